What follows belongs to an exercise in optimizing a design on an open flow for small area; a production flow would make more cautious choices. Where RTL was checked, it was by simulation tests only, not by an equivalence proof against the original. Runs are listed by start time; runs that overlapped did not see each other's results, and the first one shown may already differ from the original design. The series may have gaps, and a smaller design here may also do less where the tests do not look. No functional check of the RTL was part of runs 7 to 13. Power figures rest on the tool's default switching activity, not on a simulated workload. No driver is modelled on the clock port, so clocking that relies on it looks cheaper here than on a real chip.

==> design.v <==
package rv_pkg;
	typedef logic [32-1:0] word_t;  
	typedef logic [31:0] instr_t;  
	typedef logic [$clog2(32)-1:0] reg_idx_t;  
	typedef logic [3:0] alu_op_t;  
	typedef struct packed {
		alu_op_t op;  
		word_t a;  
		word_t b;  
		reg_idx_t rd;  
		logic write;  
		logic illegal;  
	} dec_op_t;
	typedef struct packed {
		reg_idx_t rd;  
		word_t value;  
		logic write;  
		logic illegal;  
	} result_t;
endpackage
`timescale 1ns/1ns
module int_core_top (
	input logic clk,
	input logic rst,
	input logic in_valid,
	output logic in_ready,
	input logic [31:0] in_instr,
	output logic res_valid,
	input logic res_ready,
	output logic [4:0] res_rd,
	output logic [31:0] res_value,
	output logic res_write,
	output logic res_illegal
);
	logic [4:0] ph;  
	logic clr;  
	logic v0;  
	logic rdy2;  
	logic in2;  
	logic cy;  
	logic lt;  
	logic [4:0] sh;  
	logic [31:0] opa;  
	logic res_w;
	logic [6:0] opcode;
	logic [2:0] f3;
	logic [6:0] f7;
	logic [4:0] rd, rs1, rs2;
	logic is_op, is_imm, is_lui, legal, inv_b;
	assign opcode = in_instr[6:0];
	assign f3 = in_instr[14:12];
	assign f7 = in_instr[31:25];
	assign rd = in_instr[11:7];
	assign rs1 = in_instr[19:15];
	assign rs2 = in_instr[24:20];
	assign is_op = (opcode == 7'b0110011);
	assign is_imm = (opcode == 7'b0010011);
	assign is_lui = (opcode == 7'b0110111);
	always_comb begin
		legal = is_lui;
		if (is_op)
			legal = (f7 == 7'h00) || (f7 == 7'h20 && (f3 == 3'd0 || f3 == 3'd5));
		if (is_imm)
			legal = (f3 == 3'd1) ? (f7 == 7'h00) :
				(f3 == 3'd5) ? (f7 == 7'h00 || f7 == 7'h20) : 1'b1;
	end
	assign inv_b = (is_op && f3 == 3'd0 && f7[5]) || f3 == 3'd2 || f3 == 3'd3;
	logic [31:0] tail;  
	logic [31:0] wsel;  
	logic wbit;
	logic [31:0] ring [1:31];
	assign tail[0] = 1'b0;
	genvar r;
	generate
		for (r = 1; r < 32; r++) begin : g_ring
			assign tail[r] = ring[r][0];
			always_ff @(posedge clk) begin
				ring[r] <= {wsel[r] ? wbit : ring[r][0], ring[r][31:1]};
			end
		end
	endgenerate
	logic a_bit, b_reg, b_bit, imm_bit;
	assign a_bit = tail[rs1] & !clr;
	assign b_reg = tail[rs2] & !clr;
	always_comb begin
		if (is_lui)
			imm_bit = (ph >= 5'd12) ? in_instr[ph] : 1'b0;
		else
			imm_bit = (ph < 5'd12) ? in_instr[5'd20 + ph] : in_instr[31];
	end
	assign b_bit = is_op ? b_reg : imm_bit;
	logic bb, cin, sum, cout;
	assign bb = b_bit ^ inv_b;
	assign cin = (ph == 5'd0) ? inv_b : cy;
	assign sum = a_bit ^ bb ^ cin;
	assign cout = (a_bit & bb) | (a_bit & cin) | (bb & cin);
	logic [4:0] sidx;
	logic [5:0] spos;
	logic sfill, sbit;
	assign sidx = f3[2] ? sh : (5'd0 - sh);
	assign spos = {1'b0, ph} + {1'b0, sh};  
	always_comb begin
		if (f3[2])
			sbit = spos[5] ? (f7[5] & res_value[31]) : opa[sidx];
		else
			sbit = (ph < sh) ? 1'b0 : opa[sidx];
	end
	logic rbit;
	always_comb begin
		case (f3)
			3'd0: rbit = sum;
			3'd1: rbit = sbit;
			3'd2, 3'd3: rbit = (ph == 5'd0) & lt;
			3'd4: rbit = a_bit ^ b_bit;
			3'd5: rbit = sbit;
			3'd6: rbit = a_bit | b_bit;
			default: rbit = a_bit & b_bit;
		endcase
		if (is_lui)
			rbit = b_bit;
		if (!legal)
			rbit = 1'b0;
	end
	logic go2, act2, accept;
	assign go2 = rdy2 && (!res_valid || res_ready);
	assign act2 = ((ph == 5'd0) ? go2 : in2) && in_valid;
	assign accept = act2 && ph == 5'd31;
	assign in_ready = accept;
	assign wbit = rbit & !clr;
	always_comb begin
		for (int i = 0; i < 32; i++)
			wsel[i] = clr || (act2 && legal && rd == i[4:0]);
	end
	always_ff @(posedge clk) begin
		if (rst) begin
			ph <= 5'd0;
			clr <= 1'b1;
			rdy2 <= 1'b0;
			in2 <= 1'b0;
			res_valid <= 1'b0;
		end else begin
			ph <= ph + 5'd1;
			if (ph == 5'd31)
				clr <= 1'b0;
			if (!in_valid)
				rdy2 <= 1'b0;
			else if (ph == 5'd31)
				rdy2 <= !accept && (rdy2 || v0);
			in2 <= act2 && ph != 5'd31;
			if (accept)
				res_valid <= 1'b1;
			else if (res_ready)
				res_valid <= 1'b0;
		end
	end
	always_ff @(posedge clk) begin
		v0 <= in_valid && (ph == 5'd0 || v0);
		cy <= cout;
		if (ph == 5'd31)
			lt <= f3[0] ? !cout : ((a_bit ^ b_bit) ? a_bit : !cout);
		for (int i = 0; i < 5; i++)
			if (ph == i[4:0])
				sh[i] <= b_bit;
		opa <= {a_bit, opa[31:1]};
		if (act2)
			res_value <= {rbit, res_value[31:1]};
		if (accept) begin
			res_rd <= rd;
			res_w <= legal;
		end
	end
	assign res_write = res_w;
	assign res_illegal = !res_w;
endmodule
==> run.sh <==
#!/bin/bash
# synth_recipe.tcl (not shown) runs the flow's synth.tcl, then flattens the netlist and writes it again
# the make line also repeats each setting of config.mk as NAME=value (left out here)
make -C /OpenROAD-flow-scripts/flow DESIGN_CONFIG=/design/flow/config.mk WORK_HOME=/design/flow/orfs CLKGATE_MAP_FILE= SYNTH_SCRIPT=/design/flow/synth_recipe.tcl finish
==> config.mk <==
export PLATFORM = sky130hd
export DESIGN_NAME = int_core_top
export DESIGN_NICKNAME = int_core_top
export VERILOG_FILES = /design/flow/design.v
export SDC_FILE = /design/flow/constraint.sdc
export NUM_CORES = 4
export LEC_CHECK = 0
export CAP_MARGIN = 20
export CORE_MARGIN = 2
export CORE_UTILIZATION = 40
export SLEW_MARGIN = 20
==> constraint.sdc <==
create_clock -name core_clock -period 6.0 [get_ports {clk}]
set_input_delay 1.2000 -clock core_clock [delete_from_list [all_inputs] [get_ports {clk}]]
set_output_delay 1.2000 -clock core_clock [all_outputs]
set_load 0.01 [all_outputs]
==> metrics.csv, run 1 <==
metric;value;unit
CTS hold repair buffers;0;
overall power of the completed layout;13.6;mW
Fin. Hold Viols;0;
fin area;0.0302;mm^2
detail-routed via count per cell;4.19;
number of buffers created by CTS;96;
global-route congestion overflow total;0;
Critical Path Start Type;primary input;
DIE WIDTH;254;um
average routed wire per standard cell;14.4;um
worst supply voltage drop on vdd;0.281;mV
Post-Route WL;36400;um
top cell type by total area after synthesis;sky130_fd_sc_hd__dfxtp_1;
number of remaining DRC errors;0;
post-synthesis sequential area ratio;88.0;%
pin count of the biggest net entering global routing;36;
Post-CTS Setup Inserts;0;
top post-synthesis cells by area;sky130_fd_sc_hd__dfxtp_1 (83%), sky130_fd_sc_hd__edfxtp_1 (5.3%), sky130_fd_sc_hd__mux4_2 (2.7%), sky130_fd_sc_hd__ha_1 (0.95%), sky130_fd_sc_hd__a21oi_1 (0.74%);
leading cell type by number of instances after synthesis;sky130_fd_sc_hd__dfxtp_1;
Max H-tree Level;3;
CTS tree;done;
critical-path maximum fanout;7;
final design utilization;48.9;%
number of input and output port buffers inserted;76;
number of flops mapped to enable cells by yosys;44;
result of the run;timing/DRC/antenna clean;
worst slew pin tran;0.783;ns
relative slew slack;47.4;%
flip-flop cell with the highest count after synthesis;sky130_fd_sc_hd__dfxtp_1;
post-synth cell types;60;
first-pass GRT wire length;56900;um
vias in the first global route;10445;
maximum buffer depth of the clock tree;3;
worst setup slack after layout;0.929;ns
Setup TNS Final;0;ns
number of nets still failing antenna checks after routing;0;
top cell type's share of synthesized area;82.7;%
fraction of final layout cells sized beyond drive strength 1;13.4;%
cells traversed along the worst timing path;clkdlybuf4s50_1, mux4_2, mux4_2, nand2_1, o21ai_0, nand3b_1, o211ai_1, xnor2_1, fa_1, o21ai_0, a32o_1, o211ai_1, a21oi_1, nor3_2, inv_1;
path type of the worst min-delay path;reg -> reg;
timing-limited maximum frequency;197;MHz
Sinks on Clock Net;1079;
Worst EP arrival;5.43;ns
clock tree skew after final layout;0.0174;ns
count of standard-cell rows;91;
required time reported for the critical path endpoint;6.36;ns
kind of critical path;in -> reg;
leakage power of the design;11.7;nW
synthesis-stage register bit count;1079;
period utilisation layout;84.5;%
area of the die;0.0647;mm^2
cells after synthesis;1448;
final critical delay including setup and external delays;5.07;ns
vias after detailed routing;10592;
area used by multi-input combinational logic;0.00282;mm^2
Placed Cells;2347;
hold_ws;0.312;ns
worst stage delay on the critical path;0.76;ns
number of maximum-capacitance violations;0;
Final Non-Filler Cells;2527;
Commonest cells post-synth;sky130_fd_sc_hd__dfxtp_1 (1035), sky130_fd_sc_hd__edfxtp_1 (44), sky130_fd_sc_hd__a21oi_1 (37);
number of antenna violations at the first check in global routing;1;
fill cell count;5079;
final HPWL from detailed placement;22500;um
area of the mapped netlist;0.0251;mm^2
Placeable Area;0.0618;mm^2
routability cong.;0.811;
RSZ-0062 raised after global routing;false;
area delta synth->final;20.6;%
number of gates resized after cts;0;
standard cell with the maximum stage delay on the critical path;sky130_fd_sc_hd__clkdlybuf4s50_1;
count of routing violations after the opening detailed-route iteration;597;
die height;254;um
number of nets in the finished design;1664;
global-route total usage across every layer;11.4;%
Avg Cell Area, Syn;17.3;um^2
CP top delay family;multiplexers;
placed instance area;0.0269;mm^2
Bufs and invs on worst path;2;
initial standard-cell utilization of the core;40.5;%
area of all sequential standard cells;0.0220;mm^2
number of pins with negative max-slew slack in the final report;0;
number of primary I/O pins;77;
worst-skew pair later-pin latency;0.63;ns
drt first pass iters;6;
Warnings, synthesis;2;
Root Buffer;sky130_fd_sc_hd__clkbuf_16;
number of setup violations in the final report;0;
Clock transition at path regs;0.06;ns
Async SR Flop Fraction;0;%
element type at the critical path end;flip-flop;
power density cells;451;mW/mm^2
Post-Place Setup Slack;0.296;ns
power by group:
part           switching (mW)  internal [mW]  leakage, nW  total, mW
Sequential             0.0110           7.21         8.73       7.22
Clock                    2.55           3.65         1.63       6.20
Combinational           0.106         0.0920         1.39      0.198
per-layer routing:
| metal | track usage (%) | wire, um | up-vias |
|---|---|---|---|
| met4 | 4.66 | 974 | 0 |
| met3 | 3.99 | 2690 | 90 |
| li1 | - | - | 5171 |
| met1 | 15.7 | 17800 | 5055 |
| met5 | 0 | 0 | - |
| met2 | 16.4 | 14900 | 276 |
sequential cells by signal, summed over array words and instances, names as in the netlist:
signal and cells:
clr 1, rdy2 1, res_value 32, opa 32, sh 5, res_valid 1, lt 1, res_rd 5
ring 992, cy 1, v0 1, in2 1, ph 5, res_w 1
cell families after synthesis:
| group | synth area share [%] |
|---|---|
| DFF | 88.0 |
| AOI/OAI and AO/OA | 3.36 |
| and+or+nand+nor | 2.57 |
| muxes | 3.92 |
| buffers and inverters | 0.859 |
| adders and majority gates | 1.03 |
| xor gates and xnor gates | 0.315 |
placed cells by master (no fill, tap or decap), drive strengths merged, types with 13 or more instances in the layout:
| cell | n |
|---|---|
| clkbuf | 139 |
| a21oi | 37 |
| clkinv | 20 |
| ha | 19 |
| nand2 | 15 |
| o21ai | 18 |
| o31ai | 14 |
| buf | 15 |
| nor2b | 15 |
| nand2b | 13 |
| mux2i | 17 |
| mux4 | 30 |
| clkdlybuf4s50 | 76 |
| nor2 | 22 |
| inv | 27 |
| edfxtp | 44 |
| dfxtp | 1035 |
worst register-to-register path: stages (launching register included):
cell	delay, ns
sky130_fd_sc_hd__dfxtp_1	0.61
sky130_fd_sc_hd__buf_4	0.31
sky130_fd_sc_hd__mux4_2	0.54
sky130_fd_sc_hd__nand4_1	0.10
sky130_fd_sc_hd__nand4_1	0.12
sky130_fd_sc_hd__o31ai_1	0.48
sky130_fd_sc_hd__o211ai_1	0.24
sky130_fd_sc_hd__xnor2_1	0.21
sky130_fd_sc_hd__fa_1	0.50
sky130_fd_sc_hd__o21ai_0	0.08
sky130_fd_sc_hd__a32o_1	0.21
sky130_fd_sc_hd__o211ai_1	0.22
sky130_fd_sc_hd__a21oi_1	0.14
sky130_fd_sc_hd__nor3_2	0.57
sky130_fd_sc_hd__inv_1	0.08
cell type report:
cell class                 instances  area share [%]
multi-input combinational        319            9.32
antenna                            4          0.0331
inverter                          21           0.261
clock buffer                     139            9.29
clock inverter                    37            1.78
timing repair buffer              91            2.89
sequential                      1079            73.0
tap                              837            3.47
final timing paths:
kind | startpoint | to | slack [ns] | depth (start not counted)
min | ring[14][7] | ring[14][6] | 0.31 | 0
max reg2reg | ph[0] | res_value[31] | 1.30 | 14
max | in_instr[20] | res_value[31] | 0.93 | 15
min reg2reg | ring[14][7] | ring[14][6] | 0.31 | 0
==> run 2: changes to the inputs <==
--- a/config.mk
+++ b/config.mk
@@ -8,4 +8,5 @@
 export CAP_MARGIN = 20
 export CORE_MARGIN = 2
 export CORE_UTILIZATION = 40
+export CTS_BUF_LIST = sky130_fd_sc_hd__clkbuf_4
 export SLEW_MARGIN = 20
==> run 2 against run 1 <==
Effect of this change: sequential share of layout area increased by 0.38 points; largest cell class unchanged; register-to-register slack better by 0.05 ns; sequential power about the same; clock skew grew 0.068 ns; synthesized area stayed put; first-iteration DRC count shrank 9.9%; highest routed layer unchanged; cell count grew 11%; fmax rose by 3.2%; routed wire length up 3.6%.
==> metrics.csv, run 2 <==
metric;value;unit;change
result of the run;timing/DRC/antenna clean;;
area of the mapped netlist;0.0251;mm^2;unchanged
detail-routed via count per cell;4.15;;-0.92%
most frequent standard cell in the layout excluding fill and tap cells;sky130_fd_sc_hd__dfxtp_1;;
Fin. Hold Viols;0;;unchanged
routability cong.;0.811;;unchanged
register with the most flip-flops;ring;;
number of buffers created by CTS;274;;+190%
number of nets in the finished design;1842;;+11%
number of setup violations in the final report;0;;unchanged
number of nets still failing antenna checks after routing;0;;unchanged
Placeable Area;0.0618;mm^2;unchanged
kind of critical path;reg -> out;;
worst supply voltage drop on vdd;0.217;mV;-23%
CTS hold repair buffers;0;;unchanged
leading cell type by number of instances after synthesis;sky130_fd_sc_hd__dfxtp_1;;
standard cell with the maximum stage delay on the critical path;sky130_fd_sc_hd__clkdlybuf4s50_1;;
post-synthesis sequential area ratio;88.0;%;unchanged
element type at the critical path end;output port;;
DIE WIDTH;254;um;unchanged
top cell type's share of synthesized area;82.7;%;unchanged
maximum buffer depth of the clock tree;4;;+1
final critical delay including setup and external delays;4.91;ns;-0.159 ns
number of maximum-capacitance violations;0;;unchanged
Post-CTS Setup Inserts;0;;unchanged
RSZ-0062 raised after global routing;false;;
leakage power of the design;12.0;nW;+2.4%
placed instance area;0.0269;mm^2;unchanged
path type of the worst min-delay path;reg -> reg;;
Setup TNS Final;0;ns;unchanged
critical-path maximum fanout;12;;+5
period utilisation layout;81.9;%;-2.6 points
global-route total usage across every layer;12.2;%;+0.75 points
Root Buffer;sky130_fd_sc_hd__clkbuf_4;;
Commonest cells post-synth;sky130_fd_sc_hd__dfxtp_1 (1035), sky130_fd_sc_hd__edfxtp_1 (44), sky130_fd_sc_hd__a21oi_1 (37);;
Avg Cell Area, Syn;17.3;um^2;unchanged
number of pins with negative max-slew slack in the final report;0;;unchanged
final HPWL from detailed placement;22500;um;unchanged
required time reported for the critical path endpoint;4.80;ns;-1.56 ns
crit-path most repeated cell;sky130_fd_sc_hd__inv_1;;
pin count of the biggest net entering global routing;36;;unchanged
number of primary I/O pins;77;;unchanged
area of the die;0.0647;mm^2;unchanged
number of input and output port buffers inserted;76;;unchanged
start point of the worst min-delay path;ring[29][2];;
Async SR Flop Fraction;0;%;unchanged
cells traversed along the worst timing path;inv_1, ha_1, nand3b_1, inv_1, nand3_1, a21boi_4, nand2_1, inv_1, clkdlybuf4s50_1;;
Worst Setup SP;ph[3];;
Warnings, synthesis;2;;unchanged
Clock transition at path regs;0.06;ns;about the same
top cell type by total area after synthesis;sky130_fd_sc_hd__dfxtp_1;;
overall power of the completed layout;13.0;mW;-4.5%
global-route congestion overflow total;0;;unchanged
first-pass GRT wire length;60300;um;+5.9%
vias in the first global route;12059;;+15%
CTS tree;done;;
number of flip-flops in the largest register;992;;unchanged
count of routing violations after the opening detailed-route iteration;538;;-9.9%
top post-synthesis cells by area;sky130_fd_sc_hd__dfxtp_1 (83%), sky130_fd_sc_hd__edfxtp_1 (5.3%), sky130_fd_sc_hd__mux4_2 (2.7%), sky130_fd_sc_hd__ha_1 (0.95%), sky130_fd_sc_hd__a21oi_1 (0.74%);;
Post-Route WL;37700;um;+3.6%
number of remaining DRC errors;0;;unchanged
worst-skew pair later-pin latency;0.99;ns;+0.36 ns
fraction of final layout cells sized beyond drive strength 1;24.2;%;+11 points
vias after detailed routing;11603;;+9.5%
Critical Path Start Type;flip-flop;;
cells after synthesis;1448;;unchanged
clock tree skew after final layout;0.0851;ns;+0.0677 ns
fill cell count;5323;;+4.8%
post-synth cell types;60;;unchanged
relative slew slack;47.2;%;-0.27 points
worst stage delay on the critical path;0.65;ns;-0.11 ns
timing-limited maximum frequency;204;MHz;+3.2%
number of flops mapped to enable cells by yosys;44;;unchanged
count of standard-cell rows;91;;unchanged
power density cells;433;mW/mm^2;-4.0%
flip-flop cell with the highest count after synthesis;sky130_fd_sc_hd__dfxtp_1;;
average routed wire per standard cell;13.5;um;-6.3%
biggest registers after layout;ring (992), opa (32), res_value (32);;
synthesis-stage register bit count;1079;;unchanged
area of all sequential standard cells;0.0220;mm^2;unchanged
highest-count cells in the layout ignoring fill and taps;sky130_fd_sc_hd__dfxtp_1 (1035), sky130_fd_sc_hd__clkbuf_4 (385), sky130_fd_sc_hd__clkdlybuf4s50_1 (76), sky130_fd_sc_hd__edfxtp_1 (44), sky130_fd_sc_hd__clkinv_1 (40);;
area used by multi-input combinational logic;0.00282;mm^2;unchanged
CP top delay family;buffers and inverters;;
drt first pass iters;5;;-1
startpoint of the lowest-slack register-to-register path;ph[0];;
number of gates resized after cts;0;;unchanged
worst slew pin tran;0.787;ns;+0.00397 ns
initial standard-cell utilization of the core;40.5;%;unchanged
Sinks on Clock Net;1079;;unchanged
area delta synth->final;19.9;%;
fin area;0.0301;mm^2;-0.52%
Final Non-Filler Cells;2794;;+11%
Worst EP arrival;3.71;ns;-1.72 ns
Max H-tree Level;5;;+2
Bufs and invs on worst path;4;;+2
Placed Cells;2347;;unchanged
die height;254;um;unchanged
number of antenna violations at the first check in global routing;3;;+2
## run 2: cell count changes in the layout (fill, tap and decap cells not counted), sizes merged
cell      previous run  this run
clkbuf             139       385
diode                4         8
inv                 27        28
clkinv              20        43
bufinv               8         3
clkinvlp             3         1
## run 2: layout make-up
class	count	area share, %
multi-input combinational	319	9.37
inverter	21	0.262
antenna	8	0.0666
clock buffer	385	9.62
timing repair buffer	91	2.91
clock inverter	54	0.962
sequential	1079	73.3
tap	837	3.48
## run 2: logic make-up after synthesis
| family | count (synthesis) | share of synthesized area (%) |
|---|---|---|
| flip-flops | 1079 | 88.0 |
| AO/OA/AOI/OAI | 118 | 3.36 |
| AND/OR/NAND/NOR | 114 | 2.57 |
| multiplexers | 58 | 3.92 |
| buffers and inverters | 50 | 0.859 |
| adder cells (fa/ha/maj) | 20 | 1.03 |
| XOR/XNOR | 9 | 0.315 |
## run 2: worst paths after layout
check                  endpoint  slack, ns  cells past startpoint
setup / recovery       in_ready       1.09                      9
hold / removal      ring[29][1]       0.26                      0
setup reg to reg  res_value[31]       1.35                     14
hold reg to reg     ring[29][1]       0.26                      0
## run 2: routing by layer
layer | vias to the layer above | track usage [%] | part of all wire [%]
li1 | 5684 | - | -
met1 | 5494 | 15.3 | 47
met2 | 353 | 17.0 | 43
met3 | 72 | 5.15 | 7.3
met4 | 0 | 8.24 | 2.1
met5 | - | 0 | 0
## run 2: stage by stage
stage / hold slack, ns / worst slack (ns) / utilization, %
after floorplan: 0.310 / 0.978 / -
after global placement: 0.310 / 0.331 / 43.4
after detailed placement: 0.312 / 0.296 / 43.4
after CTS: 0.259 / 0.862 / 48.6
after global routing: 0.261 / 0.732 / 48.6
final: 0.260 / 1.09 / 48.6
## run 2: power by group
part           leakage (nW)  switching [mW]  internal (mW)
Sequential             8.73          0.0110           7.21
Combinational          1.39           0.106         0.0920
Clock                  1.92            2.52           3.06
Total                  12.0            2.64           10.4
==> run 3: changes to the inputs <==
--- a/config.mk
+++ b/config.mk
@@ -8,5 +8,5 @@
 export CAP_MARGIN = 20
 export CORE_MARGIN = 2
 export CORE_UTILIZATION = 40
-export CTS_BUF_LIST = sky130_fd_sc_hd__clkbuf_4
+export CTS_BUF_LIST = sky130_fd_sc_hd__clkbuf_8
 export SLEW_MARGIN = 20
==> run 3 against run 2 <==
Effect of this change: core utilization grew 0.12 points; count of clock-buffer cells in the layout shrank 198; largest power group unchanged; largest cell class unchanged; critical path depth grew 6; still clean on timing, DRC and antenna; clock skew shrank 0.053 ns.
==> metrics.csv, run 3 <==
metric;value;unit;change
end point of the most critical hold path;ring[9][16];;
leading cell type by number of instances after synthesis;sky130_fd_sc_hd__dfxtp_1;;
detail-routed via count per cell;4.16;;+0.17%
area of the mapped netlist;0.0251;mm^2;unchanged
portion of total power attributed to combinational logic;1.5;%;about the same
Adder-Cell Fraction of Synth Area;1.03;%;unchanged
dominant combinational cell family by area after synthesis;multiplexers;;
fin area;0.0301;mm^2;+0.25%
critical-path maximum fanout;7;;-5
leakage power of the design;12.0;nW;-0.56%
power density cells;439;mW/mm^2;+1.3%
startpoint of the lowest-slack register-to-register path;ph[0];;
worst stage delay on the critical path;0.78;ns;+0.13 ns
Worst EP arrival;5.45;ns;+1.74 ns
clock tree skew after final layout;0.0322;ns;-0.0529 ns
Post-CTS Setup Inserts;0;;unchanged
number of flip-flops in the largest register;992;;unchanged
Clk pwr share;43.8;%;+0.9 points
most frequent standard cell in the layout excluding fill and tap cells;sky130_fd_sc_hd__dfxtp_1;;
period utilisation layout;82.7;%;+0.84 points
vias after detailed routing;10924;;-5.9%
Worst Setup SP;in_instr[20];;
Post-Route WL;36800;um;-2.6%
standard cell with the maximum stage delay on the critical path;sky130_fd_sc_hd__clkdlybuf4s50_1;;
number of maximum-capacitance violations;0;;unchanged
Commonest cells post-synth;sky130_fd_sc_hd__dfxtp_1 (1035), sky130_fd_sc_hd__edfxtp_1 (44), sky130_fd_sc_hd__a21oi_1 (37);;
fill cell count;5159;;-3.1%
Min-Delay Path Depth;0;;unchanged
number of nets in the finished design;1723;;-6.5%
placed instance area;0.0269;mm^2;unchanged
path type of the worst min-delay path;reg -> reg;;
area delta synth->final;20.2;%;
element type at the critical path end;flip-flop;;
worst supply voltage drop on vdd;0.195;mV;-10%
drt first pass iters;5;;unchanged
fraction of final layout cells sized beyond drive strength 1;16.6;%;-7.5 points
Max H-tree Level;4;;-1
cells traversed along the worst timing path;clkdlybuf4s50_1, mux4_2, mux4_2, nand2_1, o21ai_0, nand3b_1, o211ai_1, xnor2_1, fa_1, o21ai_0, a32o_1, o211ai_1, a21oi_1, nor3_2, inv_1;;
number of gates resized after cts;0;;unchanged
post-synthesis sequential area ratio;88.0;%;unchanged
RSZ-0062 raised after global routing;false;;
Warnings, synthesis;2;;unchanged
number of primary I/O pins;77;;unchanged
switching part of the total;20.8;%;+0.55 points
Flop pwr share;54.7;%;-0.8 points
Sinks on Clock Net;1079;;unchanged
Async SR Flop Fraction;0;%;unchanged
Critical Path Start Type;primary input;;
synthesis-stage register bit count;1079;;unchanged
highest-count cells in the layout ignoring fill and taps;sky130_fd_sc_hd__dfxtp_1 (1035), sky130_fd_sc_hd__clkbuf_8 (187), sky130_fd_sc_hd__clkdlybuf4s50_1 (76), sky130_fd_sc_hd__inv_1 (69), sky130_fd_sc_hd__edfxtp_1 (44);;
result of the run;timing/DRC/antenna clean;;
overall power of the completed layout;13.2;mW;+1.6%
number of input and output port buffers inserted;76;;unchanged
start point of the worst min-delay path;ring[9][17];;
routability cong.;0.811;;unchanged
Clock transition at path regs;0.07;ns;about the same
global-route total usage across every layer;11.7;%;-0.45 points
count of standard-cell rows;91;;unchanged
count of cells along the worst register-to-register path;14;;unchanged
XOR/XNOR Fraction of Synth Area;0.315;%;unchanged
number of antenna violations at the first check in global routing;1;;-2
Placeable Area;0.0618;mm^2;unchanged
Avg Cell Area, Syn;17.3;um^2;unchanged
top cell type by total area after synthesis;sky130_fd_sc_hd__dfxtp_1;;
number of nets still failing antenna checks after routing;0;;unchanged
die height;254;um;unchanged
global-route congestion overflow total;0;;unchanged
worst-skew pair later-pin latency;0.77;ns;-0.22 ns
relative slew slack;47.1;%;about the same
number of buffers created by CTS;155;;-43%
count of routing violations after the opening detailed-route iteration;486;;-9.7%
top post-synthesis cells by area;sky130_fd_sc_hd__dfxtp_1 (83%), sky130_fd_sc_hd__edfxtp_1 (5.3%), sky130_fd_sc_hd__mux4_2 (2.7%), sky130_fd_sc_hd__ha_1 (0.95%), sky130_fd_sc_hd__a21oi_1 (0.74%);;
first-pass GRT wire length;57700;um;-4.3%
post-synth cell types;60;;unchanged
kind of critical path;in -> reg;;
multiplexer fraction of the synthesized cell area;3.92;%;unchanged
area of the die;0.0647;mm^2;unchanged
top cell type's share of synthesized area;82.7;%;unchanged
final critical delay including setup and external delays;4.96;ns;+0.0501 ns
number of remaining DRC errors;0;;unchanged
maximum buffer depth of the clock tree;3;;-1
register with the most flip-flops;ring;;
number of flops mapped to enable cells by yosys;44;;unchanged
flip-flop cell with the highest count after synthesis;sky130_fd_sc_hd__dfxtp_1;;
number of setup violations in the final report;0;;unchanged
DIE WIDTH;254;um;unchanged
Setup TNS Final;0;ns;unchanged
internal power;10.5;mW;+0.90%
cells after synthesis;1448;;unchanged
average routed wire per standard cell;14.0;um;+3.7%
Fin. Hold Viols;0;;unchanged
share of the synthesized area in compound gates (AO/OA/AOI/OAI);3.36;%;unchanged
CTS hold repair buffers;0;;unchanged
FF-to-FF End;res_value[31];;
basic-gate share of the synthesized area counting and, or, nand and nor cells;2.57;%;unchanged
Root Buffer;sky130_fd_sc_hd__clkbuf_8;;
timing-limited maximum frequency;202;MHz;-1.0%
biggest registers after layout;ring (992), opa (32), res_value (32);;
CTS tree;done;;
vias in the first global route;10849;;-10%
initial standard-cell utilization of the core;40.5;%;unchanged
required time reported for the critical path endpoint;6.49;ns;+1.69 ns
number of pins with negative max-slew slack in the final report;0;;unchanged
worst slew pin tran;0.787;ns;+0.000354 ns
pin count of the biggest net entering global routing;36;;unchanged
final HPWL from detailed placement;22500;um;unchanged
Sw Pwr;2.75;mW;+4.3%
register-to-register setup slack;1.26;ns;-0.09 ns
-- run 3: cell type report --
type / instances / area [um^2] / share of cell area (%)
inverters: 21 / 78.8 / 0.262
clock buffers: 187 / 2570 / 8.54
multi-input cells: 319 / 2820 / 9.34
repair buffers: 91 / 873 / 2.90
clock inverters: 88 / 689 / 2.29
flip-flops and latches: 1079 / 22000 / 73.2
diodes: 4 / 10.0 / 0.0332
well taps: 837 / 1050 / 3.48
-- run 3: logic make-up (layout without fill, tap and decap cells) --
| family | count (synthesis) | count (layout) |
|---|---|---|
| adders and majority gates | 20 | 20 |
| AOI/OAI and AO/OA | 118 | 118 |
| and+or+nand+nor | 114 | 114 |
| other | 0 | 4 |
| DFF | 1079 | 1079 |
| buffers and inverters | 50 | 387 |
| xor gates and xnor gates | 9 | 9 |
| muxes | 58 | 58 |
-- run 3: power groups by stage --
stage | clock network (mW) | logic (mW) | registers, mW
6_report | 5.79 | 0.198 | 7.23
5_1_grt | 6.31 | 0.215 | 7.22
4_1_cts | 5.99 | 0.199 | 7.23
3_5_place_dp | 0 | 0.197 | 7.38
3_3_place_gp | 0 | 0.197 | 7.38
2_1_floorplan | 0 | 0.131 | 7.38
-- run 3: how the worst max path moves through the flow --
stage,endpoint
6_report,res_value[31]
4_1_cts,in_ready
3_5_place_dp,res_value[31]
5_1_grt,res_value[31]
3_3_place_gp,res_value[31]
2_1_floorplan,res_value[31]
-- run 3: critical path, delay by kind of cell --
family          cells  cell delay, ns
compound gates      6            0.90
mux                 2            1.03
buf+inv             2            0.86
fa+ha+maj           1            0.50
simple gates        3            0.76
xor+xnor            1            0.21
-- run 3: metal layers --
layer | part of all wire (%) | track usage, % | wire length (um) | vias to the layer above
li1 | - | - | - | 5317
met1 | 49 | 15.6 | 18000 | 5221
met2 | 41 | 16.5 | 15200 | 295
met3 | 6.9 | 4.56 | 2540 | 91
met4 | 2.7 | 6.15 | 996 | 0
met5 | 0 | 0 | 0 | -
-- run 3: through the flow --
step	std cells	hold slack (ns)	util, %	setup slack, ns
floorplan	1448	0.310	-	0.978
global placement	2347	0.310	43.4	0.331
detailed placement	2347	0.312	43.4	0.296
CTS	2622	0.293	48.7	1.11
global route	2622	0.289	48.7	0.754
finish	2626	0.293	48.7	1.04
==> run 4: changes to the inputs <==
--- a/design.v
+++ b/design.v
@@ -34,19 +34,17 @@
 );
 	logic [4:0] ph;  
 	logic clr;  
-	logic v0;  
-	logic rdy2;  
+	logic in1;  
 	logic in2;  
 	logic cy;  
 	logic lt;  
 	logic [4:0] sh;  
-	logic [31:0] opa;  
 	logic res_w;
 	logic [6:0] opcode;
 	logic [2:0] f3;
 	logic [6:0] f7;
 	logic [4:0] rd, rs1, rs2;
-	logic is_op, is_imm, is_lui, legal, inv_b;
+	logic is_op, is_imm, is_lui, legal, inv_b, is_shift;
 	assign opcode = in_instr[6:0];
 	assign f3 = in_instr[14:12];
 	assign f7 = in_instr[31:25];
@@ -56,6 +54,7 @@
 	assign is_op = (opcode == 7'b0110011);
 	assign is_imm = (opcode == 7'b0010011);
 	assign is_lui = (opcode == 7'b0110111);
+	assign is_shift = !is_lui && f3[1:0] == 2'b01;
 	always_comb begin
 		legal = is_lui;
 		if (is_op)
@@ -94,38 +93,49 @@
 	assign cin = (ph == 5'd0) ? inv_b : cy;
 	assign sum = a_bit ^ bb ^ cin;
 	assign cout = (a_bit & bb) | (a_bit & cin) | (bb & cin);
-	logic [4:0] sidx;
-	logic [5:0] spos;
-	logic sfill, sbit;
-	assign sidx = f3[2] ? sh : (5'd0 - sh);
-	assign spos = {1'b0, ph} + {1'b0, sh};  
-	always_comb begin
-		if (f3[2])
-			sbit = spos[5] ? (f7[5] & res_value[31]) : opa[sidx];
-		else
-			sbit = (ph < sh) ? 1'b0 : opa[sidx];
-	end
+	logic [5:0] t;  
+	logic shl_run;  
+	logic [5:0] sidx;
+	logic [32:0] sv;
+	logic sbit;
+	assign t = f3[2] ? {1'b0, sh} : (6'd32 - {1'b0, sh});
+	assign shl_run = {1'b0, ph} < t;
+	assign sidx = shl_run ? t : {1'b0, ph};
+	assign sv = {a_bit, res_value};
+	assign sbit = sv[sidx];
 	logic rbit;
 	always_comb begin
 		case (f3)
 			3'd0: rbit = sum;
-			3'd1: rbit = sbit;
 			3'd2, 3'd3: rbit = (ph == 5'd0) & lt;
 			3'd4: rbit = a_bit ^ b_bit;
-			3'd5: rbit = sbit;
 			3'd6: rbit = a_bit | b_bit;
-			default: rbit = a_bit & b_bit;
+			3'd7: rbit = a_bit & b_bit;
+			default: rbit = sbit;
 		endcase
 		if (is_lui)
 			rbit = b_bit;
 		if (!legal)
 			rbit = 1'b0;
 	end
-	logic go2, act2, accept;
-	assign go2 = rdy2 && (!res_valid || res_ready);
-	assign act2 = ((ph == 5'd0) ? go2 : in2) && in_valid;
+	logic act1, act2, accept;
+	assign act1 = ((ph == 5'd0) ? (!in2 && (!res_valid || res_ready)) : in1) && in_valid;
+	assign act2 = in2 && in_valid;
 	assign accept = act2 && ph == 5'd31;
 	assign in_ready = accept;
+	logic oin, oen;
+	always_comb begin
+		if (act1) begin
+			oin = a_bit & f3[2];  
+			oen = 1'b1;
+		end else if (is_shift && legal) begin
+			oin = f3[2] ? (f7[5] & res_value[31]) : a_bit;
+			oen = act2 && shl_run;
+		end else begin
+			oin = rbit;
+			oen = act2;
+		end
+	end
 	assign wbit = rbit & !clr;
 	always_comb begin
 		for (int i = 0; i < 32; i++)
@@ -135,18 +145,16 @@
 		if (rst) begin
 			ph <= 5'd0;
 			clr <= 1'b1;
-			rdy2 <= 1'b0;
+			in1 <= 1'b0;
 			in2 <= 1'b0;
 			res_valid <= 1'b0;
 		end else begin
 			ph <= ph + 5'd1;
 			if (ph == 5'd31)
 				clr <= 1'b0;
-			if (!in_valid)
-				rdy2 <= 1'b0;
-			else if (ph == 5'd31)
-				rdy2 <= !accept && (rdy2 || v0);
-			in2 <= act2 && ph != 5'd31;
+			in1 <= act1 && ph != 5'd31;
+			if (ph == 5'd31)
+				in2 <= act1;
 			if (accept)
 				res_valid <= 1'b1;
 			else if (res_ready)
@@ -154,16 +162,14 @@
 		end
 	end
 	always_ff @(posedge clk) begin
-		v0 <= in_valid && (ph == 5'd0 || v0);
 		cy <= cout;
 		if (ph == 5'd31)
 			lt <= f3[0] ? !cout : ((a_bit ^ b_bit) ? a_bit : !cout);
 		for (int i = 0; i < 5; i++)
 			if (ph == i[4:0])
 				sh[i] <= b_bit;
-		opa <= {a_bit, opa[31:1]};
-		if (act2)
-			res_value <= {rbit, res_value[31:1]};
+		if (oen)
+			res_value <= {oin, res_value[31:1]};
 		if (accept) begin
 			res_rd <= rd;
 			res_w <= legal;
==> flow/run.sh (new file) <==
#!/bin/bash
# Own layout flow: the standard ORFS flow (standard.sh, unchanged synthesis)
# with two changes: ports are buffered with the smallest buffer, and the clock
# tree is built without dummy loads and with the clock buffers listed here.
set -euo pipefail
export BUFFER_PORTS_ARGS="-buffer_cell sky130_fd_sc_hd__buf_1"
export CTS_ARGS="-sink_clustering_enable -repair_clock_nets -dont_use_dummy_load -buf_list sky130_fd_sc_hd__clkbuf_8"
bash standard.sh > standard.log 2>&1
==> standard.sh (new file) <==
#!/bin/bash
# synth_recipe.tcl (not shown) runs the flow's synth.tcl, then flattens the netlist and writes it again
# the make line also repeats each setting of config.mk as NAME=value (left out here)
make -C /OpenROAD-flow-scripts/flow DESIGN_CONFIG=/design/flow/config.mk WORK_HOME=/design/flow/orfs CLKGATE_MAP_FILE= SYNTH_SCRIPT=/design/flow/synth_recipe.tcl "${@:-finish}"
--- a/config.mk
+++ b/config.mk
@@ -8,5 +8,4 @@
 export CAP_MARGIN = 20
 export CORE_MARGIN = 2
 export CORE_UTILIZATION = 40
-export CTS_BUF_LIST = sky130_fd_sc_hd__clkbuf_8
 export SLEW_MARGIN = 20
removed: run.sh
==> run 4 against run 3 <==
Effect of this change: still clean; cell count decreased by 7.6%; via count decreased by 2.5%; worst setup slack got worse by 0.070 ns; die area decreased by 2.0%; global-route usage increased by 0.24 points; routed wire length decreased by 1.4%; final area decreased by 7.8%; critical path depth decreased by 1; fmax decreased by 1.4%; sequential share of layout area increased by 3.8 points; core utilization decreased by 2.8 points; critical path type is now reg -> reg.
==> metrics.csv, run 4 <==
metric;value;unit;change
result of the run;timing/DRC/antenna clean;;
first-pass GRT wire length;58400;um;+1.2%
register with the most flip-flops;ring;;
average routed wire per standard cell;14.9;um;+6.8%
pin count of the biggest net entering global routing;33;;-8.3%
number of gates resized after cts;0;;unchanged
Post-Place Setup Slack;0.288;ns;-0.00876 ns
die height;252;um;-1.0%
routability cong.;0.824;;+1.6%
relative slew slack;34.3;%;-13 points
required time reported for the critical path endpoint;6.60;ns;+0.11 ns
Setup TNS Final;0;ns;unchanged
period utilisation layout;83.9;%;+1.2 points
worst-skew pair later-pin latency;0.75;ns;-0.02 ns
vias in the first global route;10921;;+0.66%
vias after detailed routing;10654;;-2.5%
Clk pwr share;37.0;%;-6.8 points
worst slew pin tran;0.984;ns;+0.197 ns
Max H-tree Level;4;;unchanged
Flop pwr share;60.4;%;+5.7 points
global-route congestion overflow total;0;;unchanged
global-route total usage across every layer;12.0;%;+0.24 points
number of antenna violations at the first check in global routing;2;;+1
Post-CTS Setup Inserts;0;;unchanged
top cell type by total area after synthesis;sky130_fd_sc_hd__dfxtp_1;;
Async SR Flop Fraction;0;%;unchanged
leakage power of the design;10.7;nW;-11%
standard cell with the maximum stage delay on the critical path;sky130_fd_sc_hd__dfxtp_1;;
Warnings, synthesis;2;;unchanged
power density cells;421;mW/mm^2;-4.0%
portion of total power attributed to combinational logic;2.7;%;+1.2 points
RSZ-0062 raised after global routing;false;;
number of pins with negative max-slew slack in the final report;0;;unchanged
area of the die;0.0634;mm^2;-2.0%
final HPWL from detailed placement;22600;um;+0.65%
post-synthesis sequential area ratio;87.1;%;-0.88 points
fraction of final layout cells sized beyond drive strength 1;13.5;%;-3.2 points
final design utilization;46.0;%;-2.8 points
timing-limited maximum frequency;199;MHz;-1.4%
number of maximum-capacitance violations;0;;unchanged
kind of critical path;reg -> reg;;
area of the mapped netlist;0.0246;mm^2;-2.0%
critical-path maximum fanout;31;;+24
detail-routed via count per cell;4.39;;+5.6%
Avg Cell Area, Syn;17.0;um^2;-1.6%
number of flip-flops in the largest register;992;;unchanged
number of nets in the finished design;1697;;-1.5%
number of nets still failing antenna checks after routing;0;;unchanged
number of primary I/O pins;77;;unchanged
number of buffers created by CTS;150;;-3.2%
cells traversed along the worst timing path;buf_4, mux4_2, mux4_2, a22oi_2, o41ai_1, a21oi_1, xnor2_1, fa_1, a21oi_1, o221ai_1, nand3_1, a21o_1, or4_1, o21ai_1;;
worst stage delay on the critical path;0.60;ns;-0.18 ns
Sw Pwr;2.34;mW;-15%
Post-Route WL;36300;um;-1.4%
top cell type's share of synthesized area;81.7;%;-0.98 points
CTS hold repair buffers;0;;unchanged
Commonest cells post-synth;sky130_fd_sc_hd__dfxtp_1 (1002), sky130_fd_sc_hd__edfxtp_1 (44), sky130_fd_sc_hd__mux4_2 (28);;
DIE WIDTH;252;um;-1.0%
internal power;9.35;mW;-11%
number of remaining DRC errors;0;;unchanged
maximum buffer depth of the clock tree;3;;unchanged
Placeable Area;0.0605;mm^2;-2.2%
leading cell type by number of instances after synthesis;sky130_fd_sc_hd__dfxtp_1;;
count of standard-cell rows;90;;-1.1%
number of flops mapped to enable cells by yosys;44;;unchanged
count of routing violations after the opening detailed-route iteration;440;;-9.5%
post-synth cell types;82;;+37%
Root Buffer;sky130_fd_sc_hd__clkbuf_8;;
most frequent standard cell in the layout excluding fill and tap cells;sky130_fd_sc_hd__dfxtp_1;;
CTS tree;done;;
worst supply voltage drop on vdd;0.184;mV;-5.4%
synthesis-stage register bit count;1046;;-3.1%
path type of the worst min-delay path;reg -> reg;;
flip-flop cell with the highest count after synthesis;sky130_fd_sc_hd__dfxtp_1;;
cells after synthesis;1442;;-0.41%
Fin. Hold Viols;0;;unchanged
Clock transition at path regs;0.06;ns;about the same
worst setup slack after layout;0.968;ns;-0.0699 ns
highest-count cells in the layout ignoring fill and taps;sky130_fd_sc_hd__dfxtp_1 (1002), sky130_fd_sc_hd__clkbuf_8 (150), sky130_fd_sc_hd__buf_1 (76), sky130_fd_sc_hd__edfxtp_1 (44), sky130_fd_sc_hd__mux4_2 (28);;
Sinks on Clock Net;1046;;-3.1%
area delta synth->final;13.2;%;
element type at the critical path end;flip-flop;;
initial standard-cell utilization of the core;40.6;%;+0.070 points
Critical Path Start Type;flip-flop;;
switching part of the total;20.0;%;-0.82 points
top post-synthesis cells by area;sky130_fd_sc_hd__dfxtp_1 (82%), sky130_fd_sc_hd__edfxtp_1 (5.4%), sky130_fd_sc_hd__mux4_2 (2.6%), sky130_fd_sc_hd__o211ai_1 (0.83%), sky130_fd_sc_hd__ha_1 (0.76%);;
final critical delay including setup and external delays;5.03;ns;+0.0699 ns
number of setup violations in the final report;0;;unchanged
drt first pass iters;5;;unchanged
clock tree skew after final layout;0.0949;ns;+0.0627 ns
biggest registers after layout;ring (992), res_value (32);;
number of input and output port buffers inserted;76;;unchanged
Worst EP arrival;5.63;ns;+0.18 ns
[run 4: cell types whose count changed in the layout (fill, tap and decap cells not counted), moves of 13 or more]
| cell | change |
|---|---|
| sky130_fd_sc_hd__o211ai_1 | +25 |
| sky130_fd_sc_hd__inv_1 | -52 |
| sky130_fd_sc_hd__clkinv_2 | -14 |
| sky130_fd_sc_hd__a21oi_1 | -20 |
| sky130_fd_sc_hd__clkdlybuf4s50_1 | -76 |
| sky130_fd_sc_hd__dfxtp_1 | -33 |
| sky130_fd_sc_hd__clkbuf_8 | -37 |
| sky130_fd_sc_hd__nand3_1 | +13 |
| sky130_fd_sc_hd__buf_1 | +76 |
| sky130_fd_sc_hd__or3_1 | +26 |
| sky130_fd_sc_hd__o21ai_1 | +27 |
[run 4: kinds of logic after synthesis]
group | Yosys count | synth area share [%]
compound gates | 124 | 3.56
fa+ha+maj | 16 | 0.846
buf+inv | 51 | 0.948
flops | 1046 | 87.1
simple gates | 145 | 3.54
mux | 52 | 3.74
xor+xnor | 8 | 0.285
[run 4: power by group through the flow]
stage	logic, mW	clock network, mW	registers, mW
3_5_place_dp	0.311	0	7.21
3_3_place_gp	0.309	0	7.21
4_1_cts	0.313	4.52	7.06
2_1_floorplan	0.216	0	7.20
5_1_grt	0.339	4.82	7.06
6_report	0.311	4.33	7.06
[run 4: metal layers]
metal | GRT usage, % | vias to the layer above | share of wire (%)
li1 | - | 5150 | -
met2 | 16.4 | 319 | 41
met1 | 16.6 | 5116 | 50
met4 | 5.88 | 0 | 2.3
met3 | 4.32 | 69 | 6.5
met5 | 0 | - | 0
[run 4: path summary, 6_finish.rpt]
kind | slack [ns] | startpoint | endpoint | cells after the start
min | 0.26 | ring[23][20] | ring[23][19] | 0
max reg2reg | 0.97 | ph[0] | ring[3][31] | 14
max | 0.97 | ph[0] | ring[3][31] | 14
min reg2reg | 0.26 | ring[23][20] | ring[23][19] | 0
[run 4: critical path, delay by kind of cell, from the launching register on]
kind	cells	cell delay [ns]
AND/OR/NAND/NOR	2	0.72
multiplexers	2	1.03
AO/OA/AOI/OAI	7	1.57
flip-flops	1	0.60
XOR/XNOR	1	0.15
adder cells (fa/ha/maj)	1	0.51
buffers and inverters	1	0.30
[run 4: through the flow]
stage / cells / cell area [um^2] / hold WS (ns) / total power [mW]
2_1_floorplan: 1442 / 24600 / 0.310 / 7.42
3_3_place_gp: 2275 / 25700 / 0.310 / 7.52
3_5_place_dp: 2275 / 25700 / 0.312 / 7.52
4_1_cts: 2425 / 27800 / 0.258 / 11.9
5_1_grt: 2425 / 27800 / 0.256 / 12.2
6_report: 2426 / 27800 / 0.261 / 11.7
[run 4: layout make-up]
cell class	count	area, um^2
Fill cell	5262	32700
Sequential cell	1046	21400
Multi-Input combinational cell	345	2950
Clock buffer	150	2060
Tap cell	782	978
Timing Repair Buffer	85	353
Inverter	17	63.8
Antenna cell	1	2.50
==> run 5: changes to the inputs <==
==> flow/run.sh (replaced) <==
#!/bin/bash
# Own layout flow: the standard ORFS flow (standard.sh, unchanged synthesis)
# with two changes: ports are buffered with the smallest buffer, and the clock
# tree is built without dummy loads and with the clock buffers listed here.
set -euo pipefail
export BUFFER_PORTS_ARGS="-buffer_cell sky130_fd_sc_hd__buf_1"
export CTS_ARGS="-sink_clustering_enable -repair_clock_nets -dont_use_dummy_load -buf_list sky130_fd_sc_hd__clkbuf_16 -sink_clustering_size 30 -sink_clustering_max_diameter 100"
bash standard.sh > standard.log 2>&1
--- a/config.mk
+++ b/config.mk
@@ -5,6 +5,7 @@
 export SDC_FILE = /design/flow/constraint.sdc
 export NUM_CORES = 4
 export LEC_CHECK = 0
+export ABC_AREA = 1
 export CAP_MARGIN = 20
 export CORE_MARGIN = 2
 export CORE_UTILIZATION = 40
==> run 5 against run 4 <==
Effect of this change: critical endpoint is now ring[30][31]; cell count up 3.8%; total power is 11% lower; sequential cell count did not move; critical path depth is 4 higher; synthesized area rose by 0.98%; routed wire length up 1.8%; clock skew is 0.054 ns lower; register-to-register slack improved by 0.68 ns.
==> metrics.csv, run 5 <==
metric;value;unit;change
result of the run;timing/DRC/antenna clean;;
area of the die;0.0640;mm^2;+0.97%
highest-count cells in the layout ignoring fill and taps;sky130_fd_sc_hd__dfxtp_1 (1002), sky130_fd_sc_hd__nand2_1 (96), sky130_fd_sc_hd__o21ai_0 (87), sky130_fd_sc_hd__buf_1 (76), sky130_fd_sc_hd__nand3_1 (69);;
number of nets in the finished design;1778;;+4.8%
fraction of final layout cells sized beyond drive strength 1;6.15;%;-7.3 points
worst supply voltage drop on vdd;0.165;mV;-10%
number of flops mapped to enable cells by yosys;44;;unchanged
required time reported for the critical path endpoint;6.44;ns;-0.16 ns
number of buffers created by CTS;41;;-73%
number of primary I/O pins;77;;unchanged
worst-skew pair later-pin latency;0.59;ns;-0.16 ns
fin area;0.0270;mm^2;-3.0%
worst slew pin tran;0.933;ns;-0.0504 ns
final design utilization;43.8;%;-2.1 points
detail-routed via count per cell;4.33;;-1.3%
Async SR Flop Fraction;0;%;unchanged
internal power;8.36;mW;-11%
fill cell count;5518;;+4.9%
area of all sequential standard cells;0.0214;mm^2;unchanged
timing-limited maximum frequency;214;MHz;+7.7%
number of gates resized after cts;0;;unchanged
fraction of met1 tracks used by global routing;16.8;%;+0.20 points
initial standard-cell utilization of the core;40.3;%;-0.28 points
routability cong.;0.854;;+3.6%
Worst EP arrival;5.11;ns;-0.52 ns
critical-path maximum fanout;18;;-42%
Warnings, synthesis;2;;unchanged
Flop pwr share;67.5;%;+7.1 points
CTS hold repair buffers;0;;unchanged
Root Buffer;sky130_fd_sc_hd__clkbuf_16;;
pin count of the biggest net entering global routing;35;;+6.1%
placed instance area;0.0259;mm^2;+0.75%
number of nets still failing antenna checks after routing;0;;unchanged
biggest registers after layout;ring (992), res_value (32);;
power density cells;387;mW/mm^2;-7.9%
busiest layer in global routing;met2;;
number of flip-flops in the largest register;992;;unchanged
portion of total power attributed to combinational logic;3.0;%;+0.3 points
die height;253;um;+0.48%
Fin. Hold Viols;0;;unchanged
most frequent standard cell in the layout excluding fill and tap cells;sky130_fd_sc_hd__dfxtp_1;;
Post-Route WL;36900;um;+1.8%
register with the most flip-flops;ring;;
average routed wire per standard cell;14.7;um;-1.9%
cells after synthesis;1631;;+13%
top post-synthesis cells by area;sky130_fd_sc_hd__dfxtp_1 (81%), sky130_fd_sc_hd__edfxtp_1 (5.3%), sky130_fd_sc_hd__a21oi_4 (2.0%), sky130_fd_sc_hd__o21ai_0 (1.8%), sky130_fd_sc_hd__nand2_1 (1.5%);;
number of maximum-capacitance violations;0;;unchanged
hold_ws;0.314;ns;+0.0534 ns
switching part of the total;20.0;%;-0.061 points
flip-flop cell with the highest count after synthesis;sky130_fd_sc_hd__dfxtp_1;;
leakage power of the design;10.4;nW;-2.5%
first-pass GRT wire length;58000;um;-0.71%
Post-CTS Setup Inserts;0;;unchanged
Commonest cells post-synth;sky130_fd_sc_hd__dfxtp_1 (1002), sky130_fd_sc_hd__nand2_1 (96), sky130_fd_sc_hd__o21ai_0 (87);;
drt first pass iters;5;;unchanged
top cell type's share of synthesized area;80.9;%;-0.80 points
count of standard-cell rows;91;;+1.1%
number of pins with negative max-slew slack in the final report;0;;unchanged
RSZ-0062 raised after global routing;false;;
number of setup violations in the final report;0;;unchanged
maximum buffer depth of the clock tree;3;;unchanged
Sinks on Clock Net;1046;;unchanged
Clock transition at path regs;0.10;ns;+0.04 ns
global-route congestion overflow total;0;;unchanged
Post-Place Setup Slack;0.757;ns;+0.469 ns
DIE WIDTH;253;um;+0.48%
period utilisation layout;77.9;%;-6.0 points
Placeable Area;0.0615;mm^2;+1.7%
number of remaining DRC errors;0;;unchanged
number of antenna violations at the first check in global routing;6;;+4
CTS tree;done;;
routing usage on met2;17.2;%;+0.76 points
number of input and output port buffers inserted;76;;unchanged
synthesis-stage register bit count;1046;;unchanged
worst setup slack after layout;1.33;ns;+0.359 ns
vias after detailed routing;10906;;+2.4%
post-synth cell types;45;;-45%
clock tree skew after final layout;0.0410;ns;-0.0540 ns
global-route total usage across every layer;11.6;%;-0.41 points
Max H-tree Level;2;;-2
final HPWL from detailed placement;23900;um;+5.4%
Setup TNS Final;0;ns;unchanged
area delta synth->final;8.70;%;
top cell type by total area after synthesis;sky130_fd_sc_hd__dfxtp_1;;
post-synthesis sequential area ratio;86.2;%;-0.85 points
Clk pwr share;29.5;%;-7.5 points
leading cell type by number of instances after synthesis;sky130_fd_sc_hd__dfxtp_1;;
area of the mapped netlist;0.0248;mm^2;+0.98%
kind of critical path;in -> reg;;
final critical delay including setup and external delays;4.67;ns;-0.359 ns
relative slew slack;37.7;%;+3.4 points
Sw Pwr;2.08;mW;-11%
Avg Cell Area, Syn;15.2;um^2;-11%
count of routing violations after the opening detailed-route iteration;638;;+45%
element type at the critical path end;flip-flop;;
path type of the worst min-delay path;reg -> reg;;
Critical Path Start Type;primary input;;
area used by multi-input combinational logic;0.00294;mm^2;-0.34%
vias in the first global route;10439;;-4.4%
GR Util met3;2.38;%;-1.9 points
==> run 5: cell count changes in the layout (fill, tap and decap cells not counted), moves of 41 or more <==
cell / change
sky130_fd_sc_hd__clkbuf_8: -150
sky130_fd_sc_hd__inv_1: +44
sky130_fd_sc_hd__clkbuf_16: +41
sky130_fd_sc_hd__o21ai_0: +79
sky130_fd_sc_hd__nand3_1: +50
sky130_fd_sc_hd__nor2_1: +44
sky130_fd_sc_hd__nand2_1: +76
==> run 5: layout make-up <==
| cell class | count | area share [%] |
|---|---|---|
| sequential | 1046 | 79.3 |
| inverter | 69 | 1.02 |
| clock buffer | 41 | 3.81 |
| tap | 790 | 3.67 |
| antenna | 3 | 0.0279 |
| multi-input combinational | 487 | 10.9 |
| timing repair buffer | 81 | 1.24 |
==> run 5: per-stage QoR <==
stage	cells	power, mW
2_1_floorplan	1631	7.43
3_3_place_gp	2473	7.52
3_5_place_dp	2473	7.52
4_1_cts	2514	10.6
5_1_grt	2514	10.9
6_report	2517	10.4
==> run 5: worst max-delay path, cell delays in order <==
cell and delay (ns):
sky130_fd_sc_hd__buf_1 0.43, sky130_fd_sc_hd__clkinv_1 0.56, sky130_fd_sc_hd__o21ai_0 0.30, sky130_fd_sc_hd__o22ai_1 0.09, sky130_fd_sc_hd__o211ai_1 0.22, sky130_fd_sc_hd__nand3_1 0.13, sky130_fd_sc_hd__nand4_1 0.10, sky130_fd_sc_hd__nand2_1 0.10
sky130_fd_sc_hd__a21oi_2 0.23, sky130_fd_sc_hd__xor2_1 0.22, sky130_fd_sc_hd__fa_1 0.44, sky130_fd_sc_hd__nand2_1 0.08, sky130_fd_sc_hd__nand4_1 0.09, sky130_fd_sc_hd__nand2_1 0.09, sky130_fd_sc_hd__nand2_2 0.06, sky130_fd_sc_hd__nand2_4 0.37
sky130_fd_sc_hd__buf_12 0.29, sky130_fd_sc_hd__a21oi_4 0.07
==> run 5: metal layers <==
metal  wire [um]  part of all wire [%]
met4         860                   2.3
met2       15300                    41
met5          28                 0.076
met1       18900                    51
met3        1840                   5.0
==> run 5: final timing paths <==
path / slack, ns / to / cells after the start / start
min: 0.31 / ring[28][27] / 0 / ring[28][28]
max: 1.33 / ring[30][31] / 18 / in_instr[20]
max reg2reg: 1.65 / ring[30][31] / 19 / ph[1]
min reg2reg: 0.31 / ring[28][27] / 0 / ring[28][28]
==> run 5: cells by family (layout without fill, tap and decap cells) <==
kind of cell    after synthesis  in the layout  share of synthesized area [%]
mux                           1              1                         0.0404
fa+ha+maj                    16             16                          0.838
other cells                   0              3                              0
flops                      1046           1046                           86.2
buf+inv                      98            191                           1.91
compound gates              186            186                           5.59
simple gates                280            280                           5.25
xor+xnor                      4              4                          0.141
==> run 5: power by group through the flow <==
stage | clock network (mW) | registers [mW] | logic [mW]
CTS | 3.22 | 7.05 | 0.319
floorplan | 0 | 7.20 | 0.227
global placement | 0 | 7.21 | 0.314
global route | 3.45 | 7.05 | 0.360
finish | 3.08 | 7.05 | 0.318
detailed placement | 0 | 7.21 | 0.318
==> run 6: changes to the inputs <==
==> flow/run.sh (replaced) <==
#!/bin/bash
# Own layout flow: the standard ORFS flow (standard.sh, unchanged synthesis)
# with two changes: ports are buffered with the smallest buffer, and the clock
# tree is built without dummy loads and with the clock buffers listed here.
set -euo pipefail
export BUFFER_PORTS_ARGS="-buffer_cell sky130_fd_sc_hd__buf_1"
export CTS_ARGS="-sink_clustering_enable -repair_clock_nets -dont_use_dummy_load -buf_list sky130_fd_sc_hd__clkbuf_16 -sink_clustering_size 35 -sink_clustering_max_diameter 80"
bash standard.sh > standard.log 2>&1
--- a/config.mk
+++ b/config.mk
@@ -5,7 +5,6 @@
 export SDC_FILE = /design/flow/constraint.sdc
 export NUM_CORES = 4
 export LEC_CHECK = 0
-export ABC_AREA = 1
 export CAP_MARGIN = 20
 export CORE_MARGIN = 2
 export CORE_UTILIZATION = 40
==> run 6 against run 5 <==
Effect of this change: still clean on timing, DRC and antenna; sequential cell count is the same; critical path depth shrank 4; final area shrank 1.0%.
==> metrics.csv, run 6 <==
metric;value;unit;change
drt first pass iters;5;;unchanged
hold_ws;0.255;ns;-0.0592 ns
global-route congestion overflow total;0;;unchanged
vias after detailed routing;10026;;-8.1%
number of pins with negative max-slew slack in the final report;0;;unchanged
Setup TNS Final;0;ns;unchanged
Root Buffer;sky130_fd_sc_hd__clkbuf_16;;
overall power of the completed layout;10.3;mW;-1.2%
routability cong.;0.824;;-3.5%
average routed wire per standard cell;14.9;um;+1.5%
number of flops mapped to enable cells by yosys;44;;unchanged
post-synthesis sequential area ratio;87.1;%;+0.85 points
synthesis-stage register bit count;1046;;unchanged
worst slew pin tran;0.958;ns;+0.0251 ns
first-pass GRT wire length;54700;um;-5.6%
CTS tree;done;;
number of flip-flops in the largest register;992;;unchanged
result of the run;timing/DRC/antenna clean;;
Commonest cells post-synth;sky130_fd_sc_hd__dfxtp_1 (1002), sky130_fd_sc_hd__edfxtp_1 (44), sky130_fd_sc_hd__mux4_2 (28);;
number of remaining DRC errors;0;;unchanged
element type at the critical path end;flip-flop;;
initial standard-cell utilization of the core;40.6;%;+0.28 points
number of primary I/O pins;77;;unchanged
fill cell count;5302;;-3.9%
flip-flop cell with the highest count after synthesis;sky130_fd_sc_hd__dfxtp_1;;
Avg Cell Area, Syn;17.0;um^2;+12%
path type of the worst min-delay path;reg -> reg;;
number of antenna violations at the first check in global routing;1;;-5
number of setup violations in the final report;0;;unchanged
Sinks on Clock Net;1046;;unchanged
top post-synthesis cells by area;sky130_fd_sc_hd__dfxtp_1 (82%), sky130_fd_sc_hd__edfxtp_1 (5.4%), sky130_fd_sc_hd__mux4_2 (2.6%), sky130_fd_sc_hd__o211ai_1 (0.83%), sky130_fd_sc_hd__ha_1 (0.76%);;
count of routing violations after the opening detailed-route iteration;615;;-3.6%
worst-skew pair later-pin latency;0.61;ns;+0.02 ns
most frequent standard cell in the layout excluding fill and tap cells;sky130_fd_sc_hd__dfxtp_1;;
Async SR Flop Fraction;0;%;unchanged
top cell type by total area after synthesis;sky130_fd_sc_hd__dfxtp_1;;
post-synth cell types;82;;+82%
leakage power of the design;10.1;nW;-3.3%
area of the mapped netlist;0.0246;mm^2;-0.97%
die height;252;um;-0.48%
Post-CTS Setup Inserts;0;;unchanged
period utilisation layout;84.9;%;+7.0 points
Worst EP arrival;5.55;ns;+0.44 ns
count of standard-cell rows;90;;-1.1%
Critical Path Start Type;primary input;;
required time reported for the critical path endpoint;6.46;ns;+0.02 ns
Placeable Area;0.0605;mm^2;-1.6%
Max H-tree Level;2;;unchanged
Clock transition at path regs;0.11;ns;about the same
register with the most flip-flops;ring;;
number of maximum-capacitance violations;0;;unchanged
area delta synth->final;8.67;%;about the same
relative slew slack;36.0;%;-1.7 points
fraction of final layout cells sized beyond drive strength 1;7.12;%;+0.97 points
top cell type's share of synthesized area;81.7;%;+0.80 points
kind of critical path;in -> reg;;
number of gates resized after cts;0;;unchanged
Warnings, synthesis;2;;unchanged
maximum buffer depth of the clock tree;3;;unchanged
Fin. Hold Viols;0;;unchanged
vias in the first global route;9838;;-5.8%
number of nets in the finished design;1585;;-11%
number of nets still failing antenna checks after routing;0;;unchanged
RSZ-0062 raised after global routing;false;;
final HPWL from detailed placement;22600;um;-5.1%
number of input and output port buffers inserted;76;;unchanged
DIE WIDTH;252;um;-0.48%
worst supply voltage drop on vdd;0.201;mV;+22%
final design utilization;44.1;%;+0.29 points
area of the die;0.0634;mm^2;-0.96%
global-route total usage across every layer;11.0;%;-0.55 points
final critical delay including setup and external delays;5.10;ns;+0.422 ns
biggest registers after layout;ring (992), res_value (32);;
CTS hold repair buffers;0;;unchanged
Post-Route WL;34500;um;-6.6%
critical-path maximum fanout;31;;+13
pin count of the biggest net entering global routing;36;;+2.9%
leading cell type by number of instances after synthesis;sky130_fd_sc_hd__dfxtp_1;;
cells after synthesis;1442;;-12%
power density cells;387;mW/mm^2;-0.15%
clock tree skew after final layout;0.0890;ns;+0.0481 ns
timing-limited maximum frequency;196;MHz;-8.3%
number of buffers created by CTS;38;;-7.3%
highest-count cells in the layout ignoring fill and taps;sky130_fd_sc_hd__dfxtp_1 (1002), sky130_fd_sc_hd__buf_1 (76), sky130_fd_sc_hd__edfxtp_1 (44), sky130_fd_sc_hd__clkbuf_16 (38), sky130_fd_sc_hd__mux4_2 (28);;
detail-routed via count per cell;4.33;;about the same
==> run 6: cell count changes after synthesis, moves of 26 or more <==
cell	delta
sky130_fd_sc_hd__inv_1	-44
sky130_fd_sc_hd__or3_1	+26
sky130_fd_sc_hd__nor2_1	-44
sky130_fd_sc_hd__mux4_2	+28
sky130_fd_sc_hd__o21ai_0	-79
sky130_fd_sc_hd__nand2_1	-76
sky130_fd_sc_hd__a21oi_4	-29
sky130_fd_sc_hd__nand3_1	-50
==> run 6: report_power, final <==
part | total, mW | internal [mW] | switching (mW) | leakage (nW)
combinational | 0.311 | 0.122 | 0.188 | 1.11
clock | 2.96 | 1.15 | 1.81 | 0.468
sequential | 7.05 | 7.02 | 0.0289 | 8.48
==> run 6: cell families after synthesis <==
kind of cell | synth area share [%]
DFF | 87.1
adders and majority gates | 0.846
buffers and inverters | 0.948
muxes | 3.74
AOI/OAI and AO/OA | 3.56
xor gates and xnor gates | 0.285
and+or+nand+nor | 3.54
==> run 6: path summary, 6_finish.rpt <==
kind / cells past startpoint / slack (ns) / to / from
worst max-delay path: 14 / 0.90 / ring[9][31] / in_instr[20]
worst min-delay path: 0 / 0.26 / ring[26][15] / ring[26][16]
worst max register to register: 14 / 0.95 / ring[9][31] / ph[0]
worst min register to register: 0 / 0.26 / ring[26][15] / ring[26][16]
==> run 6: cell type report <==
| type | instances | area (um^2) | area share (%) |
|---|---|---|---|
| clock buffers | 38 | 951 | 3.56 |
| diodes | 2 | 5.00 | 0.0188 |
| repair buffers | 85 | 353 | 1.32 |
| flip-flops and latches | 1046 | 21400 | 80.1 |
| inverters | 17 | 63.8 | 0.239 |
| multi-input cells | 345 | 2950 | 11.1 |
| well taps | 782 | 978 | 3.67 |
==> run 6: metal layers <==
layer / global-route usage [%] / wire (um) / up-vias
met4: 3.40 / 821 / 0
met5: 0 / 0 / -
met2: 15.9 / 13900 / 207
li1: - / - / 4932
met1: 16.4 / 18000 / 4831
met3: 2.41 / 1750 / 56
==> run 6: stage by stage <==
step                      cell area, um^2  std cells  worst slack (ns)
after CTS                           26700       2313             0.882
after global routing                26700       2313             0.536
after detailed placement            25700       2275             0.288
final                               26700       2315             0.904
after floorplan                     24600       1442              1.02
after global placement              25700       2275             0.393
==> run 6: worst max-delay path, cell delays in order <==
cell and delay [ns]:
sky130_fd_sc_hd__buf_1 0.48, sky130_fd_sc_hd__mux4_2 0.57, sky130_fd_sc_hd__mux4_2 0.49, sky130_fd_sc_hd__a21oi_1 0.19, sky130_fd_sc_hd__o41ai_1 0.08, sky130_fd_sc_hd__a21oi_1 0.30, sky130_fd_sc_hd__xnor2_1 0.15, sky130_fd_sc_hd__fa_1 0.51
sky130_fd_sc_hd__a21oi_1 0.06, sky130_fd_sc_hd__o221ai_1 0.21, sky130_fd_sc_hd__nand3_1 0.13, sky130_fd_sc_hd__a21o_1 0.48, sky130_fd_sc_hd__or3_2 0.58, sky130_fd_sc_hd__o21ai_2 0.11
==> run 7: changes to the inputs <==
--- a/design.v
+++ b/design.v
@@ -93,15 +93,15 @@
 	assign cin = (ph == 5'd0) ? inv_b : cy;
 	assign sum = a_bit ^ bb ^ cin;
 	assign cout = (a_bit & bb) | (a_bit & cin) | (bb & cin);
-	logic [5:0] t;  
+	logic [5:0] psum;
 	logic shl_run;  
-	logic [5:0] sidx;
-	logic [32:0] sv;
+	logic [4:0] sidx;
+	logic [31:0] sv;
 	logic sbit;
-	assign t = f3[2] ? {1'b0, sh} : (6'd32 - {1'b0, sh});
-	assign shl_run = {1'b0, ph} < t;
-	assign sidx = shl_run ? t : {1'b0, ph};
-	assign sv = {a_bit, res_value};
+	assign psum = {1'b0, ph} + {1'b0, sh};
+	assign shl_run = f3[2] ? (ph < sh) : !psum[5];
+	assign sidx = !shl_run ? ph : f3[2] ? sh : (5'd0 - sh);
+	assign sv = {res_value[31:1], a_bit};
 	assign sbit = sv[sidx];
 	logic rbit;
 	always_comb begin
==> run 7 against run 6 <==
Effect of this change: critical endpoint is now ring[31][31]; count of clock-buffer cells in the layout rose by 2; sequential power barely moved; global-route usage barely moved; critical path depth rose by 3; synthesized cell count fell by 0.97%; core utilization barely moved; total power rose by 0.33%.
==> metrics.csv, run 7 <==
metric;value;unit;change
vias in the first global route;9642;;-2.0%
number of nets in the finished design;1586;;+0.063%
fill cell count;5254;;-0.91%
number of flip-flops in the largest register;992;;unchanged
Async SR Flop Fraction;0;%;unchanged
flip-flop cell with the highest count after synthesis;sky130_fd_sc_hd__dfxtp_1;;
initial standard-cell utilization of the core;40.5;%;-0.13 points
Max H-tree Level;2;;unchanged
number of flops mapped to enable cells by yosys;44;;unchanged
Placed Cells;2270;;-0.22%
Final Non-Filler Cells;2310;;-0.22%
worst-skew pair later-pin latency;0.61;ns;about the same
cell count along the critical path;17;;+3
number of nets still failing antenna checks after routing;0;;unchanged
Post-CTS Setup Inserts;0;;unchanged
cells after synthesis;1428;;-0.97%
area delta synth->final;9.04;%;
relative slew slack;39.0;%;+3.0 points
FF-to-FF End;ring[31][31];;
number of gates resized after cts;0;;unchanged
path type of the worst min-delay path;reg -> reg;;
CTS hold repair buffers;0;;unchanged
final critical delay including setup and external delays;4.97;ns;-0.129 ns
Min-Delay Path Depth;0;;unchanged
kind of critical path;in -> reg;;
Critical Path Start Type;primary input;;
start point of the worst min-delay path;ring[25][26];;
crit-path most repeated cell;sky130_fd_sc_hd__a21oi_1;;
Commonest cells post-synth;sky130_fd_sc_hd__dfxtp_1 (1002), sky130_fd_sc_hd__edfxtp_1 (44), sky130_fd_sc_hd__nand3b_1 (34);;
element type at the critical path end;flip-flop;;
power density cells;388;mW/mm^2;+0.32%
Avg Cell Area, Syn;17.1;um^2;+0.65%
CP top delay family;compound AO/OA/AOI/OAI gates;;
required time reported for the critical path endpoint;6.44;ns;-0.02 ns
vias after detailed routing;9929;;-0.97%
post-synthesis sequential area ratio;87.4;%;+0.28 points
final HPWL from detailed placement;22800;um;+0.58%
post-synth cell types;60;;-27%
number of maximum-capacitance violations;0;;unchanged
worst slew pin tran;0.913;ns;-0.0452 ns
fraction of final layout cells sized beyond drive strength 1;7.66;%;+0.54 points
worst stage delay on the critical path;0.58;ns;about the same
die height;251;um;-0.16%
biggest registers after layout;ring (992), res_value (32);;
DIE WIDTH;251;um;-0.16%
CTS tree;done;;
worst supply voltage drop on vdd;0.198;mV;-1.3%
number of primary I/O pins;77;;unchanged
Root Buffer;sky130_fd_sc_hd__clkbuf_16;;
top cell type's share of synthesized area;82.0;%;+0.27 points
startpoint of the lowest-slack register-to-register path;ph[0];;
drt first pass iters;5;;unchanged
average routed wire per standard cell;15.1;um;+1.3%
period utilisation layout;82.8;%;-2.1 points
detail-routed via count per cell;4.30;;-0.75%
top post-synthesis cells by area;sky130_fd_sc_hd__dfxtp_1 (82%), sky130_fd_sc_hd__edfxtp_1 (5.4%), sky130_fd_sc_hd__mux4_2 (2.6%), sky130_fd_sc_hd__nand3b_1 (1.0%), sky130_fd_sc_hd__ha_1 (0.97%);;
Post-Route WL;34800;um;+1.0%
timing-limited maximum frequency;201;MHz;+2.6%
Fin. Hold Viols;0;;unchanged
number of antenna violations at the first check in global routing;2;;+1
pin count of the biggest net entering global routing;36;;unchanged
Bufs and invs on worst path;2;;+1
number of pins with negative max-slew slack in the final report;0;;unchanged
critical-path maximum fanout;31;;unchanged
number of setup violations in the final report;0;;unchanged
number of antenna cells inserted;0;;-2
area of the die;0.0632;mm^2;-0.32%
leading cell type by number of instances after synthesis;sky130_fd_sc_hd__dfxtp_1;;
synthesis-stage register bit count;1046;;unchanged
highest-count cells in the layout ignoring fill and taps;sky130_fd_sc_hd__dfxtp_1 (1002), sky130_fd_sc_hd__buf_1 (76), sky130_fd_sc_hd__edfxtp_1 (44), sky130_fd_sc_hd__clkbuf_16 (40), sky130_fd_sc_hd__nand3b_1 (34);;
count of cells along the worst register-to-register path;16;;+2
global-route congestion overflow total;0;;unchanged
maximum buffer depth of the clock tree;3;;unchanged
number of remaining DRC errors;0;;unchanged
leakage power of the design;10.1;nW;+0.85%
cells traversed along the worst timing path;buf_1, mux4_2, mux4_2, mux2i_1, nor3_1, a211oi_1, xnor2_1, fa_1, a21oi_1, o22ai_1, a21oi_1, a21oi_1, o21ai_0, nor2_1, nand4_2, buf_12, o21ai_0;;
end point of the most critical hold path;ring[25][25];;
Warnings, synthesis;2;;unchanged
register with the most flip-flops;ring;;
first-pass GRT wire length;54000;um;-1.3%
most frequent standard cell in the layout excluding fill and tap cells;sky130_fd_sc_hd__dfxtp_1;;
Clock transition at path regs;0.11;ns;about the same
number of input and output port buffers inserted;76;;unchanged
area of the mapped netlist;0.0245;mm^2;-0.33%
Sinks on Clock Net;1046;;unchanged
Placeable Area;0.0605;mm^2;unchanged
result of the run;timing/DRC/antenna clean;;
global-route total usage across every layer;11.0;%;+0.040 points
number of buffers created by CTS;40;;+5.3%
RSZ-0062 raised after global routing;false;;
register-to-register setup slack;1.09;ns;+0.14 ns
Setup TNS Final;0;ns;unchanged
count of standard-cell rows;90;;unchanged
top cell type by total area after synthesis;sky130_fd_sc_hd__dfxtp_1;;
Worst EP arrival;5.41;ns;-0.14 ns
clock tree skew after final layout;0.0680;ns;-0.0210 ns
standard cell with the maximum stage delay on the critical path;sky130_fd_sc_hd__mux4_2;;
count of routing violations after the opening detailed-route iteration;559;;-9.1%
routability cong.;0.815;;-1.0%
==> run 7: changes by cell type after synthesis, sizes merged, moves of 6 or more <==
cell / before / now
mux2i: 14 / 22
clkbuf: 20 / 10
o211ai: 27 / 4
or3: 28 / 0
a21oi: 18 / 12
nand2: 20 / 31
nand3b: 1 / 34
==> run 7: area by class of cell <==
type                       instances  area (um^2)  area share (%)
sequential                      1046        21400            80.1
multi-input combinational        337         2880            10.8
clock buffer                      40         1000            3.75
tap                              782          978            3.67
inverter                          19         71.3           0.267
timing repair buffer              86          373            1.40
==> run 7: stage by stage <==
stage               area, um^2  setup slack [ns]  utilization (%)  total power [mW]  hold WS, ns
floorplan                24500              1.04                -              7.37        0.310
global placement         25700             0.467             42.5              7.46        0.310
detailed placement       25700             0.404             42.5              7.46        0.312
CTS                      26700             0.973             44.1              10.5        0.269
global route             26700             0.627             44.1              10.7        0.265
finish                   26700              1.03             44.1              10.4        0.263
==> run 7: report_power, final <==
| group | internal [mW] | leakage [nW] | switching [mW] |
|---|---|---|---|
| sequential | 7.02 | 8.48 | 0.0310 |
| combinational | 0.104 | 1.17 | 0.148 |
| clock | 1.21 | 0.493 | 1.85 |
| total | 8.33 | 10.1 | 2.03 |
==> run 7: worst reg2reg max path, delay by kind of cell, from the launching register on <==
kind | cells | cell delay (ns)
DFF | 1 | 0.94
AOI/OAI and AO/OA | 8 | 1.40
muxes | 3 | 1.30
and+or+nand+nor | 2 | 0.24
adders and majority gates | 1 | 0.44
xor gates and xnor gates | 1 | 0.21
buffers and inverters | 1 | 0.23
==> run 7: kinds of logic after synthesis <==
| logic type | after synthesis | synth area share, % |
|---|---|---|
| AOI/OAI and AO/OA | 93 | 2.95 |
| adders and majority gates | 20 | 1.05 |
| and+or+nand+nor | 161 | 3.74 |
| DFF | 1046 | 87.4 |
| xor gates and xnor gates | 7 | 0.251 |
| muxes | 56 | 3.78 |
| buffers and inverters | 45 | 0.864 |
==> run 7: worst max-delay path by stage <==
stage          slack, ns           end          from
6_report            1.03  ring[31][31]  in_instr[20]
5_1_grt             0.63  ring[31][31]         ph[0]
4_1_cts             0.97  ring[31][31]         ph[0]
3_5_place_dp        0.40  ring[31][31]  in_instr[20]
3_3_place_gp        0.47  ring[31][31]  in_instr[20]
2_1_floorplan       1.04  ring[23][31]  in_instr[20]
==> run 7: per-layer routing <==
metal  part of all wire [%]  global-route usage [%]  vias to the layer above
met5                  0.037                       0                        -
met4                    2.8                    4.06                        2
met3                    4.6                    2.36                       58
met2                     41                    16.2                      184
met1                     51                    16.0                     4814
li1                       -                       -                     4871
==> run 8: changes to the inputs <==
==> flow/run.sh (replaced) <==
#!/bin/bash
# Own layout flow: the standard ORFS flow (standard.sh, unchanged synthesis)
# with two changes: ports are buffered with the smallest buffer, and the clock
# tree is built without dummy loads, with the clock buffers and clustering
# given here.
set -euo pipefail
export BUFFER_PORTS_ARGS="-buffer_cell sky130_fd_sc_hd__buf_1"
export CTS_ARGS="-sink_clustering_enable -repair_clock_nets -dont_use_dummy_load -buf_list sky130_fd_sc_hd__clkbuf_8 -sink_clustering_size 20 -sink_clustering_max_diameter 60"
bash standard.sh > standard.log 2>&1
==> run 8 against run 7 <==
Effect of this change: still clean; clock skew grew 0.011 ns; routed wire length up 0.23%; critical path depth decreased by 1; sequential power barely moved; synthesized area is the same; fmax grew 1.0%; clock power shrank 11%; critical path type is now reg -> reg; largest power group unchanged; highest routed layer unchanged.
==> metrics.csv, run 8 <==
metric;value;unit;change
Fin. Hold Viols;0;;unchanged
post-synthesis sequential area ratio;87.4;%;unchanged
highest-count cells in the layout ignoring fill and taps;sky130_fd_sc_hd__dfxtp_1 (1002), sky130_fd_sc_hd__buf_1 (76), sky130_fd_sc_hd__clkbuf_8 (60), sky130_fd_sc_hd__edfxtp_1 (44), sky130_fd_sc_hd__nand3b_1 (34);;
Setup TNS Final;0;ns;unchanged
number of setup violations in the final report;0;;unchanged
initial standard-cell utilization of the core;40.5;%;unchanged
vias in the first global route;9937;;+3.1%
Worst EP arrival;5.48;ns;+0.07 ns
number of flops mapped to enable cells by yosys;44;;unchanged
area of the mapped netlist;0.0245;mm^2;unchanged
global-route congestion overflow total;0;;unchanged
Max H-tree Level;2;;unchanged
Commonest cells post-synth;sky130_fd_sc_hd__dfxtp_1 (1002), sky130_fd_sc_hd__edfxtp_1 (44), sky130_fd_sc_hd__nand3b_1 (34);;
worst supply voltage drop on vdd;0.175;mV;-12%
placed instance area;0.0257;mm^2;unchanged
Async SR Flop Fraction;0;%;unchanged
RSZ-0062 raised after global routing;false;;
maximum buffer depth of the clock tree;3;;unchanged
Root Buffer;sky130_fd_sc_hd__clkbuf_8;;
number of buffers created by CTS;60;;+50%
element type at the critical path end;flip-flop;;
area of the die;0.0632;mm^2;unchanged
count of routing violations after the opening detailed-route iteration;551;;-1.4%
Post-Route WL;34900;um;+0.23%
leakage power of the design;10.1;nW;-0.61%
power density cells;378;mW/mm^2;-2.6%
Critical Path Start Type;flip-flop;;
final critical delay including setup and external delays;4.92;ns;-0.0512 ns
standard cell with the maximum stage delay on the critical path;sky130_fd_sc_hd__dfxtp_1;;
first-pass GRT wire length;54800;um;+1.5%
CTS tree;done;;
clock tree skew after final layout;0.0788;ns;+0.0108 ns
Clock transition at path regs;0.11;ns;about the same
number of pins with negative max-slew slack in the final report;0;;unchanged
worst stage delay on the critical path;0.95;ns;+0.37 ns
number of flip-flops in the largest register;992;;unchanged
number of remaining DRC errors;0;;unchanged
global-route total usage across every layer;11.2;%;+0.14 points
flip-flop cell with the highest count after synthesis;sky130_fd_sc_hd__dfxtp_1;;
fin area;0.0265;mm^2;-0.66%
worst slew pin tran;0.927;ns;+0.0143 ns
relative slew slack;38.1;%;-0.95 points
final HPWL from detailed placement;22800;um;unchanged
pin count of the biggest net entering global routing;36;;unchanged
number of antenna cells inserted;0;;unchanged
drt first pass iters;4;;-1
Final Non-Filler Cells;2330;;+0.87%
hold_ws;0.255;ns;-0.00778 ns
number of maximum-capacitance violations;0;;unchanged
detail-routed via count per cell;4.29;;-0.16%
register with the most flip-flops;ring;;
vias after detailed routing;9999;;+0.71%
biggest registers after layout;ring (992), res_value (32);;
top cell type by total area after synthesis;sky130_fd_sc_hd__dfxtp_1;;
number of antenna violations at the first check in global routing;2;;unchanged
synthesis-stage register bit count;1046;;unchanged
worst-skew pair later-pin latency;0.69;ns;+0.08 ns
fraction of final layout cells sized beyond drive strength 1;8.85;%;+1.2 points
Warnings, synthesis;2;;unchanged
area delta synth->final;8.32;%;
Sinks on Clock Net;1046;;unchanged
number of primary I/O pins;77;;unchanged
cells after synthesis;1428;;unchanged
Placeable Area;0.0605;mm^2;unchanged
critical-path maximum fanout;31;;unchanged
leading cell type by number of instances after synthesis;sky130_fd_sc_hd__dfxtp_1;;
cells traversed along the worst timing path;mux4_2, mux4_2, mux2i_1, a211oi_1, a211oi_1, xnor2_1, fa_1, a21oi_1, o22ai_1, a21oi_1, a21oi_1, o21ai_0, nor2_1, nand4_2, buf_12, mux2i_1;;
path type of the worst min-delay path;reg -> reg;;
number of nets still failing antenna checks after routing;0;;unchanged
DIE WIDTH;251;um;unchanged
kind of critical path;reg -> reg;;
top post-synthesis cells by area;sky130_fd_sc_hd__dfxtp_1 (82%), sky130_fd_sc_hd__edfxtp_1 (5.4%), sky130_fd_sc_hd__mux4_2 (2.6%), sky130_fd_sc_hd__nand3b_1 (1.0%), sky130_fd_sc_hd__ha_1 (0.97%);;
die height;251;um;unchanged
average routed wire per standard cell;15.0;um;-0.63%
Avg Cell Area, Syn;17.1;um^2;unchanged
Post-CTS Setup Inserts;0;;unchanged
CTS hold repair buffers;0;;unchanged
post-synth cell types;60;;unchanged
Placed Cells;2270;;unchanged
result of the run;timing/DRC/antenna clean;;
required time reported for the critical path endpoint;6.57;ns;+0.13 ns
routability cong.;0.815;;unchanged
most frequent standard cell in the layout excluding fill and tap cells;sky130_fd_sc_hd__dfxtp_1;;
CP top delay family;multiplexers;;
Bufs and invs on worst path;1;;-1
timing-limited maximum frequency;203;MHz;+1.0%
number of gates resized after cts;0;;unchanged
top cell type's share of synthesized area;82.0;%;unchanged
period utilisation layout;81.9;%;-0.85 points
crit-path most repeated cell;sky130_fd_sc_hd__a21oi_1;;
number of nets in the finished design;1606;;+1.3%
count of standard-cell rows;90;;unchanged
fill cell count;5303;;+0.93%
number of input and output port buffers inserted;76;;unchanged
## run 8: cell counts after synthesis
Identical to the previous run, type by type.
## run 8: path summary, 6_finish.rpt
path / slack [ns] / from / cells past startpoint / to
setup reg to reg: 1.08 / ph[0] / 16 / ring[8][31]
hold / removal: 0.26 / ring[17][10] / 0 / ring[17][9]
setup / recovery: 1.08 / ph[0] / 16 / ring[8][31]
hold reg to reg: 0.26 / ring[17][10] / 0 / ring[17][9]
## run 8: final cells by class
type / instances / area, um^2 / area share [%]
Tap cell: 782 / 978 / 3.69
Multi-Input combinational cell: 337 / 2880 / 10.9
Clock buffer: 60 / 826 / 3.11
Inverter: 19 / 71.3 / 0.269
Timing Repair Buffer: 86 / 373 / 1.41
Sequential cell: 1046 / 21400 / 80.6
## run 8: routing by layer
layer / share of wire (%) / vias to the layer above / global-route usage (%)
met1: 50 / 4802 / 16.0
met4: 2.9 / 2 / 4.39
met3: 5.6 / 72 / 2.52
li1: - / 4905 / -
met2: 41 / 218 / 16.5
met5: 0.049 / - / 0
## run 8: through the flow
step / worst slack, ns / util (%) / total power, mW
3_5_place_dp: 0.404 / 42.5 / 7.46
3_3_place_gp: 0.467 / 42.5 / 7.46
6_report: 1.08 / 43.8 / 10.0
2_1_floorplan: 1.04 / - / 7.37
4_1_cts: 0.997 / 43.8 / 10.2
5_1_grt: 0.666 / 43.8 / 10.4
## run 8: cells by family after synthesis
logic type,Yosys count,synth area share [%]
fa+ha+maj,20,1.05
mux,56,3.78
xor+xnor,7,0.251
flops,1046,87.4
buf+inv,45,0.864
compound gates,93,2.95
simple gates,161,3.74
## run 8: worst register-to-register path: cells and delay by family, from the launching register on
family	cells	cell delay, ns
fa+ha+maj	1	0.44
mux	4	1.44
compound gates	7	1.27
flops	1	0.95
simple gates	2	0.25
xor+xnor	1	0.21
buf+inv	1	0.24
## run 8: power breakdown
part           switching [mW]  internal [mW]  leakage, nW
clock network            1.82          0.898        0.431
logic                   0.148          0.104         1.17
registers              0.0311           7.02         8.48
total                    2.00           8.02         10.1
==> run 9: changes to the inputs <==
--- a/flow/run.sh
+++ b/flow/run.sh
@@ -5,5 +5,5 @@
 # given here.
 set -euo pipefail
 export BUFFER_PORTS_ARGS="-buffer_cell sky130_fd_sc_hd__buf_1"
-export CTS_ARGS="-sink_clustering_enable -repair_clock_nets -dont_use_dummy_load -buf_list sky130_fd_sc_hd__clkbuf_8 -sink_clustering_size 20 -sink_clustering_max_diameter 60"
+export CTS_ARGS="-sink_clustering_enable -repair_clock_nets -dont_use_dummy_load -buf_list {sky130_fd_sc_hd__clkbuf_4 sky130_fd_sc_hd__clkbuf_8} -sink_clustering_size 20 -sink_clustering_max_diameter 60"
 bash standard.sh > standard.log 2>&1
==> run 9 against run 8 <==
Effect of this change: fmax unchanged; combinational power about the same; synthesized area unchanged; critical path depth unchanged; clock power about the same; clock skew unchanged; sequential cell count unchanged.
==> metrics.csv, run 9 <==
metric;value;unit;change
result of the run;timing/DRC/antenna clean;;
Worst Setup SP;ph[0];;
DIE WIDTH;251;um;unchanged
Sw Pwr;2.00;mW;unchanged
element type at the critical path end;flip-flop;;
portion of total power attributed to combinational logic;2.5;%;about the same
Sinks on Clock Net;1046;;unchanged
leakage power of the design;10.1;nW;unchanged
Async SR Flop Fraction;0;%;unchanged
register with the most flip-flops;ring;;
highest-count cells in the layout ignoring fill and taps;sky130_fd_sc_hd__dfxtp_1 (1002), sky130_fd_sc_hd__buf_1 (76), sky130_fd_sc_hd__clkbuf_8 (60), sky130_fd_sc_hd__edfxtp_1 (44), sky130_fd_sc_hd__nand3b_1 (34);;
most frequent standard cell in the layout excluding fill and tap cells;sky130_fd_sc_hd__dfxtp_1;;
RSZ-0062 raised after global routing;false;;
timing-limited maximum frequency;203;MHz;unchanged
path type of the worst min-delay path;reg -> reg;;
number of primary I/O pins;77;;unchanged
Final Non-Filler Cells;2330;;unchanged
Critical Path Start Type;flip-flop;;
Fin. Hold Viols;0;;unchanged
worst slew pin tran;0.927;ns;unchanged
number of flip-flops in the largest register;992;;unchanged
cells traversed along the worst timing path;mux4_2, mux4_2, mux2i_1, a211oi_1, a211oi_1, xnor2_1, fa_1, a21oi_1, o22ai_1, a21oi_1, a21oi_1, o21ai_0, nor2_1, nand4_2, buf_12, mux2i_1;;
drt first pass iters;4;;unchanged
area delta synth->final;8.32;%;unchanged
relative slew slack;38.1;%;unchanged
number of gates resized after cts;0;;unchanged
Warnings, synthesis;2;;unchanged
Post-Route WL;34900;um;unchanged
top post-synthesis cells by area;sky130_fd_sc_hd__dfxtp_1 (82%), sky130_fd_sc_hd__edfxtp_1 (5.4%), sky130_fd_sc_hd__mux4_2 (2.6%), sky130_fd_sc_hd__nand3b_1 (1.0%), sky130_fd_sc_hd__ha_1 (0.97%);;
global-route congestion overflow total;0;;unchanged
required time reported for the critical path endpoint;6.57;ns;about the same
die height;251;um;unchanged
number of setup violations in the final report;0;;unchanged
crit-path most repeated cell;sky130_fd_sc_hd__a21oi_1;;
start point of the worst min-delay path;ring[17][10];;
maximum buffer depth of the clock tree;3;;unchanged
Placed Cells;2270;;unchanged
vias in the first global route;9937;;unchanged
Worst EP arrival;5.48;ns;about the same
synthesis-stage register bit count;1046;;unchanged
clock tree skew after final layout;0.0788;ns;unchanged
number of nets in the finished design;1606;;unchanged
number of antenna cells inserted;0;;unchanged
pin count of the biggest net entering global routing;36;;unchanged
top cell type's share of synthesized area;82.0;%;unchanged
post-synthesis sequential area ratio;87.4;%;unchanged
final HPWL from detailed placement;22800;um;unchanged
final design utilization;43.8;%;unchanged
fraction of final layout cells sized beyond drive strength 1;8.85;%;unchanged
first-pass GRT wire length;54800;um;unchanged
flip-flop cell with the highest count after synthesis;sky130_fd_sc_hd__dfxtp_1;;
Placeable Area;0.0605;mm^2;unchanged
count of routing violations after the opening detailed-route iteration;551;;unchanged
Post-CTS Setup Inserts;0;;unchanged
Post-Place Setup Slack;0.404;ns;unchanged
hold_ws;0.255;ns;unchanged
worst supply voltage drop on vdd;0.175;mV;unchanged
CTS tree;done;;
area of the mapped netlist;0.0245;mm^2;unchanged
CTS hold repair buffers;0;;unchanged
worst setup slack after layout;1.08;ns;unchanged
worst-skew pair later-pin latency;0.69;ns;about the same
switching part of the total;19.9;%;unchanged
vias after detailed routing;9999;;unchanged
worst stage delay on the critical path;0.95;ns;about the same
critical-path maximum fanout;31;;unchanged
kind of critical path;reg -> reg;;
Setup TNS Final;0;ns;unchanged
number of flops mapped to enable cells by yosys;44;;unchanged
number of maximum-capacitance violations;0;;unchanged
Avg Cell Area, Syn;17.1;um^2;unchanged
internal power;8.02;mW;unchanged
number of pins with negative max-slew slack in the final report;0;;unchanged
Clk pwr share;27.1;%;about the same
Root Buffer;sky130_fd_sc_hd__clkbuf_8;;
startpoint of the lowest-slack register-to-register path;ph[0];;
routability cong.;0.815;;unchanged
Clock transition at path regs;0.11;ns;about the same
area of all sequential standard cells;0.0214;mm^2;unchanged
initial standard-cell utilization of the core;40.5;%;unchanged
post-synth cell types;60;;unchanged
detail-routed via count per cell;4.29;;unchanged
number of antenna violations at the first check in global routing;2;;unchanged
global-route total usage across every layer;11.2;%;unchanged
biggest registers after layout;ring (992), res_value (32);;
count of standard-cell rows;90;;unchanged
average routed wire per standard cell;15.0;um;unchanged
cells after synthesis;1428;;unchanged
number of buffers created by CTS;60;;unchanged
standard cell with the maximum stage delay on the critical path;sky130_fd_sc_hd__dfxtp_1;;
Max H-tree Level;2;;unchanged
Commonest cells post-synth;sky130_fd_sc_hd__dfxtp_1 (1002), sky130_fd_sc_hd__edfxtp_1 (44), sky130_fd_sc_hd__nand3b_1 (34);;
power density cells;378;mW/mm^2;unchanged
leading cell type by number of instances after synthesis;sky130_fd_sc_hd__dfxtp_1;;
number of remaining DRC errors;0;;unchanged
period utilisation layout;81.9;%;unchanged
area of the die;0.0632;mm^2;unchanged
fill cell count;5303;;unchanged
number of nets still failing antenna checks after routing;0;;unchanged
top cell type by total area after synthesis;sky130_fd_sc_hd__dfxtp_1;;
area used by multi-input combinational logic;0.00288;mm^2;unchanged
final critical delay including setup and external delays;4.92;ns;unchanged
Flop pwr share;70.4;%;about the same
number of input and output port buffers inserted;76;;unchanged
[run 9: per-stage QoR]
step           total power [mW]  instance area, um^2
3_3_place_gp               7.46                25700
6_report                   10.0                26500
4_1_cts                    10.2                26500
5_1_grt                    10.4                26500
3_5_place_dp               7.46                25700
2_1_floorplan              7.37                24500
[run 9: path summary, 6_finish.rpt]
path              cells after the start     endpoint  slack [ns]
setup reg to reg                     16  ring[8][31]        1.08
hold reg to reg                       0  ring[17][9]        0.26
setup / recovery                     16  ring[8][31]        1.08
hold / removal                        0  ring[17][9]        0.26
[run 9: critical path: cells and delay by family, from the launching register on]
kind	cells	cell delay [ns]
DFF	1	0.95
and+or+nand+nor	2	0.25
adders and majority gates	1	0.44
xor gates and xnor gates	1	0.21
muxes	4	1.40
buffers and inverters	1	0.24
AOI/OAI and AO/OA	7	1.27
[run 9: layout make-up]
type | instances | share of cell area [%]
Tap cell | 782 | 3.69
Inverter | 19 | 0.269
Timing Repair Buffer | 86 | 1.41
Sequential cell | 1046 | 80.6
Clock buffer | 60 | 3.11
Multi-Input combinational cell | 337 | 10.9
[run 9: logic make-up (layout without fill, tap and decap cells)]
kind of cell	count (synthesis)	count (layout)	share of synthesized area, %
fa+ha+maj	20	20	1.05
compound gates	93	93	2.95
xor+xnor	7	7	0.251
simple gates	161	161	3.74
flops	1046	1046	87.4
buf+inv	45	165	0.864
mux	56	56	3.78
[run 9: per-layer routing]
layer	vias up	share of wire, %	GRT usage (%)
li1	4905	-	-
met1	4802	50	16.0
met2	218	41	16.5
met3	72	5.6	2.52
met4	2	2.9	4.39
met5	-	0.049	0
[run 9: power by group through the flow]
| stage | Clock [mW] | Combinational [mW] | Sequential (mW) |
|---|---|---|---|
| after floorplan | 0 | 0.174 | 7.20 |
| after CTS | 2.87 | 0.254 | 7.05 |
| after detailed placement | 0 | 0.253 | 7.21 |
| final | 2.72 | 0.252 | 7.05 |
| after global placement | 0 | 0.249 | 7.21 |
| after global routing | 3.11 | 0.275 | 7.06 |
==> run 10: changes to the inputs <==
==> flow/run.sh (replaced) <==
#!/bin/bash
# Own layout flow: the standard ORFS flow (standard.sh, unchanged synthesis)
# with two changes: ports are buffered with the smallest buffer, and the clock
# tree is built without dummy loads, with the clock buffers and clustering
# given here.
set -euo pipefail
export BUFFER_PORTS_ARGS="-buffer_cell sky130_fd_sc_hd__buf_1"
export CTS_ARGS="-sink_clustering_enable -repair_clock_nets -dont_use_dummy_load -buf_list sky130_fd_sc_hd__clkbuf_16 -sink_clustering_size 30 -sink_clustering_max_diameter 60"
bash standard.sh > standard.log 2>&1
==> run 10 against run 9 <==
Effect of this change: largest power group unchanged; synthesized cell count is the same; sequential share of layout area shrank 1.1 points; clock power is 21% higher; worst setup slack worse by 0.017 ns; clock skew increased by 0.011 ns; final area is 1.3% higher; critical endpoint unchanged.
==> metrics.csv, run 10 <==
metric;value;unit;change
number of flops mapped to enable cells by yosys;44;;unchanged
routability cong.;0.815;;unchanged
crit-path most repeated cell;sky130_fd_sc_hd__a21oi_1;;
Worst EP arrival;5.41;ns;-0.07 ns
required time reported for the critical path endpoint;6.48;ns;-0.09 ns
Post-Route WL;35000;um;+0.15%
area of the mapped netlist;0.0245;mm^2;unchanged
post-synth cell types;60;;unchanged
cells after synthesis;1428;;unchanged
number of primary I/O pins;77;;unchanged
leakage power of the design;10.2;nW;+1.5%
number of pins with negative max-slew slack in the final report;0;;unchanged
top cell type by total area after synthesis;sky130_fd_sc_hd__dfxtp_1;;
top cell type's share of synthesized area;82.0;%;unchanged
pin count of the biggest net entering global routing;36;;unchanged
Clock transition at path regs;0.10;ns;about the same
worst supply voltage drop on vdd;0.219;mV;+25%
number of maximum-capacitance violations;0;;unchanged
count of routing violations after the opening detailed-route iteration;559;;+1.5%
number of setup violations in the final report;0;;unchanged
FF-to-FF End;ring[8][31];;
Commonest cells post-synth;sky130_fd_sc_hd__dfxtp_1 (1002), sky130_fd_sc_hd__edfxtp_1 (44), sky130_fd_sc_hd__nand3b_1 (34);;
fraction of final layout cells sized beyond drive strength 1;8.08;%;-0.77 points
Max H-tree Level;2;;unchanged
maximum buffer depth of the clock tree;3;;unchanged
Bufs and invs on worst path;2;;+1
element type at the critical path end;flip-flop;;
placed instance area;0.0257;mm^2;unchanged
number of flip-flops in the largest register;992;;unchanged
fin area;0.0269;mm^2;+1.3%
vias after detailed routing;9890;;-1.1%
kind of critical path;in -> reg;;
Root Buffer;sky130_fd_sc_hd__clkbuf_16;;
number of nets in the finished design;1593;;-0.81%
count of standard-cell rows;90;;unchanged
area used by multi-input combinational logic;0.00288;mm^2;unchanged
number of antenna violations at the first check in global routing;2;;unchanged
Fin. Hold Viols;0;;unchanged
start point of the worst min-delay path;ring[17][10];;
Post-CTS Setup Inserts;0;;unchanged
worst-skew pair later-pin latency;0.63;ns;-0.06 ns
area of all sequential standard cells;0.0214;mm^2;unchanged
number of input and output port buffers inserted;76;;unchanged
drt first pass iters;4;;unchanged
DIE WIDTH;251;um;unchanged
detail-routed via count per cell;4.27;;-0.58%
end point of the most critical hold path;ring[17][9];;
post-synthesis sequential area ratio;87.4;%;unchanged
synthesis-stage register bit count;1046;;unchanged
global-route congestion overflow total;0;;unchanged
register with the most flip-flops;ring;;
final HPWL from detailed placement;22800;um;unchanged
count of cells along the worst register-to-register path;16;;unchanged
fill cell count;5243;;-1.1%
cells traversed along the worst timing path;buf_1, mux4_2, mux4_2, mux2i_1, nor3_1, a211oi_1, xnor2_1, fa_1, a21oi_1, o22ai_1, a21oi_1, a21oi_1, o21ai_0, nor2_1, nand4_2, buf_12, mux2i_1;;
Async SR Flop Fraction;0;%;unchanged
Avg Cell Area, Syn;17.1;um^2;unchanged
biggest registers after layout;ring (992), res_value (32);;
die height;251;um;unchanged
Warnings, synthesis;2;;unchanged
relative slew slack;38.7;%;+0.59 points
average routed wire per standard cell;15.1;um;+0.66%
initial standard-cell utilization of the core;40.5;%;unchanged
leading cell type by number of instances after synthesis;sky130_fd_sc_hd__dfxtp_1;;
Critical Path Start Type;primary input;;
register-to-register setup slack;1.11;ns;+0.03 ns
first-pass GRT wire length;54400;um;-0.59%
number of buffers created by CTS;47;;-22%
area of the die;0.0632;mm^2;unchanged
vias in the first global route;9713;;-2.3%
path type of the worst min-delay path;reg -> reg;;
critical-path maximum fanout;31;;unchanged
flip-flop cell with the highest count after synthesis;sky130_fd_sc_hd__dfxtp_1;;
CTS tree;done;;
period utilisation layout;82.2;%;+0.29 points
timing-limited maximum frequency;203;MHz;-0.35%
RSZ-0062 raised after global routing;false;;
hold_ws;0.235;ns;-0.0196 ns
top post-synthesis cells by area;sky130_fd_sc_hd__dfxtp_1 (82%), sky130_fd_sc_hd__edfxtp_1 (5.4%), sky130_fd_sc_hd__mux4_2 (2.6%), sky130_fd_sc_hd__nand3b_1 (1.0%), sky130_fd_sc_hd__ha_1 (0.97%);;
standard cell with the maximum stage delay on the critical path;sky130_fd_sc_hd__mux4_2;;
power density cells;394;mW/mm^2;+4.4%
clock tree skew after final layout;0.0902;ns;+0.0113 ns
Setup TNS Final;0;ns;unchanged
startpoint of the lowest-slack register-to-register path;ph[0];;
number of nets still failing antenna checks after routing;0;;unchanged
Sinks on Clock Net;1046;;unchanged
CP top delay family;multiplexers;;
result of the run;timing/DRC/antenna clean;;
global-route total usage across every layer;11.1;%;-0.056 points
CTS hold repair buffers;0;;unchanged
number of gates resized after cts;0;;unchanged
Placeable Area;0.0605;mm^2;unchanged
final critical delay including setup and external delays;4.93;ns;+0.0175 ns
number of remaining DRC errors;0;;unchanged
highest-count cells in the layout ignoring fill and taps;sky130_fd_sc_hd__dfxtp_1 (1002), sky130_fd_sc_hd__buf_1 (76), sky130_fd_sc_hd__clkbuf_16 (47), sky130_fd_sc_hd__edfxtp_1 (44), sky130_fd_sc_hd__nand3b_1 (34);;
Min-Delay Path Depth;0;;unchanged
most frequent standard cell in the layout excluding fill and tap cells;sky130_fd_sc_hd__dfxtp_1;;
worst slew pin tran;0.919;ns;-0.00885 ns
worst stage delay on the critical path;0.58;ns;-0.37 ns
area delta synth->final;9.76;%;
-- run 10: changes by cell type in the layout (fill, tap and decap cells not counted) --
cell                        previous run  this run
sky130_fd_sc_hd__clkbuf_8             60         0
sky130_fd_sc_hd__clkbuf_16             0        47
sky130_fd_sc_hd__diode_2               0         1
-- run 10: cells by family after synthesis --
logic type	count (synthesis)	synth area share (%)
buffers and inverters	45	0.864
and+or+nand+nor	161	3.74
adders and majority gates	20	1.05
AOI/OAI and AO/OA	93	2.95
muxes	56	3.78
xor gates and xnor gates	7	0.251
DFF	1046	87.4
-- run 10: where the power goes --
part	internal, mW	leakage (nW)	switching (mW)
clock network	1.40	0.579	1.89
registers	7.02	8.48	0.0313
logic	0.104	1.17	0.148
total	8.52	10.2	2.07
-- run 10: worst max path at each step --
stage / startpoint / to / depth (start not counted)
CTS: ph[0] / ring[8][31] / 16
detailed placement: in_instr[20] / ring[31][31] / 17
global placement: in_instr[20] / ring[31][31] / 17
floorplan: in_instr[20] / ring[23][31] / 17
global route: ph[0] / ring[31][31] / 16
finish: in_instr[20] / ring[8][31] / 17
-- run 10: layer usage --
layer	routed length [um]	vias to the layer above	share of wire, %	track usage (%)
li1	-	4889	-	-
met1	17800	4740	51	16.2
met2	14300	189	41	16.2
met3	1830	70	5.2	2.53
met4	980	2	2.8	4.20
met5	17	-	0.049	0
-- run 10: layout make-up --
class,instances,share of cell area [%]
flip-flops and latches,1046,79.6
multi-input cells,337,10.7
clock buffers,47,4.38
well taps,782,3.64
repair buffers,86,1.39
inverters,19,0.265
diodes,1,0.00932
-- run 10: worst reg2reg max path, stage by stage, from the launching register on --
cell and delay (ns):
sky130_fd_sc_hd__dfxtp_1 0.92, sky130_fd_sc_hd__mux4_2 0.68, sky130_fd_sc_hd__mux4_2 0.49, sky130_fd_sc_hd__mux2i_1 0.14
sky130_fd_sc_hd__a211oi_1 0.10, sky130_fd_sc_hd__a211oi_1 0.47, sky130_fd_sc_hd__xnor2_1 0.21, sky130_fd_sc_hd__fa_1 0.44
sky130_fd_sc_hd__a21oi_1 0.15, sky130_fd_sc_hd__o22ai_1 0.09, sky130_fd_sc_hd__a21oi_1 0.14, sky130_fd_sc_hd__a21oi_1 0.05
sky130_fd_sc_hd__o21ai_0 0.27, sky130_fd_sc_hd__nor2_1 0.10, sky130_fd_sc_hd__nand4_2 0.15, sky130_fd_sc_hd__buf_12 0.24
sky130_fd_sc_hd__mux2i_1 0.14
-- run 10: metrics by stage --
stage / setup slack, ns / total power [mW] / std cells / utilization, %
6_report: 1.07 / 10.6 / 2318 / 44.4
5_1_grt: 0.687 / 11.0 / 2317 / 44.4
4_1_cts: 1.02 / 10.7 / 2317 / 44.4
3_5_place_dp: 0.404 / 7.46 / 2270 / 42.5
3_3_place_gp: 0.467 / 7.46 / 2270 / 42.5
2_1_floorplan: 1.04 / 7.37 / 1428 / -
==> run 11: changes to the inputs <==
--- a/flow/run.sh
+++ b/flow/run.sh
@@ -5,5 +5,5 @@
 # given here.
 set -euo pipefail
 export BUFFER_PORTS_ARGS="-buffer_cell sky130_fd_sc_hd__buf_1"
-export CTS_ARGS="-sink_clustering_enable -repair_clock_nets -dont_use_dummy_load -buf_list sky130_fd_sc_hd__clkbuf_16 -sink_clustering_size 30 -sink_clustering_max_diameter 60"
+export CTS_ARGS="-sink_clustering_enable -repair_clock_nets -dont_use_dummy_load -buf_list sky130_fd_sc_hd__clkbuf_8 -sink_clustering_size 24 -sink_clustering_max_diameter 45"
 bash standard.sh > standard.log 2>&1
==> run 11 against run 10 <==
Effect of this change: core utilization down 0.074 points; cell count rose by 1.6%; register-to-register slack barely moved; largest cell class unchanged.
==> metrics.csv, run 11 <==
metric;value;unit;change
count of standard-cell rows;90;;unchanged
number of flops mapped to enable cells by yosys;44;;unchanged
synthesis-stage register bit count;1046;;unchanged
worst-skew pair later-pin latency;0.71;ns;+0.08 ns
highest-count cells in the layout ignoring fill and taps;sky130_fd_sc_hd__dfxtp_1 (1002), sky130_fd_sc_hd__clkbuf_8 (82), sky130_fd_sc_hd__buf_1 (76), sky130_fd_sc_hd__edfxtp_1 (44), sky130_fd_sc_hd__nand3b_1 (34);;
basic-gate share of the synthesized area counting and, or, nand and nor cells;3.74;%;unchanged
global-route congestion overflow total;0;;unchanged
timing-limited maximum frequency;204;MHz;+0.68%
initial standard-cell utilization of the core;40.5;%;unchanged
most frequent standard cell in the layout excluding fill and tap cells;sky130_fd_sc_hd__dfxtp_1;;
number of buffers created by CTS;82;;+74%
leading cell type by number of instances after synthesis;sky130_fd_sc_hd__dfxtp_1;;
worst stage delay on the critical path;0.92;ns;+0.34 ns
number of maximum-capacitance violations;0;;unchanged
number of antenna violations at the first check in global routing;3;;+1
area of the mapped netlist;0.0245;mm^2;unchanged
vias in the first global route;10104;;+4.0%
Critical Path Start Type;flip-flop;;
XOR/XNOR Fraction of Synth Area;0.251;%;unchanged
pin count of the biggest net entering global routing;36;;unchanged
worst supply voltage drop on vdd;0.236;mV;+7.7%
DIE WIDTH;251;um;unchanged
count of routing violations after the opening detailed-route iteration;499;;-11%
power density cells;388;mW/mm^2;-1.5%
Fin. Hold Viols;0;;unchanged
global-route total usage across every layer;11.4;%;+0.23 points
top cell type by total area after synthesis;sky130_fd_sc_hd__dfxtp_1;;
result of the run;timing/DRC/antenna clean;;
placed instance area;0.0257;mm^2;unchanged
Root Buffer;sky130_fd_sc_hd__clkbuf_8;;
path type of the worst min-delay path;reg -> reg;;
fin area;0.0268;mm^2;-0.17%
CTS tree;done;;
Worst EP arrival;5.43;ns;+0.02 ns
Adder-Cell Fraction of Synth Area;1.05;%;unchanged
average routed wire per standard cell;14.9;um;-0.86%
area of the die;0.0632;mm^2;unchanged
Clock transition at path regs;0.10;ns;about the same
final design utilization;44.3;%;-0.074 points
post-synthesis sequential area ratio;87.4;%;unchanged
number of gates resized after cts;0;;unchanged
leakage power of the design;10.2;nW;+0.10%
post-synth cell types;60;;unchanged
vias after detailed routing;10091;;+2.0%
period utilisation layout;81.7;%;-0.55 points
CTS hold repair buffers;0;;unchanged
crit-path most repeated cell;sky130_fd_sc_hd__a21oi_1;;
top post-synthesis cells by area;sky130_fd_sc_hd__dfxtp_1 (82%), sky130_fd_sc_hd__edfxtp_1 (5.4%), sky130_fd_sc_hd__mux4_2 (2.6%), sky130_fd_sc_hd__nand3b_1 (1.0%), sky130_fd_sc_hd__ha_1 (0.97%);;
Sinks on Clock Net;1046;;unchanged
overall power of the completed layout;10.4;mW;-1.7%
Avg Cell Area, Syn;17.1;um^2;unchanged
flip-flop cell with the highest count after synthesis;sky130_fd_sc_hd__dfxtp_1;;
RSZ-0062 raised after global routing;false;;
clock tree skew after final layout;0.112;ns;+0.0218 ns
Warnings, synthesis;2;;unchanged
Setup TNS Final;0;ns;unchanged
multiplexer fraction of the synthesized cell area;3.78;%;unchanged
required time reported for the critical path endpoint;6.53;ns;+0.05 ns
element type at the critical path end;flip-flop;;
critical-path maximum fanout;31;;unchanged
dominant combinational cell family by area after synthesis;multiplexers;;
Post-Route WL;35200;um;+0.68%
cells after synthesis;1428;;unchanged
number of nets in the finished design;1628;;+2.2%
share of the synthesized area in compound gates (AO/OA/AOI/OAI);2.95;%;unchanged
Commonest cells post-synth;sky130_fd_sc_hd__dfxtp_1 (1002), sky130_fd_sc_hd__edfxtp_1 (44), sky130_fd_sc_hd__nand3b_1 (34);;
register with the most flip-flops;ring;;
final HPWL from detailed placement;22800;um;unchanged
top cell type's share of synthesized area;82.0;%;unchanged
cells traversed along the worst timing path;mux4_2, mux4_2, mux2i_1, a211oi_1, a211oi_1, xnor2_1, fa_1, a21oi_1, o22ai_1, a21oi_1, a21oi_1, o21ai_0, nor2_1, nand4_2, buf_12, o21ai_0;;
number of setup violations in the final report;0;;unchanged
kind of critical path;reg -> reg;;
Async SR Flop Fraction;0;%;unchanged
biggest registers after layout;ring (992), res_value (32);;
Final Non-Filler Cells;2354;;+1.6%
number of remaining DRC errors;0;;unchanged
number of nets still failing antenna checks after routing;0;;unchanged
first-pass GRT wire length;55200;um;+1.4%
number of pins with negative max-slew slack in the final report;0;;unchanged
Max H-tree Level;3;;+1
standard cell with the maximum stage delay on the critical path;sky130_fd_sc_hd__dfxtp_1;;
Post-CTS Setup Inserts;0;;unchanged
fraction of final layout cells sized beyond drive strength 1;10.1;%;+2.0 points
number of primary I/O pins;77;;unchanged
maximum buffer depth of the clock tree;3;;unchanged
Placed Cells;2270;;unchanged
die height;251;um;unchanged
Placeable Area;0.0605;mm^2;unchanged
worst slew pin tran;0.931;ns;+0.0120 ns
number of flip-flops in the largest register;992;;unchanged
final critical delay including setup and external delays;4.90;ns;-0.0332 ns
detail-routed via count per cell;4.29;;+0.47%
relative slew slack;37.9;%;-0.80 points
area delta synth->final;9.58;%;
number of input and output port buffers inserted;76;;unchanged
routability cong.;0.815;;unchanged
drt first pass iters;5;;+1
## run 11: changes by cell type in the layout (fill, tap and decap cells not counted)
cell | previous run | this run
sky130_fd_sc_hd__diode_2 | 1 | 2
sky130_fd_sc_hd__clkbuf_16 | 47 | 0
sky130_fd_sc_hd__clkbuf_8 | 0 | 82
## run 11: kinds of logic after synthesis
| kind of cell | after synthesis |
|---|---|
| mux | 56 |
| compound gates | 93 |
| fa+ha+maj | 20 |
| flops | 1046 |
| simple gates | 161 |
| buf+inv | 45 |
| xor+xnor | 7 |
## run 11: final cells by class
type                    count  area [um^2]
fillers                  5273        33700
flip-flops and latches   1046        21400
multi-input cells         337         2880
clock buffers              82         1130
well taps                 782          978
repair buffers             86          373
inverters                  19         71.3
diodes                      2         5.00
## run 11: final timing paths
check	start	to	slack [ns]	depth (start not counted)
worst min-delay path	ring[31][6]	ring[31][5]	0.24	0
worst max-delay path	ph[0]	ring[31][31]	1.10	16
worst min register to register	ring[31][6]	ring[31][5]	0.24	0
worst max register to register	ph[0]	ring[31][31]	1.10	16
## run 11: per-stage QoR
| stage | worst slack (ns) | hold slack, ns |
|---|---|---|
| after floorplan | 1.04 | 0.310 |
| after detailed placement | 0.404 | 0.312 |
| after CTS | 1.03 | 0.238 |
| final | 1.10 | 0.242 |
| after global placement | 0.467 | 0.310 |
| after global routing | 0.704 | 0.245 |
## run 11: report_power, final
part           switching (mW)  leakage, nW  internal, mW
registers              0.0310         8.48          7.02
logic                   0.148         1.17         0.104
clock network            1.89        0.590          1.22
## run 11: metal layers
| metal | wire length (um) | global-route usage [%] | up-vias |
|---|---|---|---|
| met5 | 0 | 0 | - |
| met4 | 1090 | 4.63 | 0 |
| met3 | 1970 | 3.34 | 85 |
| met2 | 14500 | 16.5 | 231 |
| met1 | 17600 | 15.9 | 4825 |
| li1 | - | - | 4950 |
## run 11: worst max-delay path, delay by kind of cell (launching register included)
family,cells,cell delay (ns)
AND/OR/NAND/NOR,2,0.24
flip-flops,1,0.92
multiplexers,3,1.30
adder cells (fa/ha/maj),1,0.44
AO/OA/AOI/OAI,8,1.40
buffers and inverters,1,0.22
XOR/XNOR,1,0.21
==> run 12: changes to the inputs <==
--- a/design.v
+++ b/design.v
@@ -19,6 +19,46 @@
 	} result_t;
 endpackage
 `timescale 1ns/1ns
+module reg_ring (
+	input logic clk,
+	input logic sel_a,
+	input logic sel_b,
+	input logic wbit,
+	output logic tail
+);
+	logic [31:0] q;
+	assign tail = q[0];
+	always_ff @(posedge clk) begin
+		q <= {(sel_a && sel_b) ? wbit : q[0], q[31:1]};
+	end
+endmodule
+`timescale 1ns/1ns
+module mux32 (
+	input logic [31:0] d,
+	input logic [4:0] sel,
+	output logic y
+);
+	logic [7:0] l1;
+	logic [1:0] l2;
+	genvar i;
+	generate
+		for (i = 0; i < 8; i++) begin : g_l1
+			mux4 u_m (.d (d[4*i +: 4]), .sel (sel[1:0]), .y (l1[i]));
+		end
+		for (i = 0; i < 2; i++) begin : g_l2
+			mux4 u_m (.d (l1[4*i +: 4]), .sel (sel[3:2]), .y (l2[i]));
+		end
+	endgenerate
+	assign y = sel[4] ? l2[1] : l2[0];
+endmodule
+module mux4 (
+	input logic [3:0] d,
+	input logic [1:0] sel,
+	output logic y
+);
+	assign y = d[sel];
+endmodule
+`timescale 1ns/1ns
 module int_core_top (
 	input logic clk,
 	input logic rst,
@@ -37,7 +77,6 @@
 	logic in1;  
 	logic in2;  
 	logic cy;  
-	logic lt;  
 	logic [4:0] sh;  
 	logic res_w;
 	logic [6:0] opcode;
@@ -65,49 +104,53 @@
 	end
 	assign inv_b = (is_op && f3 == 3'd0 && f7[5]) || f3 == 3'd2 || f3 == 3'd3;
 	logic [31:0] tail;  
-	logic [31:0] wsel;  
+	logic [3:0] sel_lo;  
+	logic [7:0] sel_hi;
 	logic wbit;
-	logic [31:0] ring [1:31];
 	assign tail[0] = 1'b0;
 	genvar r;
 	generate
 		for (r = 1; r < 32; r++) begin : g_ring
-			assign tail[r] = ring[r][0];
-			always_ff @(posedge clk) begin
-				ring[r] <= {wsel[r] ? wbit : ring[r][0], ring[r][31:1]};
-			end
+			reg_ring u_ring (
+				.clk (clk),
+				.sel_a (sel_lo[r % 4]),
+				.sel_b (sel_hi[r / 4]),
+				.wbit (wbit),
+				.tail (tail[r])
+			);
 		end
 	endgenerate
 	logic a_bit, b_reg, b_bit, imm_bit;
-	assign a_bit = tail[rs1] & !clr;
-	assign b_reg = tail[rs2] & !clr;
-	always_comb begin
-		if (is_lui)
-			imm_bit = (ph >= 5'd12) ? in_instr[ph] : 1'b0;
-		else
-			imm_bit = (ph < 5'd12) ? in_instr[5'd20 + ph] : in_instr[31];
-	end
+	logic a_tail, b_tail;
+	mux32 u_mux_a (.d (tail), .sel (rs1), .y (a_tail));
+	mux32 u_mux_b (.d (tail), .sel (rs2), .y (b_tail));
+	assign a_bit = a_tail & !clr;
+	assign b_reg = b_tail & !clr;
+	logic [31:0] imm_u;
+	logic [15:0] imm_i;
+	assign imm_u = {in_instr[31:12], 12'b0};
+	assign imm_i = {{4{in_instr[31]}}, in_instr[31:20]};
+	assign imm_bit = is_lui ? imm_u[ph] : (ph[4] ? in_instr[31] : imm_i[ph[3:0]]);
 	assign b_bit = is_op ? b_reg : imm_bit;
 	logic bb, cin, sum, cout;
 	assign bb = b_bit ^ inv_b;
 	assign cin = (ph == 5'd0) ? inv_b : cy;
 	assign sum = a_bit ^ bb ^ cin;
 	assign cout = (a_bit & bb) | (a_bit & cin) | (bb & cin);
-	logic [5:0] psum;
+	assign sh = res_rd;
 	logic shl_run;  
 	logic [4:0] sidx;
 	logic [31:0] sv;
 	logic sbit;
-	assign psum = {1'b0, ph} + {1'b0, sh};
-	assign shl_run = f3[2] ? (ph < sh) : !psum[5];
-	assign sidx = !shl_run ? ph : f3[2] ? sh : (5'd0 - sh);
+	assign shl_run = (ph < sh) || (!f3[2] && sh == 5'd0);
+	assign sidx = shl_run ? sh : ph;
 	assign sv = {res_value[31:1], a_bit};
-	assign sbit = sv[sidx];
+	mux32 u_mux_s (.d (sv), .sel (sidx), .y (sbit));
 	logic rbit;
 	always_comb begin
 		case (f3)
 			3'd0: rbit = sum;
-			3'd2, 3'd3: rbit = (ph == 5'd0) & lt;
+			3'd2, 3'd3: rbit = (ph == 5'd0) & cy;
 			3'd4: rbit = a_bit ^ b_bit;
 			3'd6: rbit = a_bit | b_bit;
 			3'd7: rbit = a_bit & b_bit;
@@ -138,8 +181,10 @@
 	end
 	assign wbit = rbit & !clr;
 	always_comb begin
-		for (int i = 0; i < 32; i++)
-			wsel[i] = clr || (act2 && legal && rd == i[4:0]);
+		for (int i = 0; i < 4; i++)
+			sel_lo[i] = clr || (act2 && legal && rd[1:0] == i[1:0]);
+		for (int i = 0; i < 8; i++)
+			sel_hi[i] = clr || rd[4:2] == i[2:0];
 	end
 	always_ff @(posedge clk) begin
 		if (rst) begin
@@ -162,14 +207,17 @@
 		end
 	end
 	always_ff @(posedge clk) begin
-		cy <= cout;
-		if (ph == 5'd31)
-			lt <= f3[0] ? !cout : ((a_bit ^ b_bit) ? a_bit : !cout);
-		for (int i = 0; i < 5; i++)
-			if (ph == i[4:0])
-				sh[i] <= b_bit;
+		if (f3[1:0] == 2'b01)
+			cy <= (ph != 5'd0 && cy) || b_bit;
+		else if (ph == 5'd31)
+			cy <= f3[0] ? !cout : ((a_bit ^ b_bit) ? a_bit : !cout);
+		else
+			cy <= cout;
 		if (oen)
 			res_value <= {oin, res_value[31:1]};
+		for (int i = 0; i < 5; i++)
+			if (act1 && ph == i[4:0])
+				res_rd[i] <= b_bit ^ (!f3[2] && ph != 5'd0 && cy);
 		if (accept) begin
 			res_rd <= rd;
 			res_w <= legal;
--- a/flow/run.sh
+++ b/flow/run.sh
@@ -5,5 +5,5 @@
 # given here.
 set -euo pipefail
 export BUFFER_PORTS_ARGS="-buffer_cell sky130_fd_sc_hd__buf_1"
-export CTS_ARGS="-sink_clustering_enable -repair_clock_nets -dont_use_dummy_load -buf_list sky130_fd_sc_hd__clkbuf_8 -sink_clustering_size 24 -sink_clustering_max_diameter 45"
+export CTS_ARGS="-sink_clustering_enable -repair_clock_nets -dont_use_dummy_load -buf_list sky130_fd_sc_hd__clkbuf_8 -sink_clustering_size 20 -sink_clustering_max_diameter 60"
 bash standard.sh > standard.log 2>&1
--- a/config.mk
+++ b/config.mk
@@ -9,3 +9,5 @@
 export CORE_MARGIN = 2
 export CORE_UTILIZATION = 40
 export SLEW_MARGIN = 20
+export SYNTH_HIERARCHICAL = 1
+export SYNTH_MINIMUM_KEEP_SIZE = 0
==> run 12 against run 11 <==
Effect of this change: still clean on timing, DRC and antenna; non-clock buffer count rose by 1; sequential cell count down 6; via count decreased by 4.3%; final area shrank 2.6%; first-iteration DRC count is 26% higher; largest cell class unchanged.
==> metrics.csv, run 12 <==
metric;value;unit;change
end point of the most critical hold path;g_ring[7].u_ring.q[18];;
Placeable Area;0.0590;mm^2;-2.4%
area delta synth->final;9.26;%;
critical-path maximum fanout;31;;unchanged
final critical delay including setup and external delays;5.11;ns;+0.212 ns
top cell type's share of synthesized area;83.9;%;+1.9 points
timing-limited maximum frequency;196;MHz;-4.1%
Max H-tree Level;3;;unchanged
number of input and output port buffers inserted;76;;unchanged
Min-Delay Path Depth;0;;unchanged
fill cell count;5154;;-2.3%
Root Buffer;sky130_fd_sc_hd__clkbuf_8;;
Warnings, synthesis;8;;+6
period utilisation layout;85.2;%;+3.5 points
overall power of the completed layout;10.0;mW;-3.8%
routability cong.;0.857;;+5.2%
area of the mapped netlist;0.0239;mm^2;-2.3%
count of cells along the worst register-to-register path;18;;+2
GR Util met3;4.19;%;+0.84 points
placed instance area;0.0252;mm^2;-1.9%
first-pass GRT wire length;52400;um;-5.1%
path type of the worst min-delay path;reg -> reg;;
top cell type by total area after synthesis;sky130_fd_sc_hd__dfxtp_1;;
global-route total usage across every layer;11.0;%;-0.36 points
final HPWL from detailed placement;22100;um;-2.9%
register-to-register setup slack;1.30;ns;+0.20 ns
CTS hold repair buffers;0;;unchanged
Clock transition at path regs;0.10;ns;about the same
Setup TNS Final;0;ns;unchanged
top post-synthesis cells by area;sky130_fd_sc_hd__dfxtp_1 (84%), sky130_fd_sc_hd__edfxtp_1 (4.8%), sky130_fd_sc_hd__mux4_2 (3.0%), sky130_fd_sc_hd__mux2_4 (2.2%), sky130_fd_sc_hd__nand2_1 (0.88%);;
fin area;0.0261;mm^2;-2.6%
number of setup violations in the final report;0;;unchanged
RSZ-0062 raised after global routing;false;;
worst-skew pair later-pin latency;0.66;ns;-0.05 ns
cells traversed along the worst timing path;buf_1, buf_4, mux4_2, mux4_2, mux2_4, and3_1, a311o_1, a21oi_4, or2_4, inv_4, xnor2_2, fa_1, o21bai_1, a41oi_1, a221o_1, a21oi_1, o21ai_0, nor2_2, buf_12, mux2_4;;
number of primary I/O pins;77;;unchanged
area of the die;0.0617;mm^2;-2.3%
Post-Place Setup Slack;0.215;ns;-0.190 ns
post-synth cell types;61;;+1.7%
worst supply voltage drop on vdd;0.260;mV;+10%
worst slew pin tran;0.985;ns;+0.0546 ns
most frequent standard cell in the layout excluding fill and tap cells;sky130_fd_sc_hd__dfxtp_1;;
vias in the first global route;9243;;-8.5%
internal power;8.05;mW;-3.6%
post-synthesis sequential area ratio;88.7;%;+1.3 points
element type at the critical path end;flip-flop;;
result of the run;timing/DRC/antenna clean;;
clock tree skew after final layout;0.0790;ns;-0.0330 ns
Avg Cell Area, Syn;17.7;um^2;+3.2%
startpoint of the lowest-slack register-to-register path;g_ring[11].u_ring.q[0];;
die height;248;um;-1.1%
hold_ws;0.267;ns;+0.0241 ns
flip-flop cell with the highest count after synthesis;sky130_fd_sc_hd__dfxtp_1;;
CTS tree;done;;
Worst EP arrival;5.65;ns;+0.22 ns
Commonest cells post-synth;sky130_fd_sc_hd__dfxtp_1 (1002), sky130_fd_sc_hd__nand2_1 (56), sky130_fd_sc_hd__edfxtp_1 (38);;
fraction of met1 tracks used by global routing;15.3;%;-0.57 points
start point of the worst min-delay path;g_ring[7].u_ring.q[19];;
Flop pwr share;69.8;%;+2.1 points
pin count of the biggest net entering global routing;33;;-8.3%
number of buffers created by CTS;66;;-20%
relative slew slack;33.6;%;-4.3 points
count of routing violations after the opening detailed-route iteration;628;;+26%
leakage power of the design;10.2;nW;about the same
number of antenna violations at the first check in global routing;1;;-2
switching part of the total;19.7;%;-0.20 points
Sinks on Clock Net;1040;;-0.57%
number of maximum-capacitance violations;0;;unchanged
drt first pass iters;5;;unchanged
number of flops mapped to enable cells by yosys;38;;-14%
worst setup slack after layout;0.889;ns;-0.212 ns
number of pins with negative max-slew slack in the final report;0;;unchanged
highest-count cells in the layout ignoring fill and taps;sky130_fd_sc_hd__dfxtp_1 (1002), sky130_fd_sc_hd__buf_1 (76), sky130_fd_sc_hd__clkbuf_8 (66), sky130_fd_sc_hd__nand2_1 (56), sky130_fd_sc_hd__edfxtp_1 (38);;
DIE WIDTH;248;um;-1.1%
required time reported for the critical path endpoint;6.54;ns;about the same
initial standard-cell utilization of the core;40.5;%;about the same
Critical Path Start Type;primary input;;
standard cell with the maximum stage delay on the critical path;sky130_fd_sc_hd__mux4_2;;
busiest layer in global routing;met2;;
Clk pwr share;28.3;%;-1.6 points
detail-routed via count per cell;4.25;;-0.77%
Fin. Hold Viols;0;;unchanged
kind of critical path;in -> reg;;
leading cell type by number of instances after synthesis;sky130_fd_sc_hd__dfxtp_1;;
power density cells;384;mW/mm^2;-1.2%
Post-Route WL;33900;um;-3.7%
portion of total power attributed to combinational logic;1.9;%;-0.5 points
count of standard-cell rows;89;;-1.1%
number of flip-flops in the largest register;992;;unchanged
Async SR Flop Fraction;0;%;unchanged
biggest registers after layout;g_ring.u_ring.q (992), res_value (32);;
average routed wire per standard cell;14.9;um;-0.10%
number of gates resized after cts;0;;unchanged
vias after detailed routing;9656;;-4.3%
routing usage on met2;15.6;%;-0.91 points
synthesis-stage register bit count;1040;;-0.57%
number of remaining DRC errors;0;;unchanged
worst stage delay on the critical path;0.53;ns;-0.39 ns
cells after synthesis;1352;;-5.3%
number of nets still failing antenna checks after routing;0;;unchanged
number of nets in the finished design;1544;;-5.2%
global-route congestion overflow total;0;;unchanged
fraction of final layout cells sized beyond drive strength 1;10.6;%;+0.45 points
register with the most flip-flops;g_ring.u_ring.q;;
Post-CTS Setup Inserts;0;;unchanged
Sw Pwr;1.97;mW;-4.8%
FF-to-FF End;g_ring[7].u_ring.q[31];;
maximum buffer depth of the clock tree;3;;unchanged
==> run 12: cell types whose count changed after synthesis, sizes merged, moves of 8 or more <==
cell / previous run / this run
nand2: 31 / 56
nand3b: 34 / 1
ha: 19 / 11
o21ai: 39 / 22
mux2: 6 / 37
mux2i: 22 / 7
buf: 16 / 3
==> run 12: Yosys stat by module, one instance, submodules excluded <==
module | flops+latches | cells
mux32 | 0 | 1
reg_ring | 32 | 34
mux4 | 0 | 1
int_core_top | 48 | 265
==> run 12: worst max-delay path: cells and delay by family <==
| family | cells | cell delay (ns) |
|---|---|---|
| fa+ha+maj | 1 | 0.51 |
| simple gates | 3 | 0.43 |
| xor+xnor | 1 | 0.13 |
| compound gates | 7 | 1.29 |
| buf+inv | 4 | 0.48 |
| mux | 4 | 1.59 |
==> run 12: layout make-up <==
type / count / area [um^2] / area share [%]
well taps: 773 / 967 / 3.70
inverters: 21 / 81.3 / 0.311
multi-input cells: 280 / 2580 / 9.87
clock buffers: 66 / 908 / 3.48
repair buffers: 87 / 380 / 1.46
flip-flops and latches: 1040 / 21200 / 81.2
diodes: 3 / 7.51 / 0.0287
==> run 12: cells by family after synthesis <==
kind of cell             synth area share [%]
adder cells (fa/ha/maj)                 0.659
XOR/XNOR                                0.141
other                                  0.0157
AND/OR/NAND/NOR                          2.49
multiplexers                             5.71
flip-flops                               88.7
buffers and inverters                   0.570
AO/OA/AOI/OAI                            1.74
==> run 12: routing by layer <==
layer	wire [um]	vias to the layer above
met1	16300	4611
li1	-	4672
met4	1010	2
met5	15	-
met2	13900	291
met3	2710	80
==> run 12: how the worst max path moves through the flow <==
stage | from | to | slack (ns) | cells after the start
6_report | in_instr[20] | g_ring[7].u_ring.q[31] | 0.89 | 20
5_1_grt | in_instr[20] | g_ring[10].u_ring.q[31] | 0.65 | 20
4_1_cts | in_instr[20] | g_ring[10].u_ring.q[31] | 0.93 | 20
3_5_place_dp | in_instr[20] | g_ring[25].u_ring.q[31] | 0.21 | 20
3_3_place_gp | in_instr[20] | g_ring[17].u_ring.q[31] | 0.34 | 20
2_1_floorplan | in_instr[20] | g_ring[10].u_ring.q[31] | 0.26 | 17
==> run 12: through the flow <==
stage,util (%),cells
floorplan,-,1353
global placement,42.7,2201
detailed placement,42.7,2201
CTS,44.3,2267
global route,44.3,2267
finish,44.3,2270
==> run 12: power by group through the flow <==
| stage | registers, mW | clock network, mW | logic [mW] |
|---|---|---|---|
| floorplan | 7.15 | 0 | 0.117 |
| global placement | 7.15 | 0 | 0.192 |
| detailed placement | 7.15 | 0 | 0.193 |
| CTS | 6.99 | 2.98 | 0.195 |
| global route | 7.00 | 3.21 | 0.213 |
| finish | 6.99 | 2.84 | 0.193 |
==> run 13: changes to the inputs <==
--- a/design.v
+++ b/design.v
@@ -165,7 +165,7 @@
 	assign act1 = ((ph == 5'd0) ? (!in2 && (!res_valid || res_ready)) : in1) && in_valid;
 	assign act2 = in2 && in_valid;
 	assign accept = act2 && ph == 5'd31;
-	assign in_ready = accept;
+	assign in_ready = in2 && ph == 5'd31;  
 	logic oin, oen;
 	always_comb begin
 		if (act1) begin
--- a/config.mk
+++ b/config.mk
@@ -6,8 +6,8 @@
 export NUM_CORES = 4
 export LEC_CHECK = 0
 export CAP_MARGIN = 20
-export CORE_MARGIN = 2
-export CORE_UTILIZATION = 40
+export CORE_AREA = 2 2 246.485 246.485
+export DIE_AREA = 0 0 248.485 248.485
 export SLEW_MARGIN = 20
 export SYNTH_HIERARCHICAL = 1
 export SYNTH_MINIMUM_KEEP_SIZE = 0
==> run 13 against run 12 <==
Effect of this change: critical path depth fell by 6; sequential share of layout area is 0.28 points higher; count of clock-buffer cells in the layout decreased by 5; largest cell class unchanged; still clean on timing, DRC and antenna; largest power group unchanged.
==> metrics.csv, run 13 <==
metric;value;unit;change
Post-CTS Setup Inserts;0;;unchanged
number of setup violations in the final report;0;;unchanged
area used by multi-input combinational logic;0.00260;mm^2;+0.87%
global-route congestion overflow total;0;;unchanged
worst supply voltage drop on vdd;0.292;mV;+12%
average routed wire per standard cell;14.8;um;-1.1%
Avg Cell Area, Syn;17.8;um^2;+0.59%
routability cong.;0.838;;-2.2%
number of nets still failing antenna checks after routing;0;;unchanged
vias after detailed routing;9440;;-2.2%
worst-skew pair later-pin latency;0.69;ns;+0.03 ns
CTS hold repair buffers;0;;unchanged
relative slew slack;37.8;%;+4.2 points
number of gates resized after cts;0;;unchanged
top post-synthesis cells by area;sky130_fd_sc_hd__dfxtp_1 (84%), sky130_fd_sc_hd__edfxtp_1 (4.8%), sky130_fd_sc_hd__mux4_2 (3.0%), sky130_fd_sc_hd__mux2_4 (2.3%), sky130_fd_sc_hd__nand2_1 (0.77%);;
count of standard-cell rows;89;;unchanged
number of input and output port buffers inserted;76;;unchanged
power density cells;380;mW/mm^2;-0.86%
final HPWL from detailed placement;21700;um;-2.0%
count of routing violations after the opening detailed-route iteration;414;;-34%
post-synth cell types;58;;-4.9%
fill cell count;5150;;-0.078%
kind of critical path;in -> reg;;
area of the die;0.0617;mm^2;unchanged
maximum buffer depth of the clock tree;3;;unchanged
switching part of the total;19.6;%;-0.13 points
Root Buffer;sky130_fd_sc_hd__clkbuf_8;;
final design utilization;44.1;%;-0.15 points
cells after synthesis;1346;;-0.44%
number of maximum-capacitance violations;0;;unchanged
area of all sequential standard cells;0.0212;mm^2;unchanged
Clk pwr share;27.4;%;-0.9 points
DIE WIDTH;248;um;unchanged
first-pass GRT wire length;52500;um;+0.24%
leading cell type by number of instances after synthesis;sky130_fd_sc_hd__dfxtp_1;;
register with the most flip-flops;g_ring.u_ring.q;;
highest-count cells in the layout ignoring fill and taps;sky130_fd_sc_hd__dfxtp_1 (1002), sky130_fd_sc_hd__buf_1 (76), sky130_fd_sc_hd__clkbuf_8 (61), sky130_fd_sc_hd__nand2_1 (49), sky130_fd_sc_hd__edfxtp_1 (38);;
number of remaining DRC errors;0;;unchanged
global-route total usage across every layer;10.9;%;-0.15 points
Critical Path Start Type;primary input;;
vias in the first global route;9450;;+2.2%
Worst EP arrival;5.60;ns;-0.05 ns
Fin. Hold Viols;0;;unchanged
biggest registers after layout;g_ring.u_ring.q (992), res_value (32);;
number of pins with negative max-slew slack in the final report;0;;unchanged
Sinks on Clock Net;1040;;unchanged
timing-limited maximum frequency;198;MHz;+1.3%
Clock transition at path regs;0.11;ns;about the same
number of antenna violations at the first check in global routing;1;;unchanged
Warnings, synthesis;8;;unchanged
result of the run;timing/DRC/antenna clean;;
die height;248;um;unchanged
number of flops mapped to enable cells by yosys;38;;unchanged
number of nets in the finished design;1528;;-1.0%
Async SR Flop Fraction;0;%;unchanged
Max H-tree Level;2;;-1
number of flip-flops in the largest register;992;;unchanged
area delta synth->final;8.73;%;
synthesis-stage register bit count;1040;;unchanged
period utilisation layout;84.1;%;-1.1 points
Placeable Area;0.0590;mm^2;unchanged
startpoint of the lowest-slack register-to-register path;ph[0];;
area of the mapped netlist;0.0239;mm^2;+0.14%
hold_ws;0.261;ns;-0.00598 ns
number of buffers created by CTS;61;;-7.6%
internal power;7.97;mW;-1.0%
path type of the worst min-delay path;reg -> reg;;
clock tree skew after final layout;0.0644;ns;-0.0146 ns
flip-flop cell with the highest count after synthesis;sky130_fd_sc_hd__dfxtp_1;;
CTS tree;done;;
top cell type's share of synthesized area;83.8;%;-0.12 points
initial standard-cell utilization of the core;40.6;%;+0.057 points
drt first pass iters;4;;-1
Worst Setup SP;in_instr[15];;
leakage power of the design;10.2;nW;-0.28%
portion of total power attributed to combinational logic;1.9;%;about the same
element type at the critical path end;flip-flop;;
top cell type by total area after synthesis;sky130_fd_sc_hd__dfxtp_1;;
RSZ-0062 raised after global routing;false;;
detail-routed via count per cell;4.19;;-1.5%
Flop pwr share;70.7;%;+0.9 points
post-synthesis sequential area ratio;88.5;%;-0.13 points
pin count of the biggest net entering global routing;33;;unchanged
start point of the worst min-delay path;g_ring[30].u_ring.q[30];;
final critical delay including setup and external delays;5.04;ns;-0.0672 ns
required time reported for the critical path endpoint;6.55;ns;about the same
Post-Route WL;33300;um;-1.9%
critical-path maximum fanout;31;;unchanged
number of primary I/O pins;77;;unchanged
Commonest cells post-synth;sky130_fd_sc_hd__dfxtp_1 (1002), sky130_fd_sc_hd__nand2_1 (49), sky130_fd_sc_hd__edfxtp_1 (38);;
Sw Pwr;1.94;mW;-1.8%
worst slew pin tran;0.923;ns;-0.0618 ns
Setup TNS Final;0;ns;unchanged
fraction of final layout cells sized beyond drive strength 1;10.2;%;-0.36 points
most frequent standard cell in the layout excluding fill and tap cells;sky130_fd_sc_hd__dfxtp_1;;
-- run 13: cell types whose count changed after synthesis, moves of 5 or more --
cell,previous run,this run
sky130_fd_sc_hd__inv_1,20,25
sky130_fd_sc_hd__nor2_1,23,29
sky130_fd_sc_hd__o211ai_1,0,6
sky130_fd_sc_hd__nand2_1,56,49
sky130_fd_sc_hd__o21ai_0,22,8
-- run 13: worst max-delay path: stages --
cell	delay, ns
sky130_fd_sc_hd__buf_1	0.55
sky130_fd_sc_hd__mux4_2	0.59
sky130_fd_sc_hd__mux4_2	0.48
sky130_fd_sc_hd__mux2_4	0.28
sky130_fd_sc_hd__nand2_1	0.21
sky130_fd_sc_hd__inv_1	0.14
sky130_fd_sc_hd__mux4_2	0.47
sky130_fd_sc_hd__mux4_2	0.48
sky130_fd_sc_hd__mux2_4	0.29
sky130_fd_sc_hd__a21oi_1	0.11
sky130_fd_sc_hd__o21ai_0	0.09
sky130_fd_sc_hd__nand3_1	0.18
sky130_fd_sc_hd__nor2_4	0.17
sky130_fd_sc_hd__mux2_4	0.32
-- run 13: path summary, 6_finish.rpt --
kind | to | slack, ns | cells after the start
worst max register to register | g_ring[2].u_ring.q[31] | 1.09 | 15
worst min-delay path | g_ring[30].u_ring.q[29] | 0.26 | 0
worst min register to register | g_ring[30].u_ring.q[29] | 0.26 | 0
worst max-delay path | g_ring[2].u_ring.q[31] | 0.96 | 14
-- run 13: layout make-up --
cell class / instances / area share, %
Antenna cell: 2 / 0.0192
Tap cell: 773 / 3.72
Timing Repair Buffer: 81 / 1.24
Inverter: 26 / 0.375
Sequential cell: 1040 / 81.4
Multi-Input combinational cell: 270 / 9.99
Clock buffer: 61 / 3.22
-- run 13: cells by family after synthesis --
family,Yosys count,share of synthesized area (%)
flip-flops,1040,88.5
AND/OR/NAND/NOR,119,2.42
multiplexers,82,6.00
AO/OA/AOI/OAI,52,1.58
buffers and inverters,37,0.674
adder cells (fa/ha/maj),12,0.658
XOR/XNOR,3,0.110
other,1,0.0157
-- run 13: modules after synthesis, one instance, submodules excluded --
module | cells inside | times used | flops+latches | cell area (um^2)
int_core_top | 259 | 1 | 48 | 2780
mux4 | 1 | 30 | 0 | 22.5
reg_ring | 34 | 31 | 32 | 659
mux32 | 1 | 3 | 0 | 15.0
-- run 13: metal layers --
| metal | global-route usage (%) | routed length [um] | vias to the layer above |
|---|---|---|---|
| met5 | 0 | 0 | - |
| met4 | 4.65 | 1120 | 0 |
| met3 | 2.25 | 1730 | 72 |
| met2 | 16.3 | 14100 | 203 |
| met1 | 15.3 | 16300 | 4549 |
| li1 | - | - | 4616 |
-- run 13: power groups by stage --
| stage | clock [mW] | sequential (mW) | combinational [mW] |
|---|---|---|---|
| floorplan | 0 | 7.15 | 0.115 |
| global placement | 0 | 7.16 | 0.188 |
| detailed placement | 0 | 7.16 | 0.186 |
| CTS | 2.86 | 7.00 | 0.188 |
| global route | 3.09 | 7.00 | 0.204 |
| finish | 2.72 | 7.00 | 0.187 |
-- run 13: per-stage QoR --
| stage | std cells | total power [mW] | setup WS (ns) | area (um^2) |
|---|---|---|---|---|
| finish | 2253 | 9.90 | 0.956 | 26000 |
| global route | 2251 | 10.3 | 0.680 | 26000 |
| CTS | 2251 | 10.1 | 0.983 | 26000 |
| detailed placement | 2190 | 7.34 | 0.247 | 25200 |
| global placement | 2190 | 7.34 | 0.0210 | 25200 |
| floorplan | 1347 | 7.27 | 0.858 | 23900 |
==> run 14: changes to the inputs <==
--- a/design.v
+++ b/design.v
@@ -23,13 +23,13 @@
 	input logic clk,
 	input logic sel_a,
 	input logic sel_b,
-	input logic wbit,
+	input logic wbit_n,
 	output logic tail
 );
 	logic [31:0] q;
 	assign tail = q[0];
 	always_ff @(posedge clk) begin
-		q <= {(sel_a && sel_b) ? wbit : q[0], q[31:1]};
+		q <= {!((sel_a && sel_b) ? wbit_n : q[0]), q[31:1]};
 	end
 endmodule
 `timescale 1ns/1ns
@@ -106,8 +106,9 @@
 	logic [31:0] tail;  
 	logic [3:0] sel_lo;  
 	logic [7:0] sel_hi;
-	logic wbit;
-	assign tail[0] = 1'b0;
+	logic wbit, wbit_n;
+	logic par;  
+	assign tail[0] = par;  
 	genvar r;
 	generate
 		for (r = 1; r < 32; r++) begin : g_ring
@@ -115,7 +116,7 @@
 				.clk (clk),
 				.sel_a (sel_lo[r % 4]),
 				.sel_b (sel_hi[r / 4]),
-				.wbit (wbit),
+				.wbit_n (wbit_n),
 				.tail (tail[r])
 			);
 		end
@@ -124,8 +125,8 @@
 	logic a_tail, b_tail;
 	mux32 u_mux_a (.d (tail), .sel (rs1), .y (a_tail));
 	mux32 u_mux_b (.d (tail), .sel (rs2), .y (b_tail));
-	assign a_bit = a_tail & !clr;
-	assign b_reg = b_tail & !clr;
+	assign a_bit = (a_tail ^ par) & !clr;
+	assign b_reg = (b_tail ^ par) & !clr;
 	logic [31:0] imm_u;
 	logic [15:0] imm_i;
 	assign imm_u = {in_instr[31:12], 12'b0};
@@ -142,7 +143,14 @@
 	logic [4:0] sidx;
 	logic [31:0] sv;
 	logic sbit;
-	assign shl_run = (ph < sh) || (!f3[2] && sh == 5'd0);
+	logic ph_lt;
+	always_comb begin
+		ph_lt = 1'b0;
+		for (int i = 0; i < 5; i++)
+			if (ph[i] != sh[i])
+				ph_lt = sh[i];
+	end
+	assign shl_run = ph_lt || (!f3[2] && sh == 5'd0);
 	assign sidx = shl_run ? sh : ph;
 	assign sv = {res_value[31:1], a_bit};
 	mux32 u_mux_s (.d (sv), .sel (sidx), .y (sbit));
@@ -180,6 +188,7 @@
 		end
 	end
 	assign wbit = rbit & !clr;
+	assign wbit_n = wbit ^ par;
 	always_comb begin
 		for (int i = 0; i < 4; i++)
 			sel_lo[i] = clr || (act2 && legal && rd[1:0] == i[1:0]);
@@ -189,12 +198,16 @@
 	always_ff @(posedge clk) begin
 		if (rst) begin
 			ph <= 5'd0;
+			par <= 1'b0;
 			clr <= 1'b1;
 			in1 <= 1'b0;
 			in2 <= 1'b0;
 			res_valid <= 1'b0;
 		end else begin
-			ph <= ph + 5'd1;
+			for (int i = 0; i < 5; i++)
+				ph[i] <= ph[i] ^ (&(ph | ~((5'd1 << i) - 5'd1)));  
+			if (ph == 5'd31)
+				par <= !par;
 			if (ph == 5'd31)
 				clr <= 1'b0;
 			in1 <= act1 && ph != 5'd31;
==> run 14 against run 13 <==
Effect of this change: clock skew up 0.014 ns; critical endpoint is now g_ring[4].u_ring.q[31]; final area down 0.86%; combinational power down 3%; routed wire length down 4.3%; register-to-register slack worse by 0.20 ns; core utilization down 0.38 points; count of clock-buffer cells in the layout unchanged; fmax down 4.0%.
==> metrics.csv, run 14 <==
metric;value;unit;change
result of the run;timing/DRC/antenna clean;;
drt first pass iters;5;;+1
leakage power of the design;9.98;nW;-2.3%
number of primary I/O pins;77;;unchanged
worst setup slack after layout;0.746;ns;-0.210 ns
number of nets still failing antenna checks after routing;0;;unchanged
number of maximum-capacitance violations;0;;unchanged
register with the most flip-flops;g_ring.u_ring.q;;
post-synth cell types;53;;-8.6%
startpoint of the lowest-slack register-to-register path;res_rd[0];;
vias in the first global route;9453;;+0.032%
average routed wire per standard cell;14.2;um;-3.9%
Warnings, synthesis;8;;unchanged
cells after synthesis;1332;;-1.0%
flip-flop cell with the highest count after synthesis;sky130_fd_sc_hd__dfxtp_1;;
start point of the worst min-delay path;g_ring[15].u_ring.q[7];;
Sinks on Clock Net;1041;;+0.096%
final critical delay including setup and external delays;5.25;ns;+0.210 ns
worst supply voltage drop on vdd;0.278;mV;-4.8%
pin count of the biggest net entering global routing;33;;unchanged
die height;248;um;unchanged
Worst EP arrival;5.80;ns;+0.20 ns
kind of critical path;in -> reg;;
top cell type by total area after synthesis;sky130_fd_sc_hd__dfxtp_1;;
number of flip-flops in the largest register;992;;unchanged
routability cong.;0.824;;-1.7%
most frequent standard cell in the layout excluding fill and tap cells;sky130_fd_sc_hd__dfxtp_1;;
number of input and output port buffers inserted;76;;unchanged
Fin. Hold Viols;0;;unchanged
path type of the worst min-delay path;reg -> reg;;
worst slew pin tran;0.763;ns;-0.160 ns
power density cells;383;mW/mm^2;+0.73%
timing-limited maximum frequency;190;MHz;-4.0%
highest-count cells in the layout ignoring fill and taps;sky130_fd_sc_hd__dfxtp_1 (1003), sky130_fd_sc_hd__buf_1 (76), sky130_fd_sc_hd__clkbuf_8 (61), sky130_fd_sc_hd__nand2_1 (54), sky130_fd_sc_hd__edfxtp_1 (38);;
fill cell count;5218;;+1.3%
count of standard-cell rows;89;;unchanged
number of remaining DRC errors;0;;unchanged
Avg Cell Area, Syn;17.8;um^2;about the same
Clock transition at path regs;0.11;ns;about the same
period utilisation layout;87.6;%;+3.5 points
number of antenna violations at the first check in global routing;0;;-1
post-synthesis sequential area ratio;89.6;%;+1.1 points
number of nets in the finished design;1511;;-1.1%
number of buffers created by CTS;61;;unchanged
global-route congestion overflow total;0;;unchanged
Critical Path Start Type;primary input;;
biggest registers after layout;g_ring.u_ring.q (992), res_value (32);;
number of pins with negative max-slew slack in the final report;0;;unchanged
maximum buffer depth of the clock tree;3;;unchanged
number of gates resized after cts;0;;unchanged
end point of the most critical hold path;g_ring[15].u_ring.q[6];;
Root Buffer;sky130_fd_sc_hd__clkbuf_8;;
count of routing violations after the opening detailed-route iteration;504;;+22%
detail-routed via count per cell;4.18;;-0.16%
area of the mapped netlist;0.0237;mm^2;-1.1%
area used by multi-input combinational logic;0.00235;mm^2;-9.5%
top post-synthesis cells by area;sky130_fd_sc_hd__dfxtp_1 (85%), sky130_fd_sc_hd__edfxtp_1 (4.8%), sky130_fd_sc_hd__mux4_2 (3.3%), sky130_fd_sc_hd__mux2i_1 (1.4%), sky130_fd_sc_hd__nand2_1 (0.86%);;
worst-skew pair later-pin latency;0.69;ns;about the same
vias after detailed routing;9383;;-0.60%
RSZ-0062 raised after global routing;false;;
area of all sequential standard cells;0.0212;mm^2;about the same
hold_ws;0.260;ns;-0.000598 ns
number of setup violations in the final report;0;;unchanged
synthesis-stage register bit count;1041;;+0.096%
critical-path maximum fanout;31;;unchanged
relative slew slack;48.7;%;+11 points
Min-Delay Path Depth;0;;unchanged
Commonest cells post-synth;sky130_fd_sc_hd__dfxtp_1 (1003), sky130_fd_sc_hd__nand2_1 (54), sky130_fd_sc_hd__edfxtp_1 (38);;
initial standard-cell utilization of the core;40.1;%;-0.46 points
area of the die;0.0617;mm^2;unchanged
CTS hold repair buffers;0;;unchanged
FF-to-FF End;g_ring[4].u_ring.q[31];;
element type at the critical path end;flip-flop;;
Post-CTS Setup Inserts;0;;unchanged
number of flops mapped to enable cells by yosys;38;;unchanged
Async SR Flop Fraction;0;%;unchanged
required time reported for the critical path endpoint;6.55;ns;about the same
leading cell type by number of instances after synthesis;sky130_fd_sc_hd__dfxtp_1;;
area delta synth->final;9.03;%;
CTS tree;done;;
clock tree skew after final layout;0.0788;ns;+0.0144 ns
Max H-tree Level;2;;unchanged
overall power of the completed layout;9.89;mW;-0.13%
Setup TNS Final;0;ns;unchanged
top cell type's share of synthesized area;84.8;%;+1.0 points
count of cells along the worst register-to-register path;17;;+2
final HPWL from detailed placement;20300;um;-6.2%
final design utilization;43.7;%;-0.38 points
fraction of final layout cells sized beyond drive strength 1;7.99;%;-2.2 points
DIE WIDTH;248;um;unchanged
global-route total usage across every layer;10.5;%;-0.35 points
first-pass GRT wire length;51400;um;-2.1%
Post-Place Setup Slack;0.0680;ns;-0.179 ns
register-to-register setup slack;0.89;ns;-0.20 ns
Post-Route WL;31800;um;-4.3%
Placeable Area;0.0590;mm^2;unchanged
-- run 14: changes by cell type after synthesis, moves of 5 or more --
cell / before / now
sky130_fd_sc_hd__nor3_1: 1 / 10
sky130_fd_sc_hd__mux2i_1: 10 / 34
sky130_fd_sc_hd__nand2_1: 49 / 54
sky130_fd_sc_hd__nand3_1: 12 / 7
sky130_fd_sc_hd__mux2_4: 36 / 3
sky130_fd_sc_hd__o21ai_0: 8 / 13
sky130_fd_sc_hd__inv_1: 25 / 13
sky130_fd_sc_hd__nor2b_1: 3 / 11
sky130_fd_sc_hd__nor4_1: 2 / 7
sky130_fd_sc_hd__nor2_1: 29 / 16
-- run 14: routing by layer --
layer / GRT usage [%] / part of all wire (%)
met3: 2.90 / 6.7
met4: 4.05 / 3.2
met5: 0 / 0
met2: 15.0 / 41
met1: 15.1 / 50
-- run 14: layout make-up --
| class | count | share of cell area (%) |
|---|---|---|
| diodes | 6 | 0.0582 |
| multi-input cells | 265 | 9.12 |
| flip-flops and latches | 1041 | 82.2 |
| clock buffers | 61 | 3.25 |
| repair buffers | 83 | 1.41 |
| inverters | 14 | 0.204 |
| well taps | 773 | 3.75 |
-- run 14: worst max path at each step --
stage	startpoint	slack [ns]	depth (start not counted)	to
final	in_instr[20]	0.75	18	g_ring[4].u_ring.q[31]
after global routing	in_instr[20]	0.53	18	g_ring[12].u_ring.q[31]
after CTS	in_instr[20]	0.82	18	g_ring[4].u_ring.q[31]
after detailed placement	in_instr[20]	0.07	18	g_ring[29].u_ring.q[31]
after global placement	in_instr[20]	0.11	18	g_ring[13].u_ring.q[31]
after floorplan	in_instr[20]	0.08	15	g_ring[10].u_ring.q[31]
-- run 14: where the power goes --
part	switching (mW)	total, mW	internal [mW]
Sequential	0.0200	7.00	6.98
Clock	1.80	2.71	0.912
Combinational	0.104	0.181	0.0775
-- run 14: cell families (layout without fill, tap and decap cells) --
| family | count (synthesis) | in the layout | share of synthesized area, % |
|---|---|---|---|
| buffers and inverters | 26 | 158 | 0.486 |
| muxes | 75 | 75 | 5.10 |
| DFF | 1041 | 1041 | 89.6 |
| other | 0 | 6 | 0 |
| adders and majority gates | 12 | 12 | 0.645 |
| xor gates and xnor gates | 8 | 8 | 0.296 |
| AOI/OAI and AO/OA | 46 | 46 | 1.32 |
| and+or+nand+nor | 124 | 124 | 2.51 |
-- run 14: worst max-delay path, stage by stage --
cell	delay, ns
sky130_fd_sc_hd__buf_1	0.14
sky130_fd_sc_hd__buf_12	0.16
sky130_fd_sc_hd__mux4_2	0.49
sky130_fd_sc_hd__mux4_2	0.47
sky130_fd_sc_hd__mux2_4	0.29
sky130_fd_sc_hd__xnor2_1	0.19
sky130_fd_sc_hd__nor3_1	0.08
sky130_fd_sc_hd__a211o_1	0.35
sky130_fd_sc_hd__xnor2_1	0.24
sky130_fd_sc_hd__fa_1	0.44
sky130_fd_sc_hd__nor2b_1	0.13
sky130_fd_sc_hd__o311ai_0	0.34
sky130_fd_sc_hd__a2bb2oi_1	0.11
sky130_fd_sc_hd__nor4_1	0.37
sky130_fd_sc_hd__o21ai_0	0.25
sky130_fd_sc_hd__xnor2_2	0.25
sky130_fd_sc_hd__buf_12	0.21
sky130_fd_sc_hd__mux2i_1	0.08
-- run 14: stage by stage --
stage	instances	area, um^2
finish	2243	25800
floorplan	1332	23700
global placement	2176	25000
detailed placement	2176	25000
global route	2237	25800
CTS	2237	25800
-- run 14: Yosys stat by module, one instance, submodules excluded --
module / cells / flops+latches / copies in the design / area, um^2
int_core_top: 245 / 49 / 1 / 2670
mux4: 1 / 0 / 30 / 22.5
mux32: 1 / 0 / 3 / 15.0
reg_ring: 34 / 32 / 31 / 654
==> run 15: changes to the inputs <==
--- a/flow/run.sh
+++ b/flow/run.sh
@@ -5,5 +5,5 @@
 # given here.
 set -euo pipefail
 export BUFFER_PORTS_ARGS="-buffer_cell sky130_fd_sc_hd__buf_1"
-export CTS_ARGS="-sink_clustering_enable -repair_clock_nets -dont_use_dummy_load -buf_list sky130_fd_sc_hd__clkbuf_8 -sink_clustering_size 20 -sink_clustering_max_diameter 60"
+export CTS_ARGS="-sink_clustering_enable -repair_clock_nets -dont_use_dummy_load -buf_list sky130_fd_sc_hd__clkbuf_8 -sink_clustering_size 22 -sink_clustering_max_diameter 60"
 bash standard.sh > standard.log 2>&1
--- a/config.mk
+++ b/config.mk
@@ -6,8 +6,8 @@
 export NUM_CORES = 4
 export LEC_CHECK = 0
 export CAP_MARGIN = 20
-export CORE_AREA = 2 2 246.485 246.485
-export DIE_AREA = 0 0 248.485 248.485
+export CORE_AREA = 2 2 198 198
+export DIE_AREA = 0 0 200 200
 export SLEW_MARGIN = 20
 export SYNTH_HIERARCHICAL = 1
 export SYNTH_MINIMUM_KEEP_SIZE = 0
==> run 15 against run 14 <==
Effect of this change: via count down 1.8%; sequential cell count stayed put; register-to-register slack improved by 0.07 ns; fmax rose by 0.35%; final area down 1.4%; synthesized area unchanged; count of clock-buffer cells in the layout is 5 lower; core utilization rose by 24 points; non-clock buffer count increased by 4; global-route usage is 5.8 points higher; critical path type unchanged; critical endpoint is now g_ring[12].u_ring.q[31]; highest routed layer is now met5.
==> metrics.csv, run 15 <==
metric;value;unit;change
count of routing violations after the opening detailed-route iteration;316;;-37%
final critical delay including setup and external delays;5.24;ns;-0.0184 ns
Bufs and invs on worst path;3;;unchanged
leading cell type by number of instances after synthesis;sky130_fd_sc_hd__dfxtp_1;;
kind of critical path;in -> reg;;
RSZ-0062 raised after global routing;false;;
number of input and output port buffers inserted;76;;unchanged
worst supply voltage drop on vdd;0.350;mV;+26%
area delta synth->final;7.49;%;
standard cell with the maximum stage delay on the critical path;sky130_fd_sc_hd__mux4_2;;
highest-count cells in the layout ignoring fill and taps;sky130_fd_sc_hd__dfxtp_1 (1003), sky130_fd_sc_hd__buf_1 (76), sky130_fd_sc_hd__clkbuf_8 (56), sky130_fd_sc_hd__nand2_1 (54), sky130_fd_sc_hd__edfxtp_1 (38);;
hold_ws;0.278;ns;+0.0181 ns
vias in the first global route;9097;;-3.8%
result of the run;timing/DRC/antenna clean;;
worst-skew pair later-pin latency;0.67;ns;-0.02 ns
cells traversed along the worst timing path;buf_1, buf_12, mux4_2, mux4_2, mux2_4, xnor2_1, nor3_1, a211o_1, xnor2_1, fa_1, nor2b_1, o311ai_0, a2bb2oi_1, nor4_1, o21ai_0, xnor2_2, buf_12, mux2i_1;;
vias after detailed routing;9217;;-1.8%
Max H-tree Level;2;;unchanged
pin count of the biggest net entering global routing;32;;-3.0%
Post-Route WL;31800;um;-0.19%
top post-synthesis cells by area;sky130_fd_sc_hd__dfxtp_1 (85%), sky130_fd_sc_hd__edfxtp_1 (4.8%), sky130_fd_sc_hd__mux4_2 (3.3%), sky130_fd_sc_hd__mux2i_1 (1.4%), sky130_fd_sc_hd__nand2_1 (0.86%);;
number of pins with negative max-slew slack in the final report;0;;unchanged
drt first pass iters;5;;unchanged
path type of the worst min-delay path;reg -> reg;;
register with the most flip-flops;g_ring.u_ring.q;;
biggest registers after layout;g_ring.u_ring.q (992), res_value (32);;
global-route total usage across every layer;16.3;%;+5.8 points
Commonest cells post-synth;sky130_fd_sc_hd__dfxtp_1 (1003), sky130_fd_sc_hd__nand2_1 (54), sky130_fd_sc_hd__edfxtp_1 (38);;
area of the mapped netlist;0.0237;mm^2;unchanged
synthesis-stage register bit count;1041;;unchanged
top cell type's share of synthesized area;84.8;%;unchanged
Warnings, synthesis;8;;unchanged
area used by multi-input combinational logic;0.00235;mm^2;unchanged
Clock transition at path regs;0.12;ns;about the same
timing-limited maximum frequency;191;MHz;+0.35%
Sinks on Clock Net;1041;;unchanged
Fin. Hold Viols;0;;unchanged
maximum buffer depth of the clock tree;3;;unchanged
clock tree skew after final layout;0.105;ns;+0.0265 ns
number of buffers created by CTS;56;;-8.2%
number of primary I/O pins;77;;unchanged
fill cell count;2560;;-51%
number of nets in the finished design;1510;;-0.066%
Critical Path Start Type;primary input;;
first-pass GRT wire length;49100;um;-4.6%
DIE WIDTH;200;um;-20%
Setup TNS Final;0;ns;unchanged
worst slew pin tran;1.07;ns;+0.310 ns
number of flip-flops in the largest register;992;;unchanged
critical-path maximum fanout;31;;unchanged
area of the die;0.0400;mm^2;-35%
Post-CTS Setup Inserts;0;;unchanged
CP top delay family;multiplexers;;
die height;200;um;-20%
leakage power of the design;9.96;nW;-0.12%
Worst EP arrival;5.70;ns;-0.10 ns
most frequent standard cell in the layout excluding fill and tap cells;sky130_fd_sc_hd__dfxtp_1;;
number of nets still failing antenna checks after routing;0;;unchanged
cells after synthesis;1332;;unchanged
post-synthesis sequential area ratio;89.6;%;unchanged
number of remaining DRC errors;0;;unchanged
fraction of final layout cells sized beyond drive strength 1;7.93;%;-0.063 points
CTS hold repair buffers;0;;unchanged
count of standard-cell rows;71;;-20%
number of setup violations in the final report;0;;unchanged
detail-routed via count per cell;4.66;;+12%
overall power of the completed layout;9.80;mW;-0.86%
Root Buffer;sky130_fd_sc_hd__clkbuf_8;;
element type at the critical path end;flip-flop;;
number of antenna violations at the first check in global routing;1;;+1
power density cells;385;mW/mm^2;+0.56%
post-synth cell types;53;;unchanged
top cell type by total area after synthesis;sky130_fd_sc_hd__dfxtp_1;;
Avg Cell Area, Syn;17.8;um^2;unchanged
relative slew slack;27.9;%;-21 points
worst stage delay on the critical path;0.49;ns;about the same
flip-flop cell with the highest count after synthesis;sky130_fd_sc_hd__dfxtp_1;;
number of maximum-capacitance violations;0;;unchanged
number of gates resized after cts;0;;unchanged
average routed wire per standard cell;16.1;um;+13%
initial standard-cell utilization of the core;62.7;%;+23 points
required time reported for the critical path endpoint;6.46;ns;-0.09 ns
routability cong.;0.810;;-1.7%
Placeable Area;0.0378;mm^2;-36%
global-route congestion overflow total;0;;unchanged
Async SR Flop Fraction;0;%;unchanged
period utilisation layout;87.3;%;-0.31 points
area of all sequential standard cells;0.0212;mm^2;unchanged
CTS tree;done;;
final HPWL from detailed placement;20500;um;+0.78%
number of flops mapped to enable cells by yosys;38;;unchanged
-- run 15: modules after synthesis (local to each module, per instance) --
module,times used,flops+latches,area [um^2]
mux4,30,0,22.5
int_core_top,1,49,2670
reg_ring,31,32,654
mux32,3,0,15.0
-- run 15: area by class of cell --
class	instances	area share [%]
Timing Repair Buffer	87	1.59
Clock buffer	56	3.03
Inverter	14	0.207
Multi-Input combinational cell	265	9.25
Tap cell	511	2.51
Antenna cell	2	0.0197
Sequential cell	1041	83.4
-- run 15: final timing paths --
path	end	slack (ns)	startpoint	cells after the start
setup / recovery	g_ring[12].u_ring.q[31]	0.76	in_instr[20]	18
hold / removal	g_ring[12].u_ring.q[24]	0.28	g_ring[12].u_ring.q[25]	0
setup reg to reg	g_ring[12].u_ring.q[31]	0.96	res_rd[0]	17
hold reg to reg	g_ring[12].u_ring.q[24]	0.28	g_ring[12].u_ring.q[25]	0
-- run 15: where the power goes --
group | leakage, nW | switching [mW] | internal, mW | total (mW)
combinational | 1.08 | 0.103 | 0.0808 | 0.184
clock | 0.403 | 1.78 | 0.843 | 2.62
sequential | 8.48 | 0.0184 | 6.98 | 7.00
total | 9.96 | 1.90 | 7.90 | 9.80
-- run 15: cells by family after synthesis --
| group | count (synthesis) | share of synthesized area [%] |
|---|---|---|
| flip-flops | 1041 | 89.6 |
| multiplexers | 75 | 5.10 |
| adder cells (fa/ha/maj) | 12 | 0.645 |
| buffers and inverters | 26 | 0.486 |
| AND/OR/NAND/NOR | 124 | 2.51 |
| XOR/XNOR | 8 | 0.296 |
| AO/OA/AOI/OAI | 46 | 1.32 |
-- run 15: per-layer routing --
metal  vias to the layer above  global-route usage (%)  wire length [um]
met1                      4385                    24.0             16200
met5                         -                       0                13
met3                        64                    4.03              1680
li1                       4568                       -                 -
met4                         2                    5.57               810
met2                       198                    24.0             13100
-- run 15: metrics by stage --
stage,cell area (um^2),instances,setup slack [ns],utilization [%]
after floorplan,23700,1332,0.0758,-
after global placement,24700,1918,0.222,65.3
after detailed placement,24700,1918,0.133,65.3
after CTS,25400,1974,0.788,67.4
after global routing,25400,1974,0.426,67.4
final,25400,1976,0.765,67.4
==> run 16: changes to the inputs <==
--- a/config.mk
+++ b/config.mk
@@ -5,9 +5,9 @@
 export SDC_FILE = /design/flow/constraint.sdc
 export NUM_CORES = 4
 export LEC_CHECK = 0
-export CAP_MARGIN = 20
+export CAP_MARGIN = 5
 export CORE_AREA = 2 2 198 198
 export DIE_AREA = 0 0 200 200
-export SLEW_MARGIN = 20
+export SLEW_MARGIN = 5
 export SYNTH_HIERARCHICAL = 1
 export SYNTH_MINIMUM_KEEP_SIZE = 0
==> run 16 against run 15 <==
Effect of this change: critical endpoint unchanged; worst setup slack got worse by 0.0050 ns; final area barely moved; still clean on timing, DRC and antenna; non-clock buffer count did not move.
==> metrics.csv, run 16 <==
metric;value;unit;change
Final Non-Filler Cells;1976;;unchanged
Critical Path Start Type;primary input;;
number of nets in the finished design;1510;;unchanged
routability cong.;0.810;;unchanged
synthesis-stage register bit count;1041;;unchanged
count of cells along the worst register-to-register path;17;;unchanged
vias after detailed routing;9214;;-0.033%
required time reported for the critical path endpoint;6.47;ns;about the same
global-route congestion overflow total;0;;unchanged
number of maximum-capacitance violations;0;;unchanged
path type of the worst min-delay path;reg -> reg;;
final HPWL from detailed placement;20500;um;about the same
post-synth cell types;53;;unchanged
final critical delay including setup and external delays;5.24;ns;+0.00504 ns
number of setup violations in the final report;0;;unchanged
standard cell with the maximum stage delay on the critical path;sky130_fd_sc_hd__mux4_2;;
detail-routed via count per cell;4.66;;about the same
Post-CTS Setup Inserts;0;;unchanged
Placeable Area;0.0378;mm^2;unchanged
cells after synthesis;1332;;unchanged
Min-Delay Path Depth;0;;unchanged
register with the most flip-flops;g_ring.u_ring.q;;
leakage power of the design;9.96;nW;about the same
die height;200;um;unchanged
power density cells;385;mW/mm^2;about the same
count of standard-cell rows;71;;unchanged
drt first pass iters;4;;-1
kind of critical path;in -> reg;;
worst slew pin tran;1.19;ns;+0.120 ns
Async SR Flop Fraction;0;%;unchanged
Post-Place Setup Slack;0.133;ns;+0.000221 ns
count of routing violations after the opening detailed-route iteration;321;;+1.6%
Root Buffer;sky130_fd_sc_hd__clkbuf_8;;
Post-Route WL;31800;um;about the same
vias in the first global route;9097;;unchanged
top cell type's share of synthesized area;84.8;%;unchanged
Sinks on Clock Net;1041;;unchanged
area of the die;0.0400;mm^2;unchanged
fraction of final layout cells sized beyond drive strength 1;7.86;%;-0.068 points
flip-flop cell with the highest count after synthesis;sky130_fd_sc_hd__dfxtp_1;;
timing-limited maximum frequency;191;MHz;about the same
post-synthesis sequential area ratio;89.6;%;unchanged
number of gates resized after cts;0;;unchanged
startpoint of the lowest-slack register-to-register path;res_rd[0];;
fill cell count;2561;;+0.039%
CTS hold repair buffers;0;;unchanged
element type at the critical path end;flip-flop;;
Setup TNS Final;0;ns;unchanged
number of input and output port buffers inserted;76;;unchanged
biggest registers after layout;g_ring.u_ring.q (992), res_value (32);;
critical-path maximum fanout;31;;unchanged
leading cell type by number of instances after synthesis;sky130_fd_sc_hd__dfxtp_1;;
CTS tree;done;;
most frequent standard cell in the layout excluding fill and tap cells;sky130_fd_sc_hd__dfxtp_1;;
fin area;0.0254;mm^2;about the same
pin count of the biggest net entering global routing;32;;unchanged
Fin. Hold Viols;0;;unchanged
worst stage delay on the critical path;0.49;ns;about the same
average routed wire per standard cell;16.1;um;about the same
start point of the worst min-delay path;g_ring[12].u_ring.q[25];;
number of flip-flops in the largest register;992;;unchanged
worst-skew pair later-pin latency;0.67;ns;about the same
number of flops mapped to enable cells by yosys;38;;unchanged
number of antenna violations at the first check in global routing;1;;unchanged
CP top delay family;multiplexers;;
maximum buffer depth of the clock tree;3;;unchanged
relative slew slack;19.6;%;-8.3 points
cells traversed along the worst timing path;buf_1, buf_12, mux4_2, mux4_2, mux2_4, xnor2_1, nor3_1, a211o_1, xnor2_1, fa_1, nor2b_1, o311ai_0, a2bb2oi_1, nor4_1, o21ai_0, xnor2_2, buf_12, mux2i_1;;
first-pass GRT wire length;49100;um;unchanged
Worst EP arrival;5.71;ns;about the same
initial standard-cell utilization of the core;62.7;%;unchanged
top cell type by total area after synthesis;sky130_fd_sc_hd__dfxtp_1;;
Placed Cells;1918;;unchanged
number of buffers created by CTS;56;;unchanged
period utilisation layout;87.3;%;about the same
top post-synthesis cells by area;sky130_fd_sc_hd__dfxtp_1 (85%), sky130_fd_sc_hd__edfxtp_1 (4.8%), sky130_fd_sc_hd__mux4_2 (3.3%), sky130_fd_sc_hd__mux2i_1 (1.4%), sky130_fd_sc_hd__nand2_1 (0.86%);;
worst setup slack after layout;0.760;ns;-0.00504 ns
worst supply voltage drop on vdd;0.350;mV;about the same
area delta synth->final;7.47;%;about the same
highest-count cells in the layout ignoring fill and taps;sky130_fd_sc_hd__dfxtp_1 (1003), sky130_fd_sc_hd__buf_1 (76), sky130_fd_sc_hd__clkbuf_8 (56), sky130_fd_sc_hd__nand2_1 (54), sky130_fd_sc_hd__edfxtp_1 (38);;
number of pins with negative max-slew slack in the final report;0;;unchanged
number of remaining DRC errors;0;;unchanged
result of the run;timing/DRC/antenna clean;;
end point of the most critical hold path;g_ring[12].u_ring.q[24];;
Commonest cells post-synth;sky130_fd_sc_hd__dfxtp_1 (1003), sky130_fd_sc_hd__nand2_1 (54), sky130_fd_sc_hd__edfxtp_1 (38);;
DIE WIDTH;200;um;unchanged
Clock transition at path regs;0.12;ns;about the same
Warnings, synthesis;8;;unchanged
RSZ-0062 raised after global routing;false;;
Bufs and invs on worst path;3;;unchanged
placed instance area;0.0247;mm^2;unchanged
number of primary I/O pins;77;;unchanged
global-route total usage across every layer;16.3;%;unchanged
area of the mapped netlist;0.0237;mm^2;unchanged
register-to-register setup slack;0.96;ns;about the same
Avg Cell Area, Syn;17.8;um^2;unchanged
Max H-tree Level;2;;unchanged
FF-to-FF End;g_ring[12].u_ring.q[31];;
number of nets still failing antenna checks after routing;0;;unchanged
clock tree skew after final layout;0.106;ns;+0.000415 ns
run 16: cell counts after synthesis:
No cell type changed its count.
run 16: logic make-up (layout without fill, tap and decap cells):
group                      count (synthesis)  in the layout  synth area share [%]
AOI/OAI and AO/OA                         46             46                  1.32
xor gates and xnor gates                   8              8                 0.296
adders and majority gates                 12             12                 0.645
buffers and inverters                     26            157                 0.486
DFF                                     1041           1041                  89.6
muxes                                     75             75                  5.10
other                                      0              2                     0
and+or+nand+nor                          124            124                  2.51
run 16: Yosys stat by module (local to each module, per instance):
module / times used / flip-flops and latches / cell area, um^2 / cells inside
reg_ring: 31 / 32 / 654 / 34
mux32: 3 / 0 / 15.0 / 1
int_core_top: 1 / 49 / 2670 / 245
mux4: 30 / 0 / 22.5 / 1
run 16: layout make-up:
type / count / area, um^2 / area share [%]
antenna: 2 / 5.00 / 0.0197
sequential: 1041 / 21200 / 83.4
multi-input combinational: 265 / 2350 / 9.23
timing repair buffer: 87 / 405 / 1.59
clock buffer: 56 / 771 / 3.03
inverter: 14 / 52.6 / 0.207
tap: 511 / 639 / 2.51
run 16: worst max path at each step:
stage / start / endpoint / cells past startpoint
6_report: in_instr[20] / g_ring[12].u_ring.q[31] / 18
4_1_cts: in_instr[20] / g_ring[12].u_ring.q[31] / 18
3_3_place_gp: in_instr[20] / g_ring[20].u_ring.q[31] / 18
5_1_grt: in_instr[20] / g_ring[27].u_ring.q[31] / 18
3_5_place_dp: in_instr[20] / g_ring[20].u_ring.q[31] / 18
2_1_floorplan: in_instr[20] / g_ring[10].u_ring.q[31] / 15
run 16: where the power goes:
group	internal, mW	switching, mW	total [mW]
clock network	0.843	1.78	2.62
logic	0.0809	0.103	0.184
registers	6.98	0.0183	7.00
total	7.90	1.90	9.80
run 16: per-layer routing:
metal	vias to the layer above	GRT usage, %	share of wire, %
met4	2	5.57	2.6
met5	-	0	0.041
met2	199	24.0	41
met3	64	4.03	5.4
li1	4566	-	-
met1	4383	24.0	51
run 16: stage by stage:
step                hold WS, ns  total power, mW  util, %
CTS                       0.279             9.91     67.4
finish                    0.278             9.80     67.4
detailed placement        0.312             7.34     65.3
global placement          0.310             7.34     65.3
global route              0.283             10.2     67.4
floorplan                 0.310             7.26        -
==> run 17: changes to the inputs <==
--- a/flow/run.sh
+++ b/flow/run.sh
@@ -5,5 +5,5 @@
 # given here.
 set -euo pipefail
 export BUFFER_PORTS_ARGS="-buffer_cell sky130_fd_sc_hd__buf_1"
-export CTS_ARGS="-sink_clustering_enable -repair_clock_nets -dont_use_dummy_load -buf_list sky130_fd_sc_hd__clkbuf_8 -sink_clustering_size 22 -sink_clustering_max_diameter 60"
+export CTS_ARGS="-sink_clustering_enable -repair_clock_nets -dont_use_dummy_load -buf_list sky130_fd_sc_hd__clkbuf_8 -sink_clustering_size 23 -sink_clustering_max_diameter 60"
 bash standard.sh > standard.log 2>&1
--- a/config.mk
+++ b/config.mk
@@ -5,9 +5,10 @@
 export SDC_FILE = /design/flow/constraint.sdc
 export NUM_CORES = 4
 export LEC_CHECK = 0
-export CAP_MARGIN = 5
+export CAP_MARGIN = 20
 export CORE_AREA = 2 2 198 198
 export DIE_AREA = 0 0 200 200
-export SLEW_MARGIN = 5
+export GPL_TIMING_DRIVEN = 0
+export SLEW_MARGIN = 20
 export SYNTH_HIERARCHICAL = 1
 export SYNTH_MINIMUM_KEEP_SIZE = 0
==> run 17 against run 16 <==
Effect of this change: still clean on timing, DRC and antenna; die area stayed put; routed wire length is 3.6% lower; sequential share of layout area is 0.062 points lower; clock power is 2% lower; global-route usage is 0.71 points lower; critical endpoint is now g_ring[17].u_ring.q[31].
==> metrics.csv, run 17 <==
metric;value;unit;change
result of the run;timing/DRC/antenna clean;;
die height;200;um;unchanged
Clock transition at path regs;0.12;ns;about the same
CTS hold repair buffers;0;;unchanged
number of setup violations in the final report;0;;unchanged
Sw Pwr;1.88;mW;-0.79%
element type at the critical path end;flip-flop;;
most frequent standard cell in the layout excluding fill and tap cells;sky130_fd_sc_hd__dfxtp_1;;
routability cong.;0.862;;+6.5%
worst supply voltage drop on vdd;0.301;mV;-14%
Sinks on Clock Net;1041;;unchanged
Post-Place Setup Slack;-1.03;ns;-1.16 ns
leakage power of the design;9.96;nW;about the same
period utilisation layout;97.8;%;+10 points
internal power;7.86;mW;-0.53%
leading cell type by number of instances after synthesis;sky130_fd_sc_hd__dfxtp_1;;
critical-path maximum fanout;17;;-45%
Avg Cell Area, Syn;17.8;um^2;unchanged
power density cells;383;mW/mm^2;-0.65%
final critical delay including setup and external delays;5.87;ns;+0.628 ns
DIE WIDTH;200;um;unchanged
final HPWL from detailed placement;19800;um;-3.2%
count of routing violations after the opening detailed-route iteration;359;;+12%
synthesis-stage register bit count;1041;;unchanged
Fin. Hold Viols;0;;unchanged
Commonest cells post-synth;sky130_fd_sc_hd__dfxtp_1 (1003), sky130_fd_sc_hd__nand2_1 (54), sky130_fd_sc_hd__edfxtp_1 (38);;
hold_ws;0.280;ns;+0.00212 ns
Placeable Area;0.0378;mm^2;unchanged
timing-limited maximum frequency;170;MHz;-11%
top cell type's share of synthesized area;84.8;%;unchanged
switching part of the total;19.3;%;-0.040 points
Placed Cells;1921;;+0.16%
top post-synthesis cells by area;sky130_fd_sc_hd__dfxtp_1 (85%), sky130_fd_sc_hd__edfxtp_1 (4.8%), sky130_fd_sc_hd__mux4_2 (3.3%), sky130_fd_sc_hd__mux2i_1 (1.4%), sky130_fd_sc_hd__nand2_1 (0.86%);;
number of nets in the finished design;1512;;+0.13%
count of standard-cell rows;71;;unchanged
Final Non-Filler Cells;1980;;+0.20%
highest-count cells in the layout ignoring fill and taps;sky130_fd_sc_hd__dfxtp_1 (1003), sky130_fd_sc_hd__buf_1 (73), sky130_fd_sc_hd__nand2_1 (54), sky130_fd_sc_hd__clkbuf_8 (53), sky130_fd_sc_hd__edfxtp_1 (38);;
number of buffers created by CTS;53;;-5.4%
worst slew pin tran;0.872;ns;-0.321 ns
maximum buffer depth of the clock tree;3;;unchanged
area of the die;0.0400;mm^2;unchanged
Clk pwr share;26.3;%;-0.4 points
clock tree skew after final layout;0.101;ns;-0.00499 ns
initial standard-cell utilization of the core;62.7;%;unchanged
vias in the first global route;8863;;-2.6%
post-synth cell types;53;;unchanged
Warnings, synthesis;8;;unchanged
overall power of the completed layout;9.75;mW;-0.58%
biggest registers after layout;g_ring.u_ring.q (992), res_value (32);;
path type of the worst min-delay path;reg -> reg;;
number of primary I/O pins;77;;unchanged
first-pass GRT wire length;46900;um;-4.4%
area of the mapped netlist;0.0237;mm^2;unchanged
average routed wire per standard cell;15.5;um;-3.8%
area delta synth->final;7.55;%;about the same
Critical Path Start Type;primary input;;
fraction of final layout cells sized beyond drive strength 1;8.26;%;+0.40 points
register with the most flip-flops;g_ring.u_ring.q;;
post-synthesis sequential area ratio;89.6;%;unchanged
top cell type by total area after synthesis;sky130_fd_sc_hd__dfxtp_1;;
Async SR Flop Fraction;0;%;unchanged
Worst EP arrival;6.38;ns;+0.67 ns
number of remaining DRC errors;0;;unchanged
required time reported for the critical path endpoint;6.51;ns;+0.04 ns
global-route total usage across every layer;15.6;%;-0.71 points
number of antenna violations at the first check in global routing;1;;unchanged
drt first pass iters;4;;unchanged
CTS tree;done;;
vias after detailed routing;9269;;+0.60%
pin count of the biggest net entering global routing;25;;-22%
detail-routed via count per cell;4.68;;+0.39%
global-route congestion overflow total;0;;unchanged
relative slew slack;41.5;%;+22 points
number of input and output port buffers inserted;75;;-1.3%
flip-flop cell with the highest count after synthesis;sky130_fd_sc_hd__dfxtp_1;;
worst setup slack after layout;0.131;ns;-0.628 ns
worst-skew pair later-pin latency;0.67;ns;about the same
final design utilization;67.4;%;about the same
Flop pwr share;71.8;%;+0.4 points
kind of critical path;in -> reg;;
Max H-tree Level;2;;unchanged
number of maximum-capacitance violations;0;;unchanged
number of flip-flops in the largest register;992;;unchanged
number of pins with negative max-slew slack in the final report;0;;unchanged
Root Buffer;sky130_fd_sc_hd__clkbuf_8;;
number of nets still failing antenna checks after routing;0;;unchanged
Post-Route WL;30600;um;-3.6%
cells after synthesis;1332;;unchanged
number of flops mapped to enable cells by yosys;38;;unchanged
portion of total power attributed to combinational logic;1.9;%;about the same
RSZ-0062 raised after global routing;false;;
==> run 17: cell counts after synthesis <==
Identical to the previous run, type by type.
==> run 17: power by group through the flow <==
| stage | clock network (mW) | logic, mW | registers, mW |
|---|---|---|---|
| final | 2.57 | 0.183 | 7.00 |
| after global routing | 2.91 | 0.203 | 7.00 |
| after CTS | 2.69 | 0.185 | 7.00 |
| after detailed placement | 0 | 0.183 | 7.15 |
| after global placement | 0 | 0.177 | 7.15 |
| after floorplan | 0 | 0.106 | 7.16 |
==> run 17: Yosys stat by module, one instance, submodules excluded <==
module	cells	cell area, um^2
reg_ring	34	654
mux4	1	22.5
mux32	1	15.0
int_core_top	245	2670
==> run 17: critical path: stages <==
cell and delay (ns):
sky130_fd_sc_hd__buf_1 0.46, sky130_fd_sc_hd__mux4_2 0.43, sky130_fd_sc_hd__mux4_2 0.48, sky130_fd_sc_hd__mux2_4 0.28, sky130_fd_sc_hd__xnor2_1 0.19, sky130_fd_sc_hd__nor3_1 0.08, sky130_fd_sc_hd__a211o_1 0.37, sky130_fd_sc_hd__xnor2_1 0.24
sky130_fd_sc_hd__fa_1 0.44, sky130_fd_sc_hd__nor2b_1 0.13, sky130_fd_sc_hd__o311ai_0 0.35, sky130_fd_sc_hd__a2bb2oi_1 0.12, sky130_fd_sc_hd__nor4_1 0.38, sky130_fd_sc_hd__o21ai_0 0.24, sky130_fd_sc_hd__xnor2_2 0.22, sky130_fd_sc_hd__buf_12 0.16
sky130_fd_sc_hd__buf_8 0.15, sky130_fd_sc_hd__mux2i_1 0.43
==> run 17: metal layers <==
metal	share of wire, %	up-vias	global-route usage, %	wire (um)
li1	-	4581	-	-
met1	51	4413	22.6	15500
met2	40	206	22.5	12400
met3	5.5	69	3.53	1690
met4	3.4	0	7.38	1040
met5	0	-	0	0
==> run 17: logic make-up after synthesis <==
family | after synthesis | share of synthesized area (%)
DFF | 1041 | 89.6
and+or+nand+nor | 124 | 2.51
xor gates and xnor gates | 8 | 0.296
adders and majority gates | 12 | 0.645
AOI/OAI and AO/OA | 46 | 1.32
muxes | 75 | 5.10
buffers and inverters | 26 | 0.486
==> run 17: cell type report <==
class	count	area, um^2
diodes	4	10.0
plain buffers	12	62.6
clock buffers	53	729
fillers	2644	12300
inverters	14	52.6
multi-input cells	265	2390
flip-flops and latches	1041	21200
well taps	511	639
repair buffers	80	359
==> run 17: what timing repair did <==
item | CTS | global route
hold endpoints to repair | 0 | 0
endpoints found under the setup margin | 31 | 10
setup buffers | 2 | 0
pin swaps | 1 | 0
gates resized for setup | 3 | 9
==> run 17: final timing paths <==
check,slack [ns],depth (start not counted),endpoint,start
hold reg to reg,0.28,0,g_ring[23].u_ring.q[1],g_ring[23].u_ring.q[2]
hold / removal,0.28,0,g_ring[23].u_ring.q[1],g_ring[23].u_ring.q[2]
setup reg to reg,0.54,19,g_ring[17].u_ring.q[31],ph[0]
setup / recovery,0.13,18,g_ring[17].u_ring.q[31],in_instr[21]
==> run 17: through the flow <==
step | TNS (ns) | instance area, um^2
2_1_floorplan | 0 | 23700
3_3_place_gp | -72.34 | 24600
3_5_place_dp | -29.00 | 24700
4_1_cts | 0 | 25400
5_1_grt | 0 | 25500
6_report | 0 | 25500
==> run 18: changes to the inputs <==
--- a/config.mk
+++ b/config.mk
@@ -8,7 +8,6 @@
 export CAP_MARGIN = 20
 export CORE_AREA = 2 2 198 198
 export DIE_AREA = 0 0 200 200
-export GPL_TIMING_DRIVEN = 0
 export SLEW_MARGIN = 20
 export SYNTH_HIERARCHICAL = 1
 export SYNTH_MINIMUM_KEEP_SIZE = 0
==> run 18 against run 17 <==
Effect of this change: critical endpoint is now g_ring[12].u_ring.q[31]; worst hold slack worse by 0.013 ns; clock power hardly changed; still clean; highest routed layer is now met5; combinational power hardly changed.
==> metrics.csv, run 18 <==
metric;value;unit;change
Final Non-Filler Cells;1973;;-0.35%
number of nets in the finished design;1508;;-0.26%
cells traversed along the worst timing path;buf_1, buf_12, mux4_2, mux4_2, mux2_4, xnor2_1, nor3_1, a211o_1, xnor2_1, fa_1, nor2b_1, o311ai_0, a2bb2oi_1, nor4_1, o21ai_0, xnor2_2, buf_12, mux2i_1;;
average routed wire per standard cell;16.1;um;+4.1%
Max H-tree Level;2;;unchanged
Avg Cell Area, Syn;17.8;um^2;unchanged
end point of the most critical hold path;g_ring[12].u_ring.q[30];;
Min-Delay Path Depth;0;;unchanged
Post-Place Setup Slack;0.133;ns;+1.16 ns
area of the mapped netlist;0.0237;mm^2;unchanged
power density cells;384;mW/mm^2;+0.41%
top post-synthesis cells by area;sky130_fd_sc_hd__dfxtp_1 (85%), sky130_fd_sc_hd__edfxtp_1 (4.8%), sky130_fd_sc_hd__mux4_2 (3.3%), sky130_fd_sc_hd__mux2i_1 (1.4%), sky130_fd_sc_hd__nand2_1 (0.86%);;
maximum buffer depth of the clock tree;3;;unchanged
global-route congestion overflow total;0;;unchanged
number of primary I/O pins;77;;unchanged
Post-Route WL;31800;um;+3.8%
leading cell type by number of instances after synthesis;sky130_fd_sc_hd__dfxtp_1;;
cells after synthesis;1332;;unchanged
count of cells along the worst register-to-register path;17;;-2
total length of routed met3 wires;1660;um;-1.8%
Placed Cells;1918;;-0.16%
count of standard-cell rows;71;;unchanged
overall power of the completed layout;9.77;mW;+0.24%
top cell type by total area after synthesis;sky130_fd_sc_hd__dfxtp_1;;
area used by multi-input combinational logic;0.00235;mm^2;-1.4%
DIE WIDTH;200;um;unchanged
Clock transition at path regs;0.12;ns;about the same
Post-CTS Setup Inserts;0;;-2
required time reported for the critical path endpoint;6.45;ns;-0.06 ns
highest metal layer used by the detailed router;met5;;
Warnings, synthesis;8;;unchanged
number of flip-flops in the largest register;992;;unchanged
top cell type's share of synthesized area;84.8;%;unchanged
synthesis-stage register bit count;1041;;unchanged
number of maximum-capacitance violations;0;;unchanged
highest-count cells in the layout ignoring fill and taps;sky130_fd_sc_hd__dfxtp_1 (1003), sky130_fd_sc_hd__buf_1 (76), sky130_fd_sc_hd__nand2_1 (54), sky130_fd_sc_hd__clkbuf_8 (54), sky130_fd_sc_hd__edfxtp_1 (38);;
Async SR Flop Fraction;0;%;unchanged
FF-to-FF End;g_ring[12].u_ring.q[31];;
number of nets still failing antenna checks after routing;0;;unchanged
number of remaining DRC errors;0;;unchanged
Commonest cells post-synth;sky130_fd_sc_hd__dfxtp_1 (1003), sky130_fd_sc_hd__nand2_1 (54), sky130_fd_sc_hd__edfxtp_1 (38);;
fin area;0.0254;mm^2;-0.17%
first-pass GRT wire length;49100;um;+4.6%
met2 WL;13300;um;+7.4%
Fin. Hold Viols;0;;unchanged
pin count of the biggest net entering global routing;32;;+28%
worst slew pin tran;1.07;ns;+0.198 ns
fill cell count;2566;;-3.0%
Placeable Area;0.0378;mm^2;unchanged
number of gates resized after cts;0;;-3
area of all sequential standard cells;0.0212;mm^2;unchanged
standard cell with the maximum stage delay on the critical path;sky130_fd_sc_hd__mux4_2;;
relative slew slack;28.0;%;-13 points
number of setup violations in the final report;0;;unchanged
vias after detailed routing;9217;;-0.56%
number of antenna violations at the first check in global routing;2;;+1
flip-flop cell with the highest count after synthesis;sky130_fd_sc_hd__dfxtp_1;;
result of the run;timing/DRC/antenna clean;;
kind of critical path;in -> reg;;
biggest registers after layout;g_ring.u_ring.q (992), res_value (32);;
Worst EP arrival;5.71;ns;-0.67 ns
Setup TNS Final;0;ns;unchanged
CP top delay family;multiplexers;;
number of flops mapped to enable cells by yosys;38;;unchanged
count of routing violations after the opening detailed-route iteration;355;;-1.1%
number of input and output port buffers inserted;76;;+1.3%
drt first pass iters;4;;unchanged
timing-limited maximum frequency;190;MHz;+12%
period utilisation layout;87.6;%;-10 points
final critical delay including setup and external delays;5.26;ns;-0.610 ns
CTS tree;done;;
Root Buffer;sky130_fd_sc_hd__clkbuf_8;;
worst setup slack after layout;0.741;ns;+0.610 ns
vias in the first global route;9139;;+3.1%
placed instance area;0.0247;mm^2;about the same
worst supply voltage drop on vdd;0.281;mV;-6.8%
area of the die;0.0400;mm^2;unchanged
Sinks on Clock Net;1041;;unchanged
fraction of final layout cells sized beyond drive strength 1;7.80;%;-0.46 points
post-synthesis sequential area ratio;89.6;%;unchanged
Bufs and invs on worst path;3;;unchanged
final design utilization;67.3;%;-0.12 points
most frequent standard cell in the layout excluding fill and tap cells;sky130_fd_sc_hd__dfxtp_1;;
RSZ-0062 raised after global routing;false;;
Worst Setup SP;in_instr[20];;
area delta synth->final;7.37;%;
element type at the critical path end;flip-flop;;
hold_ws;0.267;ns;-0.0127 ns
detail-routed via count per cell;4.67;;-0.21%
path type of the worst min-delay path;reg -> reg;;
initial standard-cell utilization of the core;62.7;%;unchanged
critical-path maximum fanout;31;;+14
die height;200;um;unchanged
CTS hold repair buffers;0;;unchanged
wire length the detailed router placed on met1;16100;um;+3.5%
Critical Path Start Type;primary input;;
register with the most flip-flops;g_ring.u_ring.q;;
startpoint of the lowest-slack register-to-register path;res_rd[0];;
number of buffers created by CTS;54;;+1.9%
leakage power of the design;9.95;nW;about the same
number of pins with negative max-slew slack in the final report;0;;unchanged
clock tree skew after final layout;0.115;ns;+0.0142 ns
global-route total usage across every layer;16.3;%;+0.72 points
worst-skew pair later-pin latency;0.68;ns;about the same
worst stage delay on the critical path;0.49;ns;about the same
routability cong.;0.810;;-6.1%
post-synth cell types;53;;unchanged
start point of the worst min-delay path;g_ring[12].u_ring.q[31];;
register-to-register setup slack;0.97;ns;+0.43 ns
final HPWL from detailed placement;20500;um;+3.3%
-- run 18: cell count changes in the layout (fill, tap and decap cells not counted), sizes merged --
cell and change:
clkbuf -6, diode -3, buf +2
-- run 18: layer usage --
metal,GRT usage (%),vias to the layer above
met5,0,-
met4,5.76,2
met3,4.05,59
met2,24.1,200
met1,23.7,4393
li1,-,4563
-- run 18: worst register-to-register path, cell delays in order, from the launching register on --
cell	delay [ns]
sky130_fd_sc_hd__edfxtp_1	0.44
sky130_fd_sc_hd__nor2b_1	0.17
sky130_fd_sc_hd__maj3_2	0.30
sky130_fd_sc_hd__maj3_1	0.36
sky130_fd_sc_hd__maj3_2	0.33
sky130_fd_sc_hd__o22ai_1	0.29
sky130_fd_sc_hd__mux2_2	0.51
sky130_fd_sc_hd__mux4_2	0.49
sky130_fd_sc_hd__mux4_2	0.49
sky130_fd_sc_hd__mux2_4	0.29
sky130_fd_sc_hd__nand2b_1	0.08
sky130_fd_sc_hd__nand3_1	0.07
sky130_fd_sc_hd__a2bb2oi_1	0.18
sky130_fd_sc_hd__nor4_1	0.09
sky130_fd_sc_hd__o21ai_0	0.30
sky130_fd_sc_hd__xnor2_2	0.18
sky130_fd_sc_hd__buf_12	0.21
sky130_fd_sc_hd__mux2i_1	0.10
-- run 18: how the worst max path moves through the flow --
stage                              end  slack [ns]  cells past startpoint
3_3_place_gp   g_ring[20].u_ring.q[31]        0.22                     18
6_report       g_ring[12].u_ring.q[31]        0.74                     18
3_5_place_dp   g_ring[20].u_ring.q[31]        0.13                     18
4_1_cts        g_ring[12].u_ring.q[31]        0.77                     18
5_1_grt        g_ring[27].u_ring.q[31]        0.40                     18
2_1_floorplan  g_ring[10].u_ring.q[31]        0.08                     15
-- run 18: where the power goes --
| group | total [mW] | internal, mW | switching, mW |
|---|---|---|---|
| registers | 7.00 | 6.98 | 0.0185 |
| clock network | 2.59 | 0.815 | 1.77 |
| logic | 0.184 | 0.0809 | 0.103 |
-- run 18: final cells by class --
class                           count  area share [%]
Inverter                           14           0.207
Multi-Input combinational cell    265            9.26
Antenna cell                        1         0.00985
Timing Repair Buffer               87            1.59
Sequential cell                  1041            83.5
Clock buffer                       54            2.92
Tap cell                          511            2.52
-- run 18: modules after synthesis (local to each module, per instance) --
| module | cells | area (um^2) | flip-flops and latches |
|---|---|---|---|
| reg_ring | 34 | 654 | 32 |
| int_core_top | 245 | 2670 | 49 |
| mux4 | 1 | 22.5 | 0 |
| mux32 | 1 | 15.0 | 0 |
-- run 18: kinds of logic (layout without fill, tap and decap cells) --
group	after synthesis	after routing	synth area share, %
muxes	75	75	5.10
other	0	1	0
adders and majority gates	12	12	0.645
buffers and inverters	26	155	0.486
and+or+nand+nor	124	124	2.51
xor gates and xnor gates	8	8	0.296
AOI/OAI and AO/OA	46	46	1.32
DFF	1041	1041	89.6
==> run 19: changes to the inputs <==
--- a/flow/run.sh
+++ b/flow/run.sh
@@ -5,5 +5,5 @@
 # given here.
 set -euo pipefail
 export BUFFER_PORTS_ARGS="-buffer_cell sky130_fd_sc_hd__buf_1"
-export CTS_ARGS="-sink_clustering_enable -repair_clock_nets -dont_use_dummy_load -buf_list sky130_fd_sc_hd__clkbuf_8 -sink_clustering_size 23 -sink_clustering_max_diameter 60"
+export CTS_ARGS="-sink_clustering_enable -repair_clock_nets -dont_use_dummy_load -buf_list sky130_fd_sc_hd__clkbuf_8 -sink_clustering_size 23 -sink_clustering_max_diameter 65"
 bash standard.sh > standard.log 2>&1
==> run 19 against run 18 <==
Effect of this change: now fails the layout checks on antenna violations; core utilization hardly changed; die area stayed put; count of clock-buffer cells in the layout is 1 lower; critical path type unchanged; worst setup slack better by 0.035 ns; sequential cell count stayed put; register-to-register slack better by 0.02 ns.
==> metrics.csv, run 19 <==
metric;value;unit;change
Fin. Hold Viols;0;;unchanged
global-route total usage across every layer;16.3;%;about the same
die height;200;um;unchanged
register with the most flip-flops;g_ring.u_ring.q;;
fill cell count;2559;;-0.27%
CP top delay family;multiplexers;;
number of setup violations in the final report;0;;unchanged
post-synthesis sequential area ratio;89.6;%;unchanged
average routed wire per standard cell;16.1;um;about the same
detail-routed via count per cell;4.66;;-0.29%
highest-count cells in the layout ignoring fill and taps;sky130_fd_sc_hd__dfxtp_1 (1003), sky130_fd_sc_hd__buf_1 (76), sky130_fd_sc_hd__nand2_1 (54), sky130_fd_sc_hd__clkbuf_8 (53), sky130_fd_sc_hd__edfxtp_1 (38);;
most frequent standard cell in the layout excluding fill and tap cells;sky130_fd_sc_hd__dfxtp_1;;
number of gates resized after cts;0;;unchanged
power density cells;384;mW/mm^2;about the same
CTS tree;done;;
flip-flop cell with the highest count after synthesis;sky130_fd_sc_hd__dfxtp_1;;
element type at the critical path end;flip-flop;;
relative slew slack;28.5;%;+0.45 points
count of standard-cell rows;71;;unchanged
clock tree skew after final layout;0.112;ns;-0.00255 ns
number of pins with negative max-slew slack in the final report;0;;unchanged
first-pass GRT wire length;49100;um;+0.14%
standard cell with the maximum stage delay on the critical path;sky130_fd_sc_hd__mux4_2;;
number of flops mapped to enable cells by yosys;38;;unchanged
top post-synthesis cells by area;sky130_fd_sc_hd__dfxtp_1 (85%), sky130_fd_sc_hd__edfxtp_1 (4.8%), sky130_fd_sc_hd__mux4_2 (3.3%), sky130_fd_sc_hd__mux2i_1 (1.4%), sky130_fd_sc_hd__nand2_1 (0.86%);;
pin count of the biggest net entering global routing;32;;unchanged
area of all sequential standard cells;0.0212;mm^2;unchanged
top cell type's share of synthesized area;84.8;%;unchanged
Post-Route WL;31800;um;+0.14%
Worst EP arrival;5.71;ns;about the same
required time reported for the critical path endpoint;6.49;ns;+0.04 ns
worst stage delay on the critical path;0.49;ns;about the same
top cell type by total area after synthesis;sky130_fd_sc_hd__dfxtp_1;;
routability cong.;0.810;;unchanged
Root Buffer;sky130_fd_sc_hd__clkbuf_8;;
Max H-tree Level;2;;unchanged
Sinks on Clock Net;1041;;unchanged
initial standard-cell utilization of the core;62.7;%;unchanged
maximum buffer depth of the clock tree;3;;unchanged
Final Non-Filler Cells;1977;;+0.20%
period utilisation layout;87.1;%;-0.58 points
number of input and output port buffers inserted;76;;unchanged
Placeable Area;0.0378;mm^2;unchanged
number of flip-flops in the largest register;992;;unchanged
Clock transition at path regs;0.12;ns;about the same
area of the mapped netlist;0.0237;mm^2;unchanged
cells after synthesis;1332;;unchanged
Commonest cells post-synth;sky130_fd_sc_hd__dfxtp_1 (1003), sky130_fd_sc_hd__nand2_1 (54), sky130_fd_sc_hd__edfxtp_1 (38);;
area used by multi-input combinational logic;0.00235;mm^2;unchanged
fraction of final layout cells sized beyond drive strength 1;7.74;%;-0.063 points
worst slew pin tran;1.06;ns;-0.00670 ns
synthesis-stage register bit count;1041;;unchanged
drt first pass iters;4;;unchanged
leading cell type by number of instances after synthesis;sky130_fd_sc_hd__dfxtp_1;;
Warnings, synthesis;8;;unchanged
count of routing violations after the opening detailed-route iteration;327;;-7.9%
CTS hold repair buffers;0;;unchanged
Post-CTS Setup Inserts;0;;unchanged
Bufs and invs on worst path;3;;unchanged
critical-path maximum fanout;31;;unchanged
number of remaining DRC errors;0;;unchanged
global-route congestion overflow total;0;;unchanged
RSZ-0062 raised after global routing;false;;
result of the run;failed layout checks;;
area delta synth->final;7.36;%;about the same
vias after detailed routing;9209;;-0.087%
post-synth cell types;53;;unchanged
number of primary I/O pins;77;;unchanged
number of maximum-capacitance violations;0;;unchanged
final critical delay including setup and external delays;5.22;ns;-0.0346 ns
number of buffers created by CTS;53;;-1.9%
leakage power of the design;9.94;nW;about the same
path type of the worst min-delay path;reg -> reg;;
area of the die;0.0400;mm^2;unchanged
DIE WIDTH;200;um;unchanged
biggest registers after layout;g_ring.u_ring.q (992), res_value (32);;
cells traversed along the worst timing path;buf_1, buf_12, mux4_2, mux4_2, mux2_4, xnor2_1, nor3_1, a211o_1, xnor2_1, fa_1, nor2b_1, o311ai_0, a2bb2oi_1, nor4_1, o21ai_0, xnor2_2, buf_12, mux2i_1;;
worst supply voltage drop on vdd;0.280;mV;-0.33%
kind of critical path;in -> reg;;
vias in the first global route;9141;;+0.022%
number of nets in the finished design;1507;;-0.066%
Async SR Flop Fraction;0;%;unchanged
causes of the layout check failure;antenna violations;;
Critical Path Start Type;primary input;;
timing-limited maximum frequency;191;MHz;+0.66%
Setup TNS Final;0;ns;unchanged
Avg Cell Area, Syn;17.8;um^2;unchanged
number of antenna violations at the first check in global routing;2;;unchanged
final HPWL from detailed placement;20500;um;unchanged
Placed Cells;1918;;unchanged
number of nets still failing antenna checks after routing;1;;+1
worst-skew pair later-pin latency;0.67;ns;about the same
run 19: changes by cell type in the layout (fill, tap and decap cells not counted), sizes merged:
cell,delta
clkbuf,-1
diode,+5
run 19: layer usage:
layer | part of all wire, % | GRT usage, % | vias to the layer above
li1 | - | - | 4561
met1 | 51 | 23.8 | 4391
met2 | 41 | 24.2 | 196
met3 | 5.3 | 3.95 | 59
met4 | 2.5 | 5.68 | 2
met5 | 0.041 | 0 | -
run 19: logic make-up (layout without fill, tap and decap cells):
logic type,after synthesis,in the layout,synth area share [%]
AO/OA/AOI/OAI,46,46,1.32
AND/OR/NAND/NOR,124,124,2.51
adder cells (fa/ha/maj),12,12,0.645
flip-flops,1041,1041,89.6
XOR/XNOR,8,8,0.296
buffers and inverters,26,154,0.486
other,0,6,0
multiplexers,75,75,5.10
run 19: per-module statistics from Yosys (local to each module, per instance):
module        copies in the design  flip-flops and latches
int_core_top                     1                      49
mux32                            3                       0
mux4                            30                       0
reg_ring                        31                      32
run 19: layout make-up:
cell class | count | share of cell area, %
repair buffers | 87 | 1.60
clock buffers | 53 | 2.87
flip-flops and latches | 1041 | 83.5
inverters | 14 | 0.207
multi-input cells | 265 | 9.26
well taps | 511 | 2.52
diodes | 6 | 0.0591
run 19: final timing paths:
check                          startpoint                       to  slack [ns]  cells past startpoint
hold / removal    g_ring[31].u_ring.q[22]  g_ring[31].u_ring.q[21]        0.29                      0
setup / recovery             in_instr[20]  g_ring[12].u_ring.q[31]        0.78                     18
setup reg to reg                res_rd[0]  g_ring[12].u_ring.q[31]        0.99                     17
hold reg to reg   g_ring[31].u_ring.q[22]  g_ring[31].u_ring.q[21]        0.29                      0
run 19: power breakdown:
part | leakage, nW | internal [mW] | total [mW] | switching [mW]
clock network | 0.381 | 0.801 | 2.58 | 1.78
registers | 8.48 | 6.98 | 7.00 | 0.0186
logic | 1.08 | 0.0809 | 0.183 | 0.103
total | 9.94 | 7.86 | 9.76 | 1.90
run 19: worst reg2reg max path: cells and delay by family, from the launching register on:
kind	cells	cell delay [ns]
AND/OR/NAND/NOR	4	0.41
XOR/XNOR	1	0.18
multiplexers	5	1.87
buffers and inverters	1	0.21
adder cells (fa/ha/maj)	3	0.99
flip-flops	1	0.45
AO/OA/AOI/OAI	3	0.77
run 19: stage by stage:
step                      worst slack [ns]  area (um^2)  utilization (%)  total power, mW  hold WS (ns)
after floorplan                     0.0758        23700                -             7.26         0.310
after global placement               0.222        24700             65.3             7.34         0.310
after detailed placement             0.133        24700             65.3             7.34         0.312
after CTS                            0.808        25400             67.3             9.87         0.299
after global routing                 0.451        25400             67.3             10.1         0.294
final                                0.776        25400             67.3             9.76         0.295
==> run 20: changes to the inputs <==
--- a/flow/run.sh
+++ b/flow/run.sh
@@ -5,5 +5,5 @@
 # given here.
 set -euo pipefail
 export BUFFER_PORTS_ARGS="-buffer_cell sky130_fd_sc_hd__buf_1"
-export CTS_ARGS="-sink_clustering_enable -repair_clock_nets -dont_use_dummy_load -buf_list sky130_fd_sc_hd__clkbuf_8 -sink_clustering_size 23 -sink_clustering_max_diameter 65"
+export CTS_ARGS="-sink_clustering_enable -repair_clock_nets -dont_use_dummy_load -buf_list sky130_fd_sc_hd__clkbuf_8 -sink_clustering_size 23 -sink_clustering_max_diameter 60"
 bash standard.sh > standard.log 2>&1
--- a/config.mk
+++ b/config.mk
@@ -6,8 +6,8 @@
 export NUM_CORES = 4
 export LEC_CHECK = 0
 export CAP_MARGIN = 20
-export CORE_AREA = 2 2 198 198
-export DIE_AREA = 0 0 200 200
+export CORE_AREA = 2 2 208 208
+export DIE_AREA = 0 0 210 210
 export SLEW_MARGIN = 20
 export SYNTH_HIERARCHICAL = 1
 export SYNTH_MINIMUM_KEEP_SIZE = 0
==> run 20 against run 19 <==
Effect of this change: now clean on timing, DRC and antenna; first-iteration DRC count is 69% higher; routed wire length rose by 0.14%; clock skew up 0.0095 ns; combinational power fell by 2%; largest power group unchanged; sequential share of layout area is 0.070 points lower; sequential cell count did not move; critical path depth did not move; worst hold slack about the same; via count rose by 1.2%; synthesized cell count did not move; clock power about the same; count of clock-buffer cells in the layout is 1 higher.
==> metrics.csv, run 20 <==
metric;value;unit;change
Fin. Hold Viols;0;;unchanged
placed instance area;0.0247;mm^2;about the same
busiest layer in global routing;met2;;
kind of critical path;in -> reg;;
top cell type by total area after synthesis;sky130_fd_sc_hd__dfxtp_1;;
power density cells;384;mW/mm^2;about the same
top post-synthesis cells by area;sky130_fd_sc_hd__dfxtp_1 (85%), sky130_fd_sc_hd__edfxtp_1 (4.8%), sky130_fd_sc_hd__mux4_2 (3.3%), sky130_fd_sc_hd__mux2i_1 (1.4%), sky130_fd_sc_hd__nand2_1 (0.86%);;
Sinks on Clock Net;1041;;unchanged
number of antenna violations at the first check in global routing;1;;-1
worst supply voltage drop on vdd;0.275;mV;-1.7%
RSZ-0062 raised after global routing;false;;
CTS hold repair buffers;0;;unchanged
worst slew pin tran;0.815;ns;-0.249 ns
final HPWL from detailed placement;20500;um;-0.21%
synthesis-stage register bit count;1041;;unchanged
portion of total power attributed to combinational logic;1.8;%;about the same
result of the run;timing/DRC/antenna clean;;
Commonest cells post-synth;sky130_fd_sc_hd__dfxtp_1 (1003), sky130_fd_sc_hd__nand2_1 (54), sky130_fd_sc_hd__edfxtp_1 (38);;
Sw Pwr;1.90;mW;+0.22%
Avg Cell Area, Syn;17.8;um^2;unchanged
number of nets in the finished design;1509;;+0.13%
element type at the critical path end;flip-flop;;
vias in the first global route;8959;;-2.0%
CTS tree;done;;
Post-Route WL;31900;um;+0.14%
Clk pwr share;26.6;%;+0.2 points
area delta synth->final;7.45;%;about the same
post-synth cell types;53;;unchanged
area of the mapped netlist;0.0237;mm^2;unchanged
Critical Path Start Type;primary input;;
fraction of final layout cells sized beyond drive strength 1;7.87;%;+0.13 points
critical-path maximum fanout;31;;unchanged
number of nets still failing antenna checks after routing;0;;-1
Setup TNS Final;0;ns;unchanged
global-route congestion overflow total;0;;unchanged
path type of the worst min-delay path;reg -> reg;;
Max H-tree Level;2;;unchanged
post-synthesis sequential area ratio;89.6;%;unchanged
leading cell type by number of instances after synthesis;sky130_fd_sc_hd__dfxtp_1;;
flip-flop cell with the highest count after synthesis;sky130_fd_sc_hd__dfxtp_1;;
top cell type's share of synthesized area;84.8;%;unchanged
average routed wire per standard cell;15.9;um;-1.2%
required time reported for the critical path endpoint;6.47;ns;-0.02 ns
number of maximum-capacitance violations;0;;unchanged
number of gates resized after cts;0;;unchanged
area of the die;0.0441;mm^2;+10%
number of pins with negative max-slew slack in the final report;0;;unchanged
worst-skew pair later-pin latency;0.69;ns;+0.02 ns
Root Buffer;sky130_fd_sc_hd__clkbuf_8;;
initial standard-cell utilization of the core;56.4;%;-6.3 points
leakage power of the design;9.94;nW;about the same
vias after detailed routing;9319;;+1.2%
routing usage on met2;21.6;%;-2.6 points
biggest registers after layout;g_ring.u_ring.q (992), res_value (32);;
GR Util met3;3.13;%;-0.82 points
number of flops mapped to enable cells by yosys;38;;unchanged
Placeable Area;0.0419;mm^2;+11%
worst setup slack after layout;0.797;ns;+0.0212 ns
register with the most flip-flops;g_ring.u_ring.q;;
pin count of the biggest net entering global routing;33;;+3.1%
relative slew slack;45.1;%;+17 points
period utilisation layout;86.7;%;-0.35 points
fraction of met1 tracks used by global routing;21.4;%;-2.4 points
number of buffers created by CTS;54;;+1.9%
Flop pwr share;71.6;%;about the same
Post-CTS Setup Inserts;0;;unchanged
number of remaining DRC errors;0;;unchanged
count of standard-cell rows;75;;+5.6%
number of flip-flops in the largest register;992;;unchanged
clock tree skew after final layout;0.122;ns;+0.00954 ns
final design utilization;60.6;%;-6.7 points
detail-routed via count per cell;4.65;;-0.17%
Clock transition at path regs;0.12;ns;about the same
number of primary I/O pins;77;;unchanged
cells after synthesis;1332;;unchanged
Async SR Flop Fraction;0;%;unchanged
DIE WIDTH;210;um;+5.0%
first-pass GRT wire length;49100;um;-0.15%
most frequent standard cell in the layout excluding fill and tap cells;sky130_fd_sc_hd__dfxtp_1;;
routability cong.;0.850;;+5.0%
count of routing violations after the opening detailed-route iteration;551;;+69%
switching part of the total;19.5;%;about the same
drt first pass iters;5;;+1
fin area;0.0254;mm^2;about the same
global-route total usage across every layer;14.6;%;-1.7 points
highest-count cells in the layout ignoring fill and taps;sky130_fd_sc_hd__dfxtp_1 (1003), sky130_fd_sc_hd__buf_1 (76), sky130_fd_sc_hd__nand2_1 (54), sky130_fd_sc_hd__clkbuf_8 (54), sky130_fd_sc_hd__edfxtp_1 (38);;
die height;210;um;+5.0%
Warnings, synthesis;8;;unchanged
Post-Place Setup Slack;0.124;ns;-0.00923 ns
number of setup violations in the final report;0;;unchanged
Worst EP arrival;5.68;ns;-0.03 ns
internal power;7.87;mW;+0.12%
timing-limited maximum frequency;192;MHz;+0.41%
final critical delay including setup and external delays;5.20;ns;-0.0212 ns
number of input and output port buffers inserted;76;;unchanged
maximum buffer depth of the clock tree;3;;unchanged
[run 20: cell counts after synthesis]
No cell type changed its count.
[run 20: area by class of cell]
type	count	area, um^2
Antenna cell	3	7.51
Clock buffer	54	743
Fill cell	3200	16500
Inverter	14	52.6
Multi-Input combinational cell	265	2350
Sequential cell	1041	21200
Tap cell	539	674
Timing Repair Buffer	88	385
[run 20: metrics by stage]
step           power, mW  instances  hold slack (ns)
5_1_grt             10.2       2001            0.295
2_1_floorplan       7.26       1332            0.310
3_5_place_dp        7.34       1947            0.312
3_3_place_gp        7.34       1946            0.310
6_report            9.77       2004            0.295
4_1_cts             9.91       2001            0.286
[run 20: critical path, cell delays in order]
cell	delay, ns
sky130_fd_sc_hd__buf_1	0.08
sky130_fd_sc_hd__buf_4	0.21
sky130_fd_sc_hd__mux4_2	0.53
sky130_fd_sc_hd__mux4_2	0.48
sky130_fd_sc_hd__mux2_4	0.28
sky130_fd_sc_hd__xnor2_1	0.18
sky130_fd_sc_hd__nor3_1	0.08
sky130_fd_sc_hd__a211o_1	0.35
sky130_fd_sc_hd__xnor2_1	0.23
sky130_fd_sc_hd__fa_1	0.43
sky130_fd_sc_hd__nor2b_1	0.13
sky130_fd_sc_hd__o311ai_0	0.34
sky130_fd_sc_hd__a2bb2oi_1	0.12
sky130_fd_sc_hd__nor4_1	0.26
sky130_fd_sc_hd__o21ai_0	0.22
sky130_fd_sc_hd__xnor2_2	0.23
sky130_fd_sc_hd__buf_12	0.21
sky130_fd_sc_hd__mux2i_1	0.09
[run 20: Yosys stat by module, one instance, submodules excluded]
module	copies in the design	cells inside	flops+latches	cell area [um^2]
mux32	3	1	0	15.0
mux4	30	1	0	22.5
int_core_top	1	245	49	2670
reg_ring	31	34	32	654
[run 20: power by group through the flow]
stage	combinational (mW)	clock [mW]	sequential, mW
after floorplan	0.106	0	7.16
after global routing	0.196	2.95	7.01
after CTS	0.180	2.72	7.00
after global placement	0.180	0	7.16
after detailed placement	0.179	0	7.16
final	0.179	2.60	7.00
[run 20: kinds of logic (layout without fill, tap and decap cells)]
| family | after synthesis | after routing | share of synthesized area [%] |
|---|---|---|---|
| other | 0 | 3 | 0 |
| adders and majority gates | 12 | 12 | 0.645 |
| muxes | 75 | 75 | 5.10 |
| AOI/OAI and AO/OA | 46 | 46 | 1.32 |
| and+or+nand+nor | 124 | 124 | 2.51 |
| DFF | 1041 | 1041 | 89.6 |
| buffers and inverters | 26 | 156 | 0.486 |
| xor gates and xnor gates | 8 | 8 | 0.296 |
[run 20: metal layers]
metal	vias up	part of all wire, %
met5	-	0
met4	0	2.5
met3	60	5.1
met2	222	41
met1	4472	51
li1	4565	-
[run 20: final timing paths]
| kind | slack [ns] | depth (start not counted) | startpoint | end |
|---|---|---|---|---|
| worst min-delay path | 0.29 | 0 | g_ring[17].u_ring.q[14] | g_ring[17].u_ring.q[13] |
| worst max register to register | 0.90 | 17 | res_rd[0] | g_ring[25].u_ring.q[31] |
| worst min register to register | 0.29 | 0 | g_ring[17].u_ring.q[14] | g_ring[17].u_ring.q[13] |
| worst max-delay path | 0.80 | 18 | in_instr[20] | g_ring[25].u_ring.q[31] |

## port drivers added, routing unchanged
No port has a modelled driver above. Below, the same layouts with a new extraction and two added sets of constraints.
Step 1: set_driving_cell puts a clkbuf_16 on clk and a buf_2 on each other input, an assumption about the parent block.
Step 2, shift: input delay + t, output delay - t, t = (earliest + latest rising clock arrival at the registers) / 2. This alone moves slack from input paths to output paths.
Slacks: ideal / step 1 / step 2; pairs: ideal / step 1.
run	t, ns	slack for setup (ns)	worst setup path at the end	cell pins on the clock port's net
run 1	0.670	0.929 / 0.946 / 0.276	input to register	1
run 2	0.986	1.088 / 1.040 / 0.261	input to register	1
run 3	0.801	1.038 / 1.055 / 0.253	input to register	1
run 4	0.751	0.968 / 0.968 / 0.248	input to register	1
run 5	0.627	1.327 / 1.296 / 0.670	input to register	1
run 6	0.617	0.904 / 0.906 / 0.288	input to register	1
run 7	0.615	1.033 / 1.036 / 0.421	input to register	1
run 8	0.698	1.084 / 1.084 / 0.451	input to register	1
run 9	0.698	1.084 / 1.084 / 0.451	input to register	1
run 10	0.637	1.067 / 1.071 / 0.434	input to register	1
run 11	0.699	1.100 / 1.100 / 0.411	input to register	1
run 12	0.651	0.889 / 0.910 / 0.259	input to register	1
run 13	0.691	0.956 / 0.973 / 0.282	input to register	1
run 14	0.680	0.746 / 0.766 / 0.086	input to register	1
run 15	0.676	0.765 / 0.792 / 0.116	input to register	1
run 16	0.676	0.760 / 0.787 / 0.111	input to register	1
run 17	0.669	0.131 / 0.123 / -0.546	input to register	1
run 18	0.669	0.741 / 0.768 / 0.098	input to register	1
run 19	0.662	0.776 / 0.803 / 0.140	input to register	1
run 20	0.676	0.797 / 0.816 / 0.140	input to register	1
With both steps, setup timing fails in run 17, where it was met with ideal ports. For run 2, which loses most, drivers alone change the setup slack by -0.048 ns; drivers and shift together by -0.827 ns.
